This design comes from an exercise in tuning for small area on the open sky130 flow, not from production work. Where RTL was checked, it was by simulation tests only, not by an equivalence proof against the original. The runs stand in the order in which they began. Some may have run side by side, so a run need not build on the results above it, and the first need not be the original design. Not every run is shown, and edits may drop behaviour that the tests do not exercise. Only the layout flow was run in runs 1 to 4, 11, 12, 15, 29 and 30; the RTL was not checked for function there. Power is estimated from default activity; no workload was simulated.

==> design/flow/design.v <==
package io_pkg;
  localparam int AddrWidth = 32;
  localparam int DataWidth = 32;
  localparam int NumHarts = 2;
endpackage
`timescale 1ns/1ps
module io_fabric (
  input  logic                          clk_i,
  input  logic                          reset_i,
  input  logic                          req_valid_i,
  input  logic [io_pkg::AddrWidth-1:0]  req_addr_i,
  input  logic                          req_wr_i,
  input  logic [io_pkg::DataWidth-1:0]  req_wdata_i,
  input  logic [6:1]                    irq_i,
  output logic                          rsp_valid_o,
  output logic [io_pkg::DataWidth-1:0]  rsp_rdata_o,
  output logic                          rsp_err_o,
  output logic [io_pkg::NumHarts-1:0]   msip_o,
  output logic [io_pkg::NumHarts-1:0]   mtip_o,
  output logic [io_pkg::NumHarts-1:0]   eip_o
);
  logic        clint_hit, plic_hit;
  logic        wr, rd;
  logic [15:0] co;
  logic [21:0] po;
  logic        msip_hit, cmp_hit, time_hit;
  logic        pend_hit, en_hit, claim_hit;
  assign clint_hit = req_addr_i[31:16] == 16'h1140;
  assign plic_hit  = req_addr_i[31:22] == 10'h044;
  assign wr = req_valid_i & req_wr_i;
  assign rd = req_valid_i & ~req_wr_i;
  assign co = req_addr_i[15:0];
  assign po = req_addr_i[21:0];
  assign msip_hit  = clint_hit && co[15:3] == 13'h0000;
  assign cmp_hit   = clint_hit && co[15:4] == 12'h400;
  assign time_hit  = clint_hit && co[15:3] == 13'h17FF;
  assign pend_hit  = plic_hit && po == 22'h001000;
  assign en_hit    = plic_hit && po[21:8] == 14'h0020 && po[6:0] == 7'h00;
  assign claim_hit = plic_hit && po[21:13] == 9'h100 && po[11:0] == 12'h004;
  logic [63:0] mt_q;
  logic        lag_q;
  logic [1:0]  presc_q;
  logic [63:0] mt_now;
  logic        twr_lo, twr_hi;
  assign mt_now = mt_q + {63'd0, lag_q};
  assign twr_lo = wr & time_hit & ~co[2];
  assign twr_hi = wr & time_hit & co[2];
  always_ff @(posedge clk_i) begin
    if (reset_i) begin
      mt_q    <= '0;
      lag_q   <= 1'b0;
      presc_q <= '0;
    end else begin
      mt_q[31:0]  <= twr_lo ? req_wdata_i : mt_now[31:0];
      mt_q[63:32] <= twr_hi ? req_wdata_i : mt_now[63:32];
      if (twr_lo || twr_hi) begin
        lag_q   <= 1'b0;
        presc_q <= '0;
      end else begin
        lag_q   <= &presc_q;
        presc_q <= presc_q + 2'd1;
      end
    end
  end
  logic [3:0][31:0] cmp_q;    
  logic [1:0]       msip_q;
  logic [1:0]       mtip_q;
  always_ff @(posedge clk_i) begin
    for (int k = 0; k < 4; k++) begin
      if (reset_i) begin
        cmp_q[k] <= '1;
      end else if (wr && cmp_hit && co[3:2] == k[1:0]) begin
        cmp_q[k] <= req_wdata_i;
      end
    end
  end
  always_ff @(posedge clk_i) begin
    if (reset_i) begin
      msip_q <= '0;
    end else if (wr && msip_hit) begin
      msip_q[co[2]] <= req_wdata_i[0];
    end
  end
  always_ff @(posedge clk_i) begin
    if (reset_i) begin
      mtip_q <= '0;
    end else begin
      mtip_q[0] <= mt_now >= {cmp_q[1], cmp_q[0]};
      mtip_q[1] <= mt_now >= {cmp_q[3], cmp_q[2]};
    end
  end
  logic [6:1]      pend_q, clm_q;
  logic [1:0][7:1] en_q;
  logic [1:0]      eip_q;
  logic [7:1]      claim_en;
  logic [6:1]      cand, grant;
  logic [2:0]      claim_id;
  logic            complete;
  assign claim_en = po[12] ? en_q[1] : en_q[0];
  assign cand     = pend_q & claim_en[6:1];
  always_comb begin
    grant = '0;
    for (int n = 6; n >= 1; n--) begin
      if (cand[n]) grant = 6'(1) << (n - 1);
    end
    claim_id = '0;
    for (int n = 1; n <= 6; n++) begin
      if (grant[n]) claim_id = n[2:0];
    end
  end
  assign complete = wr & claim_hit;
  always_ff @(posedge clk_i) begin
    for (int n = 1; n <= 6; n++) begin
      if (reset_i) begin
        pend_q[n] <= 1'b0;
        clm_q[n]  <= 1'b0;
      end else if (pend_q[n]) begin
        if (rd && claim_hit && grant[n]) begin
          pend_q[n] <= 1'b0;
          clm_q[n]  <= 1'b1;
        end
      end else if (clm_q[n]) begin
        if (complete && req_wdata_i[2:0] == n[2:0]) begin
          clm_q[n] <= 1'b0;
        end
      end else begin
        pend_q[n] <= irq_i[n];
      end
    end
  end
  always_ff @(posedge clk_i) begin
    for (int c = 0; c < 2; c++) begin
      if (reset_i) begin
        en_q[c] <= '0;
      end else if (wr && en_hit && po[7] == c[0]) begin
        en_q[c] <= req_wdata_i[7:1];
      end
    end
  end
  always_ff @(posedge clk_i) begin
    if (reset_i) begin
      eip_q <= '0;
    end else begin
      eip_q[0] <= |(pend_q & en_q[0][6:1]);
      eip_q[1] <= |(pend_q & en_q[1][6:1]);
    end
  end
  logic       rsp_valid_q;
  logic       err_q;
  logic [7:0] small_d, small_q;
  logic [3:0] sel_cmp_q;      
  logic [1:0] sel_time_q;     
  always_comb begin
    small_d = '0;
    if (!req_wr_i) begin
      if (msip_hit)  small_d[0]   = msip_q[co[2]];
      if (pend_hit)  small_d[6:1] = pend_q;
      if (en_hit)    small_d[7:1] = po[7] ? en_q[1] : en_q[0];
      if (claim_hit) small_d[2:0] = claim_id;
    end
  end
  always_ff @(posedge clk_i) begin
    if (reset_i) begin
      rsp_valid_q <= 1'b0;
    end else begin
      rsp_valid_q <= req_valid_i;
    end
  end
  always_ff @(posedge clk_i) begin
    err_q   <= !(clint_hit || plic_hit);
    small_q <= small_d;
    for (int k = 0; k < 4; k++) begin
      sel_cmp_q[k] <= !req_wr_i && cmp_hit && co[3:2] == k[1:0];
    end
    sel_time_q[0] <= !req_wr_i && time_hit && !co[2];
    sel_time_q[1] <= !req_wr_i && time_hit && co[2];
  end
  always_comb begin
    rsp_rdata_o = {24'd0, small_q};
    for (int k = 0; k < 4; k++) begin
      rsp_rdata_o = rsp_rdata_o | ({32{sel_cmp_q[k]}} & cmp_q[k]);
    end
    rsp_rdata_o = rsp_rdata_o | ({32{sel_time_q[0]}} & mt_q[31:0])
                              | ({32{sel_time_q[1]}} & mt_q[63:32]);
  end
  assign rsp_valid_o = rsp_valid_q;
  assign rsp_err_o   = err_q;
  assign msip_o      = msip_q;
  assign mtip_o      = mtip_q;
  assign eip_o       = eip_q;
endmodule
==> design/flow/run.sh <==
#!/bin/bash
# synth_recipe.tcl (not shown) runs the flow's synth.tcl, then flattens the netlist and writes it again
# the make line also repeats each setting of config.mk as NAME=value (left out here)
make -C /OpenROAD-flow-scripts/flow DESIGN_CONFIG=/design/flow/config.mk WORK_HOME=/design/flow/orfs CLKGATE_MAP_FILE= SYNTH_SCRIPT=/design/flow/synth_recipe.tcl finish
==> design/flow/config.mk <==
export PLATFORM = sky130hd
export DESIGN_NAME = io_fabric
export DESIGN_NICKNAME = io_fabric
export VERILOG_FILES = /design/flow/design.v
export SDC_FILE = /design/flow/constraint.sdc
export NUM_CORES = 4
export LEC_CHECK = 0
export CAP_MARGIN = 20
export CORE_MARGIN = 2
export CORE_UTILIZATION = 40
export SLEW_MARGIN = 20
==> design/flow/constraint.sdc <==
create_clock -name core_clock -period 4.0 [get_ports {clk_i}]
set_input_delay 0.8000 -clock core_clock [delete_from_list [all_inputs] [get_ports {clk_i}]]
set_output_delay 0.8000 -clock core_clock [all_outputs]
set_load 0.01 [all_outputs]
==> results of run 1 <==
-- what timing repair did --
item / in CTS / in global routing
setup endpoints to repair: 1 / 2
hold buffers: 0 / 0
gates resized for setup: 2 / 9
pin swaps: 0 / 5
-- state kept, by name, summed over array words and instances (netlist names), named ones only --
name,flops
cmp_q,128
rsp_valid_q,1
mtip_q,2
en_q,14
pend_q,6
small_q,8
err_q,1
eip_q,2
presc_q,2
sel_time_q,2
sel_cmp_q,4
mt_q,64
clm_q,6
lag_q,1
-- worst paths after layout --
kind         depth (start not counted)                    end             startpoint
max                                 13   mtip_q[1]$_SDFF_PP0_    mt_q[13]$_SDFF_PP0_
min                                  1  presc_q[0]$_SDFF_PP0_  presc_q[0]$_SDFF_PP0_
max reg2reg                         13   mtip_q[1]$_SDFF_PP0_    mt_q[13]$_SDFF_PP0_
min reg2reg                          1  presc_q[0]$_SDFF_PP0_  presc_q[0]$_SDFF_PP0_
-- cells by family after synthesis --
group | after synthesis
AO/OA/AOI/OAI | 411
buffers and inverters | 265
XOR/XNOR | 60
AND/OR/NAND/NOR | 622
multiplexers | 36
flip-flops | 243
adder cells (fa/ha/maj) | 131
-- layer usage --
| metal | share of wire [%] | GRT usage (%) | wire length, um | up-vias |
|---|---|---|---|---|
| met5 | 0 | 0 | 0 | - |
| met4 | 2.0 | 6.26 | 957 | 0 |
| met3 | 7.1 | 4.44 | 3450 | 70 |
| met2 | 46 | 42.0 | 22200 | 453 |
| met1 | 45 | 33.6 | 21800 | 6452 |
| li1 | - | - | - | 6566 |
-- area by class of cell --
type | instances | share of cell area (%)
clock buffer | 37 | 4.54
clock inverter | 12 | 1.01
inverter | 164 | 3.53
multi-input combinational | 1260 | 50.3
sequential | 243 | 27.8
tap | 468 | 3.34
timing repair buffer | 172 | 9.47
-- Yosys cell counts, types with 12 or more instances --
master,instances
a21oi_1,76
clkbuf_1,63
mux2i_1,26
dfxtp_1,243
o211ai_2,29
nor4_1,15
o211ai_1,97
o21ai_0,32
xnor2_1,32
a21o_1,14
nor2_1,132
buf_2,29
nand2_1,198
xor2_1,28
a22oi_1,87
nand3_1,69
and2_1,12
nor3_1,55
and4_1,15
inv_1,163
a211oi_1,21
o21a_1,12
nand4_1,43
ha_1,131
-- per-stage QoR --
step	hold slack (ns)	setup TNS, ns
global placement	0.418	0
global route	0.474	-0.00548
detailed placement	0.431	-0.0974
finish	0.436	0
floorplan	0.408	0
CTS	0.439	0
-- report_power, final --
group | switching [mW] | total [mW] | internal [mW]
clock network | 1.10 | 2.74 | 1.65
logic | 0.127 | 0.220 | 0.0932
registers | 0.00936 | 2.44 | 2.43
==> flow_summary.ini, run 1 <==
[cells_and_area]
antenna_cells = 0
syn_to_final_growth_pct = 19.1
multi_input_area_um2 = 8810
seq_area_um2 = 4870
utilization_pct = 48.1
layoutNonFillerInstCount = 2356
nFillCells = 3554
finalNetCount = 2074
layout_common_cells = 242 x dfxtp_1, 197 x nand2_1, 163 x inv_1, 132 x nor2_1, 130 x ha_1
drive_gt1_share_pct = 9.96
layout_commonest_cell = dfxtp_1
fin_area_um2 = 17500

[clock_network]
clk_latency_ns = 0.57
cts_tree = built
clk_pin_slew_ns = 0.07
cts_root_buffer = clkbuf_16
clock-sinks = 243
cts_buffers = 28
clk_path_buf_depth = 3
cts-htree-levels = 1
post_cts_buffers = 0

[synth]
synth_ff_type = dfxtp_1
synth-seq-area-share_pct = 33.1
syn-num-nets = 1973
yosys.area.top_type = dfxtp_1
synthesis.area_um2 = 14700
syn_avg_cell_area_um2 = 8.31
synth-edff-count = 0
ys_types = 72
synth_simple_gate_area_share_pct = 21.7
synth_comb_area_leader = simple AND/OR/NAND/NOR gates
yosys_register_bits = 243
ys.warnings.count = 1
synthArstFlopShare_pct = 0
netlist.area_leader.share_pct = 33.1
synth_compound_area_share_pct = 20.6
synthMuxAreaShare_pct = 2.54
synth_area_leaders = dfxtp_1 33%, ha_1 11%, nand2_1 5.1%
syn_inst = 1768
synth_xor_area_share_pct = 3.57
synthAdderAreaFrac_pct = 11.1

[grt]
antenna_found_initial = 0
grt_overflow = 0
grt_pass1_vias = 13500
grt_pass1_wl_um = 76200
gr-usage-all-layers_pct = 25.1
grt_max_degree = 65

[drt]
drc = 0
vias = 13500
first_pass_iters = 7
drt_wl_total_um = 48300
dr.first_iter.drc_count = 1062
detail-route-antenna-nets = 0
wire_per_inst_um = 20.5
viasPerCell = 5.75

[setup_path]
r2r_setup_slack_ns = 0.15
cp_num_buf_inv = 1
cp_top_family = simple AND/OR/NAND/NOR gates
crit_type = reg2reg
crit_chain = nand4_1, nor4_1, or4b_1, nor3_1, xnor2_1, inv_1, ha_1, a21o_1, a221o_1, a221oi_1, o21ai_0, a22oi_1, nand2_1
slowest_stage = or4b_1
endpoint_kind = register
crit_fanout = 6
critPathLaunchType = register
arrival_ns = 4.31
critical-path-max-stage-delay_ns = 0.53
required_ns = 4.46

[floorplan]
dieArea_um2 = 38300
start_util_pct = 40.3
io-pin-count = 114
core-area_um2 = 36400
die_x_um = 196
rows = 70
die_h_um = 196

[placed_design]
place_inst = 2307
dp_slack_ns = -0.0974
routabilityCongestion = 0.910
dp_hpwl_um = 34800
place_area_um2 = 16500
port_buffers = 113

[timing]
timing.final.crit_period_ns = 3.85
tightest_slew_ns = 0.860
slew_headroom_pct = 41.2
finalHoldViolations = 0
max_freq_mhz = 260
setup_viol = 0
drv_slew = 0
fin_crit_sh_pct = 96.3
worst_slack_ns = 0.150
finalClockSkew_ns = 0.0195

[pwr]
power_density_nw_per_um2 = 308
leakage_nw = 8.17
irDropWorstVdd_uv = 396
power_mw = 5.40

[run]
maxCapViolations = 0

[hold_path]
hold_class = reg2reg

[run_status]
status = timing/DRC/antenna clean
==> run 2: changes to the inputs <==
--- a/design/flow/design.v
+++ b/design/flow/design.v
@@ -43,5 +43,9 @@
   logic [63:0] mt_now;
   logic        twr_lo, twr_hi;
-  assign mt_now = mt_q + {63'd0, lag_q};
+  always_comb begin
+    for (int i = 0; i < 64; i++) begin
+      mt_now[i] = (lag_q && &(mt_q | ~((64'd1 << i) - 64'd1))) ? ~mt_q[i] : mt_q[i];
+    end
+  end
   assign twr_lo = wr & time_hit & ~co[2];
   assign twr_hi = wr & time_hit & co[2];
@@ -63,5 +67,5 @@
     end
   end
-  logic [3:0][31:0] cmp_q;    
+  logic [3:0][31:0] cmpn_q;   
   logic [1:0]       msip_q;
   logic [1:0]       mtip_q;
@@ -69,10 +73,41 @@
     for (int k = 0; k < 4; k++) begin
       if (reset_i) begin
-        cmp_q[k] <= '1;
+        cmpn_q[k] <= '0;
       end else if (wr && cmp_hit && co[3:2] == k[1:0]) begin
-        cmp_q[k] <= req_wdata_i;
-      end
-    end
-  end
+        cmpn_q[k] <= ~req_wdata_i;
+      end
+    end
+  end
+  function automatic logic ge(input logic [63:0] x, input logic [63:0] yn);
+    logic [63:0] g, p;
+    logic [31:0] g1, p1;
+    logic [15:0] g2, p2;
+    logic [7:0]  g3, p3;
+    logic [3:0]  g4, p4;
+    logic [1:0]  g5, p5;
+    g = x & yn;
+    p = x | yn;
+    for (int i = 0; i < 32; i++) begin
+      g1[i] = g[2*i+1] | p[2*i+1] & g[2*i];
+      p1[i] = p[2*i+1] & p[2*i];
+    end
+    for (int i = 0; i < 16; i++) begin
+      g2[i] = g1[2*i+1] | p1[2*i+1] & g1[2*i];
+      p2[i] = p1[2*i+1] & p1[2*i];
+    end
+    for (int i = 0; i < 8; i++) begin
+      g3[i] = g2[2*i+1] | p2[2*i+1] & g2[2*i];
+      p3[i] = p2[2*i+1] & p2[2*i];
+    end
+    for (int i = 0; i < 4; i++) begin
+      g4[i] = g3[2*i+1] | p3[2*i+1] & g3[2*i];
+      p4[i] = p3[2*i+1] & p3[2*i];
+    end
+    for (int i = 0; i < 2; i++) begin
+      g5[i] = g4[2*i+1] | p4[2*i+1] & g4[2*i];
+      p5[i] = p4[2*i+1] & p4[2*i];
+    end
+    ge = g5[1] | p5[1] & g5[0] | p5[1] & p5[0];
+  endfunction
   always_ff @(posedge clk_i) begin
     if (reset_i) begin
@@ -86,6 +121,6 @@
       mtip_q <= '0;
     end else begin
-      mtip_q[0] <= mt_now >= {cmp_q[1], cmp_q[0]};
-      mtip_q[1] <= mt_now >= {cmp_q[3], cmp_q[2]};
+      mtip_q[0] <= ge(mt_now, {cmpn_q[1], cmpn_q[0]});
+      mtip_q[1] <= ge(mt_now, {cmpn_q[3], cmpn_q[2]});
     end
   end
@@ -179,5 +214,5 @@
     rsp_rdata_o = {24'd0, small_q};
     for (int k = 0; k < 4; k++) begin
-      rsp_rdata_o = rsp_rdata_o | ({32{sel_cmp_q[k]}} & cmp_q[k]);
+      rsp_rdata_o = rsp_rdata_o | ({32{sel_cmp_q[k]}} & ~cmpn_q[k]);
     end
     rsp_rdata_o = rsp_rdata_o | ({32{sel_time_q[0]}} & mt_q[31:0])
==> run 2 against run 1 <==
  * Largest cell class unchanged
  * Register-to-register slack better by 0.02 ns
  * First-iteration DRC count grew 38%
  * Critical path type unchanged
  * Critical path depth grew 1
  * Final cell count up 6.7%
  * Fmax increased by 0.51%
  * Synthesized cell count rose by 5.3%
  * Non-clock buffer count increased by 100
  * Utilization grew 2.8 points
  * Design area grew 0.34%
  * Sequential share of layout area shrank 0.10 points
  * Die area down 4.3%
==> flow_summary.ini, run 2 <==
[grt]
grt_overflow = 0
grt_use_met1_pct = 39.8
grt_max_degree = 128
use_met2_pct = 42.9
grt_pass1_vias = 14200
grt_pass1_wl_um = 80600
grt_util_met3_pct = 4.31
antenna_found_initial = 1
gr-usage-all-layers_pct = 27.8
top_usage_layer = met2

[floorplan]
dieArea_um2 = 36600
die_x_um = 191
start_util_pct = 40.7
core-area_um2 = 34500
rows = 68
die_h_um = 191
io-pin-count = 114

[synth]
synth_ff_type = dfxtp_1
synth-seq-area-share_pct = 34.6
netlist.area_leader.share_pct = 34.6
ys_types = 87
yosys.area.top_type = dfxtp_1
syn_avg_cell_area_um2 = 7.55
synth_most_common_cell = nor2_1
synthArstFlopShare_pct = 0
yosys_register_bits = 243
syn_inst = 1861
synth_area_leaders = dfxtp_1 35%, nor2_1 9.8%, a211oi_1 7.3%
synth-edff-count = 0
ys.warnings.count = 1
synthesis.area_um2 = 14100
syn-num-nets = 1937
synth_common_cells = 366 x nor2_1, 243 x dfxtp_1, 137 x a211oi_1

[drt]
first_pass_iters = 7
viasPerCell = 6.04
wire_per_inst_um = 20.5
dr.first_iter.drc_count = 1469
detail-route-antenna-nets = 0
vias = 15200
drc = 0
drt_wl_total_um = 51500

[setup_path]
rr_endpoint = mtip_q[0]$_SDFF_PP0_
startpoint = mt_q[0]$_SDFF_PP0_
r2r_cells = 14
crit_fanout = 8
required_ns = 4.44
endpoint_kind = register
crit_type = reg2reg
endpoint = mtip_q[0]$_SDFF_PP0_
r2r-start = mt_q[0]$_SDFF_PP0_
r2r_setup_slack_ns = 0.17
arrival_ns = 4.28
critPathLaunchType = register

[timing]
fin_crit_sh_pct = 95.8
tightest_slew_ns = 0.858
finalHoldViolations = 0
timing.final.crit_period_ns = 3.83
max_freq_mhz = 261
slew_headroom_pct = 42.8
drv_slew = 0
setup_viol = 0
finalClockSkew_ns = 0.0272
grt_setup_unrepaired = no
finalSetupTns_ns = 0

[run]
maxCapViolations = 0

[pwr]
power_density_nw_per_um2 = 303
irDropWorstVdd_uv = 314
leakage_nw = 6.29

[cells_and_area]
layoutNonFillerInstCount = 2513
antenna_cells = 0
drive_gt1_share_pct = 12.8
top_register = cmpn_q
layout_common_cells = 366 x nor2_1, 243 x dfxtp_1, 153 x buf_4, 137 x a211oi_1, 114 x nand2_1
reg_top3 = cmpn_q (128), mt_q (64), en_q (14)
layout_commonest_cell = nor2_1
largest_reg_flops = 128
finalNetCount = 2117
syn_to_final_growth_pct = 25.0
nFillCells = 3358

[clock_network]
cts_root_buffer = clkbuf_16
clk_pin_slew_ns = 0.06
cts-htree-levels = 1
clock-sinks = 243
clk_path_buf_depth = 3
cts_buffers = 29
ctsHoldBuffers = 0
cts_tree = built
post_cts_buffers = 0
clk_latency_ns = 0.59

[run_status]
status = timing/DRC/antenna clean

[placed_design]
dp_hpwl_um = 37500
place_inst = 2465
port_buffers = 113
routabilityCongestion = 0.953

[hold_path]
hold_class = reg2reg
## run 2: changes by cell type in the layout (fill, tap and decap cells not counted), moves of 51 or more
| cell | delta |
|---|---|
| a211oi_1 | +116 |
| inv_1 | -109 |
| o211ai_1 | -83 |
| nor3_1 | +52 |
| nand2_1 | -83 |
| ha_1 | -128 |
| o22ai_1 | +51 |
| nor2_1 | +234 |
| a22oi_1 | -70 |
| buf_4 | +100 |
## run 2: repair_timing
item / CTS / global route
setup endpoints to repair: 1 / 1
resized for setup: 1 / 4
gates cloned: 0 / 0
## run 2: layer usage
layer,vias to the layer above,routed length (um)
li1,7238,-
met1,7239,23400
met2,615,22600
met3,94,4040
met4,2,1460
met5,-,14
## run 2: final cells by class
class | count | area [um2] | area share [%]
clock buffers | 36 | 792 | 4.51
clock inverters | 12 | 161 | 0.919
inverters | 56 | 210 | 1.20
multi-input cells | 1439 | 8570 | 48.8
flip-flops and latches | 243 | 4860 | 27.7
well taps | 455 | 569 | 3.24
repair buffers | 272 | 2400 | 13.7
## run 2: through the flow
step	utilization (%)	hold slack [ns]	power [mW]	instance area, um2	worst slack [ns]
4_1_cts	50.8	0.440	5.36	17500	0.0718
5_1_grt	50.9	0.442	5.47	17600	0.00626
6_report	50.9	0.442	5.32	17600	0.169
3_5_place_dp	48.0	0.430	2.69	16600	0.0258
2_1_floorplan	-	0.408	2.56	14100	0.507
3_3_place_gp	48.0	0.417	2.69	16600	0.0763
## run 2: cells by family after synthesis
logic type / after synthesis / share of synthesized area, %
flip-flops: 243 / 34.6
AND/OR/NAND/NOR: 818 / 27.7
multiplexers: 34 / 2.49
adder cells (fa/ha/maj): 14 / 1.05
XOR/XNOR: 52 / 3.29
buffers and inverters: 179 / 4.98
AO/OA/AOI/OAI: 521 / 25.9
## run 2: report_power, final
part / switching (mW) / total, mW / leakage, nW / internal (mW)
Combinational: 0.119 / 0.206 / 3.86 / 0.0870
Sequential: 0.0102 / 2.44 / 1.96 / 2.43
Clock: 1.09 / 2.68 / 0.462 / 1.59
## run 2: worst min path at each step
stage                            endpoint  slack [ns]  depth (start not counted)                  start
detailed placement  presc_q[0]$_SDFF_PP0_        0.43                          1  presc_q[0]$_SDFF_PP0_
floorplan           presc_q[0]$_SDFF_PP0_        0.41                          1  presc_q[0]$_SDFF_PP0_
finish              presc_q[0]$_SDFF_PP0_        0.44                          1  presc_q[0]$_SDFF_PP0_
global route        presc_q[0]$_SDFF_PP0_        0.44                          1  presc_q[0]$_SDFF_PP0_
global placement    presc_q[0]$_SDFF_PP0_        0.42                          1  presc_q[0]$_SDFF_PP0_
CTS                 presc_q[0]$_SDFF_PP0_        0.44                          1  presc_q[0]$_SDFF_PP0_
## run 2: worst max-delay path, cell delays in order, from the launching register on
cell,delay (ns)
dfxtp_1,0.39
buf_4,0.14
and3_1,0.37
buf_4,0.18
nand4_1,0.20
and3_1,0.25
a2111oi_0,0.39
o21ai_0,0.15
a21oi_1,0.35
nor4b_1,0.10
o311a_1,0.34
o21ai_1,0.14
a21boi_1,0.08
buf_4,0.16
o41a_1,0.43
==> run 3: changes to the inputs <==
--- a/design/flow/design.v
+++ b/design/flow/design.v
@@ -39,30 +39,32 @@
   assign claim_hit = plic_hit && po[21:13] == 9'h100 && po[11:0] == 12'h004;
   logic [63:0] mt_q;
-  logic        lag_q;
   logic [1:0]  presc_q;
-  logic [63:0] mt_now;
+  logic        tick;
+  logic [63:0] mt_inc;
   logic        twr_lo, twr_hi;
-  always_comb begin
-    for (int i = 0; i < 64; i++) begin
-      mt_now[i] = (lag_q && &(mt_q | ~((64'd1 << i) - 64'd1))) ? ~mt_q[i] : mt_q[i];
-    end
-  end
   assign twr_lo = wr & time_hit & ~co[2];
   assign twr_hi = wr & time_hit & co[2];
+  assign tick   = &presc_q & ~twr_lo & ~twr_hi;
+  always_comb begin
+    for (int i = 0; i < 64; i++) begin
+      mt_inc[i] = &(mt_q | ~((64'd1 << i) - 64'd1)) ? ~mt_q[i] : mt_q[i];
+    end
+  end
   always_ff @(posedge clk_i) begin
     if (reset_i) begin
       mt_q    <= '0;
-      lag_q   <= 1'b0;
       presc_q <= '0;
     end else begin
-      mt_q[31:0]  <= twr_lo ? req_wdata_i : mt_now[31:0];
-      mt_q[63:32] <= twr_hi ? req_wdata_i : mt_now[63:32];
-      if (twr_lo || twr_hi) begin
-        lag_q   <= 1'b0;
-        presc_q <= '0;
-      end else begin
-        lag_q   <= &presc_q;
-        presc_q <= presc_q + 2'd1;
-      end
+      if (twr_lo) begin
+        mt_q[31:0] <= req_wdata_i;
+      end else if (tick) begin
+        mt_q[31:0] <= mt_inc[31:0];
+      end
+      if (twr_hi) begin
+        mt_q[63:32] <= req_wdata_i;
+      end else if (tick) begin
+        mt_q[63:32] <= mt_inc[63:32];
+      end
+      presc_q <= (twr_lo || twr_hi) ? 2'd0 : presc_q + 2'd1;
     end
   end
@@ -121,6 +123,6 @@
       mtip_q <= '0;
     end else begin
-      mtip_q[0] <= ge(mt_now, {cmpn_q[1], cmpn_q[0]});
-      mtip_q[1] <= ge(mt_now, {cmpn_q[3], cmpn_q[2]});
+      mtip_q[0] <= ge(mt_q, {cmpn_q[1], cmpn_q[0]});
+      mtip_q[1] <= ge(mt_q, {cmpn_q[3], cmpn_q[2]});
     end
   end
@@ -211,4 +213,14 @@
     sel_time_q[1] <= !req_wr_i && time_hit && co[2];
   end
+  logic [31:0] time_word, time_rd;
+  logic        time_borrow;
+  assign time_word   = sel_time_q[1] ? mt_q[63:32] : mt_q[31:0];
+  assign time_borrow = presc_q == 2'd0 && (sel_time_q[0] || mt_q[31:0] == 32'd0);
+  always_comb begin
+    for (int i = 0; i < 32; i++) begin
+      time_rd[i] = (time_borrow && ~|(time_word & ((32'd1 << i) - 32'd1))) ? ~time_word[i]
+                                                                            : time_word[i];
+    end
+  end
   always_comb begin
     rsp_rdata_o = {24'd0, small_q};
@@ -216,6 +228,5 @@
       rsp_rdata_o = rsp_rdata_o | ({32{sel_cmp_q[k]}} & ~cmpn_q[k]);
     end
-    rsp_rdata_o = rsp_rdata_o | ({32{sel_time_q[0]}} & mt_q[31:0])
-                              | ({32{sel_time_q[1]}} & mt_q[63:32]);
+    rsp_rdata_o = rsp_rdata_o | ({32{|sel_time_q}} & time_rd);
   end
   assign rsp_valid_o = rsp_valid_q;
==> run 3 against run 2 <==
  * Die area fell by 0.20%
  * Synthesized area fell by 0.20%
  * Fmax fell by 5.6%
  * Now fails the layout checks on negative setup slack
  * First-iteration DRC count fell by 9.8%
  * Sequential power barely moved
  * Critical path type is now reg2out
  * Combinational power rose by 130%
==> flow_summary.ini, run 3 <==
[run_status]
status = finished with violations
so.violations = negative setup slack

[placed_design]
routabilityCongestion = 0.931
port_buffers = 113
dp_slack_ns = 0.0275
dp_hpwl_um = 37400

[cells_and_area]
layout_common_cells = 328 x nor2_1, 241 x dfxtp_1, 184 x a211oi_1, 125 x buf_4, 99 x o22ai_1
drive_gt1_share_pct = 15.4
antenna_cells = 0
reg_top3 = cmpn_q (128), mt_q (64), en_q (14)
utilization_pct = 50.9
layout_commonest_cell = nor2_1
largest_reg_flops = 128
top_register = cmpn_q
finalNetCount = 2010
syn_to_final_growth_pct = 25.3

[timing]
tightest_slew_ns = 1.10
worst_slack_ns = -0.0592
finalClockSkew_ns = 0.0259
finalSetupTns_ns = -0.315
finalHoldViolations = 0
max_freq_mhz = 246
timing.final.crit_period_ns = 4.06
setup_viol = 9
slew_headroom_pct = 26.8
drv_slew = 0
fin_crit_sh_pct = 101
grt_setup_unrepaired = yes

[clock_network]
cts_buffers = 29
cts_tree = built
clk_path_buf_depth = 3
cts_root_buffer = clkbuf_16
cts-htree-levels = 1
clk_pin_slew_ns = 0.06
clk_latency_ns = 0.58
ctsHoldBuffers = 0
clock-sinks = 242

[pwr]
irDropWorstVdd_uv = 337
combPwrFrac_pct = 8.2
power_frac_seq_pct = 43.1
clkPwrFrac_pct = 48.7
power_switching_mw = 1.35
switching_share_pct = 24.0
leakage_nw = 6.09
power_density_nw_per_um2 = 321
intPower_mw = 4.28

[floorplan]
io-pin-count = 114
core-area_um2 = 34500
start_util_pct = 40.6
dieArea_um2 = 36600
die_h_um = 191
die_x_um = 191
rows = 68

[synth]
netlist.area_leader.share_pct = 34.5
yosys_register_bits = 242
synth_ff_type = dfxtp_1
ys.warnings.count = 1
syn_avg_cell_area_um2 = 7.74
ys_types = 78
yosys.area.top_type = dfxtp_1
syn-num-nets = 1889
synthArstFlopShare_pct = 0
synth-seq-area-share_pct = 34.5
syn_inst = 1812
synth_area_leaders = dfxtp_1 35%, a211oi_1 9.9%, nor2_1 8.9%
synth_most_common_cell = nor2_1
synthesis.area_um2 = 14000
synth-edff-count = 0
synth_common_cells = 332 x nor2_1, 242 x dfxtp_1, 184 x a211oi_1

[setup_path]
critPathLaunchType = register
crit_chain = mux2_4, or4_4, or4_4, buf_12, buf_6, nor3_4, xor2_1, a221o_1, buf_2
r2r_setup_slack_ns = 0.78
critical-path-max-stage-delay_ns = 0.53
endpoint_kind = primary output
slowest_stage = or4_4
critPathMostFrequentCell = or4_4
crit_type = reg2out
required_ns = 3.20
crit_fanout = 7
arrival_ns = 3.26

[drt]
detail-route-antenna-nets = 0
drc = 0
wire_per_inst_um = 21.5
wirelength_met1_um = 21800
vias = 14700
viasPerCell = 6.08
drt_wl_total_um = 51800
met2_length_um = 24500
first_pass_iters = 6
top_layer_used = met4
wl_met3_um = 3490
dr.first_iter.drc_count = 1325

[grt]
antenna_found_initial = 1
grt_pass1_wl_um = 80400
grt_overflow = 0
gr-usage-all-layers_pct = 27.9
grt_pass1_vias = 13900
grt_max_degree = 125

[hold_path]
hold_class = reg2reg

[run]
maxCapViolations = 0
run 3: kinds of logic (layout without fill, tap and decap cells):
group,Yosys count,in the layout,share of synthesized area (%)
buf+inv,196,339,5.46
xor+xnor,87,87,5.43
compound gates,518,518,25.7
mux,50,50,3.64
fa+ha+maj,15,15,1.12
flops,242,242,34.5
simple gates,704,704,24.1
run 3: worst max-delay path: cells and delay by family, from the launching register on:
kind / cells / cell delay, ns
compound gates: 1 / 0.37
xor+xnor: 1 / 0.08
buf+inv: 3 / 0.44
flops: 1 / 0.40
mux: 1 / 0.32
simple gates: 3 / 1.08
run 3: per-layer routing:
layer	global-route usage, %	vias to the layer above
met1	36.2	6956
met2	47.5	602
met5	0	-
met4	9.32	0
met3	3.69	130
li1	-	6974
run 3: layout make-up:
cell class / count / area [um2]
Clock buffer: 42 / 875
Clock inverter: 11 / 119
Timing Repair Buffer: 252 / 2230
Tap cell: 455 / 569
Multi-Input combinational cell: 1374 / 8800
Fill cell: 3346 / 17000
Sequential cell: 242 / 4850
Inverter: 34 / 128
run 3: path summary, 6_finish.rpt:
kind | startpoint | depth (start not counted) | endpoint
max | sel_time_q[1]$_DFF_P_ | 9 | rsp_rdata_o[27]
min | presc_q[0]$_SDFF_PP0_ | 1 | presc_q[0]$_SDFF_PP0_
max reg2reg | mt_q[3]$_SDFFE_PP0P_ | 10 | mt_q[47]$_SDFFE_PP0P_
min reg2reg | presc_q[0]$_SDFF_PP0_ | 1 | presc_q[0]$_SDFF_PP0_
run 3: what timing repair did:
item,in CTS,in global routing
pin swaps,15,23
resized for setup,111,57
endpoints found under the setup margin,30,30
gates cloned,0,0
hold endpoints to repair,0,0
setup buffers,7,4
run 3: power by group through the flow:
stage                     registers, mW  clock network [mW]  logic, mW
final                              2.43                2.74      0.464
after global routing               2.43                2.86      0.494
after CTS                          2.43                2.78      0.425
after detailed placement           2.48                   0      0.383
after global placement             2.48                   0      0.380
after floorplan                    2.48                   0      0.182
run 3: stage by stage:
stage / cells / power [mW] / instance area, um2 / hold slack (ns)
floorplan: 1812 / 2.66 / 14000 / 0.432
global placement: 2346 / 2.86 / 16100 / 0.437
detailed placement: 2346 / 2.86 / 16100 / 0.457
CTS: 2406 / 5.64 / 17300 / 0.465
global route: 2410 / 5.78 / 17600 / 0.477
finish: 2410 / 5.63 / 17600 / 0.463
==> run 4: changes to the inputs <==
--- a/design/flow/design.v
+++ b/design/flow/design.v
@@ -46,7 +46,20 @@
   assign twr_hi = wr & time_hit & co[2];
   assign tick   = &presc_q & ~twr_lo & ~twr_hi;
+  logic [7:0]  byte_cin;
+  logic [64:0] mt_c;
   always_comb begin
-    for (int i = 0; i < 64; i++) begin
-      mt_inc[i] = &(mt_q | ~((64'd1 << i) - 64'd1)) ? ~mt_q[i] : mt_q[i];
+    for (int k = 0; k < 8; k++) begin
+      byte_cin[k] = tick;
+      for (int j = 0; j < k; j++) begin
+        byte_cin[k] = byte_cin[k] & (&mt_q[8*j +: 8]);
+      end
+    end
+    mt_c = '0;
+    for (int k = 0; k < 8; k++) begin
+      mt_c[8*k] = byte_cin[k];
+      for (int i = 8*k; i < 8*k + 8; i++) begin
+        mt_inc[i]  = mt_q[i] ^ mt_c[i];
+        mt_c[i+1]  = mt_q[i] & mt_c[i];
+      end
     end
   end
@@ -56,14 +69,6 @@
       presc_q <= '0;
     end else begin
-      if (twr_lo) begin
-        mt_q[31:0] <= req_wdata_i;
-      end else if (tick) begin
-        mt_q[31:0] <= mt_inc[31:0];
-      end
-      if (twr_hi) begin
-        mt_q[63:32] <= req_wdata_i;
-      end else if (tick) begin
-        mt_q[63:32] <= mt_inc[63:32];
-      end
+      mt_q[31:0]  <= twr_lo ? req_wdata_i : mt_inc[31:0];
+      mt_q[63:32] <= twr_hi ? req_wdata_i : mt_inc[63:32];
       presc_q <= (twr_lo || twr_hi) ? 2'd0 : presc_q + 2'd1;
     end
@@ -183,16 +188,16 @@
     end
   end
-  logic       rsp_valid_q;
-  logic       err_q;
-  logic [7:0] small_d, small_q;
-  logic [3:0] sel_cmp_q;      
-  logic [1:0] sel_time_q;     
+  logic        rsp_valid_q;
+  logic        err_q;
+  logic [31:0] rdata_d, rdata_q;
   always_comb begin
-    small_d = '0;
+    rdata_d = '0;
     if (!req_wr_i) begin
-      if (msip_hit)  small_d[0]   = msip_q[co[2]];
-      if (pend_hit)  small_d[6:1] = pend_q;
-      if (en_hit)    small_d[7:1] = po[7] ? en_q[1] : en_q[0];
-      if (claim_hit) small_d[2:0] = claim_id;
+      if (msip_hit)  rdata_d[0]   = msip_q[co[2]];
+      if (cmp_hit)   rdata_d      = ~cmpn_q[co[3:2]];
+      if (time_hit)  rdata_d      = co[2] ? mt_q[63:32] : mt_q[31:0];
+      if (pend_hit)  rdata_d[6:1] = pend_q;
+      if (en_hit)    rdata_d[7:1] = po[7] ? en_q[1] : en_q[0];
+      if (claim_hit) rdata_d[2:0] = claim_id;
     end
   end
@@ -206,28 +211,7 @@
   always_ff @(posedge clk_i) begin
     err_q   <= !(clint_hit || plic_hit);
-    small_q <= small_d;
-    for (int k = 0; k < 4; k++) begin
-      sel_cmp_q[k] <= !req_wr_i && cmp_hit && co[3:2] == k[1:0];
-    end
-    sel_time_q[0] <= !req_wr_i && time_hit && !co[2];
-    sel_time_q[1] <= !req_wr_i && time_hit && co[2];
-  end
-  logic [31:0] time_word, time_rd;
-  logic        time_borrow;
-  assign time_word   = sel_time_q[1] ? mt_q[63:32] : mt_q[31:0];
-  assign time_borrow = presc_q == 2'd0 && (sel_time_q[0] || mt_q[31:0] == 32'd0);
-  always_comb begin
-    for (int i = 0; i < 32; i++) begin
-      time_rd[i] = (time_borrow && ~|(time_word & ((32'd1 << i) - 32'd1))) ? ~time_word[i]
-                                                                            : time_word[i];
-    end
-  end
-  always_comb begin
-    rsp_rdata_o = {24'd0, small_q};
-    for (int k = 0; k < 4; k++) begin
-      rsp_rdata_o = rsp_rdata_o | ({32{sel_cmp_q[k]}} & ~cmpn_q[k]);
-    end
-    rsp_rdata_o = rsp_rdata_o | ({32{|sel_time_q}} & time_rd);
-  end
+    rdata_q <= rdata_d;
+  end
+  assign rsp_rdata_o = rdata_q;
   assign rsp_valid_o = rsp_valid_q;
   assign rsp_err_o   = err_q;
--- a/design/flow/config.mk
+++ b/design/flow/config.mk
@@ -6,6 +6,7 @@
 export NUM_CORES = 4
 export LEC_CHECK = 0
-export CAP_MARGIN = 20
+export CAP_MARGIN = 0
 export CORE_MARGIN = 2
-export CORE_UTILIZATION = 40
-export SLEW_MARGIN = 20
+export CORE_UTILIZATION = 60
+export GPL_TIMING_DRIVEN = 0
+export SLEW_MARGIN = 0
==> run 4 against run 3 <==
  * The run now finishes clean
  * Critical path depth increased by 7
  * Combinational power down about 40%
  * Hold slack lost 0.017 ns
  * Register-to-register slack worse by 0.54 ns
  * Clock skew shrank 0.013 ns
  * Setup slack better by 0.11 ns
==> flow_summary.ini, run 4 <==
[cells_and_area]
antenna_cells = 0
layout_common_cells = 284 x nor2_1, 260 x dfxtp_1, 146 x nand2_1, 112 x a21oi_1, 106 x a211oi_1
fin_area_um2 = 16000
layoutNonFillerInstCount = 1973
drive_gt1_share_pct = 10.8
finalNetCount = 1803
syn_to_final_growth_pct = 20.1
top_register = cmpn_q
reg_top3 = cmpn_q (128), mt_q (64), rdata_q (32)
largest_reg_flops = 128
layout_commonest_cell = nor2_1

[drt]
drc = 0
vias = 13300
first_pass_iters = 6
viasPerCell = 6.72
dr.first_iter.drc_count = 1582
wire_per_inst_um = 23.5
drt_wl_total_um = 46300
detail-route-antenna-nets = 0

[placed_design]
port_buffers = 106
dp_hpwl_um = 34300
place_inst = 1922
place_area_um2 = 15000
routabilityCongestion = 0.982

[pwr]
irDropWorstVdd_uv = 319
leakage_nw = 5.59
power_mw = 5.60
power_density_nw_per_um2 = 350

[floorplan]
core-area_um2 = 21800
io-pin-count = 114
die_x_um = 153
die_h_um = 153
start_util_pct = 61.1
dieArea_um2 = 23400
rows = 54

[synth]
synthArstFlopShare_pct = 0
synth_area_leaders = dfxtp_1 39%, nor2_1 8.0%, a211oi_1 6.1%
yosys.area.top_type = dfxtp_1
synth-seq-area-share_pct = 39.0
syn_avg_cell_area_um2 = 8.69
synth-edff-count = 0
synth_ff_type = dfxtp_1
syn-num-nets = 1667
netlist.area_leader.share_pct = 39.0
ys.warnings.count = 1
ys_types = 65
synth_most_common_cell = nor2_1
synthesis.area_um2 = 13300
synth_common_cells = 285 x nor2_1, 260 x dfxtp_1, 147 x nand2_1
yosys_register_bits = 260
syn_inst = 1536

[grt]
use_met2_pct = 59.9
grt_max_degree = 14
grt_overflow = 0
top_usage_layer = met2
grt_use_met1_pct = 54.1
gr-usage-all-layers_pct = 38.8
antenna_found_initial = 0
grt_pass1_wl_um = 71900
grt_util_met3_pct = 6.75
grt_pass1_vias = 12400

[run]
maxCapViolations = 0

[timing]
timing.final.crit_period_ns = 3.94
finalSetupTns_ns = 0
max_freq_mhz = 254
finalHoldViolations = 0
setup_viol = 0
finalClockSkew_ns = 0.0131
grt_setup_unrepaired = yes
slew_headroom_pct = 32.7
fin_crit_sh_pct = 98.6
holdWs_ns = 0.446
tightest_slew_ns = 1.01
drv_slew = 0

[setup_path]
crit_fanout = 5
required_ns = 4.42
critPathLaunchType = input port
arrival_ns = 4.36
endpoint_kind = register
crit_type = in2reg
r2r_setup_slack_ns = 0.24

[clock_network]
clk_latency_ns = 0.56
cts_root_buffer = clkbuf_16
cts-htree-levels = 1
ctsHoldBuffers = 0
clk_path_buf_depth = 3
clock-sinks = 260
clk_pin_slew_ns = 0.06
cts_tree = built
cts_buffers = 28

[hold_path]
hold_class = reg2reg

[run_status]
status = timing/DRC/antenna clean
## run 4: cell count changes in the layout (fill, tap and decap cells not counted), sizes merged, moves of 31 or more
cell / change
buf: -115
a211oi: -69
nand2: +65
clkbuf: +61
o22ai: -60
a21oi: +55
ha: +54
nor3: -49
xor2: -48
nor2: -47
mux4: +32
xnor2: -31
## run 4: area by class of cell
type	instances	area (um2)
Fill cell	1717	5800
Sequential cell	260	5200
Timing Repair Buffer	108	1080
Clock buffer	37	806
Clock inverter	14	153
Inverter	13	48.8
Tap cell	280	350
Buffer	107	469
Multi-Input combinational cell	1154	7920
## run 4: power by group
| part | total [mW] | switching [mW] | internal, mW |
|---|---|---|---|
| clock | 2.71 | 1.11 | 1.61 |
| combinational | 0.278 | 0.174 | 0.105 |
| sequential | 2.61 | 0.0112 | 2.60 |
| total | 5.60 | 1.29 | 4.31 |
## run 4: cells by family after synthesis
family	after synthesis	synth area share, %
flops	260	39.0
xor+xnor	8	0.525
simple gates	558	18.2
mux	98	10.4
buf+inv	122	3.89
fa+ha+maj	67	6.10
compound gates	423	21.8
## run 4: what timing repair did
| action | in CTS | in global routing |
|---|---|---|
| setup buffers | 2 | 0 |
| resized for setup | 18 | 11 |
| pin swaps | 9 | 5 |
| endpoints found under the setup margin | 35 | 36 |
| endpoints found under the hold margin | 0 | 0 |
## run 4: final timing paths
| check | end | from | depth (start not counted) |
|---|---|---|---|
| worst max-delay path | mt_q[7]$_SDFF_PP0_ | req_addr_i[17] | 16 |
| worst min-delay path | presc_q[0]$_SDFF_PP0_ | presc_q[0]$_SDFF_PP0_ | 1 |
| worst max register to register | mt_q[63]$_SDFF_PP0_ | mt_q[7]$_SDFF_PP0_ | 16 |
| worst min register to register | presc_q[0]$_SDFF_PP0_ | presc_q[0]$_SDFF_PP0_ | 1 |
## run 4: worst max-delay path, stage by stage
cell	delay, ns
dlygate4sd2_1	0.23
or4_4	0.53
or4b_4	0.53
nor4b_4	0.21
buf_4	0.18
buf_6	0.13
nor2b_1	0.05
ha_1	0.17
ha_1	0.22
ha_1	0.23
ha_1	0.20
ha_1	0.18
ha_1	0.19
ha_2	0.19
xnor2_2	0.21
a211oi_2	0.10
## run 4: metal layers
metal	vias up	share of wire [%]
li1	5966	-
met1	6340	40
met2	810	45
met3	140	11
met4	0	4.2
met5	-	0
## run 4: per-stage QoR
| step | worst slack (ns) | util [%] |
|---|---|---|
| after floorplan | -0.0599 | - |
| after global placement | -1.16 | 68.6 |
| after detailed placement | -1.24 | 68.6 |
| after CTS | 0.0176 | 73.2 |
| after global routing | -0.0235 | 73.4 |
| final | 0.0552 | 73.4 |
==> run 5: changes to the inputs <==
--- a/design/flow/design.v
+++ b/design/flow/design.v
@@ -77,10 +77,16 @@
   logic [1:0]       msip_q;
   logic [1:0]       mtip_q;
-  always_ff @(posedge clk_i) begin
-    for (int k = 0; k < 4; k++) begin
-      if (reset_i) begin
-        cmpn_q[k] <= '0;
-      end else if (wr && cmp_hit && co[3:2] == k[1:0]) begin
-        cmpn_q[k] <= ~req_wdata_i;
+  logic [31:0] cmp_load_d;
+  logic [3:0]  cmp_load;
+  assign cmp_load_d = ~(req_wdata_i | {32{reset_i}});
+  always_comb begin
+    for (int k = 0; k < 4; k++) begin
+      cmp_load[k] = reset_i || (wr && cmp_hit && co[3:2] == k[1:0]);
+    end
+  end
+  always_ff @(posedge clk_i) begin
+    for (int k = 0; k < 4; k++) begin
+      if (cmp_load[k]) begin
+        cmpn_q[k] <= cmp_load_d;
       end
     end
@@ -191,14 +197,26 @@
   logic        err_q;
   logic [31:0] rdata_d, rdata_q;
-  always_comb begin
+  logic [3:0] rd_cmp;
+  logic [1:0] rd_time;
+  logic       rd_msip, rd_pend, rd_en, rd_claim;
+  always_comb begin
+    for (int k = 0; k < 4; k++) begin
+      rd_cmp[k] = !req_wr_i && cmp_hit && co[3:2] == k[1:0];
+    end
+    rd_time[0] = !req_wr_i && time_hit && !co[2];
+    rd_time[1] = !req_wr_i && time_hit && co[2];
+    rd_msip    = !req_wr_i && msip_hit;
+    rd_pend    = !req_wr_i && pend_hit;
+    rd_en      = !req_wr_i && en_hit;
+    rd_claim   = !req_wr_i && claim_hit;
     rdata_d = '0;
-    if (!req_wr_i) begin
-      if (msip_hit)  rdata_d[0]   = msip_q[co[2]];
-      if (cmp_hit)   rdata_d      = ~cmpn_q[co[3:2]];
-      if (time_hit)  rdata_d      = co[2] ? mt_q[63:32] : mt_q[31:0];
-      if (pend_hit)  rdata_d[6:1] = pend_q;
-      if (en_hit)    rdata_d[7:1] = po[7] ? en_q[1] : en_q[0];
-      if (claim_hit) rdata_d[2:0] = claim_id;
-    end
+    for (int k = 0; k < 4; k++) begin
+      rdata_d = rdata_d | ({32{rd_cmp[k]}} & ~cmpn_q[k]);
+    end
+    rdata_d = rdata_d | ({32{rd_time[0]}} & mt_q[31:0]) | ({32{rd_time[1]}} & mt_q[63:32]);
+    rdata_d[0]   = rdata_d[0] | (rd_msip & msip_q[co[2]]);
+    rdata_d[6:1] = rdata_d[6:1] | ({6{rd_pend}} & pend_q);
+    rdata_d[7:1] = rdata_d[7:1] | ({7{rd_en}} & (po[7] ? en_q[1] : en_q[0]));
+    rdata_d[2:0] = rdata_d[2:0] | ({3{rd_claim}} & claim_id);
   end
   always_ff @(posedge clk_i) begin
--- a/design/flow/config.mk
+++ b/design/flow/config.mk
@@ -9,4 +9,5 @@
 export CORE_MARGIN = 2
 export CORE_UTILIZATION = 60
+export CTS_BUF_LIST = sky130_fd_sc_hd__clkbuf_4
 export GPL_TIMING_DRIVEN = 0
 export SLEW_MARGIN = 0
==> run 5 against run 4 <==
  * Still clean
  * Hold slack worse by 0.013 ns
  * Utilization grew 0.89 points
  * Total power increased by 9.5%
  * Register-to-register slack gained 0.11 ns
  * Count of clock-buffer cells in the layout up 70
  * Largest cell class is now flip-flops and latches
==> flow_summary.ini, run 5 <==
[pwr]
irDropWorstVdd_uv = 303
power_switching_mw = 1.46
clkPwrFrac_pct = 44.9
combPwrFrac_pct = 5.5
switching_share_pct = 23.9
leakage_nw = 5.69
power_density_nw_per_um2 = 394
power_frac_seq_pct = 49.7
intPower_mw = 4.67
power_mw = 6.13

[drt]
drt_wl_total_um = 40600
dr.first_iter.drc_count = 1252
wire_per_inst_um = 22.5
first_pass_iters = 5
detail-route-antenna-nets = 0
viasPerCell = 6.52
vias = 11800
drc = 0

[floorplan]
core-area_um2 = 21000
die_x_um = 150
die_h_um = 150
dieArea_um2 = 22400
io-pin-count = 114
rows = 53
start_util_pct = 60.8

[setup_path]
endpoint_kind = register
r2r_cells = 16
r2r_setup_slack_ns = 0.35
crit_type = in2reg
required_ns = 4.61
critPathLaunchType = input port
rr_endpoint = mt_q[55]$_SDFF_PP0_
arrival_ns = 4.46
r2r-start = mt_q[15]$_SDFF_PP0_
crit_fanout = 3

[synth]
synth_common_cells = 196 x nor2_1, 154 x nand2_1, 132 x dfxtp_1
ys.warnings.count = 1
synthesis.area_um2 = 12800
syn_avg_cell_area_um2 = 9.92
ys_types = 69
syn-num-nets = 1416
synth_area_leaders = edfxtp_1 30%, dfxtp_1 21%, nor2_1 5.8%
synthArstFlopShare_pct = 0
yosys_register_bits = 260
syn_inst = 1285
synth_most_common_cell = nor2_1
synth_ff_type = dfxtp_1
synth-edff-count = 128
netlist.area_leader.share_pct = 30.1
yosys.area.top_type = edfxtp_1
synth-seq-area-share_pct = 50.9

[placed_design]
dp_hpwl_um = 29100
port_buffers = 110
routabilityCongestion = 0.945

[hold_path]
hold_class = reg2reg
hold_start = presc_q[0]$_SDFF_PP0_
min_to = presc_q[0]$_SDFF_PP0_
whs_path_depth = 1

[cells_and_area]
reg_top3 = cmpn_q (128), mt_q (64), rdata_q (32)
drive_gt1_share_pct = 13.2
largest_reg_flops = 128
layout_common_cells = 195 x nor2_1, 154 x nand2_1, 132 x dfxtp_1, 128 x edfxtp_1
top_register = cmpn_q
finalNetCount = 1607
layout_commonest_cell = nor2_1
syn_to_final_growth_pct = 22.1

[timing]
finalHoldViolations = 0
slew_headroom_pct = 37.1
max_freq_mhz = 259
setup_viol = 0
timing.final.crit_period_ns = 3.85
tightest_slew_ns = 0.943
fin_crit_sh_pct = 96.4
holdWs_ns = 0.433
drv_slew = 0
grt_setup_unrepaired = no
finalClockSkew_ns = 0.0652

[grt]
gr-usage-all-layers_pct = 36.6
grt_pass1_vias = 11100
grt_overflow = 0
grt_pass1_wl_um = 62300
antenna_found_initial = 1
grt_max_degree = 29

[clock_network]
cts_root_buffer = clkbuf_4
clock-sinks = 260
cts_buffers = 70
ctsHoldBuffers = 0
clk_path_buf_depth = 3
cts_tree = built
cts-htree-levels = 3
clk_pin_slew_ns = 0.06
clk_latency_ns = 0.71

[run_status]
status = timing/DRC/antenna clean

[run]
maxCapViolations = 0
==> run 5: worst max-delay path, cell delays in order <==
cell             delay, ns
clkdlybuf4s50_1       0.39
or4_4                 0.42
or2_4                 0.29
nor4_4                0.32
buf_6                 0.15
a41oi_4               0.17
nand3_4               0.20
nor4_4                0.08
and2_4                0.18
ha_4                  0.16
ha_4                  0.16
ha_4                  0.16
ha_4                  0.16
ha_4                  0.16
ha_4                  0.15
ha_4                  0.17
xnor2_2               0.13
a211oi_2              0.20
==> run 5: layer usage <==
metal | global-route usage (%) | part of all wire [%]
met1 | 49.6 | 40
met2 | 57.9 | 46
met3 | 7.59 | 11
met4 | 14.6 | 3.9
met5 | 0 | 0
==> run 5: power by group through the flow <==
stage          Combinational (mW)  Clock [mW]  Sequential [mW]
3_5_place_dp                0.327           0             3.10
5_1_grt                     0.360        2.92             3.06
6_report                    0.335        2.75             3.05
3_3_place_gp                0.312           0             3.10
4_1_cts                     0.329        2.76             3.04
2_1_floorplan               0.159           0             3.05
==> run 5: cells by family (layout without fill, tap and decap cells) <==
family | count (synthesis) | in the layout | synth area share (%)
other | 0 | 1 | 0
adder cells (fa/ha/maj) | 66 | 66 | 6.30
XOR/XNOR | 8 | 8 | 0.550
buffers and inverters | 79 | 326 | 2.77
AND/OR/NAND/NOR | 469 | 469 | 16.5
multiplexers | 62 | 62 | 4.99
flip-flops | 260 | 260 | 50.9
AO/OA/AOI/OAI | 341 | 341 | 18.0
==> run 5: worst max path at each step <==
stage / cells past startpoint / slack (ns) / endpoint / startpoint
final: 18 / 0.15 / mt_q[63]$_SDFF_PP0_ / req_addr_i[16]
after global routing: 18 / 0.03 / mt_q[63]$_SDFF_PP0_ / req_addr_i[16]
after CTS: 18 / 0.02 / mt_q[63]$_SDFF_PP0_ / req_addr_i[16]
after detailed placement: 18 / -0.98 / mt_q[63]$_SDFF_PP0_ / req_addr_i[16]
after global placement: 18 / -0.97 / mt_q[63]$_SDFF_PP0_ / req_addr_i[16]
after floorplan: 17 / -0.02 / mt_q[63]$_SDFF_PP0_ / req_addr_i[16]
==> run 5: cell type report <==
cell class	count	area, um2
diodes	1	2.50
plain buffers	70	325
clock buffers	107	803
clock inverters	21	239
fillers	1583	5380
inverters	9	33.8
multi-input cells	946	6110
flip-flops and latches	260	6490
well taps	275	344
repair buffers	119	1230
==> run 5: metrics by stage <==
step	std cells	util (%)	instance area (um2)	TNS (ns)	setup slack, ns
after floorplan	1285	-	12800	-0.0535	-0.0237
after global placement	1670	68.1	14300	-102.43	-0.971
after detailed placement	1674	68.5	14400	-22.92	-0.977
after CTS	1805	73.7	15400	0	0.0211
after global routing	1808	74.3	15600	0	0.0264
final	1808	74.3	15600	0	0.145
==> run 5: timing repair <==
item / 4_1_cts / 5_1_grt
endpoints found under the hold margin: 0 / 0
pin swaps: 4 / 16
setup buffers: 3 / 2
endpoints found under the setup margin: 12 / 16
resized for setup: 4 / 25
==> run 6: changes to the inputs <==
--- a/design/flow/config.mk
+++ b/design/flow/config.mk
@@ -9,5 +9,7 @@
 export CORE_MARGIN = 2
 export CORE_UTILIZATION = 60
-export CTS_BUF_LIST = sky130_fd_sc_hd__clkbuf_4
+export CTS_BUF_LIST = sky130_fd_sc_hd__clkbuf_16
+export CTS_CLUSTER_DIAMETER = 80
+export CTS_CLUSTER_SIZE = 30
 export GPL_TIMING_DRIVEN = 0
 export SLEW_MARGIN = 0
==> run 6 against run 5 <==
  * Synthesized area unchanged
  * Still clean on timing, DRC and antenna
  * Synthesized cell count did not move
  * Design area fell by 3.7%
  * Sequential power is essentially flat
  * Count of clock-buffer cells in the layout decreased by 93
  * Clock skew is 0.045 ns lower
  * Final cell count decreased by 5.9%
  * Via count shrank 3.5%
==> flow_summary.ini, run 6 <==
[grt]
antenna_found_initial = 0
grt_max_degree = 32
grt_pass1_vias = 10700
gr-usage-all-layers_pct = 35.7
grt_overflow = 0
grt_pass1_wl_um = 61100

[setup_path]
cp_num_buf_inv = 2
crit_fanout = 6
critPathLaunchType = input port
critical-path-max-stage-delay_ns = 0.51
crit_type = in2reg
endpoint_kind = register
critPathMostFrequentCell = ha_1
slowest_stage = or4_4
arrival_ns = 4.31
r2r_setup_slack_ns = 0.37
required_ns = 4.41
cp_top_family = simple AND/OR/NAND/NOR gates
crit_chain = dlygate4sd2_1, or4_4, or2_4, nor4_4, and4_1, buf_6, nor2b_1, ha_2, ha_1, ha_1, ha_1, ha_2, ha_1, ha_1, xnor2_1, a211oi_1

[synth]
synthAdderAreaFrac_pct = 6.30
netlist.area_leader.share_pct = 30.1
yosys_register_bits = 260
ys_types = 69
synthesis.area_um2 = 12800
synth-edff-count = 128
synth_simple_gate_area_share_pct = 16.5
synth_comb_area_leader = compound AO/OA/AOI/OAI gates
syn_inst = 1285
synth_compound_area_share_pct = 18.0
synth_ff_type = dfxtp_1
synth_common_cells = 196 x nor2_1, 154 x nand2_1, 132 x dfxtp_1
synthMuxAreaShare_pct = 4.99
synth_area_leaders = edfxtp_1 30%, dfxtp_1 21%, nor2_1 5.8%
synth_most_common_cell = nor2_1
syn-num-nets = 1416
synth_xor_area_share_pct = 0.550
yosys.area.top_type = edfxtp_1
syn_avg_cell_area_um2 = 9.92
synthArstFlopShare_pct = 0
synth-seq-area-share_pct = 50.9
ys.warnings.count = 1

[timing]
setup_viol = 0
drv_slew = 0
finalHoldViolations = 0
slew_headroom_pct = 35.6
tightest_slew_ns = 0.965
grt_setup_unrepaired = yes
timing.final.crit_period_ns = 3.91
fin_crit_sh_pct = 97.7
max_freq_mhz = 256
finalClockSkew_ns = 0.0198

[drt]
viasPerCell = 6.69
drc = 0
dr.first_iter.drc_count = 1150
drt_wl_total_um = 40000
detail-route-antenna-nets = 0
wire_per_inst_um = 23.5
vias = 11400
first_pass_iters = 10

[run]
maxCapViolations = 0

[cells_and_area]
finalNetCount = 1552
fin_area_um2 = 15000
reg_top3 = cmpn_q (128), mt_q (64), rdata_q (32)
top_register = cmpn_q
layout_common_cells = 195 x nor2_1, 154 x nand2_1, 132 x dfxtp_1, 128 x edfxtp_1, 106 x clkdlybuf4s50_1
drive_gt1_share_pct = 8.20
antenna_cells = 0
layout_commonest_cell = nor2_1
syn_to_final_growth_pct = 17.6
largest_reg_flops = 128

[clock_network]
cts_root_buffer = clkbuf_16
clk_pin_slew_ns = 0.12
cts-htree-levels = 1
clk_path_buf_depth = 3
clk_latency_ns = 0.50
cts_tree = built
cts_buffers = 13
clock-sinks = 260

[floorplan]
die_x_um = 150
core-area_um2 = 21000
io-pin-count = 114
die_h_um = 150
rows = 53
dieArea_um2 = 22400
start_util_pct = 60.8

[hold_path]
hold_class = reg2reg

[placed_design]
place_area_um2 = 14400
port_buffers = 110
dp_hpwl_um = 29100
routabilityCongestion = 0.945

[pwr]
leakage_nw = 5.26
irDropWorstVdd_uv = 336
power_mw = 4.91
power_density_nw_per_um2 = 327

[run_status]
status = timing/DRC/antenna clean
==> run 6: cell counts after synthesis <==
Identical to the previous run, type by type.
==> run 6: area by class of cell <==
type	instances	area, um2
Sequential cell	260	6490
Tap cell	275	344
Inverter	9	33.8
Timing Repair Buffer	121	1240
Fill cell	1636	5960
Clock inverter	7	53.8
Clock buffer	14	350
Multi-Input combinational cell	946	6160
Buffer	70	329
==> run 6: what timing repair did <==
item,CTS,global route
resized for setup,23,22
endpoints found under the setup margin,23,16
pin swaps,14,18
setup buffers,5,2
hold buffers,0,0
==> run 6: final timing paths <==
path | from | endpoint | cells past startpoint
setup / recovery | req_addr_i[19] | mt_q[15]$_SDFF_PP0_ | 16
setup reg to reg | mt_q[15]$_SDFF_PP0_ | mt_q[55]$_SDFF_PP0_ | 16
hold / removal | presc_q[0]$_SDFF_PP0_ | presc_q[0]$_SDFF_PP0_ | 1
hold reg to reg | presc_q[0]$_SDFF_PP0_ | presc_q[0]$_SDFF_PP0_ | 1
==> run 6: report_power, final <==
part	internal, mW	switching (mW)	total (mW)
Sequential	2.92	0.125	3.05
Clock	0.660	0.865	1.53
Combinational	0.138	0.198	0.336
==> run 6: cell families after synthesis <==
| kind of cell | after synthesis |
|---|---|
| AOI/OAI and AO/OA | 341 |
| xor gates and xnor gates | 8 |
| adders and majority gates | 66 |
| buffers and inverters | 79 |
| DFF | 260 |
| muxes | 62 |
| and+or+nand+nor | 469 |
==> run 6: routing by layer <==
metal / GRT usage [%] / up-vias / routed length (um)
met4: 14.2 / 0 / 1420
li1: - / 5137 / -
met1: 49.4 / 5473 / 16200
met3: 5.21 / 105 / 3640
met2: 57.1 / 669 / 18700
met5: 0 / - / 0
==> run 6: worst reg2reg max path: stages (launching register included) <==
cell and delay [ns]:
dfxtp_1 0.33, clkbuf_1 0.34, nand4_1 0.13, nor2_1 0.20, nand2_1 0.17, a41oi_4 0.32, nand3_4 0.16, nor4_4 0.41
ha_2 0.25, ha_2 0.16, ha_2 0.17, ha_1 0.14, ha_1 0.15, ha_2 0.19, ha_4 0.14, xnor2_2 0.07
a211oi_1 0.20
==> run 6: through the flow <==
stage / setup TNS, ns / cells / utilization [%] / hold WS, ns / worst slack (ns)
after global routing: -0.0350 / 1702 / 71.6 / 0.464 / -0.0162
after CTS: 0 / 1700 / 71.1 / 0.440 / 0.00554
after global placement: -102.43 / 1670 / 68.1 / 0.413 / -0.971
after detailed placement: -22.92 / 1674 / 68.5 / 0.424 / -0.977
final: 0 / 1702 / 71.6 / 0.441 / 0.0935
after floorplan: -0.0535 / 1285 / - / 0.404 / -0.0237
==> run 7: changes to the inputs <==
==> design/flow/flow/run.sh (new file) <==
#!/bin/bash
# The standard layout, with every port buffered by the smallest buffer
# cell instead of the default choice. All of make's output goes to
# standard.log in this folder; ORFS's per-step logs stay under orfs/logs/.
set -euo pipefail
export BUFFER_PORTS_ARGS="-buffer_cell sky130_fd_sc_hd__buf_1"
bash standard.sh > standard.log 2>&1
==> design/flow/standard.sh (new file) <==
#!/bin/bash
# synth_recipe.tcl (not shown) runs the flow's synth.tcl, then flattens the netlist and writes it again
# the make line also repeats each setting of config.mk as NAME=value (left out here)
make -C /OpenROAD-flow-scripts/flow DESIGN_CONFIG=/design/flow/config.mk WORK_HOME=/design/flow/orfs CLKGATE_MAP_FILE= SYNTH_SCRIPT=/design/flow/synth_recipe.tcl "${@:-finish}"
removed: design/flow/run.sh
==> run 7 against run 6 <==
  * Still clean on timing, DRC and antenna
  * Via count shrank 1.7%
  * Clock skew grew 0.00073 ns
  * Synthesized area did not move
  * Largest power group unchanged
==> flow_summary.ini, run 7 <==
[run_status]
status = timing/DRC/antenna clean

[timing]
finalSetupTns_ns = 0
slew_headroom_pct = 29.3
holdWs_ns = 0.448
worst_slack_ns = 0.0743
timing.final.crit_period_ns = 3.93
drv_slew = 0
grt_setup_unrepaired = yes
max_freq_mhz = 255
tightest_slew_ns = 1.05
finalClockSkew_ns = 0.0205
setup_viol = 0
fin_crit_sh_pct = 98.1
finalHoldViolations = 0

[synth]
synthArstFlopShare_pct = 0
synth_most_common_cell = nor2_1
synth-seq-area-share_pct = 50.9
synthesis.area_um2 = 12800
ys_types = 69
syn_avg_cell_area_um2 = 9.92
synth-edff-count = 128
synth_common_cells = 196 x nor2_1, 154 x nand2_1, 132 x dfxtp_1
syn_inst = 1285
yosys_register_bits = 260
netlist.area_leader.share_pct = 30.1
ys.warnings.count = 1
yosys.area.top_type = edfxtp_1
syn-num-nets = 1416
synth_area_leaders = edfxtp_1 30%, dfxtp_1 21%, nor2_1 5.8%
synth_ff_type = dfxtp_1

[clock_network]
cts_buffers = 14
clk_pin_slew_ns = 0.11
clock-sinks = 260
cts_tree = built
cts-htree-levels = 1
cts_root_buffer = clkbuf_16
clk_path_buf_depth = 3
clk_latency_ns = 0.51
ctsHoldBuffers = 0

[drt]
viasPerCell = 6.58
dr.first_iter.drc_count = 1203
detail-route-antenna-nets = 0
vias = 11200
wire_per_inst_um = 23.4
drc = 0
drt_wl_total_um = 39700
first_pass_iters = 6

[placed_design]
routabilityCongestion = 0.929
place_area_um2 = 13700
dp_slack_ns = -0.652
dp_hpwl_um = 29000
port_buffers = 110
place_inst = 1674

[setup_path]
endpoint_kind = register
r2r_setup_slack_ns = 0.32
crit_chain = buf_1, or4_4, or2_4, nor4_4, buf_6, a41oi_4, nand3_4, nor4_4, and2_4, ha_4, ha_4, ha_2, ha_2, ha_4, ha_4, ha_4, xnor2_1, a211oi_1
crit_type = in2reg
required_ns = 4.40
critPathMostFrequentCell = ha_4
arrival_ns = 4.33
critical-path-max-stage-delay_ns = 0.52
crit_fanout = 4
critPathLaunchType = input port
slowest_stage = or4_4

[cells_and_area]
layout_common_cells = 196 x nor2_1, 154 x nand2_1, 132 x dfxtp_1, 128 x edfxtp_1, 119 x buf_1
layout_commonest_cell = nor2_1
utilization_pct = 67.7
largest_reg_flops = 128
fin_area_um2 = 14200
antenna_cells = 0
finalNetCount = 1549
seq_area_um2 = 6490
syn_to_final_growth_pct = 11.3
layoutNonFillerInstCount = 1701
nFillCells = 1719
drive_gt1_share_pct = 6.52
top_register = cmpn_q
reg_top3 = cmpn_q (128), mt_q (64), rdata_q (32)
multi_input_area_um2 = 6040

[pwr]
power_mw = 4.93
power_frac_seq_pct = 61.7
intPower_mw = 3.72
power_density_nw_per_um2 = 348
leakage_nw = 5.02
irDropWorstVdd_uv = 463
clkPwrFrac_pct = 32.4
switching_share_pct = 24.6
combPwrFrac_pct = 5.9
power_switching_mw = 1.21

[floorplan]
start_util_pct = 60.8
rows = 53
dieArea_um2 = 22400
die_h_um = 150
core-area_um2 = 21000
die_x_um = 150
io-pin-count = 114

[grt]
grt_overflow = 0
grt_pass1_wl_um = 59900
grt_max_degree = 32
grt_pass1_vias = 10200
antenna_found_initial = 0
gr-usage-all-layers_pct = 35.2

[run]
maxCapViolations = 0

[hold_path]
hold_class = reg2reg
[run 7: metal layers]
layer,vias up,wire length [um],track usage [%]
li1,5131,-,-
met1,5300,16200,48.4
met2,648,18300,56.9
met3,108,3810,5.76
met4,0,1390,12.2
met5,-,0,0
[run 7: power by group through the flow]
stage,registers [mW],clock network (mW),logic (mW)
final,3.05,1.60,0.291
after floorplan,3.05,0,0.159
after global routing,3.06,1.70,0.311
after CTS,3.04,1.62,0.284
after global placement,3.10,0,0.267
after detailed placement,3.10,0,0.283
[run 7: layout make-up]
| class | instances | share of cell area, % |
|---|---|---|
| tap | 275 | 2.43 |
| clock buffer | 15 | 2.65 |
| multi-input combinational | 946 | 42.6 |
| clock inverter | 9 | 0.467 |
| timing repair buffer | 117 | 3.63 |
| buffer | 70 | 2.28 |
| sequential | 260 | 45.7 |
| inverter | 9 | 0.238 |
[run 7: worst max-delay path, delay by kind of cell]
family                     cells  cell delay [ns]
AOI/OAI and AO/OA              2             0.39
adders and majority gates      7             1.15
xor gates and xnor gates       1             0.12
buffers and inverters          2             0.23
and+or+nand+nor                6             1.62
[run 7: cell families (layout without fill, tap and decap cells)]
family	Yosys count	after routing	synth area share (%)
xor gates and xnor gates	8	8	0.550
AOI/OAI and AO/OA	341	341	18.0
muxes	62	62	4.99
buffers and inverters	79	220	2.77
and+or+nand+nor	469	469	16.5
DFF	260	260	50.9
adders and majority gates	66	66	6.30
[run 7: repair_timing]
action | 4_1_cts | 5_1_grt
setup buffers | 0 | 3
gates cloned | 0 | 0
pin swaps | 1 | 7
gates resized for setup | 3 | 6
endpoints found under the setup margin | 8 | 11
[run 7: path summary, 6_finish.rpt]
| kind | startpoint | endpoint | cells past startpoint |
|---|---|---|---|
| setup / recovery | req_addr_i[16] | mt_q[63]$_SDFF_PP0_ | 18 |
| hold / removal | presc_q[0]$_SDFF_PP0_ | presc_q[0]$_SDFF_PP0_ | 1 |
| setup reg to reg | mt_q[15]$_SDFF_PP0_ | mt_q[63]$_SDFF_PP0_ | 17 |
| hold reg to reg | presc_q[0]$_SDFF_PP0_ | presc_q[0]$_SDFF_PP0_ | 1 |
==> run 8: changes to the inputs <==
--- a/design/flow/config.mk
+++ b/design/flow/config.mk
@@ -8,5 +8,5 @@
 export CAP_MARGIN = 0
 export CORE_MARGIN = 2
-export CORE_UTILIZATION = 60
+export CORE_UTILIZATION = 75
 export CTS_BUF_LIST = sky130_fd_sc_hd__clkbuf_16
 export CTS_CLUSTER_DIAMETER = 80
==> run 8 against run 7 <==
  * Synthesized area did not move
  * Sequential share of layout area rose by 0.47 points
  * Global-route usage rose by 9.4 points
  * Setup slack improved by 0.0041 ns
  * Hold slack improved by 0.0033 ns
  * Count of clock-buffer cells in the layout fell by 2
  * First-iteration DRC count rose by 68%
  * Final cell count fell by 3.4%
  * Sequential power barely moved
  * Critical path type unchanged
  * Register-to-register slack got worse by 0.18 ns
  * Critical path depth fell by 1
==> flow_summary.ini, run 8 <==
[timing]
worst_slack_ns = 0.0783
finalSetupTns_ns = 0
drv_slew = 0
tightest_slew_ns = 1.04
max_freq_mhz = 255
finalHoldViolations = 0
grt_setup_unrepaired = no
slew_headroom_pct = 30.8
setup_viol = 0
timing.final.crit_period_ns = 3.92
fin_crit_sh_pct = 98.0
finalClockSkew_ns = 0.0183

[placed_design]
port_buffers = 110
dp_slack_ns = -0.665
dp_hpwl_um = 28700
place_area_um2 = 13600
routabilityCongestion = 0.989

[synth]
yosys_register_bits = 260
synth_most_common_cell = nor2_1
synth-seq-area-share_pct = 50.9
synth_area_leaders = edfxtp_1 30%, dfxtp_1 21%, nor2_1 5.8%
synth_ff_type = dfxtp_1
ys.warnings.count = 1
synth_common_cells = 196 x nor2_1, 154 x nand2_1, 132 x dfxtp_1
syn-num-nets = 1416
netlist.area_leader.share_pct = 30.1
syn_inst = 1285
synthArstFlopShare_pct = 0
yosys.area.top_type = edfxtp_1
syn_avg_cell_area_um2 = 9.92
synthesis.area_um2 = 12800
ys_types = 69
synth-edff-count = 128

[cells_and_area]
reg_top3 = cmpn_q (128), mt_q (64), rdata_q (32)
top_register = cmpn_q
drive_gt1_share_pct = 6.39
layout_common_cells = 195 x nor2_1, 154 x nand2_1, 132 x dfxtp_1, 128 x edfxtp_1, 119 x buf_1
largest_reg_flops = 128
utilization_pct = 84.7
syn_to_final_growth_pct = 10.1
fin_area_um2 = 14000
finalNetCount = 1549
antenna_cells = 0
layout_commonest_cell = nor2_1

[floorplan]
start_util_pct = 76.9
rows = 47
die_x_um = 134
io-pin-count = 114
die_h_um = 134
core-area_um2 = 16600
dieArea_um2 = 18100

[pwr]
power_density_nw_per_um2 = 345
intPower_mw = 3.64
irDropWorstVdd_uv = 432
leakage_nw = 4.99
combPwrFrac_pct = 6.1
switching_share_pct = 24.9
power_frac_seq_pct = 62.9
clkPwrFrac_pct = 31.1
power_switching_mw = 1.21

[grt]
grt_max_degree = 33
antenna_found_initial = 0
grt_overflow = 0
gr-usage-all-layers_pct = 44.6
grt_pass1_vias = 11500
grt_pass1_wl_um = 61700

[clock_network]
cts_tree = built
cts-htree-levels = 1
clk_latency_ns = 0.50
clock-sinks = 260
clk_path_buf_depth = 3
cts_buffers = 13
cts_root_buffer = clkbuf_16
clk_pin_slew_ns = 0.12

[setup_path]
required_ns = 4.41
critPathLaunchType = input port
arrival_ns = 4.33
endpoint_kind = register
crit_type = in2reg
r2r_setup_slack_ns = 0.14
crit_fanout = 6

[drt]
dr.first_iter.drc_count = 2025
wire_per_inst_um = 24.9
drc = 0
vias = 12100
viasPerCell = 7.33
drt_wl_total_um = 40900
detail-route-antenna-nets = 0
first_pass_iters = 6

[run_status]
status = timing/DRC/antenna clean

[hold_path]
hold_class = reg2reg

[run]
maxCapViolations = 0
## run 8: cell counts after synthesis
No cell type changed its count.
## run 8: cell families (layout without fill, tap and decap cells)
logic type,after synthesis,after routing,share of synthesized area [%]
AOI/OAI and AO/OA,341,341,18.0
xor gates and xnor gates,8,8,0.550
adders and majority gates,66,66,6.30
buffers and inverters,79,218,2.77
DFF,260,260,50.9
muxes,62,62,4.99
and+or+nand+nor,469,469,16.5
## run 8: path summary, 6_finish.rpt
| check | start | endpoint | cells past startpoint |
|---|---|---|---|
| max | req_addr_i[16] | mt_q[15]$_SDFF_PP0_ | 17 |
| min | presc_q[0]$_SDFF_PP0_ | presc_q[0]$_SDFF_PP0_ | 1 |
| max reg2reg | mt_q[15]$_SDFF_PP0_ | mt_q[63]$_SDFF_PP0_ | 17 |
| min reg2reg | presc_q[0]$_SDFF_PP0_ | presc_q[0]$_SDFF_PP0_ | 1 |
## run 8: final cells by class
type	instances	area, um2
clock inverter	8	65.1
fill	976	2540
timing repair buffer	118	510
sequential	260	6490
buffer	70	325
inverter	9	33.8
clock buffer	13	325
multi-input combinational	946	6020
tap	220	275
## run 8: critical path, stage by stage
cell      delay, ns
buf_1          0.07
or4_4          0.53
or2_4          0.26
nor4_4         0.33
buf_4          0.17
and4_1         0.17
buf_4          0.16
nor2b_1        0.09
ha_1           0.23
ha_1           0.20
ha_1           0.18
ha_1           0.18
ha_1           0.20
ha_1           0.18
ha_1           0.20
xnor2_1        0.13
a211oi_1       0.24
## run 8: metal layers
metal / track usage [%] / share of wire, % / vias up
met3: 10.5 / 14 / 276
met2: 69.5 / 44 / 1124
met1: 57.3 / 35 / 5533
li1: - / - / 5123
met5: 0 / 0 / -
met4: 26.1 / 6.9 / 0
## run 8: power groups by stage
stage	clock (mW)	sequential, mW	combinational [mW]
6_report	1.51	3.05	0.294
3_5_place_dp	0	3.09	0.277
4_1_cts	1.48	3.03	0.279
5_1_grt	1.58	3.05	0.308
2_1_floorplan	0	3.05	0.159
3_3_place_gp	0	3.09	0.259
## run 8: stage by stage
stage	hold WS [ns]	cells	power (mW)
after CTS	0.439	1640	4.80
after floorplan	0.404	1285	3.21
after global routing	0.451	1644	4.94
final	0.451	1644	4.85
after detailed placement	0.421	1618	3.37
after global placement	0.415	1615	3.35
## run 8: repair_timing
action,in CTS,in global routing
hold buffers,0,0
resized for setup,3,6
gates cloned,0,0
setup buffers,1,4
pin swaps,2,5
setup endpoints to repair,10,11
==> run 9: changes to the inputs <==
--- a/design/flow/config.mk
+++ b/design/flow/config.mk
@@ -8,7 +8,7 @@
 export CAP_MARGIN = 0
 export CORE_MARGIN = 2
-export CORE_UTILIZATION = 75
+export CORE_UTILIZATION = 60
 export CTS_BUF_LIST = sky130_fd_sc_hd__clkbuf_16
-export CTS_CLUSTER_DIAMETER = 80
+export CTS_CLUSTER_DIAMETER = 200
 export CTS_CLUSTER_SIZE = 30
 export GPL_TIMING_DRIVEN = 0
==> run 9 against run 8 <==
  * Final cell count grew 3.2%
  * Clock skew is essentially flat
  * Total power is 1.4% lower
==> flow_summary.ini, run 9 <==
[synth]
netlist.area_leader.share_pct = 30.1
synth-edff-count = 128
yosys.area.top_type = edfxtp_1
syn-num-nets = 1416
synth_area_leaders = edfxtp_1 30%, dfxtp_1 21%, nor2_1 5.8%
synthArstFlopShare_pct = 0
syn_inst = 1285
synth-seq-area-share_pct = 50.9
synth_ff_type = dfxtp_1
ys_types = 69
ys.warnings.count = 1
synth_common_cells = 196 x nor2_1, 154 x nand2_1, 132 x dfxtp_1
yosys_register_bits = 260
synthesis.area_um2 = 12800
syn_avg_cell_area_um2 = 9.92
synth_most_common_cell = nor2_1

[drt]
detail-route-antenna-nets = 0
vias = 11200
wire_per_inst_um = 23.4
first_pass_iters = 6
dr.first_iter.drc_count = 1204
drt_wl_total_um = 39600
viasPerCell = 6.63
drc = 0

[pwr]
clkPwrFrac_pct = 30.2
power_switching_mw = 1.16
intPower_mw = 3.62
switching_share_pct = 24.3
combPwrFrac_pct = 6.1
power_density_nw_per_um2 = 339
leakage_nw = 4.99
power_frac_seq_pct = 63.7
irDropWorstVdd_uv = 383

[cells_and_area]
seq_area_um2 = 6490
finalNetCount = 1547
syn_to_final_growth_pct = 10.5
antenna_cells = 0
layout_common_cells = 196 x nor2_1, 154 x nand2_1, 132 x dfxtp_1, 128 x edfxtp_1, 119 x buf_1
largest_reg_flops = 128
top_register = cmpn_q
reg_top3 = cmpn_q (128), mt_q (64), rdata_q (32)
nFillCells = 1727
drive_gt1_share_pct = 6.05
layout_commonest_cell = nor2_1
layoutNonFillerInstCount = 1697
multi_input_area_um2 = 6030

[setup_path]
critPathLaunchType = input port
endpoint_kind = register
arrival_ns = 4.34
required_ns = 4.43
crit_type = in2reg
crit_fanout = 4

[placed_design]
place_inst = 1674
port_buffers = 110
routabilityCongestion = 0.929
dp_slack_ns = -0.652
dp_hpwl_um = 29000

[clock_network]
clk_path_buf_depth = 3
cts_root_buffer = clkbuf_16
cts_buffers = 12
ctsHoldBuffers = 0
clk_latency_ns = 0.51
clock-sinks = 260
cts-htree-levels = 1
clk_pin_slew_ns = 0.12
cts_tree = built

[timing]
timing.final.crit_period_ns = 3.91
slew_headroom_pct = 31.5
max_freq_mhz = 256
grt_setup_unrepaired = yes
finalHoldViolations = 0
tightest_slew_ns = 1.02
fin_crit_sh_pct = 97.8
worst_slack_ns = 0.0886
finalSetupTns_ns = 0
setup_viol = 0
drv_slew = 0
finalClockSkew_ns = 0.0179

[floorplan]
dieArea_um2 = 22400
die_h_um = 150
io-pin-count = 114
rows = 53
start_util_pct = 60.8
die_x_um = 150
core-area_um2 = 21000

[run]
maxCapViolations = 0

[grt]
grt_pass1_wl_um = 59700
antenna_found_initial = 0
gr-usage-all-layers_pct = 35.1
grt_max_degree = 32
grt_overflow = 0
grt_pass1_vias = 10200

[hold_path]
hold_class = reg2reg

[run_status]
status = timing/DRC/antenna clean
run 9: cell counts after synthesis:
No cell type changed its count.
run 9: kinds of logic after synthesis:
logic type,after synthesis,share of synthesized area (%)
AO/OA/AOI/OAI,341,18.0
XOR/XNOR,8,0.550
adder cells (fa/ha/maj),66,6.30
buffers and inverters,79,2.77
flip-flops,260,50.9
multiplexers,62,4.99
AND/OR/NAND/NOR,469,16.5
run 9: critical path: stages:
cell and delay [ns]:
buf_1 0.07, or4_4 0.52, or2_4 0.26, nor4_4 0.37
buf_6 0.16, a41oi_4 0.16, nand3_4 0.21, nor4_4 0.08
and2_4 0.15, ha_2 0.19, ha_4 0.17, ha_2 0.16
ha_2 0.18, ha_4 0.17, ha_4 0.16, ha_4 0.16
xnor2_1 0.12, a211oi_1 0.23
run 9: per-layer routing:
layer  part of all wire, %  up-vias  global-route usage (%)
met1                    41     5375                    48.8
met4                   3.5        0                    10.7
met3                   9.6      109                    5.34
met5                     0        -                       0
li1                      -     5122                       -
met2                    46      638                    57.3
run 9: layout make-up:
class	instances	share of cell area, %
multi-input cells	946	42.8
inverters	9	0.240
plain buffers	70	2.29
clock inverters	7	0.240
clock buffers	13	2.31
flip-flops and latches	260	46.0
repair buffers	117	3.66
well taps	275	2.44
run 9: power by group through the flow:
stage	registers [mW]	logic, mW	clock network [mW]
6_report	3.05	0.290	1.44
5_1_grt	3.06	0.311	1.54
4_1_cts	3.04	0.284	1.44
3_5_place_dp	3.10	0.283	0
3_3_place_gp	3.10	0.267	0
2_1_floorplan	3.05	0.159	0
run 9: through the flow:
stage | power [mW] | util (%) | hold slack [ns] | instance area [um2]
2_1_floorplan | 3.21 | - | 0.404 | 12800
3_3_place_gp | 3.37 | 64.8 | 0.414 | 13600
3_5_place_dp | 3.38 | 65.2 | 0.425 | 13700
4_1_cts | 4.77 | 67.0 | 0.441 | 14000
5_1_grt | 4.91 | 67.3 | 0.459 | 14100
6_report | 4.78 | 67.3 | 0.450 | 14100
run 9: path summary, 6_finish.rpt:
path	endpoint	slack (ns)	start	cells after the start
min	presc_q[0]$_SDFF_PP0_	0.45	presc_q[0]$_SDFF_PP0_	1
min reg2reg	presc_q[0]$_SDFF_PP0_	0.45	presc_q[0]$_SDFF_PP0_	1
max	mt_q[63]$_SDFF_PP0_	0.09	req_addr_i[16]	18
max reg2reg	mt_q[63]$_SDFF_PP0_	0.26	mt_q[15]$_SDFF_PP0_	17
run 9: what timing repair did:
item	CTS	global route
setup endpoints to repair	8	11
pin swaps	1	7
setup buffers	0	3
resized for setup	3	5
==> run 10: changes to the inputs <==
--- a/design/flow/design.v
+++ b/design/flow/design.v
@@ -177,10 +177,16 @@
     end
   end
-  always_ff @(posedge clk_i) begin
+  logic [7:1] en_load_d;
+  logic [1:0] en_load;
+  assign en_load_d = req_wdata_i[7:1] & ~{7{reset_i}};
+  always_comb begin
     for (int c = 0; c < 2; c++) begin
-      if (reset_i) begin
-        en_q[c] <= '0;
-      end else if (wr && en_hit && po[7] == c[0]) begin
-        en_q[c] <= req_wdata_i[7:1];
+      en_load[c] = reset_i || (wr && en_hit && po[7] == c[0]);
+    end
+  end
+  always_ff @(posedge clk_i) begin
+    for (int c = 0; c < 2; c++) begin
+      if (en_load[c]) begin
+        en_q[c] <= en_load_d;
       end
     end
==> run 10 against run 9 <==
  * Synthesized cell count down 3.2%
  * Setup slack lost 0.025 ns
  * Die area about the same
  * Via count down 0.12%
  * Hold slack better by 0.0077 ns
  * Clock skew rose by 0.011 ns
  * Combinational power grew about 20%
  * Highest routed layer unchanged
==> flow_summary.ini, run 10 <==
[clock_network]
clk_latency_ns = 0.50
clk_path_buf_depth = 3
cts_buffers = 12
clk_pin_slew_ns = 0.12
clock-sinks = 260
ctsHoldBuffers = 0
cts_root_buffer = clkbuf_16
cts_tree = built
cts-htree-levels = 1

[synth]
ys.warnings.count = 1
synth_area_leaders = edfxtp_1 33%, dfxtp_1 19%, ha_1 5.6%
synth-edff-count = 142
ys_types = 71
synth_ff_type = edfxtp_1
syn-num-nets = 1375
synthArstFlopShare_pct = 0
synth_common_cells = 161 x nand2_1, 142 x edfxtp_1, 120 x nor2_1
syn_inst = 1244
synthesis.area_um2 = 12800
syn_avg_cell_area_um2 = 10.3
yosys.area.top_type = edfxtp_1
netlist.area_leader.share_pct = 33.4
yosys_register_bits = 260
synth-seq-area-share_pct = 52.0
synth_most_common_cell = nand2_1

[floorplan]
start_util_pct = 60.9
io-pin-count = 114
core-area_um2 = 21000
rows = 53
die_h_um = 150
dieArea_um2 = 22400
die_x_um = 150

[grt]
grt_pass1_wl_um = 60400
grt_pass1_vias = 10400
grt_max_degree = 32
antenna_found_initial = 1
grt_overflow = 0
gr-usage-all-layers_pct = 36.3

[setup_path]
critPathLaunchType = input port
cp_num_buf_inv = 1
crit_fanout = 3
slowest_stage = or4_4
crit_chain = buf_1, or4_4, or3_4, o41a_1, nand4_1, nor4_4, and2_4, ha_2, ha_1, ha_1, ha_2, ha_1, ha_1, ha_2, xnor2_1, a211oi_1
required_ns = 4.41
crit_type = in2reg
arrival_ns = 4.35
critPathMostFrequentCell = ha_1
endpoint_kind = register
cp_top_family = simple AND/OR/NAND/NOR gates
critical-path-max-stage-delay_ns = 0.54

[cells_and_area]
largest_reg_flops = 128
top_register = cmpn_q
layout_common_cells = 161 x nand2_1, 142 x edfxtp_1, 120 x nor2_1, 118 x dfxtp_1, 114 x buf_1
drive_gt1_share_pct = 6.38
finalNetCount = 1505
reg_top3 = cmpn_q (128), mt_q (64), rdata_q (32)
layout_commonest_cell = nand2_1
antenna_cells = 0
syn_to_final_growth_pct = 10.2

[drt]
vias = 11200
first_pass_iters = 7
viasPerCell = 6.79
wire_per_inst_um = 24.8
dr.first_iter.drc_count = 1327
detail-route-antenna-nets = 0
drt_wl_total_um = 41000
drc = 0

[placed_design]
port_buffers = 108
dp_slack_ns = -0.688
dp_hpwl_um = 30500
routabilityCongestion = 0.983

[timing]
holdWs_ns = 0.458
setup_viol = 0
fin_crit_sh_pct = 98.4
max_freq_mhz = 254
grt_setup_unrepaired = no
finalHoldViolations = 0
timing.final.crit_period_ns = 3.94
slew_headroom_pct = 18.2
drv_slew = 0
finalClockSkew_ns = 0.0294
tightest_slew_ns = 1.21
worst_slack_ns = 0.0633

[pwr]
irDropWorstVdd_uv = 346
power_density_nw_per_um2 = 347
leakage_nw = 4.82

[run]
maxCapViolations = 0

[hold_path]
hold_class = reg2reg

[run_status]
status = timing/DRC/antenna clean
run 10: cell types whose count changed in the layout (fill, tap and decap cells not counted), sizes merged, moves of 14 or more:
| cell | before | now |
|---|---|---|
| o221ai | 30 | 10 |
| o211ai | 8 | 32 |
| o22ai | 81 | 52 |
| edfxtp | 128 | 142 |
| a222oi | 2 | 31 |
| nor2 | 196 | 120 |
| o22a | 4 | 27 |
| mux2i | 49 | 9 |
| dfxtp | 132 | 118 |
| inv | 16 | 45 |
run 10: routing by layer:
metal | part of all wire (%) | global-route usage (%) | vias to the layer above
met5 | 0 | 0 | -
met2 | 46 | 56.9 | 728
met1 | 39 | 50.3 | 5345
li1 | - | - | 5065
met4 | 3.3 | 13.1 | 0
met3 | 12 | 7.47 | 92
run 10: final cells by class:
type	count	area, um2
Timing Repair Buffer	117	523
Buffer	67	304
Fill cell	1726	6910
Inverter	39	146
Tap cell	275	344
Sequential cell	260	6630
Clock buffer	13	325
Multi-Input combinational cell	877	5750
Clock inverter	7	33.8
run 10: where the power goes:
group	switching [mW]	leakage [nW]	total (mW)	internal [mW]
combinational	0.231	2.30	0.348	0.117
sequential	0.131	2.32	3.09	2.96
clock	0.834	0.198	1.44	0.604
total	1.20	4.82	4.87	3.68
run 10: cells by family (layout without fill, tap and decap cells):
kind of cell               count (synthesis)  after routing  synth area share [%]
and+or+nand+nor                          409            409                  15.0
AOI/OAI and AO/OA                        371            371                  20.7
DFF                                      260            260                  52.0
buffers and inverters                    107            243                  3.52
adders and majority gates                 63             63                  6.06
muxes                                     26             26                  2.21
xor gates and xnor gates                   8              8                 0.549
run 10: path summary, 6_finish.rpt:
| path | startpoint | endpoint | slack [ns] | cells after the start |
|---|---|---|---|---|
| worst max-delay path | req_addr_i[20] | mt_q[63]$_SDFF_PP0_ | 0.06 | 16 |
| worst max register to register | mt_q[9]$_SDFF_PP0_ | mt_q[63]$_SDFF_PP0_ | 0.17 | 16 |
| worst min register to register | presc_q[0]$_SDFF_PP0_ | presc_q[0]$_SDFF_PP0_ | 0.46 | 1 |
| worst min-delay path | presc_q[0]$_SDFF_PP0_ | presc_q[0]$_SDFF_PP0_ | 0.46 | 1 |
run 10: stage by stage:
stage	TNS, ns	power [mW]	utilization (%)	cells	instance area, um2
after floorplan	-50.79	3.29	-	1244	12800
after global routing	0	5.00	67.0	1655	14000
final	0	4.87	67.0	1655	14000
after detailed placement	-7.75	3.48	64.9	1631	13600
after global placement	-221.81	3.47	64.4	1627	13500
after CTS	-0.0157	4.87	67.0	1655	14000
run 10: repair_timing:
action,in CTS,in global routing
setup buffers,4,0
resized for setup,9,8
pin swaps,6,3
endpoints found under the setup margin,3,9
hold endpoints to repair,0,0
==> run 11: changes to the inputs <==
--- a/design/flow/design.v
+++ b/design/flow/design.v
@@ -177,16 +177,10 @@
     end
   end
-  logic [7:1] en_load_d;
-  logic [1:0] en_load;
-  assign en_load_d = req_wdata_i[7:1] & ~{7{reset_i}};
-  always_comb begin
+  always_ff @(posedge clk_i) begin
     for (int c = 0; c < 2; c++) begin
-      en_load[c] = reset_i || (wr && en_hit && po[7] == c[0]);
-    end
-  end
-  always_ff @(posedge clk_i) begin
-    for (int c = 0; c < 2; c++) begin
-      if (en_load[c]) begin
-        en_q[c] <= en_load_d;
+      if (reset_i) begin
+        en_q[c] <= '0;
+      end else if (wr && en_hit && po[7] == c[0]) begin
+        en_q[c] <= req_wdata_i[7:1];
       end
     end
@@ -203,10 +197,10 @@
   logic        err_q;
   logic [31:0] rdata_d, rdata_q;
-  logic [3:0] rd_cmp;
+  logic [3:0] rd_cmp_d, rd_cmp_q;
   logic [1:0] rd_time;
   logic       rd_msip, rd_pend, rd_en, rd_claim;
   always_comb begin
     for (int k = 0; k < 4; k++) begin
-      rd_cmp[k] = !req_wr_i && cmp_hit && co[3:2] == k[1:0];
+      rd_cmp_d[k] = !req_wr_i && cmp_hit && co[3:2] == k[1:0];
     end
     rd_time[0] = !req_wr_i && time_hit && !co[2];
@@ -216,9 +210,5 @@
     rd_en      = !req_wr_i && en_hit;
     rd_claim   = !req_wr_i && claim_hit;
-    rdata_d = '0;
-    for (int k = 0; k < 4; k++) begin
-      rdata_d = rdata_d | ({32{rd_cmp[k]}} & ~cmpn_q[k]);
-    end
-    rdata_d = rdata_d | ({32{rd_time[0]}} & mt_q[31:0]) | ({32{rd_time[1]}} & mt_q[63:32]);
+    rdata_d = ({32{rd_time[0]}} & mt_q[31:0]) | ({32{rd_time[1]}} & mt_q[63:32]);
     rdata_d[0]   = rdata_d[0] | (rd_msip & msip_q[co[2]]);
     rdata_d[6:1] = rdata_d[6:1] | ({6{rd_pend}} & pend_q);
@@ -235,7 +225,13 @@
   always_ff @(posedge clk_i) begin
     err_q   <= !(clint_hit || plic_hit);
-    rdata_q <= rdata_d;
-  end
-  assign rsp_rdata_o = rdata_q;
+    rdata_q  <= rdata_d;
+    rd_cmp_q <= rd_cmp_d;
+  end
+  always_comb begin
+    rsp_rdata_o = rdata_q;
+    for (int k = 0; k < 4; k++) begin
+      rsp_rdata_o = rsp_rdata_o | ({32{rd_cmp_q[k]}} & ~cmpn_q[k]);
+    end
+  end
   assign rsp_valid_o = rsp_valid_q;
   assign rsp_err_o   = err_q;
==> run 11 against run 10 <==
  * Still clean on timing, DRC and antenna
  * Wire length is 3.3% lower
  * Critical path depth is 1 higher
  * Non-clock buffer count is 6 higher
  * Design area is 1.2% higher
  * Combinational power is 16% lower
  * Sequential cell count is 4 higher
  * First-iteration DRC count is 15% lower
  * Synthesized cell count is 5.5% higher
  * Synthesized area is 1.2% higher
  * Clock power hardly changed
  * Clock skew is 0.0033 ns lower
  * Largest power group unchanged
==> flow_summary.ini, run 11 <==
[placed_design]
port_buffers = 110
dp_slack_ns = -0.568
place_area_um2 = 13800
dp_hpwl_um = 29200
routabilityCongestion = 0.960

[drt]
vias = 11300
drt_wl_total_um = 39700
first_pass_iters = 6
drc = 0
viasPerCell = 6.56
detail-route-antenna-nets = 0
dr.first_iter.drc_count = 1125
wire_per_inst_um = 23.0

[clock_network]
ctsHoldBuffers = 0
clk_pin_slew_ns = 0.12
clk_path_buf_depth = 3
cts_buffers = 12
clock-sinks = 264
clk_latency_ns = 0.50
cts_tree = built
cts-htree-levels = 1
cts_root_buffer = clkbuf_16

[hold_path]
hold_start = presc_q[0]$_SDFF_PP0_
min_to = presc_q[0]$_SDFF_PP0_
hold_class = reg2reg
whs_path_depth = 1

[synth]
netlist.area_leader.share_pct = 29.8
synth_most_common_cell = nand2_1
ys_types = 61
synthArstFlopShare_pct = 0
synth_common_cells = 153 x nand2_1, 143 x nor2_1, 136 x dfxtp_1
synthesis.area_um2 = 12900
ys.warnings.count = 1
syn-num-nets = 1444
synth_area_leaders = edfxtp_1 30%, dfxtp_1 21%, ha_1 5.5%
synth_ff_type = dfxtp_1
yosys_register_bits = 264
synth-seq-area-share_pct = 50.9
syn_avg_cell_area_um2 = 9.83
yosys.area.top_type = edfxtp_1
synth-edff-count = 128
syn_inst = 1313

[setup_path]
crit_fanout = 7
critPathLaunchType = input port
r2r_setup_slack_ns = 0.19
startpoint = req_addr_i[16]
endpoint_kind = register
rr_endpoint = mt_q[63]$_SDFF_PP0_
arrival_ns = 4.29
required_ns = 4.42
crit_chain = buf_1, or4_4, or3_4, nor4b_4, buf_4, and2_1, buf_4, nor2b_1, ha_1, ha_1, ha_1, ha_1, ha_1, ha_1, ha_1, xnor2_1, a211oi_1
critPathMostFrequentCell = ha_1
slowest_stage = or4_4
critical-path-max-stage-delay_ns = 0.54
r2r-start = mt_q[31]$_SDFF_PP0_
crit_type = in2reg
r2r_cells = 17

[grt]
gr-usage-all-layers_pct = 34.8
grt_pass1_wl_um = 60100
grt_max_degree = 32
antenna_found_initial = 0
grt_pass1_vias = 10800
grt_overflow = 0

[floorplan]
io-pin-count = 114
die_h_um = 151
die_x_um = 151
start_util_pct = 61.2
dieArea_um2 = 22700
rows = 53
core-area_um2 = 21100

[cells_and_area]
syn_to_final_growth_pct = 10.1
largest_reg_flops = 128
layout_common_cells = 152 x nand2_1, 143 x nor2_1, 136 x dfxtp_1, 128 x edfxtp_1, 116 x buf_1
top_register = cmpn_q
utilization_pct = 67.4
antenna_cells = 0
finalNetCount = 1574
layout_commonest_cell = nand2_1
reg_top3 = cmpn_q (128), mt_q (64), rdata_q (32)
drive_gt1_share_pct = 4.28
fin_area_um2 = 14200

[timing]
finalHoldViolations = 0
tightest_slew_ns = 1.07
max_freq_mhz = 258
fin_crit_sh_pct = 96.8
timing.final.crit_period_ns = 3.87
grt_setup_unrepaired = yes
drv_slew = 0
setup_viol = 0
slew_headroom_pct = 28.7
worst_slack_ns = 0.128
finalClockSkew_ns = 0.0260

[pwr]
leakage_nw = 5.10
irDropWorstVdd_uv = 366
power_density_nw_per_um2 = 339

[run_status]
status = timing/DRC/antenna clean

[run]
maxCapViolations = 0
run 11: cell count changes after synthesis, moves of 16 or more:
| cell | previous run | this run |
|---|---|---|
| o22a_1 | 27 | 11 |
| a21oi_1 | 80 | 107 |
| inv_1 | 38 | 16 |
| or3_1 | 4 | 35 |
| a222oi_1 | 31 | 4 |
| o211ai_1 | 32 | 14 |
| nor2_1 | 120 | 143 |
| a22oi_1 | 39 | 20 |
| o22ai_1 | 52 | 102 |
| mux2i_1 | 9 | 54 |
| dfxtp_1 | 118 | 136 |
run 11: worst max-delay path by stage:
| stage | to | slack [ns] |
|---|---|---|
| after global routing | mt_q[31]$_SDFF_PP0_ | -0.03 |
| after global placement | cmpn_q[115]$_DFFE_PP_ | -3.57 |
| after CTS | mt_q[63]$_SDFF_PP0_ | 0.02 |
| after detailed placement | mt_q[63]$_SDFF_PP0_ | -0.57 |
| final | mt_q[7]$_SDFF_PP0_ | 0.13 |
| after floorplan | cmpn_q[0]$_DFFE_PP_ | -0.83 |
run 11: cell type report:
type | instances | area, um2
plain buffers | 73 | 300
multi-input cells | 959 | 6060
well taps | 275 | 344
repair buffers | 117 | 531
inverters | 16 | 60.1
fillers | 1789 | 6870
flip-flops and latches | 264 | 6570
clock inverters | 7 | 31.3
clock buffers | 13 | 325
run 11: kinds of logic after synthesis:
| kind of cell | after synthesis | synth area share (%) |
|---|---|---|
| and+or+nand+nor | 449 | 16.3 |
| AOI/OAI and AO/OA | 374 | 18.4 |
| DFF | 264 | 50.9 |
| buffers and inverters | 90 | 2.80 |
| adders and majority gates | 67 | 6.30 |
| muxes | 61 | 4.80 |
| xor gates and xnor gates | 8 | 0.543 |
run 11: stage by stage:
| step | hold slack [ns] | total power, mW | std cells | setup TNS, ns |
|---|---|---|---|---|
| after global placement | 0.416 | 3.42 | 1698 | -440.30 |
| after CTS | 0.446 | 4.82 | 1723 | 0 |
| after floorplan | 0.404 | 3.25 | 1313 | -105.79 |
| final | 0.444 | 4.82 | 1724 | 0 |
| after detailed placement | 0.424 | 3.43 | 1702 | -5.86 |
| after global routing | 0.461 | 4.95 | 1724 | -0.0512 |
run 11: worst max-delay path: cells and delay by family:
kind            cells  cell delay [ns]
compound gates      1             0.25
simple gates        5             1.38
buf+inv             3             0.39
fa+ha+maj           7             1.35
xor+xnor            1             0.12
run 11: what timing repair did:
| action | 4_1_cts | 5_1_grt |
|---|---|---|
| cloned | 0 | 0 |
| endpoints found under the setup margin | 1 | 8 |
| pin swaps | 2 | 3 |
| setup buffers | 1 | 1 |
| gates resized for setup | 2 | 6 |
run 11: power by group:
| part | switching, mW | internal (mW) | total [mW] |
|---|---|---|---|
| logic | 0.196 | 0.0960 | 0.292 |
| clock network | 0.839 | 0.601 | 1.44 |
| registers | 0.126 | 2.96 | 3.09 |
run 11: per-layer routing:
layer | vias to the layer above | part of all wire [%] | global-route usage (%) | routed length (um)
met5 | - | 0 | 0 | 0
met4 | 0 | 3.4 | 12.5 | 1350
met3 | 96 | 9.1 | 5.06 | 3600
met2 | 553 | 47 | 57.0 | 18600
met1 | 5435 | 41 | 47.2 | 16200
li1 | 5222 | - | - | -
==> run 12: changes to the inputs <==
--- a/design/flow/design.v
+++ b/design/flow/design.v
@@ -64,11 +64,14 @@
     end
   end
-  always_ff @(posedge clk_i) begin
-    if (reset_i) begin
-      mt_q    <= '0;
+  logic [31:0] mt_load_d;
+  assign mt_load_d = req_wdata_i & ~{32{reset_i}};
+  always_ff @(posedge clk_i) begin
+    mt_q[31:0]  <= (twr_lo || reset_i) ? mt_load_d : mt_inc[31:0];
+    mt_q[63:32] <= (twr_hi || reset_i) ? mt_load_d : mt_inc[63:32];
+  end
+  always_ff @(posedge clk_i) begin
+    if (reset_i) begin
       presc_q <= '0;
     end else begin
-      mt_q[31:0]  <= twr_lo ? req_wdata_i : mt_inc[31:0];
-      mt_q[63:32] <= twr_hi ? req_wdata_i : mt_inc[63:32];
       presc_q <= (twr_lo || twr_hi) ? 2'd0 : presc_q + 2'd1;
     end
@@ -197,10 +200,10 @@
   logic        err_q;
   logic [31:0] rdata_d, rdata_q;
-  logic [3:0] rd_cmp_d, rd_cmp_q;
+  logic [3:0] rd_cmp;
   logic [1:0] rd_time;
   logic       rd_msip, rd_pend, rd_en, rd_claim;
   always_comb begin
     for (int k = 0; k < 4; k++) begin
-      rd_cmp_d[k] = !req_wr_i && cmp_hit && co[3:2] == k[1:0];
+      rd_cmp[k] = !req_wr_i && cmp_hit && co[3:2] == k[1:0];
     end
     rd_time[0] = !req_wr_i && time_hit && !co[2];
@@ -210,5 +213,9 @@
     rd_en      = !req_wr_i && en_hit;
     rd_claim   = !req_wr_i && claim_hit;
-    rdata_d = ({32{rd_time[0]}} & mt_q[31:0]) | ({32{rd_time[1]}} & mt_q[63:32]);
+    rdata_d = '0;
+    for (int k = 0; k < 4; k++) begin
+      rdata_d = rdata_d | ({32{rd_cmp[k]}} & ~cmpn_q[k]);
+    end
+    rdata_d = rdata_d | ({32{rd_time[0]}} & mt_q[31:0]) | ({32{rd_time[1]}} & mt_q[63:32]);
     rdata_d[0]   = rdata_d[0] | (rd_msip & msip_q[co[2]]);
     rdata_d[6:1] = rdata_d[6:1] | ({6{rd_pend}} & pend_q);
@@ -225,13 +232,7 @@
   always_ff @(posedge clk_i) begin
     err_q   <= !(clint_hit || plic_hit);
-    rdata_q  <= rdata_d;
-    rd_cmp_q <= rd_cmp_d;
-  end
-  always_comb begin
-    rsp_rdata_o = rdata_q;
-    for (int k = 0; k < 4; k++) begin
-      rsp_rdata_o = rsp_rdata_o | ({32{rd_cmp_q[k]}} & ~cmpn_q[k]);
-    end
-  end
+    rdata_q <= rdata_d;
+  end
+  assign rsp_rdata_o = rdata_q;
   assign rsp_valid_o = rsp_valid_q;
   assign rsp_err_o   = err_q;
==> run 12 against run 11 <==
  * Hold slack worse by 0.0013 ns
  * Clock skew is 0.011 ns lower
  * Combinational power is 130% higher
  * Register-to-register slack hardly changed
  * Count of clock-buffer cells in the layout stayed put
  * Sequential share of layout area is 0.14 points lower
  * First-iteration DRC count is 12% higher
  * Utilization is 0.32 points lower
  * Final cell count is 4.8% lower
  * Die area is 0.73% lower
  * Via count is 3.9% lower
==> flow_summary.ini, run 12 <==
[pwr]
clkPwrFrac_pct = 27.2
combPwrFrac_pct = 12.9
power_mw = 5.32
power_switching_mw = 1.47
power_density_nw_per_um2 = 378
intPower_mw = 3.85
irDropWorstVdd_uv = 351
leakage_nw = 5.27
switching_share_pct = 27.6
power_frac_seq_pct = 60.0

[timing]
finalHoldViolations = 0
fin_crit_sh_pct = 95.4
worst_slack_ns = 0.183
max_freq_mhz = 262
setup_viol = 0
tightest_slew_ns = 1.14
grt_setup_unrepaired = no
slew_headroom_pct = 24.0
finalClockSkew_ns = 0.0153
timing.final.crit_period_ns = 3.82
drv_slew = 0

[cells_and_area]
finalNetCount = 1492
largest_reg_flops = 128
antenna_cells = 0
top_register = cmpn_q
multi_input_area_um2 = 6100
utilization_pct = 67.1
layout_commonest_cell = nand2_1
drive_gt1_share_pct = 6.36
layout_common_cells = 160 x nand2_1, 137 x nor2_1, 128 x edfxtp_1, 125 x dfxtp_1, 120 x buf_1
seq_area_um2 = 6490
reg_top3 = cmpn_q (128), mt_q (64), rdata_q (32)
nFillCells = 1688
syn_to_final_growth_pct = 10.1

[synth]
ys_types = 68
netlist.area_leader.share_pct = 30.0
syn-num-nets = 1368
syn_inst = 1237
synth_ff_type = dfxtp_1
synth-seq-area-share_pct = 50.6
synth-edff-count = 128
synthArstFlopShare_pct = 0
yosys.area.top_type = edfxtp_1
ys.warnings.count = 1
synth_area_leaders = edfxtp_1 30%, dfxtp_1 21%, ha_1 5.6%
synthesis.area_um2 = 12800
synth_common_cells = 162 x nand2_1, 137 x nor2_1, 132 x dfxtp_1
yosys_register_bits = 260
synth_most_common_cell = nand2_1
syn_avg_cell_area_um2 = 10.4

[clock_network]
clk_pin_slew_ns = 0.12
ctsHoldBuffers = 0
cts-htree-levels = 1
clock-sinks = 260
cts_root_buffer = clkbuf_16
clk_latency_ns = 0.50
clk_path_buf_depth = 3
cts_buffers = 12
cts_tree = built

[placed_design]
dp_slack_ns = -1.16
dp_hpwl_um = 29000
routabilityCongestion = 0.915
port_buffers = 110

[hold_path]
min_to = presc_q[0]$_SDFF_PP0_
hold_class = reg2reg
hold_start = presc_q[0]$_SDFF_PP0_
whs_path_depth = 1

[setup_path]
required_ns = 4.38
r2r-start = mt_q[14]$_DFF_P_
crit_fanout = 5
r2r_cells = 17
critPathLaunchType = input port
crit_type = in2reg
arrival_ns = 4.19
r2r_setup_slack_ns = 0.19
endpoint_kind = register
rr_endpoint = mt_q[63]$_DFF_P_

[drt]
drc = 0
drt_wl_total_um = 39300
vias = 10900
wire_per_inst_um = 23.9
viasPerCell = 6.62
detail-route-antenna-nets = 0
dr.first_iter.drc_count = 1255
first_pass_iters = 7

[floorplan]
rows = 53
die_h_um = 150
start_util_pct = 60.9
die_x_um = 150
core-area_um2 = 21000
dieArea_um2 = 22500
io-pin-count = 114

[grt]
grt_pass1_wl_um = 58900
grt_pass1_vias = 10200
grt_max_degree = 32
antenna_found_initial = 0
grt_overflow = 0
gr-usage-all-layers_pct = 34.5

[run]
maxCapViolations = 0

[run_status]
status = timing/DRC/antenna clean
==> run 12: critical path, stage by stage <==
cell	delay (ns)
buf_1	0.07
nor4b_1	0.30
nand4b_1	0.30
nor4_4	0.32
buf_4	0.20
a2111oi_2	0.08
nand2_1	0.20
nor3_4	0.08
and2_1	0.18
ha_1	0.21
ha_1	0.19
ha_1	0.18
ha_1	0.19
ha_1	0.19
ha_1	0.18
ha_1	0.21
xor2_1	0.15
nand2_1	0.08
o21ai_0	0.08
==> run 12: timing repair <==
action	CTS	global route
pin swaps	1	1
setup buffers	1	0
gates cloned	0	0
setup endpoints to repair	24	6
gates resized for setup	10	15
==> run 12: worst max-delay path by stage <==
| stage | start | endpoint | slack, ns |
|---|---|---|---|
| 2_1_floorplan | req_addr_i[8] | cmpn_q[64]$_DFFE_PP_ | -0.01 |
| 3_3_place_gp | req_addr_i[3] | cmpn_q[108]$_DFFE_PP_ | -2.39 |
| 3_5_place_dp | req_addr_i[3] | mt_q[31]$_DFF_P_ | -1.16 |
| 4_1_cts | req_addr_i[3] | mt_q[31]$_DFF_P_ | 0.003 |
| 5_1_grt | mt_q[21]$_DFF_P_ | mt_q[63]$_DFF_P_ | 0.006 |
| 6_report | req_addr_i[29] | mt_q[63]$_DFF_P_ | 0.18 |
==> run 12: cells by family (layout without fill, tap and decap cells) <==
kind of cell | count (synthesis) | count (layout) | synth area share [%]
AO/OA/AOI/OAI | 316 | 316 | 16.1
XOR/XNOR | 8 | 8 | 0.547
adder cells (fa/ha/maj) | 64 | 64 | 6.11
buffers and inverters | 82 | 212 | 2.41
flip-flops | 260 | 260 | 50.6
multiplexers | 88 | 88 | 9.47
AND/OR/NAND/NOR | 419 | 419 | 14.7
==> run 12: area by class of cell <==
class                      instances  share of cell area (%)
sequential                       260                    46.1
multi-input combinational        895                    43.2
timing repair buffer             115                    3.60
tap                              275                    2.44
clock buffer                      13                    2.31
buffer                            62                    1.70
inverter                          15                   0.399
clock inverter                     7                   0.240
==> run 12: routing by layer <==
metal  vias up  track usage [%]  share of wire (%)  wire [um]
met5         -                0                  0          0
met4         0             12.0                3.5       1390
met3        88             5.21                8.8       3460
met2       591             54.8                 46      18000
met1      5229             48.7                 42      16400
li1       4958                -                  -          -
==> run 12: power by group through the flow <==
stage                     logic [mW]  clock network, mW  registers (mW)
after CTS                      0.680               1.45            3.17
after global routing           0.750               1.54            3.21
after floorplan                0.457                  0            3.16
after detailed placement       0.680                  0            3.23
after global placement         0.655                  0            3.23
final                          0.685               1.45            3.19
==> run 12: per-stage QoR <==
| stage | hold slack [ns] | area, um2 | instances | setup TNS (ns) |
|---|---|---|---|---|
| CTS | 0.441 | 14100 | 1645 | 0 |
| floorplan | 0.404 | 12800 | 1237 | -0.921 |
| global route | 0.458 | 14100 | 1642 | 0 |
| finish | 0.443 | 14100 | 1642 | 0 |
| global placement | 0.418 | 13600 | 1622 | -223.20 |
| detailed placement | 0.422 | 13700 | 1626 | -35.42 |
==> run 13: changes to the inputs <==
--- a/design/flow/design.v
+++ b/design/flow/design.v
@@ -64,14 +64,11 @@
     end
   end
-  logic [31:0] mt_load_d;
-  assign mt_load_d = req_wdata_i & ~{32{reset_i}};
-  always_ff @(posedge clk_i) begin
-    mt_q[31:0]  <= (twr_lo || reset_i) ? mt_load_d : mt_inc[31:0];
-    mt_q[63:32] <= (twr_hi || reset_i) ? mt_load_d : mt_inc[63:32];
-  end
-  always_ff @(posedge clk_i) begin
-    if (reset_i) begin
+  always_ff @(posedge clk_i) begin
+    if (reset_i) begin
+      mt_q    <= '0;
       presc_q <= '0;
     end else begin
+      mt_q[31:0]  <= twr_lo ? req_wdata_i : mt_inc[31:0];
+      mt_q[63:32] <= twr_hi ? req_wdata_i : mt_inc[63:32];
       presc_q <= (twr_lo || twr_hi) ? 2'd0 : presc_q + 2'd1;
     end
@@ -180,10 +177,16 @@
     end
   end
-  always_ff @(posedge clk_i) begin
+  logic [7:1] en_load_d;
+  logic [1:0] en_load;
+  assign en_load_d = req_wdata_i[7:1] & ~{7{reset_i}};
+  always_comb begin
     for (int c = 0; c < 2; c++) begin
-      if (reset_i) begin
-        en_q[c] <= '0;
-      end else if (wr && en_hit && po[7] == c[0]) begin
-        en_q[c] <= req_wdata_i[7:1];
+      en_load[c] = reset_i || (wr && en_hit && po[7] == c[0]);
+    end
+  end
+  always_ff @(posedge clk_i) begin
+    for (int c = 0; c < 2; c++) begin
+      if (en_load[c]) begin
+        en_q[c] <= en_load_d;
       end
     end
--- a/design/flow/config.mk
+++ b/design/flow/config.mk
@@ -13,3 +13,4 @@
 export CTS_CLUSTER_SIZE = 30
 export GPL_TIMING_DRIVEN = 0
+export PLACE_DENSITY = 0.75
 export SLEW_MARGIN = 0
==> run 13 against run 12 <==
  * Still clean
  * Utilization shrank 0.13 points
  * Via count rose by 3.7%
  * Fmax is 2.9% lower
  * Non-clock buffer count up 3
  * Sequential share of layout area is 1.2 points higher
  * Synthesized cell count rose by 0.57%
  * Critical path depth decreased by 3
  * Final cell count is 0.55% higher
  * Hold slack better by 0.014 ns
  * Largest cell class unchanged
  * Largest power group unchanged
==> flow_summary.ini, run 13 <==
[run_status]
status = timing/DRC/antenna clean

[setup_path]
slowest_stage = or4_4
cp_top_family = simple AND/OR/NAND/NOR gates
critical-path-max-stage-delay_ns = 0.54
crit_chain = buf_1, or4_4, or3_4, o41a_1, nand4_1, nor4_4, and2_4, ha_1, ha_1, ha_1, ha_1, ha_1, ha_1, ha_2, xnor2_1, a211oi_1
required_ns = 4.44
crit_fanout = 3
crit_type = in2reg
cp_num_buf_inv = 1
critPathMostFrequentCell = ha_1
endpoint_kind = register
arrival_ns = 4.37
critPathLaunchType = input port

[pwr]
combPwrFrac_pct = 7.2
power_switching_mw = 1.22
leakage_nw = 4.83
power_mw = 4.90
intPower_mw = 3.68
switching_share_pct = 24.9
irDropWorstVdd_uv = 378
power_density_nw_per_um2 = 349
clkPwrFrac_pct = 29.8
power_frac_seq_pct = 63.0

[clock_network]
ctsHoldBuffers = 0
cts_buffers = 12
cts_tree = built
cts-htree-levels = 1
clock-sinks = 260
clk_pin_slew_ns = 0.12
clk_latency_ns = 0.52
clk_path_buf_depth = 3
cts_root_buffer = clkbuf_16

[grt]
grt_use_met1_pct = 52.1
grt_pass1_wl_um = 62100
grt_overflow = 0
use_met2_pct = 58.1
grt_max_degree = 32
grt_pass1_vias = 10700
gr-usage-all-layers_pct = 36.9
top_usage_layer = met2
antenna_found_initial = 0
grt_util_met3_pct = 6.22

[timing]
max_freq_mhz = 254
drv_slew = 0
finalHoldViolations = 0
setup_viol = 0
tightest_slew_ns = 1.26
fin_crit_sh_pct = 98.3
finalClockSkew_ns = 0.0418
grt_setup_unrepaired = no
slew_headroom_pct = 15.1
timing.final.crit_period_ns = 3.93
worst_slack_ns = 0.0678
holdWs_ns = 0.457

[floorplan]
core-area_um2 = 21000
io-pin-count = 114
start_util_pct = 60.9
die_x_um = 150
rows = 53
die_h_um = 150
dieArea_um2 = 22400

[synth]
synth_most_common_cell = nand2_1
synth_common_cells = 161 x nand2_1, 142 x edfxtp_1, 120 x nor2_1
synthesis.area_um2 = 12800
syn_inst = 1244
netlist.area_leader.share_pct = 33.4
syn-num-nets = 1375
syn_avg_cell_area_um2 = 10.3
yosys.area.top_type = edfxtp_1
synth_area_leaders = edfxtp_1 33%, dfxtp_1 19%, ha_1 5.6%
ys.warnings.count = 1
synth-edff-count = 142
ys_types = 71
synth_ff_type = edfxtp_1
synth-seq-area-share_pct = 52.0
yosys_register_bits = 260
synthArstFlopShare_pct = 0

[cells_and_area]
largest_reg_flops = 128
top_register = cmpn_q
layout_common_cells = 161 x nand2_1, 142 x edfxtp_1, 119 x nor2_1, 118 x dfxtp_1, 114 x buf_1
utilization_pct = 66.9
reg_top3 = cmpn_q (128), mt_q (64), rdata_q (32)
seq_area_um2 = 6630
finalNetCount = 1501
fin_area_um2 = 14000
nFillCells = 1735
multi_input_area_um2 = 5740
drive_gt1_share_pct = 5.81
syn_to_final_growth_pct = 10.0
layout_commonest_cell = nand2_1
antenna_cells = 0

[drt]
drc = 0
detail-route-antenna-nets = 0
viasPerCell = 6.82
drt_wl_total_um = 41300
first_pass_iters = 9
wire_per_inst_um = 25.0
vias = 11300
dr.first_iter.drc_count = 1325

[hold_path]
hold_class = reg2reg

[placed_design]
routabilityCongestion = 0.988
dp_hpwl_um = 30500
place_area_um2 = 13600
dp_slack_ns = -0.657
port_buffers = 108

[run]
maxCapViolations = 0
run 13: per-layer routing:
metal | vias to the layer above | routed length, um
li1 | 5034 | -
met1 | 5369 | 16000
met2 | 767 | 19000
met3 | 97 | 5150
met4 | 0 | 1200
met5 | - | 0
run 13: cell type report:
cell class	instances	share of cell area, %
multi-input combinational	877	40.9
clock buffer	13	2.32
sequential	260	47.2
tap	275	2.45
timing repair buffer	113	3.62
clock inverter	7	0.241
buffer	67	2.17
inverter	39	1.04
run 13: stage by stage:
step           TNS, ns  instances
6_report             0       1651
5_1_grt              0       1651
4_1_cts              0       1652
3_5_place_dp     -7.45       1631
3_3_place_gp   -212.55       1627
2_1_floorplan   -50.79       1244
run 13: timing repair:
item / in CTS / in global routing
setup buffers: 1 / 0
pin swaps: 3 / 3
resized for setup: 4 / 10
endpoints found under the setup margin: 5 / 9
run 13: path summary, 6_finish.rpt:
kind	slack, ns	end	depth (start not counted)	startpoint
worst min register to register	0.46	presc_q[0]$_SDFF_PP0_	1	presc_q[0]$_SDFF_PP0_
worst max-delay path	0.07	mt_q[63]$_SDFF_PP0_	16	req_addr_i[20]
worst min-delay path	0.46	presc_q[0]$_SDFF_PP0_	1	presc_q[0]$_SDFF_PP0_
worst max register to register	0.18	mt_q[63]$_SDFF_PP0_	16	mt_q[9]$_SDFF_PP0_
run 13: cells by family (layout without fill, tap and decap cells):
| logic type | Yosys count | in the layout | synth area share [%] |
|---|---|---|---|
| AOI/OAI and AO/OA | 371 | 371 | 20.7 |
| xor gates and xnor gates | 8 | 8 | 0.549 |
| adders and majority gates | 63 | 63 | 6.06 |
| buffers and inverters | 107 | 239 | 3.52 |
| DFF | 260 | 260 | 52.0 |
| muxes | 26 | 26 | 2.21 |
| and+or+nand+nor | 409 | 409 | 15.0 |
run 13: power by group through the flow:
stage,logic (mW),registers (mW),clock network [mW]
5_1_grt,0.377,3.10,1.54
2_1_floorplan,0.196,3.10,0
4_1_cts,0.343,3.08,1.47
3_5_place_dp,0.339,3.14,0
6_report,0.350,3.09,1.46
3_3_place_gp,0.320,3.14,0
==> run 14: changes to the inputs <==
--- a/design/flow/config.mk
+++ b/design/flow/config.mk
@@ -8,9 +8,9 @@
 export CAP_MARGIN = 0
 export CORE_MARGIN = 2
-export CORE_UTILIZATION = 60
+export CORE_UTILIZATION = 50
 export CTS_BUF_LIST = sky130_fd_sc_hd__clkbuf_16
 export CTS_CLUSTER_DIAMETER = 200
 export CTS_CLUSTER_SIZE = 30
 export GPL_TIMING_DRIVEN = 0
-export PLACE_DENSITY = 0.75
+export PLACE_DENSITY = 0.6
 export SLEW_MARGIN = 0
==> run 14 against run 13 <==
  * Still clean on timing, DRC and antenna
  * Total power down 0.13%
  * Clock power barely moved
  * Design area grew 1.1%
  * Synthesized area unchanged
  * Die area rose by 19%
  * Sequential power about the same
  * Non-clock buffer count rose by 4
  * Critical path depth did not move
  * Final cell count increased by 3.6%
  * Hold slack worse by 0.016 ns
  * Count of clock-buffer cells in the layout unchanged
  * Largest power group unchanged
  * Highest routed layer unchanged
==> flow_summary.ini, run 14 <==
[synth]
netlist.area_leader.share_pct = 33.4
yosys_register_bits = 260
synth_simple_gate_area_share_pct = 15.0
syn-num-nets = 1375
synthAdderAreaFrac_pct = 6.06
synth_area_leaders = edfxtp_1 33%, dfxtp_1 19%, ha_1 5.6%
synthArstFlopShare_pct = 0
synth_most_common_cell = nand2_1
synth-seq-area-share_pct = 52.0
synth_xor_area_share_pct = 0.549
synthMuxAreaShare_pct = 2.21
synth_compound_area_share_pct = 20.7
ys_types = 71
syn_inst = 1244
synth-edff-count = 142
synth_common_cells = 161 x nand2_1, 142 x edfxtp_1, 120 x nor2_1
yosys.area.top_type = edfxtp_1
synth_ff_type = edfxtp_1
synth_comb_area_leader = compound AO/OA/AOI/OAI gates
syn_avg_cell_area_um2 = 10.3
synthesis.area_um2 = 12800
ys.warnings.count = 1

[floorplan]
core-area_um2 = 25100
die_h_um = 164
die_x_um = 164
io-pin-count = 114
start_util_pct = 50.8
rows = 58
dieArea_um2 = 26800

[clock_network]
cts_root_buffer = clkbuf_16
cts_tree = built
ctsHoldBuffers = 0
clk_latency_ns = 0.50
cts_buffers = 12
clk_pin_slew_ns = 0.12
cts-htree-levels = 1
clk_path_buf_depth = 3
clock-sinks = 260

[hold_path]
hold_class = reg2reg
whs_path_depth = 1
min_to = presc_q[0]$_SDFF_PP0_
hold_start = presc_q[0]$_SDFF_PP0_

[cells_and_area]
layout_commonest_cell = nand2_1
top_register = cmpn_q
reg_top3 = cmpn_q (128), mt_q (64), rdata_q (32)
drive_gt1_share_pct = 7.32
fin_area_um2 = 14200
antenna_cells = 0
largest_reg_flops = 128
finalNetCount = 1505
syn_to_final_growth_pct = 11.2
layoutNonFillerInstCount = 1710
layout_common_cells = 161 x nand2_1, 142 x edfxtp_1, 119 x nor2_1, 118 x dfxtp_1, 114 x buf_1

[placed_design]
port_buffers = 108
routabilityCongestion = 0.927
place_area_um2 = 13700
dp_slack_ns = -0.695
dp_hpwl_um = 31400
place_inst = 1686

[grt]
grt_pass1_wl_um = 62800
grt_max_degree = 32
grt_pass1_vias = 10300
grt_overflow = 0
antenna_found_initial = 0
gr-usage-all-layers_pct = 31.5

[timing]
worst_slack_ns = 0.0904
timing.final.crit_period_ns = 3.91
slew_headroom_pct = 16.0
max_freq_mhz = 256
finalHoldViolations = 0
grt_setup_unrepaired = no
setup_viol = 0
fin_crit_sh_pct = 97.7
finalClockSkew_ns = 0.0247
tightest_slew_ns = 1.25
drv_slew = 0

[setup_path]
cp_num_buf_inv = 2
r2r_setup_slack_ns = 0.31
endpoint_kind = register
arrival_ns = 4.33
crit_chain = buf_1, or4_4, or3_4, o41a_1, nand4_1, nor4_4, buf_4, ha_1, ha_2, ha_1, ha_2, ha_2, ha_2, ha_2, xnor2_1, a211oi_1
critical-path-max-stage-delay_ns = 0.53
crit_fanout = 4
cp.depth = 16
critPathMostFrequentCell = ha_2
r2r-start = mt_q[9]$_SDFF_PP0_
slowest_stage = or4_4
cp_top_family = simple AND/OR/NAND/NOR gates
required_ns = 4.42
critPathLaunchType = input port
crit_type = in2reg
rr_endpoint = mt_q[54]$_SDFF_PP0_
r2r_cells = 16

[drt]
drt_wl_total_um = 42600
wire_per_inst_um = 24.9
viasPerCell = 6.50
drc = 0
detail-route-antenna-nets = 0
first_pass_iters = 9
dr.first_iter.drc_count = 1480
vias = 11100

[pwr]
power_density_nw_per_um2 = 345
irDropWorstVdd_uv = 373
leakage_nw = 4.80

[run_status]
status = timing/DRC/antenna clean

[run]
maxCapViolations = 0
==> run 14: worst max-delay path by stage <==
stage,start,slack (ns),endpoint
2_1_floorplan,req_addr_i[20],-0.79,cmpn_q[100]$_DFFE_PP_
3_3_place_gp,req_addr_i[20],-3.48,cmpn_q[117]$_DFFE_PP_
3_5_place_dp,req_addr_i[12],-0.70,mt_q[63]$_SDFF_PP0_
4_1_cts,req_addr_i[18],0.007,mt_q[63]$_SDFF_PP0_
5_1_grt,req_addr_i[18],0.01,mt_q[47]$_SDFF_PP0_
6_report,req_addr_i[18],0.09,mt_q[55]$_SDFF_PP0_
==> run 14: metal layers <==
metal  vias up  routed length, um  track usage [%]
met1      5441              18400             44.7
met3        69               3600             4.57
met5         -                  0                0
met4         0               1170             9.57
met2       568              19400             50.3
li1       5041                  -                -
==> run 14: power by group <==
group	switching [mW]	internal, mW
clock	0.850	0.604
sequential	0.126	2.96
combinational	0.236	0.117
total	1.21	3.68
==> run 14: timing repair <==
item,CTS,global route
pin swaps,10,7
resized for setup,21,13
endpoints found under the setup margin,6,8
setup buffers,3,1
==> run 14: metrics by stage <==
step	hold WS [ns]	power, mW	util (%)	TNS [ns]
CTS	0.444	4.90	56.3	0
detailed placement	0.426	3.48	54.5	-9.26
finish	0.441	4.89	56.5	0
floorplan	0.404	3.29	-	-50.79
global route	0.462	5.03	56.5	0
global placement	0.417	3.47	54.1	-237.11
==> run 14: area by class of cell <==
class / count / area [um2]
fillers: 2317 / 10900
multi-input cells: 877 / 5810
inverters: 39 / 146
flip-flops and latches: 260 / 6630
repair buffers: 117 / 523
clock buffers: 13 / 325
plain buffers: 67 / 304
clock inverters: 7 / 33.8
well taps: 330 / 413
==> run 14: kinds of logic (layout without fill, tap and decap cells) <==
group                    count (synthesis)  in the layout
AND/OR/NAND/NOR                        409            409
AO/OA/AOI/OAI                          371            371
flip-flops                             260            260
buffers and inverters                  107            243
adder cells (fa/ha/maj)                 63             63
multiplexers                            26             26
XOR/XNOR                                 8              8
==> run 15: changes to the inputs <==
--- a/design/flow/design.v
+++ b/design/flow/design.v
@@ -46,19 +46,19 @@
   assign twr_hi = wr & time_hit & co[2];
   assign tick   = &presc_q & ~twr_lo & ~twr_hi;
-  logic [7:0]  byte_cin;
+  logic [15:0] nib_cin;
   logic [64:0] mt_c;
   always_comb begin
-    for (int k = 0; k < 8; k++) begin
-      byte_cin[k] = tick;
+    for (int k = 0; k < 16; k++) begin
+      nib_cin[k] = tick;
       for (int j = 0; j < k; j++) begin
-        byte_cin[k] = byte_cin[k] & (&mt_q[8*j +: 8]);
+        nib_cin[k] = nib_cin[k] & (&mt_q[4*j +: 4]);
       end
     end
     mt_c = '0;
-    for (int k = 0; k < 8; k++) begin
-      mt_c[8*k] = byte_cin[k];
-      for (int i = 8*k; i < 8*k + 8; i++) begin
-        mt_inc[i]  = mt_q[i] ^ mt_c[i];
-        mt_c[i+1]  = mt_q[i] & mt_c[i];
+    for (int k = 0; k < 16; k++) begin
+      mt_c[4*k] = nib_cin[k];
+      for (int i = 4*k; i < 4*k + 4; i++) begin
+        mt_inc[i] = mt_q[i] ^ mt_c[i];
+        mt_c[i+1] = mt_q[i] & mt_c[i];
       end
     end
--- a/design/flow/config.mk
+++ b/design/flow/config.mk
@@ -8,9 +8,9 @@
 export CAP_MARGIN = 0
 export CORE_MARGIN = 2
-export CORE_UTILIZATION = 50
+export CORE_UTILIZATION = 60
 export CTS_BUF_LIST = sky130_fd_sc_hd__clkbuf_16
 export CTS_CLUSTER_DIAMETER = 200
 export CTS_CLUSTER_SIZE = 30
 export GPL_TIMING_DRIVEN = 0
-export PLACE_DENSITY = 0.6
+export PLACE_DENSITY = 0.75
 export SLEW_MARGIN = 0
==> run 15 against run 14 <==
  * Still clean
  * Setup slack better by 0.43 ns
  * Hold slack better by 0.0022 ns
  * Critical path depth down 4
  * Design area about the same
  * Largest power group unchanged
  * Highest routed layer unchanged
==> flow_summary.ini, run 15 <==
[synth]
synthMuxAreaShare_pct = 11.2
synthesis.area_um2 = 13000
ys_types = 75
yosys.area.top_type = edfxtp_1
synth_ff_type = edfxtp_1
synthArstFlopShare_pct = 0
yosys_register_bits = 260
syn-num-nets = 1302
synthAdderAreaFrac_pct = 5.20
syn_avg_cell_area_um2 = 11.0
synth_comb_area_leader = compound AO/OA/AOI/OAI gates
netlist.area_leader.share_pct = 32.9
synth-edff-count = 142
synth_simple_gate_area_share_pct = 14.1
synth_most_common_cell = nor2_1
synth_area_leaders = edfxtp_1 33%, dfxtp_1 18%, mux4_2 5.6%
synth_common_cells = 150 x nor2_1, 142 x edfxtp_1, 118 x dfxtp_1
synth_xor_area_share_pct = 1.08
synth_compound_area_share_pct = 14.8
ys.warnings.count = 1
synth-seq-area-share_pct = 51.2
syn_inst = 1179

[timing]
max_freq_mhz = 288
timing.final.crit_period_ns = 3.48
slew_headroom_pct = 14.2
finalHoldViolations = 0
finalClockSkew_ns = 0.0276
setup_viol = 0
grt_setup_unrepaired = no
tightest_slew_ns = 1.28
fin_crit_sh_pct = 86.9
drv_slew = 0

[pwr]
power_density_nw_per_um2 = 350
irDropWorstVdd_uv = 413
power_mw = 4.97
leakage_nw = 5.12

[cells_and_area]
layout_common_cells = 150 x nor2_1, 142 x edfxtp_1, 118 x dfxtp_1, 116 x buf_1, 90 x nand2_1
largest_reg_flops = 128
top_register = cmpn_q
layout_commonest_cell = nor2_1
utilization_pct = 67.3
reg_top3 = cmpn_q (128), mt_q (64), rdata_q (32)
drive_gt1_share_pct = 7.53
finalNetCount = 1431
syn_to_final_growth_pct = 9.54

[setup_path]
crit_fanout = 8
required_ns = 4.42
crit_type = reg2reg
arrival_ns = 3.90
endpoint_kind = register
critPathLaunchType = register

[grt]
grt_pass1_vias = 10000
grt_pass1_wl_um = 58500
antenna_found_initial = 1
grt_overflow = 0
grt_max_degree = 32
gr-usage-all-layers_pct = 34.4

[drt]
detail-route-antenna-nets = 0
drt_wl_total_um = 38800
drc = 0
wire_per_inst_um = 24.4
first_pass_iters = 6
dr.first_iter.drc_count = 1171
vias = 10700
viasPerCell = 6.72

[hold_path]
hold_class = reg2reg

[placed_design]
routabilityCongestion = 0.925
port_buffers = 111
dp_hpwl_um = 28500

[clock_network]
cts_buffers = 12
ctsHoldBuffers = 0
clock-sinks = 260
clk_latency_ns = 0.52
clk_pin_slew_ns = 0.12
cts_resized = 0
post_cts_buffers = 0
cts_root_buffer = clkbuf_16
cts-htree-levels = 1
cts_tree = built
clk_path_buf_depth = 3

[run]
maxCapViolations = 0

[floorplan]
die_x_um = 151
io-pin-count = 114
die_h_um = 151
rows = 53
core-area_um2 = 21100
start_util_pct = 61.4
dieArea_um2 = 22800

[run_status]
status = timing/DRC/antenna clean
-- run 15: cell count changes after synthesis, sizes merged, moves of 26 or more --
| cell | previous run | this run |
|---|---|---|
| mux4 | 0 | 32 |
| a222oi | 31 | 2 |
| inv | 38 | 9 |
| nand2 | 161 | 94 |
| mux2i | 9 | 66 |
| nor2 | 120 | 151 |
| o211ai | 32 | 6 |
-- run 15: per-layer routing --
layer / GRT usage (%) / vias to the layer above / part of all wire, %
met4: 13.2 / 0 / 3.8
met5: 0 / - / 0
li1: - / 4785 / -
met2: 53.8 / 698 / 45
met1: 49.2 / 5110 / 40
met3: 4.85 / 92 / 10
-- run 15: power breakdown --
group / leakage, nW / total (mW) / switching (mW) / internal, mW
Sequential: 2.32 / 3.08 / 0.126 / 2.96
Clock: 0.198 / 1.46 / 0.856 / 0.604
Combinational: 2.60 / 0.424 / 0.252 / 0.172
Total: 5.12 / 4.97 / 1.23 / 3.73
-- run 15: area by class of cell --
cell class                      count  area [um2]
Timing Repair Buffer              115         512
Antenna cell                        1        2.50
Clock buffer                       13         325
Inverter                            9        33.8
Buffer                             71         295
Fill cell                        1693        6900
Clock inverter                      7        33.8
Multi-Input combinational cell    839        6020
Tap cell                          275         344
Sequential cell                   260        6630
-- run 15: stage by stage --
step	hold slack, ns	cells	setup slack (ns)	TNS (ns)	area [um2]
4_1_cts	0.441	1589	0.519	0	14200
6_report	0.443	1590	0.524	0	14200
2_1_floorplan	0.404	1179	0.116	0	13000
5_1_grt	0.460	1589	0.376	0	14200
3_3_place_gp	0.413	1565	-1.59	-68.10	13700
3_5_place_dp	0.424	1569	0.200	0	13800
-- run 15: worst paths after layout --
kind / startpoint / endpoint / slack, ns / cells past startpoint
setup reg to reg: mt_q[7]$_SDFF_PP0_ / mt_q[63]$_SDFF_PP0_ / 0.52 / 12
hold reg to reg: presc_q[0]$_SDFF_PP0_ / presc_q[0]$_SDFF_PP0_ / 0.44 / 1
hold / removal: presc_q[0]$_SDFF_PP0_ / presc_q[0]$_SDFF_PP0_ / 0.44 / 1
setup / recovery: mt_q[7]$_SDFF_PP0_ / mt_q[63]$_SDFF_PP0_ / 0.52 / 12
-- run 15: worst max-delay path, stage by stage (launching register included) --
cell and delay [ns]:
dfxtp_1 0.53, nand4_1 0.18, or4_4 0.56, nor3_2 0.25
o21ai_2 0.21, nor4_4 0.45, nand2_2 0.18, nor3_2 0.21
ha_1 0.18, ha_1 0.15, ha_1 0.18, xnor2_1 0.08
a211oi_1 0.24
-- run 15: cell families after synthesis --
| group | after synthesis |
|---|---|
| fa+ha+maj | 55 |
| xor+xnor | 16 |
| buf+inv | 80 |
| flops | 260 |
| compound gates | 282 |
| mux | 104 |
| simple gates | 382 |
==> run 16: changes to the inputs <==
--- a/design/flow/design.v
+++ b/design/flow/design.v
@@ -46,29 +46,32 @@
   assign twr_hi = wr & time_hit & co[2];
   assign tick   = &presc_q & ~twr_lo & ~twr_hi;
-  logic [15:0] nib_cin;
+  logic [7:0]  byte_cin;
   logic [64:0] mt_c;
   always_comb begin
-    for (int k = 0; k < 16; k++) begin
-      nib_cin[k] = tick;
+    for (int k = 0; k < 8; k++) begin
+      byte_cin[k] = tick;
       for (int j = 0; j < k; j++) begin
-        nib_cin[k] = nib_cin[k] & (&mt_q[4*j +: 4]);
+        byte_cin[k] = byte_cin[k] & (&mt_q[8*j +: 8]);
       end
     end
     mt_c = '0;
-    for (int k = 0; k < 16; k++) begin
-      mt_c[4*k] = nib_cin[k];
-      for (int i = 4*k; i < 4*k + 4; i++) begin
-        mt_inc[i] = mt_q[i] ^ mt_c[i];
-        mt_c[i+1] = mt_q[i] & mt_c[i];
-      end
-    end
-  end
-  always_ff @(posedge clk_i) begin
-    if (reset_i) begin
-      mt_q    <= '0;
+    for (int k = 0; k < 8; k++) begin
+      mt_c[8*k] = byte_cin[k];
+      for (int i = 8*k; i < 8*k + 8; i++) begin
+        mt_inc[i]  = mt_q[i] ^ mt_c[i];
+        mt_c[i+1]  = mt_q[i] & mt_c[i];
+      end
+    end
+  end
+  logic [31:0] mt_load_d;
+  assign mt_load_d = req_wdata_i & ~{32{reset_i}};
+  always_ff @(posedge clk_i) begin
+    mt_q[31:0]  <= (twr_lo || reset_i) ? mt_load_d : mt_inc[31:0];
+    mt_q[63:32] <= (twr_hi || reset_i) ? mt_load_d : mt_inc[63:32];
+  end
+  always_ff @(posedge clk_i) begin
+    if (reset_i) begin
       presc_q <= '0;
     end else begin
-      mt_q[31:0]  <= twr_lo ? req_wdata_i : mt_inc[31:0];
-      mt_q[63:32] <= twr_hi ? req_wdata_i : mt_inc[63:32];
       presc_q <= (twr_lo || twr_hi) ? 2'd0 : presc_q + 2'd1;
     end
@@ -177,7 +180,5 @@
     end
   end
-  logic [7:1] en_load_d;
   logic [1:0] en_load;
-  assign en_load_d = req_wdata_i[7:1] & ~{7{reset_i}};
   always_comb begin
     for (int c = 0; c < 2; c++) begin
@@ -188,5 +189,5 @@
     for (int c = 0; c < 2; c++) begin
       if (en_load[c]) begin
-        en_q[c] <= en_load_d;
+        en_q[c] <= mt_load_d[7:1];
       end
     end
==> run 16 against run 15 <==
  * Still clean
  * Global-route usage decreased by 1.4 points
  * Setup slack got worse by 0.39 ns
  * Synthesized area decreased by 1.4%
  * Register-to-register slack got worse by 0.32 ns
  * Largest cell class unchanged
==> flow_summary.ini, run 16 <==
[setup_path]
rr_endpoint = mt_q[62]$_DFF_P_
cp_top_family = adder cells
crit_fanout = 9
arrival_ns = 4.25
crit_chain = buf_2, nand4_1, nor4_2, nand4_2, o2111a_1, nand3_1, inv_1, ha_1, ha_1, ha_1, ha_1, ha_1, ha_1, ha_1, mux2_2
r2r_cells = 14
r2r_setup_slack_ns = 0.20
r2r-start = mt_q[12]$_DFF_P_
crit_type = in2reg
slowest_stage = o2111a_1
cp_num_buf_inv = 2
endpoint_kind = register
critical-path-max-stage-delay_ns = 0.44
required_ns = 4.38
critPathLaunchType = input port
critPathMostFrequentCell = ha_1

[placed_design]
dp_hpwl_um = 27600
port_buffers = 111
routabilityCongestion = 0.961

[drt]
viasPerCell = 6.80
first_pass_iters = 8
dr.first_iter.drc_count = 1238
detail-route-antenna-nets = 0
vias = 10600
drt_wl_total_um = 37200
wire_per_inst_um = 24.0
drc = 0

[timing]
grt_setup_unrepaired = no
finalClockSkew_ns = 0.0287
max_freq_mhz = 258
fin_crit_sh_pct = 96.8
finalHoldViolations = 0
timing.final.crit_period_ns = 3.87
slew_headroom_pct = 34.5
setup_viol = 0
holdWs_ns = 0.450
drv_slew = 0
tightest_slew_ns = 0.972

[synth]
synth_ff_type = edfxtp_1
syn_inst = 1144
netlist.area_leader.share_pct = 33.4
syn_avg_cell_area_um2 = 11.2
synth_common_cells = 142 x edfxtp_1, 123 x nor2_1, 118 x dfxtp_1
syn-num-nets = 1275
synth-edff-count = 142
yosys_register_bits = 260
synthesis.area_um2 = 12800
ys_types = 78
synth_area_leaders = edfxtp_1 33%, dfxtp_1 19%, ha_1 5.6%
synth_most_common_cell = edfxtp_1
synthArstFlopShare_pct = 0
ys.warnings.count = 1
synth-seq-area-share_pct = 51.9
yosys.area.top_type = edfxtp_1

[hold_path]
hold_start = presc_q[0]$_SDFF_PP0_
whs_path_depth = 1
min_to = presc_q[0]$_SDFF_PP0_
hold_class = reg2reg

[floorplan]
start_util_pct = 60.9
rows = 53
io-pin-count = 114
core-area_um2 = 21000
die_h_um = 150
die_x_um = 150
dieArea_um2 = 22500

[pwr]
irDropWorstVdd_uv = 481
switching_share_pct = 27.1
power_frac_seq_pct = 61.0
leakage_nw = 5.13
intPower_mw = 3.90
combPwrFrac_pct = 12.2
power_switching_mw = 1.45
clkPwrFrac_pct = 26.8
power_mw = 5.34
power_density_nw_per_um2 = 382

[cells_and_area]
antenna_cells = 0
layout_commonest_cell = edfxtp_1
top_register = cmpn_q
reg_top3 = cmpn_q (128), mt_q (64), rdata_q (32)
layout_common_cells = 142 x edfxtp_1, 123 x nor2_1, 118 x dfxtp_1, 112 x buf_1, 59 x mux2_2
syn_to_final_growth_pct = 9.54
largest_reg_flops = 128
finalNetCount = 1401
drive_gt1_share_pct = 9.48

[clock_network]
clk_path_buf_depth = 3
cts_root_buffer = clkbuf_16
clk_pin_slew_ns = 0.12
ctsHoldBuffers = 0
cts_resized = 1
cts-htree-levels = 1
clk_latency_ns = 0.51
post_cts_buffers = 0
clock-sinks = 260
cts_buffers = 12
cts_tree = built

[grt]
grt_max_degree = 32
top_usage_layer = met2
gr-usage-all-layers_pct = 33.0
antenna_found_initial = 0
grt_util_met3_pct = 4.79
grt_pass1_vias = 10000
grt_pass1_wl_um = 56300
grt_use_met1_pct = 45.2
use_met2_pct = 54.3
grt_overflow = 0

[run]
maxCapViolations = 0

[run_status]
status = timing/DRC/antenna clean
run 16: cell type report:
| type | count | area (um2) |
|---|---|---|
| plain buffers | 54 | 258 |
| clock buffers | 13 | 325 |
| clock inverters | 7 | 33.8 |
| fillers | 1676 | 6970 |
| inverters | 33 | 124 |
| multi-input cells | 794 | 5770 |
| flip-flops and latches | 260 | 6630 |
| well taps | 275 | 344 |
| repair buffers | 115 | 504 |
run 16: cell families after synthesis:
group                    Yosys count  share of synthesized area [%]
multiplexers                      78                           6.76
AO/OA/AOI/OAI                    320                           18.9
adder cells (fa/ha/maj)           58                           5.66
AND/OR/NAND/NOR                  330                           13.2
flip-flops                       260                           51.9
XOR/XNOR                           8                          0.549
buffers and inverters             90                           3.05
run 16: power by group through the flow:
stage	clock network, mW	registers [mW]	logic (mW)
floorplan	0	3.22	0.447
global placement	0	3.30	0.621
detailed placement	0	3.30	0.647
CTS	1.45	3.24	0.650
global route	1.53	3.28	0.718
finish	1.43	3.26	0.654
run 16: how the worst max path moves through the flow:
| stage | start | endpoint | cells past startpoint |
|---|---|---|---|
| floorplan | req_addr_i[12] | mt_q[62]$_DFF_P_ | 15 |
| global placement | req_addr_i[25] | mt_q[62]$_DFF_P_ | 15 |
| detailed placement | req_addr_i[25] | mt_q[62]$_DFF_P_ | 15 |
| CTS | mt_q[21]$_DFF_P_ | mt_q[62]$_DFF_P_ | 14 |
| global route | mt_q[19]$_DFF_P_ | mt_q[62]$_DFF_P_ | 14 |
| finish | req_addr_i[3] | mt_q[46]$_DFF_P_ | 15 |
run 16: routing by layer:
metal,up-vias,share of wire (%)
li1,4753,-
met1,5064,41
met2,653,47
met3,82,9.3
met4,0,3.0
met5,-,0
run 16: per-stage QoR:
stage / setup TNS (ns) / setup slack, ns / cell area (um2) / cells / utilization [%]
CTS: 0 / 0.104 / 14000 / 1554 / 66.8
detailed placement: -2.74 / -0.393 / 13600 / 1534 / 65.0
global route: 0 / 0.00838 / 14000 / 1551 / 66.7
floorplan: 0 / 0.267 / 12800 / 1144 / -
finish: 0 / 0.129 / 14000 / 1551 / 66.7
global placement: -14.32 / -0.358 / 13500 / 1530 / 64.6
==> run 17: changes to the inputs <==
==> design/flow/flow/run.sh (replaced) <==
#!/bin/bash
set -euo pipefail
export BUFFER_PORTS_ARGS="-buffer_cell sky130_fd_sc_hd__buf_1"
export CTS_ARGS="-sink_clustering_enable -repair_clock_nets -sink_clustering_size 30 -sink_clustering_max_diameter 200 -buf_list sky130_fd_sc_hd__clkbuf_16 -dont_use_dummy_load"
bash standard.sh > standard.log 2>&1
==> run 17 against run 16 <==
  * Still clean
  * Synthesized cell count is the same
  * Hold slack gained 0.0024 ns
  * Total power shrank 1.7%
  * Count of clock-buffer cells in the layout shrank 1
  * Combinational power is essentially flat
  * Design area shrank 0.39%
  * Clock power shrank 6%
  * Global-route usage shrank 0.079 points
  * Critical endpoint is now mt_q[62]$_DFF_P_
  * Largest cell class unchanged
==> flow_summary.ini, run 17 <==
[floorplan]
core-area_um2 = 21000
die_h_um = 150
start_util_pct = 60.9
dieArea_um2 = 22500
die_x_um = 150
rows = 53
io-pin-count = 114

[cells_and_area]
finalNetCount = 1402
layout_commonest_cell = edfxtp_1
fin_area_um2 = 13900
drive_gt1_share_pct = 9.38
top_register = cmpn_q
antenna_cells = 0
nFillCells = 1681
largest_reg_flops = 128
layout_common_cells = 142 x edfxtp_1, 123 x nor2_1, 118 x dfxtp_1, 112 x buf_1, 59 x mux2_2
reg_top3 = cmpn_q (128), mt_q (64), rdata_q (32)
syn_to_final_growth_pct = 9.11
utilization_pct = 66.5

[pwr]
power_switching_mw = 1.41
power_density_nw_per_um2 = 377
clkPwrFrac_pct = 25.5
switching_share_pct = 26.9
combPwrFrac_pct = 12.5
leakage_nw = 5.08
intPower_mw = 3.84
power_frac_seq_pct = 62.0
irDropWorstVdd_uv = 473

[timing]
worst_slack_ns = 0.104
finalClockSkew_ns = 0.0330
fin_crit_sh_pct = 97.4
drv_slew = 0
timing.final.crit_period_ns = 3.90
tightest_slew_ns = 0.979
grt_setup_unrepaired = no
setup_viol = 0
slew_headroom_pct = 34.0
max_freq_mhz = 257
finalHoldViolations = 0

[grt]
antenna_found_initial = 0
top_usage_layer = met2
grt_overflow = 0
gr-usage-all-layers_pct = 32.9
grt_pass1_wl_um = 56100
grt_pass1_vias = 9994
grt_max_degree = 31
grt_util_met3_pct = 4.85
grt_use_met1_pct = 45.1
use_met2_pct = 54.1

[synth]
synthesis.area_um2 = 12800
synth_ff_type = edfxtp_1
ys_types = 78
synth_most_common_cell = edfxtp_1
synth-seq-area-share_pct = 51.9
yosys.area.top_type = edfxtp_1
synth_area_leaders = edfxtp_1 33%, dfxtp_1 19%, ha_1 5.6%
syn_inst = 1144
syn-num-nets = 1275
yosys_register_bits = 260
synthArstFlopShare_pct = 0
synth-edff-count = 142
synth_common_cells = 142 x edfxtp_1, 123 x nor2_1, 118 x dfxtp_1
ys.warnings.count = 1
syn_avg_cell_area_um2 = 11.2
netlist.area_leader.share_pct = 33.4

[clock_network]
clk_latency_ns = 0.50
cts_buffers = 12
cts-htree-levels = 1
cts_root_buffer = clkbuf_16
clk_path_buf_depth = 3
cts_tree = built
post_cts_buffers = 0
ctsHoldBuffers = 0
clk_pin_slew_ns = 0.12
clock-sinks = 260

[placed_design]
dp_hpwl_um = 27600
port_buffers = 111
place_area_um2 = 13600
dp_slack_ns = -0.393
routabilityCongestion = 0.961

[setup_path]
endpoint = mt_q[62]$_DFF_P_
critPathLaunchType = input port
crit_type = in2reg
arrival_ns = 4.27
critPathMostFrequentCell = ha_1
required_ns = 4.38
r2r-start = mt_q[12]$_DFF_P_
rr_endpoint = mt_q[62]$_DFF_P_
r2r_setup_slack_ns = 0.12
endpoint_kind = register
crit_chain = buf_2, nand4_1, nor4_2, nand4_2, o2111a_1, nand3_1, nor4b_2, ha_1, ha_1, ha_1, ha_1, ha_1, ha_1, ha_1, mux2_1
slowest_stage = o2111a_1
crit_fanout = 9
r2r_cells = 14
critical-path-max-stage-delay_ns = 0.45
startpoint = req_addr_i[3]

[drt]
viasPerCell = 6.82
dr.first_iter.drc_count = 1195
detail-route-antenna-nets = 0
drt_wl_total_um = 37100
drc = 0
first_pass_iters = 9
wire_per_inst_um = 24.0
vias = 10500

[run]
maxCapViolations = 0

[hold_path]
hold_class = reg2reg

[run_status]
status = timing/DRC/antenna clean
## run 17: stage by stage
step	hold WS [ns]	TNS, ns	power (mW)	instances
global placement	0.414	-14.32	3.92	1530
global route	0.470	0	5.43	1544
floorplan	0.404	0	3.67	1144
CTS	0.448	0	5.25	1546
detailed placement	0.431	-2.74	3.95	1534
finish	0.452	0	5.25	1544
## run 17: timing repair
| item | 4_1_cts | 5_1_grt |
|---|---|---|
| pin swaps | 0 | 0 |
| setup endpoints to repair | 1 | 1 |
| gates resized for setup | 1 | 6 |
## run 17: how the worst min path moves through the flow
stage                             to  cells after the start                   from
2_1_floorplan  presc_q[0]$_SDFF_PP0_                      1  presc_q[0]$_SDFF_PP0_
3_3_place_gp   presc_q[0]$_SDFF_PP0_                      1  presc_q[0]$_SDFF_PP0_
3_5_place_dp   presc_q[0]$_SDFF_PP0_                      1  presc_q[0]$_SDFF_PP0_
4_1_cts        presc_q[0]$_SDFF_PP0_                      1  presc_q[0]$_SDFF_PP0_
5_1_grt        presc_q[0]$_SDFF_PP0_                      1  presc_q[0]$_SDFF_PP0_
6_report       presc_q[0]$_SDFF_PP0_                      1  presc_q[0]$_SDFF_PP0_
## run 17: cells by family (layout without fill, tap and decap cells)
group / Yosys count / after routing / synth area share [%]
AO/OA/AOI/OAI: 320 / 320 / 18.9
XOR/XNOR: 8 / 8 / 0.549
adder cells (fa/ha/maj): 58 / 58 / 5.66
buffers and inverters: 90 / 215 / 3.05
flip-flops: 260 / 260 / 51.9
multiplexers: 78 / 78 / 6.76
AND/OR/NAND/NOR: 330 / 330 / 13.2
## run 17: power by group through the flow
stage / Sequential [mW] / Combinational [mW] / Clock, mW
6_report: 3.26 / 0.656 / 1.34
5_1_grt: 3.28 / 0.721 / 1.43
4_1_cts: 3.24 / 0.650 / 1.36
3_5_place_dp: 3.30 / 0.647 / 0
3_3_place_gp: 3.30 / 0.621 / 0
2_1_floorplan: 3.22 / 0.447 / 0
## run 17: layout make-up
type,instances,area (um2),area share [%]
multi-input combinational,794,5770,41.4
inverter,33,124,0.889
tap,275,344,2.47
sequential,260,6630,47.6
clock buffer,12,300,2.16
buffer,55,262,1.88
timing repair buffer,115,504,3.62
## run 17: worst max-delay path, delay by kind of cell
kind,cells,cell delay (ns)
AOI/OAI and AO/OA,1,0.45
adders and majority gates,7,1.45
buffers and inverters,1,0.21
muxes,1,0.28
and+or+nand+nor,5,1.07
## run 17: routing by layer
layer	part of all wire, %	up-vias
met5	0	-
met4	2.9	0
met3	9.6	75
met2	47	647
met1	41	5065
li1	-	4747
==> run 18: changes to the inputs <==
==> design/flow/flow/run.sh (replaced) <==
#!/bin/bash
set -euo pipefail
export BUFFER_PORTS_ARGS="-buffer_cell sky130_fd_sc_hd__buf_1"
export CTS_ARGS="-sink_clustering_enable -repair_clock_nets -sink_clustering_size 30 -sink_clustering_max_diameter 200 -buf_list sky130_fd_sc_hd__clkbuf_16 -root_buf sky130_fd_sc_hd__clkbuf_4 -tree_buf sky130_fd_sc_hd__clkbuf_8 -sink_clustering_buffer sky130_fd_sc_hd__clkbuf_16 -dont_use_dummy_load"
bash standard.sh > standard.log 2>&1
==> run 18 against run 17 <==
  * Hold slack worse by 0.089 ns
  * Design area down 0.35%
  * Combinational power about the same
  * Non-clock buffer count unchanged
  * Global-route usage about the same
  * Final cell count about the same
  * Total power down 2.2%
  * Synthesized cell count unchanged
  * Critical path depth down 1
  * Synthesized area unchanged
  * Count of clock-buffer cells in the layout unchanged
  * Wire length up 0.11%
==> flow_summary.ini, run 18 <==
[run_status]
status = timing/DRC/antenna clean

[floorplan]
die_h_um = 150
io-pin-count = 114
dieArea_um2 = 22500
start_util_pct = 60.9
core-area_um2 = 21000
die_x_um = 150
rows = 53

[drt]
drc = 0
first_pass_iters = 10
dr.first_iter.drc_count = 1261
wire_per_inst_um = 24.0
viasPerCell = 6.84
detail-route-antenna-nets = 0
drt_wl_total_um = 37100
vias = 10600

[setup_path]
crit_chain = clkbuf_1, nand4_1, nor2_1, o2111a_2, nand3_1, nor4b_2, ha_1, ha_1, ha_1, ha_1, ha_1, ha_1, ha_1, mux2_1
r2r-start = mt_q[3]$_DFF_P_
crit_type = reg2reg
crit_fanout = 8
required_ns = 4.51
critical-path-max-stage-delay_ns = 0.43
r2r_cells = 14
r2r_setup_slack_ns = 0.19
rr_endpoint = mt_q[62]$_DFF_P_
slowest_stage = nor4b_2
critPathMostFrequentCell = ha_1
endpoint_kind = register
arrival_ns = 4.32
critPathLaunchType = register

[synth]
synth_area_leaders = edfxtp_1 33%, dfxtp_1 19%, ha_1 5.6%
synth-seq-area-share_pct = 51.9
yosys.area.top_type = edfxtp_1
syn-num-nets = 1275
syn_avg_cell_area_um2 = 11.2
synth_ff_type = edfxtp_1
synth_most_common_cell = edfxtp_1
ys_types = 78
netlist.area_leader.share_pct = 33.4
syn_inst = 1144
synth_common_cells = 142 x edfxtp_1, 123 x nor2_1, 118 x dfxtp_1
synth-edff-count = 142
yosys_register_bits = 260
synthArstFlopShare_pct = 0
synthesis.area_um2 = 12800
ys.warnings.count = 1

[timing]
finalHoldViolations = 0
timing.final.crit_period_ns = 3.81
finalClockSkew_ns = 0.0776
drv_slew = 0
fin_crit_sh_pct = 95.2
max_freq_mhz = 263
worst_slack_ns = 0.194
finalSetupTns_ns = 0
setup_viol = 0
grt_setup_unrepaired = no
slew_headroom_pct = 36.4
tightest_slew_ns = 0.944

[hold_path]
min_to = pend_q[4]$_SDFF_PP0_
hold_class = in2reg
hold_start = irq_i[4]
whs_path_depth = 3

[clock_network]
cts_root_buffer = clkbuf_4
ctsHoldBuffers = 0
post_cts_buffers = 0
cts-htree-levels = 1
clock-sinks = 260
clk_pin_slew_ns = 0.12
cts_tree = built
clk_latency_ns = 0.68
clk_path_buf_depth = 3
cts_buffers = 12

[pwr]
power_mw = 5.14
power_density_nw_per_um2 = 370
leakage_nw = 5.06
irDropWorstVdd_uv = 466

[placed_design]
place_inst = 1534
port_buffers = 111
routabilityCongestion = 0.961
dp_slack_ns = -0.393
dp_hpwl_um = 27600

[cells_and_area]
syn_to_final_growth_pct = 8.73
finalNetCount = 1402
nFillCells = 1691
layout_common_cells = 142 x edfxtp_1, 123 x nor2_1, 118 x dfxtp_1, 112 x buf_1, 59 x mux2_2
layoutNonFillerInstCount = 1545
drive_gt1_share_pct = 9.46
utilization_pct = 66.3
top_register = cmpn_q
reg_top3 = cmpn_q (128), mt_q (64), rdata_q (32)
layout_commonest_cell = edfxtp_1
largest_reg_flops = 128

[grt]
grt_overflow = 0
antenna_found_initial = 1
gr-usage-all-layers_pct = 32.9
grt_pass1_wl_um = 56100
grt_max_degree = 31
grt_pass1_vias = 9974

[run]
maxCapViolations = 0
-- run 18: cell counts after synthesis --
Identical to the previous run, type by type.
-- run 18: cell type report --
type / instances / area (um2) / area share (%)
Sequential cell: 260 / 6630 / 47.7
Multi-Input combinational cell: 794 / 5770 / 41.6
Timing Repair Buffer: 115 / 504 / 3.63
Tap cell: 275 / 344 / 2.48
Buffer: 55 / 262 / 1.88
Clock buffer: 12 / 248 / 1.78
Inverter: 33 / 124 / 0.892
Antenna cell: 1 / 2.50 / 0.0180
-- run 18: critical path: cells and delay by family (launching register included) --
family | cells | cell delay (ns)
and+or+nand+nor | 4 | 1.04
DFF | 1 | 0.36
buffers and inverters | 1 | 0.33
muxes | 1 | 0.28
adders and majority gates | 7 | 1.28
AOI/OAI and AO/OA | 1 | 0.35
-- run 18: how the worst max path moves through the flow --
| stage | startpoint | cells past startpoint | end | slack (ns) |
|---|---|---|---|---|
| final | mt_q[3]$_DFF_P_ | 14 | mt_q[62]$_DFF_P_ | 0.19 |
| after CTS | mt_q[9]$_DFF_P_ | 14 | mt_q[62]$_DFF_P_ | 0.10 |
| after floorplan | req_addr_i[12] | 15 | mt_q[62]$_DFF_P_ | 0.27 |
| after global placement | req_addr_i[25] | 15 | mt_q[62]$_DFF_P_ | -0.36 |
| after global routing | mt_q[18]$_DFF_P_ | 14 | mt_q[62]$_DFF_P_ | 0.002 |
| after detailed placement | req_addr_i[25] | 15 | mt_q[62]$_DFF_P_ | -0.39 |
-- run 18: metrics by stage --
step	hold slack, ns	area (um2)
3_3_place_gp	0.414	13500
3_5_place_dp	0.431	13600
4_1_cts	0.360	13900
2_1_floorplan	0.404	12800
6_report	0.363	13900
5_1_grt	0.393	13900
-- run 18: report_power, final --
part	switching, mW	internal, mW	leakage, nW	total [mW]
Combinational	0.382	0.273	2.60	0.655
Sequential	0.237	3.02	2.34	3.26
Clock	0.789	0.439	0.125	1.23
-- run 18: logic make-up (layout without fill, tap and decap cells) --
family	count (synthesis)	in the layout	share of synthesized area [%]
flops	260	260	51.9
other cells	0	1	0
buf+inv	90	215	3.05
compound gates	320	320	18.9
simple gates	330	330	13.2
xor+xnor	8	8	0.549
fa+ha+maj	58	58	5.66
mux	78	78	6.76
-- run 18: routing by layer --
| layer | track usage [%] | vias up | share of wire [%] |
|---|---|---|---|
| met2 | 54.7 | 680 | 47 |
| met3 | 4.91 | 73 | 9.8 |
| met4 | 9.01 | 0 | 2.5 |
| met5 | 0 | - | 0 |
| li1 | - | 4740 | - |
| met1 | 45.2 | 5070 | 41 |
-- run 18: repair_timing --
item                                    CTS  global route
pin swaps                                 0             0
gates resized for setup                   1             7
endpoints found under the setup margin    1             1
==> run 19: changes to the inputs <==
==> design/flow/flow/run.sh (replaced) <==
#!/bin/bash
set -euo pipefail
export BUFFER_PORTS_ARGS="-buffer_cell sky130_fd_sc_hd__buf_1"
export CTS_ARGS="-sink_clustering_enable -repair_clock_nets -sink_clustering_size 30 -sink_clustering_max_diameter 200 -buf_list sky130_fd_sc_hd__clkbuf_16 -dont_use_dummy_load"
export RECOVER_POWER=100
bash standard.sh > standard.log 2>&1
==> run 19 against run 18 <==
  * First-iteration DRC count decreased by 1.1%
  * Setup slack lost 0.091 ns
  * The layout now fails its checks (max-capacitance violations, max-slew violations)
  * Largest power group unchanged
  * Design area down 0.68%
  * Highest routed layer unchanged
==> flow_summary.ini, run 19 <==
[clock_network]
clk_pin_slew_ns = 0.11
clock-sinks = 260
cts_resized = 1
cts-htree-levels = 1
post_cts_buffers = 0
cts_root_buffer = clkbuf_16
cts_tree = built
clk_path_buf_depth = 3
clk_latency_ns = 0.50
cts_buffers = 12
ctsHoldBuffers = 0

[drt]
detail-route-antenna-nets = 0
wirelength_met1_um = 14900
top_layer_used = met4
viasPerCell = 6.85
met2_length_um = 17200
wire_per_inst_um = 24.1
first_pass_iters = 9
drc = 0
vias = 10600
wl_met3_um = 3870
drt_wl_total_um = 37100
dr.first_iter.drc_count = 1247

[setup_path]
slowest_stage = o2111a_1
r2r_cells = 14
critPathLaunchType = input port
critical-path-max-stage-delay_ns = 0.43
crit_chain = buf_2, nand4_1, nor4_1, nand4_2, o2111a_1, nand3_1, inv_1, ha_1, ha_1, ha_1, ha_1, ha_1, ha_1, ha_1, mux2_2
r2r-start = mt_q[15]$_DFF_P_
crit_type = in2reg
cp_num_buf_inv = 2
arrival_ns = 4.27
crit_fanout = 9
r2r_setup_slack_ns = 0.17
endpoint_kind = register
cp_top_family = adder cells
critPathMostFrequentCell = ha_1
required_ns = 4.37
rr_endpoint = mt_q[62]$_DFF_P_

[timing]
tightest_slew_ns = 1.67
fin_crit_sh_pct = 97.4
grt_setup_unrepaired = no
finalClockSkew_ns = 0.0351
timing.final.crit_period_ns = 3.90
slew_headroom_pct = -13.1
worst_slack_ns = 0.103
setup_viol = 0
drv_slew = 17
max_freq_mhz = 257
finalHoldViolations = 0

[synth]
synthAdderAreaFrac_pct = 5.66
netlist.area_leader.share_pct = 33.4
synth_common_cells = 142 x edfxtp_1, 123 x nor2_1, 118 x dfxtp_1
synth_comb_area_leader = compound AO/OA/AOI/OAI gates
synth_simple_gate_area_share_pct = 13.2
synth_compound_area_share_pct = 18.9
synth_xor_area_share_pct = 0.549
syn_inst = 1144
ys_types = 78
ys.warnings.count = 1
syn-num-nets = 1275
yosys.area.top_type = edfxtp_1
synthArstFlopShare_pct = 0
synth-seq-area-share_pct = 51.9
synth_most_common_cell = edfxtp_1
synthesis.area_um2 = 12800
synth_area_leaders = edfxtp_1 33%, dfxtp_1 19%, ha_1 5.6%
synth_ff_type = edfxtp_1
synthMuxAreaShare_pct = 6.76
synth-edff-count = 142
syn_avg_cell_area_um2 = 11.2
yosys_register_bits = 260

[placed_design]
routabilityCongestion = 0.961
port_buffers = 111
dp_slack_ns = -0.393
dp_hpwl_um = 27600

[cells_and_area]
layout_commonest_cell = edfxtp_1
syn_to_final_growth_pct = 8.00
reg_top3 = cmpn_q (128), mt_q (64), rdata_q (32)
antenna_cells = 0
top_register = cmpn_q
largest_reg_flops = 128
utilization_pct = 65.8
finalNetCount = 1402
drive_gt1_share_pct = 8.04
layout_common_cells = 142 x edfxtp_1, 124 x nor2_1, 118 x dfxtp_1, 111 x buf_1, 59 x mux2_2

[pwr]
switching_share_pct = 26.9
power_switching_mw = 1.41
intPower_mw = 3.83
leakage_nw = 5.01
irDropWorstVdd_uv = 470
power_density_nw_per_um2 = 380
combPwrFrac_pct = 12.3
clkPwrFrac_pct = 25.5
power_frac_seq_pct = 62.2

[grt]
grt_max_degree = 31
grt_pass1_vias = 9994
grt_pass1_wl_um = 56100
grt_overflow = 0
gr-usage-all-layers_pct = 32.9
antenna_found_initial = 0

[hold_path]
hold_start = presc_q[0]$_SDFF_PP0_
min_to = presc_q[0]$_SDFF_PP0_
hold_class = reg2reg
whs_path_depth = 1

[run_status]
so.violations = max-capacitance violations, max-slew violations
status = finished with violations

[floorplan]
dieArea_um2 = 22500
core-area_um2 = 21000
die_h_um = 150
die_x_um = 150
rows = 53
start_util_pct = 60.9
io-pin-count = 114

[run]
maxCapViolations = 2
run 19: cell counts after synthesis:
Identical to the previous run, type by type.
run 19: layout make-up:
class	count	area, um2
fill	1710	7170
sequential	260	6630
multi-input combinational	794	5690
timing repair buffer	115	479
tap	275	344
clock buffer	12	300
buffer	55	224
inverter	33	124
run 19: worst max-delay path by stage:
| stage | from | endpoint | depth (start not counted) |
|---|---|---|---|
| floorplan | req_addr_i[12] | mt_q[62]$_DFF_P_ | 15 |
| global placement | req_addr_i[25] | mt_q[62]$_DFF_P_ | 15 |
| detailed placement | req_addr_i[25] | mt_q[62]$_DFF_P_ | 15 |
| CTS | mt_q[21]$_DFF_P_ | mt_q[62]$_DFF_P_ | 14 |
| global route | mt_q[18]$_DFF_P_ | mt_q[62]$_DFF_P_ | 14 |
| finish | req_addr_i[3] | mt_q[46]$_DFF_P_ | 15 |
run 19: metal layers:
metal / global-route usage [%] / vias to the layer above
met2: 54.1 / 671
met4: 10.4 / 0
li1: - / 4744
met1: 45.1 / 5071
met5: 0 / -
met3: 4.85 / 97
run 19: cell families after synthesis:
kind of cell	count (synthesis)
simple gates	330
fa+ha+maj	58
mux	78
buf+inv	90
flops	260
compound gates	320
xor+xnor	8
run 19: power groups by stage:
stage	Combinational (mW)	Sequential, mW	Clock [mW]
finish	0.645	3.26	1.34
global route	0.709	3.28	1.43
CTS	0.650	3.24	1.36
detailed placement	0.647	3.30	0
global placement	0.621	3.30	0
floorplan	0.447	3.22	0
run 19: stage by stage:
| stage | setup TNS [ns] | instance area (um2) | power [mW] | cells | hold WS [ns] |
|---|---|---|---|---|---|
| after global routing | 0 | 13800 | 5.42 | 1544 | 0.470 |
| final | 0 | 13800 | 5.24 | 1544 | 0.447 |
| after detailed placement | -2.74 | 13600 | 3.95 | 1534 | 0.431 |
| after CTS | 0 | 13900 | 5.25 | 1546 | 0.448 |
| after global placement | -14.32 | 13500 | 3.92 | 1530 | 0.414 |
| after floorplan | 0 | 12800 | 3.67 | 1144 | 0.404 |
run 19: worst reg2reg max path, delay by kind of cell, from the launching register on:
| family | cells | cell delay [ns] |
|---|---|---|
| adder cells (fa/ha/maj) | 7 | 1.27 |
| AND/OR/NAND/NOR | 4 | 1.07 |
| AO/OA/AOI/OAI | 1 | 0.41 |
| buffers and inverters | 1 | 0.35 |
| flip-flops | 1 | 0.33 |
| multiplexers | 1 | 0.28 |
==> run 20: changes to the inputs <==
==> design/flow/flow/run.sh (replaced) <==
#!/bin/bash
set -euo pipefail
export BUFFER_PORTS_ARGS="-buffer_cell sky130_fd_sc_hd__buf_1"
export CTS_ARGS="-sink_clustering_enable -repair_clock_nets -sink_clustering_size 30 -sink_clustering_max_diameter 200 -buf_list sky130_fd_sc_hd__clkbuf_16 -dont_use_dummy_load"
export RECOVER_POWER=40
bash standard.sh > standard.log 2>&1
==> run 20 against run 19 <==
  * Still fails the layout checks on max-capacitance violations, max-slew violations
  * Hold slack got worse by 0.0038 ns
  * Synthesized area stayed put
  * Global-route usage is the same
  * Utilization rose by 0.39 points
  * Synthesized cell count unchanged
  * Critical path depth is the same
  * Sequential share of layout area decreased by 0.29 points
  * Non-clock buffer count stayed put
  * Critical path type unchanged
  * Highest routed layer unchanged
==> flow_summary.ini, run 20 <==
[drt]
detail-route-antenna-nets = 0
first_pass_iters = 10
vias = 10600
drc = 0
dr.first_iter.drc_count = 1322
viasPerCell = 6.84
wire_per_inst_um = 24.1
drt_wl_total_um = 37100

[synth]
synth_ff_type = edfxtp_1
synth_area_leaders = edfxtp_1 33%, dfxtp_1 19%, ha_1 5.6%
ys.warnings.count = 1
synth_common_cells = 142 x edfxtp_1, 123 x nor2_1, 118 x dfxtp_1
yosys.area.top_type = edfxtp_1
syn_inst = 1144
syn-num-nets = 1275
yosys_register_bits = 260
synth-seq-area-share_pct = 51.9
syn_avg_cell_area_um2 = 11.2
synth_most_common_cell = edfxtp_1
synthesis.area_um2 = 12800
synth-edff-count = 142
netlist.area_leader.share_pct = 33.4
ys_types = 78
synthArstFlopShare_pct = 0

[floorplan]
core-area_um2 = 21000
rows = 53
io-pin-count = 114
die_x_um = 150
die_h_um = 150
dieArea_um2 = 22500
start_util_pct = 60.9

[placed_design]
dp_hpwl_um = 27600
routabilityCongestion = 0.961
port_buffers = 111
place_inst = 1534
place_area_um2 = 13600
dp_slack_ns = -0.393

[cells_and_area]
layout_common_cells = 142 x edfxtp_1, 123 x nor2_1, 118 x dfxtp_1, 111 x buf_1, 59 x mux2_2
top_register = cmpn_q
syn_to_final_growth_pct = 8.64
finalNetCount = 1402
layoutNonFillerInstCount = 1544
utilization_pct = 66.2
reg_top3 = cmpn_q (128), mt_q (64), rdata_q (32)
largest_reg_flops = 128
layout_commonest_cell = edfxtp_1
drive_gt1_share_pct = 8.83
antenna_cells = 0
fin_area_um2 = 13900

[setup_path]
r2r_cells = 14
endpoint_kind = register
critPathLaunchType = input port
rr_endpoint = mt_q[62]$_DFF_P_
r2r-start = mt_q[12]$_DFF_P_
r2r_setup_slack_ns = 0.18
critPathMostFrequentCell = ha_1
required_ns = 4.37
crit_fanout = 9
crit_type = in2reg
crit_chain = buf_2, nand4_1, nor4_2, nand4_2, o2111a_1, nand3_1, inv_1, ha_1, ha_1, ha_1, ha_1, ha_1, ha_1, ha_1, mux2_2
arrival_ns = 4.22
critical-path-max-stage-delay_ns = 0.44
slowest_stage = o2111a_1

[pwr]
irDropWorstVdd_uv = 471
leakage_nw = 5.05
power_density_nw_per_um2 = 379

[hold_path]
hold_start = presc_q[0]$_SDFF_PP0_
whs_path_depth = 1
hold_class = reg2reg
min_to = presc_q[0]$_SDFF_PP0_

[timing]
finalSetupTns_ns = 0
grt_setup_unrepaired = no
fin_crit_sh_pct = 96.2
finalClockSkew_ns = 0.0357
drv_slew = 9
setup_viol = 0
max_freq_mhz = 260
timing.final.crit_period_ns = 3.85
slew_headroom_pct = -20.4
tightest_slew_ns = 1.79
finalHoldViolations = 0
worst_slack_ns = 0.153

[clock_network]
cts_root_buffer = clkbuf_16
ctsHoldBuffers = 0
clk_path_buf_depth = 3
clk_pin_slew_ns = 0.12
clock-sinks = 260
cts_tree = built
cts-htree-levels = 1
clk_latency_ns = 0.50
cts_buffers = 12

[run_status]
status = finished with violations
so.violations = max-capacitance violations, max-slew violations

[grt]
grt_pass1_wl_um = 56100
gr-usage-all-layers_pct = 32.9
grt_max_degree = 31
grt_pass1_vias = 9994
grt_overflow = 0
antenna_found_initial = 0

[run]
maxCapViolations = 1
run 20: cell counts after synthesis:
Identical to the previous run, type by type.
run 20: worst max-delay path by stage:
| stage | startpoint | end | slack, ns | depth (start not counted) |
|---|---|---|---|---|
| after floorplan | req_addr_i[12] | mt_q[62]$_DFF_P_ | 0.27 | 15 |
| after global placement | req_addr_i[25] | mt_q[62]$_DFF_P_ | -0.36 | 15 |
| after detailed placement | req_addr_i[25] | mt_q[62]$_DFF_P_ | -0.39 | 15 |
| after CTS | mt_q[21]$_DFF_P_ | mt_q[62]$_DFF_P_ | 0.11 | 14 |
| after global routing | mt_q[18]$_DFF_P_ | mt_q[62]$_DFF_P_ | 0.003 | 14 |
| final | req_addr_i[3] | mt_q[46]$_DFF_P_ | 0.15 | 15 |
run 20: cell families (layout without fill, tap and decap cells):
logic type	after synthesis	in the layout	share of synthesized area, %
AOI/OAI and AO/OA	320	320	18.9
xor gates and xnor gates	8	8	0.549
adders and majority gates	58	58	5.66
buffers and inverters	90	215	3.05
DFF	260	260	51.9
muxes	78	78	6.76
and+or+nand+nor	330	330	13.2
run 20: stage by stage:
step	hold WS, ns	power [mW]
floorplan	0.404	3.67
global placement	0.414	3.92
detailed placement	0.431	3.95
CTS	0.448	5.25
global route	0.470	5.43
finish	0.444	5.25
run 20: layout make-up:
| class | count | area, um2 |
|---|---|---|
| multi-input cells | 794 | 5730 |
| plain buffers | 55 | 246 |
| flip-flops and latches | 260 | 6630 |
| clock buffers | 12 | 300 |
| fillers | 1692 | 7080 |
| repair buffers | 115 | 504 |
| inverters | 33 | 124 |
| well taps | 275 | 344 |
run 20: repair_timing:
action	CTS	global route
endpoints found under the setup margin	1	1
setup buffers	0	0
hold endpoints to repair	0	0
resized for setup	1	6
run 20: power by group:
| group | leakage (nW) | internal [mW] | total (mW) | switching, mW |
|---|---|---|---|---|
| combinational | 2.57 | 0.271 | 0.653 | 0.382 |
| sequential | 2.34 | 3.02 | 3.26 | 0.238 |
| clock | 0.148 | 0.546 | 1.34 | 0.797 |
run 20: per-layer routing:
| metal | vias to the layer above | wire (um) | GRT usage (%) | part of all wire, % |
|---|---|---|---|---|
| li1 | 4748 | - | - | - |
| met1 | 5055 | 15000 | 45.1 | 40 |
| met2 | 670 | 17200 | 54.1 | 46 |
| met3 | 87 | 3740 | 4.85 | 10 |
| met4 | 0 | 1150 | 10.4 | 3.1 |
| met5 | - | 0 | 0 | 0 |
run 20: worst max-delay path, delay by kind of cell:
family | cells | cell delay [ns]
AO/OA/AOI/OAI | 1 | 0.44
adder cells (fa/ha/maj) | 7 | 1.45
buffers and inverters | 2 | 0.33
multiplexers | 1 | 0.26
AND/OR/NAND/NOR | 4 | 0.94
==> run 21: changes to the inputs <==
==> design/flow/flow/run.sh (replaced) <==
#!/bin/bash
set -euo pipefail
export BUFFER_PORTS_ARGS="-buffer_cell sky130_fd_sc_hd__buf_1"
export CTS_ARGS="-sink_clustering_enable -repair_clock_nets -sink_clustering_size 30 -sink_clustering_max_diameter 200 -buf_list sky130_fd_sc_hd__clkbuf_16 -dont_use_dummy_load"
export RECOVER_POWER=15
bash standard.sh > standard.log 2>&1
==> run 21 against run 20 <==
  * The run now finishes clean
  * Global-route usage stayed put
  * Largest power group unchanged
  * Clock skew hardly changed
  * Sequential cell count stayed put
==> flow_summary.ini, run 21 <==
[run_status]
status = timing/DRC/antenna clean

[pwr]
power_density_nw_per_um2 = 378
switching_share_pct = 26.9
power_frac_seq_pct = 62.0
power_switching_mw = 1.41
leakage_nw = 5.07
combPwrFrac_pct = 12.4
power_mw = 5.25
intPower_mw = 3.84
clkPwrFrac_pct = 25.6
irDropWorstVdd_uv = 472

[synth]
synth_area_leaders = edfxtp_1 33%, dfxtp_1 19%, ha_1 5.6%
synth_most_common_cell = edfxtp_1
syn_inst = 1144
syn_avg_cell_area_um2 = 11.2
synth-seq-area-share_pct = 51.9
synthesis.area_um2 = 12800
synth_common_cells = 142 x edfxtp_1, 123 x nor2_1, 118 x dfxtp_1
netlist.area_leader.share_pct = 33.4
yosys.area.top_type = edfxtp_1
synth_ff_type = edfxtp_1
ys_types = 78
ys.warnings.count = 1
synth-edff-count = 142
yosys_register_bits = 260
syn-num-nets = 1275
synthArstFlopShare_pct = 0

[drt]
detail-route-antenna-nets = 0
drt_wl_total_um = 37000
wire_per_inst_um = 24.0
viasPerCell = 6.83
dr.first_iter.drc_count = 1217
first_pass_iters = 8
vias = 10500
drc = 0

[timing]
fin_crit_sh_pct = 97.2
finalClockSkew_ns = 0.0358
worst_slack_ns = 0.114
grt_setup_unrepaired = no
drv_slew = 0
max_freq_mhz = 257
finalHoldViolations = 0
tightest_slew_ns = 0.968
setup_viol = 0
slew_headroom_pct = 34.8
timing.final.crit_period_ns = 3.89

[setup_path]
startpoint = req_addr_i[3]
r2r-start = mt_q[12]$_DFF_P_
critical-path-max-stage-delay_ns = 0.46
crit_chain = buf_2, nand4_1, nor4_2, nand4_2, o2111a_1, nand3_1, inv_1, ha_1, ha_1, ha_1, ha_1, ha_1, ha_1, ha_1, mux2_2
required_ns = 4.37
critPathMostFrequentCell = ha_1
slowest_stage = o2111a_1
arrival_ns = 4.26
critPathLaunchType = input port
crit_fanout = 9
crit_type = in2reg
endpoint_kind = register

[run]
maxCapViolations = 0

[floorplan]
io-pin-count = 114
dieArea_um2 = 22500
start_util_pct = 60.9
die_x_um = 150
core-area_um2 = 21000
rows = 53
die_h_um = 150

[grt]
grt_pass1_wl_um = 56100
gr-usage-all-layers_pct = 32.9
grt_overflow = 0
antenna_found_initial = 0
grt_max_degree = 31
grt_pass1_vias = 9994

[clock_network]
clk_path_buf_depth = 3
ctsHoldBuffers = 0
post_cts_buffers = 0
cts_root_buffer = clkbuf_16
clk_latency_ns = 0.50
cts_tree = built
clock-sinks = 260
cts_buffers = 12
clk_pin_slew_ns = 0.12
cts-htree-levels = 1

[cells_and_area]
top_register = cmpn_q
layout_common_cells = 142 x edfxtp_1, 123 x nor2_1, 118 x dfxtp_1, 111 x buf_1, 59 x mux2_2
largest_reg_flops = 128
antenna_cells = 0
finalNetCount = 1402
syn_to_final_growth_pct = 8.95
reg_top3 = cmpn_q (128), mt_q (64), rdata_q (32)
layout_commonest_cell = edfxtp_1
nFillCells = 1685
drive_gt1_share_pct = 9.14
fin_area_um2 = 13900

[placed_design]
routabilityCongestion = 0.961
dp_hpwl_um = 27600
place_area_um2 = 13600
port_buffers = 111
dp_slack_ns = -0.393

[hold_path]
hold_start = presc_q[0]$_SDFF_PP0_
hold_class = reg2reg
run 21: worst paths after layout:
path	endpoint	slack, ns	depth (start not counted)
worst min register to register	presc_q[0]$_SDFF_PP0_	0.45	1
worst max register to register	mt_q[62]$_DFF_P_	0.16	14
worst max-delay path	mt_q[46]$_DFF_P_	0.11	15
worst min-delay path	presc_q[0]$_SDFF_PP0_	0.45	1
run 21: final cells by class:
class                           count  area, um2  area share (%)
Clock buffer                       12        300            2.16
Timing Repair Buffer              115        504            3.62
Buffer                             55        246            1.77
Tap cell                          275        344            2.47
Sequential cell                   260       6630            47.6
Multi-Input combinational cell    794       5770            41.4
Inverter                           33        124           0.890
run 21: critical path: cells and delay by family:
family,cells,cell delay [ns]
multiplexers,1,0.26
AO/OA/AOI/OAI,1,0.46
adder cells (fa/ha/maj),7,1.43
buffers and inverters,2,0.33
AND/OR/NAND/NOR,4,0.95
run 21: power by group through the flow:
stage	Combinational [mW]	Sequential [mW]	Clock, mW
after CTS	0.650	3.24	1.36
final	0.652	3.26	1.34
after detailed placement	0.647	3.30	0
after global placement	0.621	3.30	0
after floorplan	0.447	3.22	0
after global routing	0.719	3.28	1.43
run 21: cell families after synthesis:
logic type      after synthesis  share of synthesized area (%)
buf+inv                      90                           3.05
simple gates                330                           13.2
xor+xnor                      8                          0.549
compound gates              320                           18.9
flops                       260                           51.9
mux                          78                           6.76
fa+ha+maj                    58                           5.66
run 21: repair_timing:
action,CTS,global route
gates cloned,0,0
pin swaps,0,0
hold endpoints to repair,0,0
resized for setup,1,6
setup endpoints to repair,1,1
run 21: layer usage:
metal	GRT usage (%)	wire length, um	vias to the layer above
li1	-	-	4750
met1	45.1	15000	5079
met2	54.1	17200	632
met3	4.85	3730	78
met4	10.4	1100	0
met5	0	0	-
run 21: per-stage QoR:
stage,util (%),hold WS (ns),TNS [ns],cells
floorplan,-,0.404,0,1144
global placement,64.6,0.414,-14.32,1530
detailed placement,65.0,0.431,-2.74,1534
CTS,66.5,0.448,0,1546
global route,66.4,0.470,0,1544
finish,66.4,0.447,0,1544
==> run 22: changes to the inputs <==
==> design/flow/flow/run.sh (replaced) <==
#!/bin/bash
set -euo pipefail
export BUFFER_PORTS_ARGS="-buffer_cell sky130_fd_sc_hd__buf_1"
export CTS_ARGS="-sink_clustering_enable -repair_clock_nets -sink_clustering_size 30 -sink_clustering_max_diameter 200 -buf_list sky130_fd_sc_hd__clkbuf_16 -root_buf sky130_fd_sc_hd__clkbuf_4 -tree_buf sky130_fd_sc_hd__clkbuf_8 -sink_clustering_buffer sky130_fd_sc_hd__clkbuf_16 -dont_use_dummy_load"
bash standard.sh > standard.log 2>&1
==> run 22 against run 21 <==
  * Global-route usage hardly changed
  * Non-clock buffer count stayed put
  * Design area is 0.20% lower
  * Count of clock-buffer cells in the layout stayed put
  * Clock power is 8% lower
  * First-iteration DRC count is 3.6% higher
==> flow_summary.ini, run 22 <==
[drt]
first_pass_iters = 10
dr.first_iter.drc_count = 1261
vias = 10600
drc = 0
viasPerCell = 6.84
drt_wl_total_um = 37100
detail-route-antenna-nets = 0
wire_per_inst_um = 24.0

[timing]
holdWs_ns = 0.363
finalHoldViolations = 0
grt_setup_unrepaired = no
slew_headroom_pct = 36.4
worst_slack_ns = 0.194
tightest_slew_ns = 0.944
timing.final.crit_period_ns = 3.81
fin_crit_sh_pct = 95.2
finalClockSkew_ns = 0.0776
max_freq_mhz = 263
setup_viol = 0
drv_slew = 0
finalSetupTns_ns = 0

[pwr]
irDropWorstVdd_uv = 466
leakage_nw = 5.06
power_density_nw_per_um2 = 370
power_mw = 5.14

[clock_network]
cts_root_buffer = clkbuf_4
cts-htree-levels = 1
cts_tree = built
cts_buffers = 12
clk_latency_ns = 0.68
clock-sinks = 260
ctsHoldBuffers = 0
post_cts_buffers = 0
clk_pin_slew_ns = 0.12
clk_path_buf_depth = 3

[cells_and_area]
syn_to_final_growth_pct = 8.73
drive_gt1_share_pct = 9.46
reg_top3 = cmpn_q (128), mt_q (64), rdata_q (32)
fin_area_um2 = 13900
finalNetCount = 1402
nFillCells = 1691
largest_reg_flops = 128
layout_common_cells = 142 x edfxtp_1, 123 x nor2_1, 118 x dfxtp_1, 112 x buf_1, 59 x mux2_2
layout_commonest_cell = edfxtp_1
top_register = cmpn_q

[grt]
gr-usage-all-layers_pct = 32.9
grt_pass1_wl_um = 56100
antenna_found_initial = 1
grt_max_degree = 31
grt_overflow = 0
grt_pass1_vias = 9974

[floorplan]
core-area_um2 = 21000
dieArea_um2 = 22500
io-pin-count = 114
rows = 53
die_h_um = 150
die_x_um = 150
start_util_pct = 60.9

[synth]
yosys.area.top_type = edfxtp_1
synth_common_cells = 142 x edfxtp_1, 123 x nor2_1, 118 x dfxtp_1
synth_most_common_cell = edfxtp_1
synthArstFlopShare_pct = 0
synth-edff-count = 142
synth_ff_type = edfxtp_1
syn-num-nets = 1275
syn_avg_cell_area_um2 = 11.2
ys.warnings.count = 1
ys_types = 78
synth-seq-area-share_pct = 51.9
synth_area_leaders = edfxtp_1 33%, dfxtp_1 19%, ha_1 5.6%
netlist.area_leader.share_pct = 33.4
syn_inst = 1144
yosys_register_bits = 260
synthesis.area_um2 = 12800

[hold_path]
hold_class = in2reg
whs_path_depth = 3

[setup_path]
endpoint_kind = register
critPathLaunchType = register
r2r_cells = 14
arrival_ns = 4.32
required_ns = 4.51
crit_type = reg2reg
crit_fanout = 8

[placed_design]
dp_hpwl_um = 27600
dp_slack_ns = -0.393
routabilityCongestion = 0.961
port_buffers = 111
place_area_um2 = 13600

[run_status]
status = timing/DRC/antenna clean

[run]
maxCapViolations = 0
## run 22: repair_timing
action,CTS,global route
endpoints found under the hold margin,0,0
gates resized for setup,1,7
endpoints found under the setup margin,1,1
## run 22: cell families (layout without fill, tap and decap cells)
group           after synthesis  count (layout)  share of synthesized area [%]
simple gates                330             330                           13.2
compound gates              320             320                           18.9
flops                       260             260                           51.9
buf+inv                      90             215                           3.05
mux                          78              78                           6.76
fa+ha+maj                    58              58                           5.66
xor+xnor                      8               8                          0.549
other cells                   0               1                              0
## run 22: path summary, 6_finish.rpt
check                                            from               endpoint  slack (ns)
worst max-delay path                  mt_q[3]$_DFF_P_       mt_q[62]$_DFF_P_        0.19
worst min-delay path                         irq_i[4]   pend_q[4]$_SDFF_PP0_        0.36
worst max register to register        mt_q[3]$_DFF_P_       mt_q[62]$_DFF_P_        0.19
worst min register to register  presc_q[0]$_SDFF_PP0_  presc_q[0]$_SDFF_PP0_        0.44
## run 22: worst max-delay path, cell delays in order (launching register included)
cell and delay [ns]:
dfxtp_1 0.36, clkbuf_1 0.33, nand4_1 0.17, nor2_1 0.22, o2111a_2 0.35, nand3_1 0.22, nor4b_2 0.43, ha_1 0.25
ha_1 0.19, ha_1 0.18, ha_1 0.16, ha_1 0.14, ha_1 0.14, ha_1 0.22, mux2_1 0.28
## run 22: final cells by class
class | instances | area [um2] | share of cell area (%)
sequential | 260 | 6630 | 47.7
inverter | 33 | 124 | 0.892
tap | 275 | 344 | 2.48
buffer | 55 | 262 | 1.88
timing repair buffer | 115 | 504 | 3.63
clock buffer | 12 | 248 | 1.78
antenna | 1 | 2.50 | 0.0180
multi-input combinational | 794 | 5770 | 41.6
## run 22: where the power goes
group / switching, mW / leakage [nW] / internal [mW]
Clock: 0.789 / 0.125 / 0.439
Sequential: 0.237 / 2.34 / 3.02
Combinational: 0.382 / 2.60 / 0.273
Total: 1.41 / 5.06 / 3.73
## run 22: metal layers
metal | share of wire (%) | track usage, % | vias up
met5 | 0 | 0 | -
met4 | 2.5 | 9.01 | 0
met3 | 9.8 | 4.91 | 73
met2 | 47 | 54.7 | 680
met1 | 41 | 45.2 | 5070
li1 | - | - | 4740
## run 22: through the flow
stage | util, % | std cells
2_1_floorplan | - | 1144
6_report | 66.3 | 1545
4_1_cts | 66.3 | 1546
5_1_grt | 66.3 | 1545
3_5_place_dp | 65.0 | 1534
3_3_place_gp | 64.6 | 1530
==> run 23: changes to the inputs <==
==> design/flow/flow/run.sh (replaced) <==
#!/bin/bash
set -euo pipefail
export BUFFER_PORTS_ARGS="-buffer_cell sky130_fd_sc_hd__buf_1"
export CTS_ARGS="-sink_clustering_enable -repair_clock_nets -sink_clustering_size 30 -sink_clustering_max_diameter 200 -buf_list sky130_fd_sc_hd__clkbuf_16 -root_buf sky130_fd_sc_hd__clkbuf_4 -tree_buf sky130_fd_sc_hd__clkbuf_8 -sink_clustering_buffer sky130_fd_sc_hd__clkbuf_16 -dont_use_dummy_load"
export RECOVER_POWER=100
export POST_GLOBAL_ROUTE_TCL="$PWD/flow/post_grt.tcl"
bash standard.sh > standard.log 2>&1
==> design/flow/flow/post_grt.tcl (new file) <==
# Sourced by ORFS's global_route.tcl (POST_GLOBAL_ROUTE_TCL) after its power
# recovery. Power recovery downsizes gates on paths with positive slack and can
# leave a net over its max slew or capacitance, so repair the design (with a
# 10% margin below those limits) and the timing once more with global-route
# parasitics, then legalize and re-route
# the changed nets and rewrite the route guides, as global_route.tcl itself
# does after each of its repairs.
log_cmd estimate_parasitics -global_routing
log_cmd global_route -start_incremental
log_cmd repair_design -verbose -cap_margin 10 -slew_margin 10
repair_timing_helper
log_cmd detailed_placement
log_cmd global_route -end_incremental
log_cmd estimate_parasitics -global_routing
write_guides $::env(RESULTS_DIR)/route.guide
==> run 23 against run 22 <==
  * Die area is the same
  * Register-to-register slack is essentially flat
  * Highest routed layer unchanged
  * Count of clock-buffer cells in the layout is the same
  * Fmax is essentially flat
  * Final cell count is essentially flat
  * Total power shrank 0.29%
  * Sequential cell count is the same
  * Still clean
==> flow_summary.ini, run 23 <==
[run_status]
status = timing/DRC/antenna clean

[timing]
setup_viol = 0
finalSetupTns_ns = 0
worst_slack_ns = 0.193
drv_slew = 0
finalHoldViolations = 0
finalClockSkew_ns = 0.0721
max_freq_mhz = 263
holdWs_ns = 0.376
fin_crit_sh_pct = 95.2
tightest_slew_ns = 0.952
slew_headroom_pct = 36.2
timing.final.crit_period_ns = 3.81

[setup_path]
critPathLaunchType = register
crit_fanout = 8
slowest_stage = nor4b_2
cp_top_family = simple AND/OR/NAND/NOR gates
crit_chain = clkbuf_1, nand4_1, or2_2, nor3_1, nand3_1, nor4b_2, ha_1, ha_1, ha_1, ha_1, ha_1, ha_1, ha_1, mux2_1
critPathMostFrequentCell = ha_1
r2r-start = mt_q[19]$_DFF_P_
crit_type = reg2reg
critical-path-max-stage-delay_ns = 0.44
arrival_ns = 4.31
cp_num_buf_inv = 1
endpoint_kind = register
startpoint = mt_q[19]$_DFF_P_
required_ns = 4.51

[drt]
viasPerCell = 6.82
wire_per_inst_um = 24.0
detail-route-antenna-nets = 0
drc = 0
dr.first_iter.drc_count = 1313
drt_wl_total_um = 37200
vias = 10500
first_pass_iters = 9

[floorplan]
dieArea_um2 = 22500
rows = 53
die_h_um = 150
core-area_um2 = 21000
start_util_pct = 60.9
io-pin-count = 114
die_x_um = 150

[clock_network]
clock-sinks = 260
post_cts_buffers = 0
clk_pin_slew_ns = 0.11
clk_path_buf_depth = 3
cts_tree = built
cts_buffers = 12
cts-htree-levels = 1
cts_resized = 1
clk_latency_ns = 0.67
ctsHoldBuffers = 0
cts_root_buffer = clkbuf_4

[placed_design]
dp_slack_ns = -0.393
dp_hpwl_um = 27600
routabilityCongestion = 0.961
place_area_um2 = 13600
port_buffers = 111

[cells_and_area]
drive_gt1_share_pct = 8.27
largest_reg_flops = 128
finalNetCount = 1403
top_register = cmpn_q
fin_area_um2 = 13800
reg_top3 = cmpn_q (128), mt_q (64), rdata_q (32)
syn_to_final_growth_pct = 7.80
layout_commonest_cell = edfxtp_1
nFillCells = 1710
layout_common_cells = 142 x edfxtp_1, 124 x nor2_1, 118 x dfxtp_1, 111 x buf_1, 59 x mux2_2

[synth]
synth-seq-area-share_pct = 51.9
yosys.area.top_type = edfxtp_1
synth_most_common_cell = edfxtp_1
synthesis.area_um2 = 12800
yosys_register_bits = 260
ys_types = 78
synth_area_leaders = edfxtp_1 33%, dfxtp_1 19%, ha_1 5.6%
synth_ff_type = edfxtp_1
synthArstFlopShare_pct = 0
syn_inst = 1144
netlist.area_leader.share_pct = 33.4
ys.warnings.count = 1
syn_avg_cell_area_um2 = 11.2
synth-edff-count = 142
synth_common_cells = 142 x edfxtp_1, 123 x nor2_1, 118 x dfxtp_1
syn-num-nets = 1275

[pwr]
leakage_nw = 4.99
irDropWorstVdd_uv = 470
power_density_nw_per_um2 = 372
power_mw = 5.13

[hold_path]
hold_class = in2reg
hold_start = irq_i[4]

[grt]
antenna_found_initial = 1
grt_pass1_wl_um = 56100
grt_max_degree = 31
grt_overflow = 0
gr-usage-all-layers_pct = 32.9
grt_pass1_vias = 9974

[run]
maxCapViolations = 0
==> run 23: changes by cell type in the layout (fill, tap and decap cells not counted), sizes merged <==
cell,before,now
buf,130,120
clkbuf,52,63
==> run 23: tightest hold or removal path, stage by stage <==
cell and delay [ns]:
buf_1 0.07, nand2b_1 0.06, a221oi_1 0.06
==> run 23: layout make-up <==
class | count | area, um2 | share of cell area [%]
Inverter | 33 | 124 | 0.900
Timing Repair Buffer | 116 | 487 | 3.54
Antenna cell | 1 | 2.50 | 0.0182
Sequential cell | 260 | 6630 | 48.1
Tap cell | 275 | 344 | 2.50
Buffer | 55 | 223 | 1.62
Multi-Input combinational cell | 794 | 5710 | 41.5
Clock buffer | 12 | 248 | 1.80
==> run 23: worst paths after layout <==
| path | slack [ns] | cells past startpoint | endpoint |
|---|---|---|---|
| worst max register to register | 0.19 | 14 | mt_q[62]$_DFF_P_ |
| worst max-delay path | 0.19 | 14 | mt_q[62]$_DFF_P_ |
| worst min register to register | 0.45 | 1 | presc_q[0]$_SDFF_PP0_ |
| worst min-delay path | 0.38 | 3 | pend_q[4]$_SDFF_PP0_ |
==> run 23: through the flow <==
step	cells	util [%]
after floorplan	1144	-
after global placement	1530	64.6
after CTS	1546	66.3
after detailed placement	1534	65.0
final	1546	65.7
==> run 23: per-layer routing <==
layer | track usage (%) | wire length (um) | share of wire, %
met2 | 54.7 | 17500 | 47
met3 | 4.91 | 3970 | 11
met5 | 0 | 0 | 0
met4 | 9.01 | 1010 | 2.7
met1 | 45.2 | 14700 | 40
==> run 23: cell families after synthesis <==
| family | synth area share [%] |
|---|---|
| adders and majority gates | 5.66 |
| buffers and inverters | 3.05 |
| and+or+nand+nor | 13.2 |
| muxes | 6.76 |
| AOI/OAI and AO/OA | 18.9 |
| xor gates and xnor gates | 0.549 |
| DFF | 51.9 |
==> run 23: power breakdown <==
group	switching, mW	internal, mW	total, mW
Combinational	0.379	0.266	0.645
Sequential	0.237	3.02	3.26
Clock	0.784	0.439	1.22
Total	1.40	3.73	5.13
==> run 24: changes to the inputs <==
--- a/design/flow/design.v
+++ b/design/flow/design.v
@@ -64,14 +64,11 @@
     end
   end
-  logic [31:0] mt_load_d;
-  assign mt_load_d = req_wdata_i & ~{32{reset_i}};
-  always_ff @(posedge clk_i) begin
-    mt_q[31:0]  <= (twr_lo || reset_i) ? mt_load_d : mt_inc[31:0];
-    mt_q[63:32] <= (twr_hi || reset_i) ? mt_load_d : mt_inc[63:32];
-  end
-  always_ff @(posedge clk_i) begin
-    if (reset_i) begin
+  always_ff @(posedge clk_i) begin
+    if (reset_i) begin
+      mt_q    <= '0;
       presc_q <= '0;
     end else begin
+      mt_q[31:0]  <= twr_lo ? req_wdata_i : mt_inc[31:0];
+      mt_q[63:32] <= twr_hi ? req_wdata_i : mt_inc[63:32];
       presc_q <= (twr_lo || twr_hi) ? 2'd0 : presc_q + 2'd1;
     end
@@ -180,5 +177,7 @@
     end
   end
+  logic [7:1] en_load_d;
   logic [1:0] en_load;
+  assign en_load_d = req_wdata_i[7:1] & ~{7{reset_i}};
   always_comb begin
     for (int c = 0; c < 2; c++) begin
@@ -189,5 +188,5 @@
     for (int c = 0; c < 2; c++) begin
       if (en_load[c]) begin
-        en_q[c] <= mt_load_d[7:1];
+        en_q[c] <= en_load_d;
       end
     end
==> run 24 against run 23 <==
  * Sequential cell count did not move
  * Wire length is 10% higher
  * Via count up 6.6%
  * Sequential power down 5%
  * Setup slack lost 0.051 ns
  * Clock power barely moved
  * Still clean on timing, DRC and antenna
  * Non-clock buffer count is 12 higher
  * Critical endpoint is now mt_q[63]$_SDFF_PP0_
  * Highest routed layer unchanged
  * Combinational power is 47% lower
  * Hold slack gained 0.015 ns
==> flow_summary.ini, run 24 <==
[grt]
gr-usage-all-layers_pct = 36.6
grt_overflow = 0
antenna_found_initial = 1
grt_max_degree = 31
grt_pass1_vias = 10600
grt_pass1_wl_um = 61600

[clock_network]
cts_tree = built
cts_buffers = 12
clk_pin_slew_ns = 0.12
clock-sinks = 260
post_cts_buffers = 0
clk_path_buf_depth = 3
cts-htree-levels = 1
cts_root_buffer = clkbuf_4
cts_resized = 1
clk_latency_ns = 0.66
ctsHoldBuffers = 0

[drt]
viasPerCell = 6.83
drt_wl_total_um = 41000
vias = 11200
detail-route-antenna-nets = 0
dr.first_iter.drc_count = 1340
first_pass_iters = 9
wire_per_inst_um = 24.9
drc = 0

[setup_path]
crit_type = reg2reg
arrival_ns = 4.38
r2r_cells = 16
cp_num_buf_inv = 1
required_ns = 4.53
cp_top_family = simple AND/OR/NAND/NOR gates
critPathMostFrequentCell = ha_1
critical-path-max-stage-delay_ns = 0.49
crit_chain = clkbuf_2, nand4_1, or2_2, nor3_1, nand4_1, nor4_4, and2_4, ha_1, ha_1, ha_1, ha_1, ha_1, ha_1, ha_1, xnor2_1, a211oi_1
slowest_stage = nor4_4
critPathLaunchType = register
rr_endpoint = mt_q[63]$_SDFF_PP0_
r2r_setup_slack_ns = 0.14
cp.depth = 16
r2r-start = mt_q[14]$_SDFF_PP0_
endpoint_kind = register
crit_fanout = 8

[cells_and_area]
syn_to_final_growth_pct = 8.55
nFillCells = 1767
drive_gt1_share_pct = 5.11
reg_top3 = cmpn_q (128), mt_q (64), rdata_q (32)
layout_common_cells = 161 x nand2_1, 142 x edfxtp_1, 120 x nor2_1, 118 x dfxtp_1, 110 x buf_1
layoutNonFillerInstCount = 1647
largest_reg_flops = 128
finalNetCount = 1504
top_register = cmpn_q
layout_commonest_cell = nand2_1

[placed_design]
routabilityCongestion = 0.988
place_inst = 1631
dp_slack_ns = -0.657
dp_hpwl_um = 30500
port_buffers = 108

[timing]
timing.final.crit_period_ns = 3.86
fin_crit_sh_pct = 96.5
setup_viol = 0
drv_slew = 0
tightest_slew_ns = 1.25
max_freq_mhz = 259
finalClockSkew_ns = 0.0738
finalHoldViolations = 0
slew_headroom_pct = 15.8
worst_slack_ns = 0.142

[synth]
syn-num-nets = 1375
synth_most_common_cell = nand2_1
synth_common_cells = 161 x nand2_1, 142 x edfxtp_1, 120 x nor2_1
yosys.area.top_type = edfxtp_1
synth-seq-area-share_pct = 52.0
yosys_register_bits = 260
ys_types = 71
synth_ff_type = edfxtp_1
synth-edff-count = 142
ys.warnings.count = 1
netlist.area_leader.share_pct = 33.4
synth_area_leaders = edfxtp_1 33%, dfxtp_1 19%, ha_1 5.6%
syn_inst = 1244
syn_avg_cell_area_um2 = 10.3
synthesis.area_um2 = 12800
synthArstFlopShare_pct = 0

[floorplan]
die_h_um = 150
start_util_pct = 60.9
dieArea_um2 = 22400
rows = 53
io-pin-count = 114
core-area_um2 = 21000
die_x_um = 150

[run]
maxCapViolations = 0

[hold_path]
hold_start = req_wdata_i[25]
hold_class = in2reg
min_to = mt_q[57]$_SDFF_PP0_
whs_path_depth = 3

[run_status]
status = timing/DRC/antenna clean

[pwr]
power_mw = 4.66
irDropWorstVdd_uv = 368
leakage_nw = 4.74
power_density_nw_per_um2 = 337
-- run 24: worst max path at each step --
stage,end,slack (ns),start
floorplan,cmpn_q[100]$_DFFE_PP_,-0.79,req_addr_i[20]
global placement,cmpn_q[116]$_DFFE_PP_,-3.32,req_addr_i[20]
detailed placement,mt_q[63]$_SDFF_PP0_,-0.66,req_addr_i[12]
CTS,mt_q[63]$_SDFF_PP0_,0.001,mt_q[9]$_SDFF_PP0_
finish,mt_q[63]$_SDFF_PP0_,0.14,mt_q[14]$_SDFF_PP0_
-- run 24: per-layer routing --
layer | track usage (%) | vias up | routed length [um]
li1 | - | 5040 | -
met4 | 11.3 | 0 | 1280
met2 | 57.8 | 759 | 18700
met3 | 6.28 | 95 | 4870
met5 | 0 | - | 0
met1 | 51.9 | 5349 | 16200
-- run 24: cell families (layout without fill, tap and decap cells) --
group	after synthesis	count (layout)	share of synthesized area (%)
AO/OA/AOI/OAI	371	371	20.7
XOR/XNOR	8	8	0.549
adder cells (fa/ha/maj)	63	63	6.06
buffers and inverters	107	234	3.52
flip-flops	260	260	52.0
multiplexers	26	26	2.21
other	0	1	0
AND/OR/NAND/NOR	409	409	15.0
-- run 24: tightest hold or removal path, stage by stage --
cell and delay, ns:
buf_1 0.10, nand2_1 0.06, a21oi_1 0.05
-- run 24: layout make-up --
type                            count  area [um2]  share of cell area [%]
Sequential cell                   260        6630                    47.9
Multi-Input combinational cell    877        5700                    41.1
Timing Repair Buffer              116         483                    3.49
Tap cell                          275         344                    2.49
Buffer                             67         298                    2.15
Clock buffer                       12         248                    1.79
Inverter                           39         146                    1.06
Antenna cell                        1        2.50                  0.0181
-- run 24: where the power goes --
group          internal (mW)  switching [mW]  total [mW]  leakage [nW]
Combinational          0.113           0.230       0.342          2.30
Sequential              2.96           0.129        3.09          2.32
Clock                  0.440           0.793        1.23         0.125
-- run 24: stage by stage --
stage | util [%] | hold slack [ns] | TNS [ns] | cell area, um2
after detailed placement | 65.0 | 0.429 | -7.45 | 13600
after global placement | 64.4 | 0.412 | -212.55 | 13500
final | 66.1 | 0.391 | 0 | 13800
after floorplan | - | 0.404 | -50.79 | 12800
after CTS | 66.2 | 0.377 | 0 | 13900
==> run 25: changes to the inputs <==
--- a/design/flow/design.v
+++ b/design/flow/design.v
@@ -177,16 +177,10 @@
     end
   end
-  logic [7:1] en_load_d;
-  logic [1:0] en_load;
-  assign en_load_d = req_wdata_i[7:1] & ~{7{reset_i}};
-  always_comb begin
+  always_ff @(posedge clk_i) begin
     for (int c = 0; c < 2; c++) begin
-      en_load[c] = reset_i || (wr && en_hit && po[7] == c[0]);
-    end
-  end
-  always_ff @(posedge clk_i) begin
-    for (int c = 0; c < 2; c++) begin
-      if (en_load[c]) begin
-        en_q[c] <= en_load_d;
+      if (reset_i) begin
+        en_q[c] <= '0;
+      end else if (wr && en_hit && po[7] == c[0]) begin
+        en_q[c] <= req_wdata_i[7:1];
       end
     end
==> run 25 against run 24 <==
  * Synthesized cell count is 3.3% higher
  * Non-clock buffer count is 2 lower
  * Register-to-register slack worse by 0.02 ns
  * Sequential power is 2% lower
  * Die area hardly changed
  * Hold slack better by 0.0097 ns
  * Still clean
  * Utilization is 0.19 points lower
  * Design area is 0.29% lower
  * Wire length is 4.7% lower
  * Count of clock-buffer cells in the layout stayed put
==> flow_summary.ini, run 25 <==
[hold_path]
hold_class = in2reg
whs_path_depth = 3

[synth]
synth_xor_area_share_pct = 0.550
ys_types = 69
synth_compound_area_share_pct = 18.0
yosys_register_bits = 260
synth_common_cells = 196 x nor2_1, 154 x nand2_1, 132 x dfxtp_1
syn_inst = 1285
synth-seq-area-share_pct = 50.9
ys.warnings.count = 1
synthAdderAreaFrac_pct = 6.30
synth_comb_area_leader = compound AO/OA/AOI/OAI gates
yosys.area.top_type = edfxtp_1
synthMuxAreaShare_pct = 4.99
netlist.area_leader.share_pct = 30.1
synthArstFlopShare_pct = 0
synth_most_common_cell = nor2_1
synth_ff_type = dfxtp_1
syn-num-nets = 1416
synth_area_leaders = edfxtp_1 30%, dfxtp_1 21%, nor2_1 5.8%
synth-edff-count = 128
syn_avg_cell_area_um2 = 9.92
synthesis.area_um2 = 12800
synth_simple_gate_area_share_pct = 16.5

[drt]
drt_wl_total_um = 39100
dr.first_iter.drc_count = 1222
drc = 0
first_pass_iters = 6
detail-route-antenna-nets = 0
wire_per_inst_um = 23.2
viasPerCell = 6.60
vias = 11100

[timing]
fin_crit_sh_pct = 97.6
tightest_slew_ns = 1.06
max_freq_mhz = 256
slew_headroom_pct = 29.2
finalHoldViolations = 0
drv_slew = 0
finalClockSkew_ns = 0.0660
setup_viol = 0
holdWs_ns = 0.401
finalSetupTns_ns = 0
worst_slack_ns = 0.0978
timing.final.crit_period_ns = 3.90

[floorplan]
dieArea_um2 = 22400
start_util_pct = 60.8
core-area_um2 = 21000
rows = 53
die_x_um = 150
io-pin-count = 114
die_h_um = 150

[cells_and_area]
layout_commonest_cell = nor2_1
drive_gt1_share_pct = 4.40
layout_common_cells = 196 x nor2_1, 155 x nand2_1, 132 x dfxtp_1, 128 x edfxtp_1, 114 x buf_1
syn_to_final_growth_pct = 8.26
finalNetCount = 1541
reg_top3 = cmpn_q (128), mt_q (64), rdata_q (32)
fin_area_um2 = 13800
top_register = cmpn_q
largest_reg_flops = 128

[placed_design]
place_area_um2 = 13600
routabilityCongestion = 0.953
dp_hpwl_um = 28800
dp_slack_ns = -0.667
port_buffers = 110

[pwr]
irDropWorstVdd_uv = 356
leakage_nw = 4.82
power_mw = 4.55
power_density_nw_per_um2 = 329

[grt]
grt_pass1_vias = 10400
grt_overflow = 0
grt_pass1_wl_um = 59600
antenna_found_initial = 1
grt_max_degree = 33
gr-usage-all-layers_pct = 35.0

[clock_network]
post_cts_buffers = 0
clock-sinks = 260
cts-htree-levels = 1
clk_latency_ns = 0.67
ctsHoldBuffers = 0
cts_buffers = 12
cts_root_buffer = clkbuf_4
clk_path_buf_depth = 3
cts_resized = 0
cts_tree = built
clk_pin_slew_ns = 0.12

[setup_path]
crit_fanout = 10
critical-path-max-stage-delay_ns = 0.53
r2r_cells = 16
endpoint_kind = register
critPathMostFrequentCell = ha_2
crit_chain = buf_1, or4_4, or2_4, nor4_4, buf_6, a41oi_4, nand3_4, nor4_2, and2_0, ha_2, ha_2, ha_2, ha_2, ha_4, ha_4, ha_4, xnor2_1, a211oi_1
crit_type = in2reg
arrival_ns = 4.48
slowest_stage = or4_4
required_ns = 4.58
critPathLaunchType = input port

[run_status]
status = timing/DRC/antenna clean

[run]
maxCapViolations = 0
==> run 25: cell count changes in the layout (fill, tap and decap cells not counted), sizes merged, moves of 20 or more <==
cell	delta
nor2	+76
mux2i	+40
a222oi	-29
inv	-29
o22ai	+29
o211ai	-24
o22a	-23
o221ai	+20
==> run 25: area by class of cell <==
type	count	area, um2
repair buffers	113	428
plain buffers	68	289
diodes	1	2.50
inverters	9	33.8
fillers	1780	7150
well taps	275	344
multi-input cells	946	5970
flip-flops and latches	260	6490
clock buffers	12	248
==> run 25: cell families after synthesis <==
| kind of cell | Yosys count |
|---|---|
| xor+xnor | 8 |
| fa+ha+maj | 66 |
| flops | 260 |
| compound gates | 341 |
| buf+inv | 79 |
| mux | 62 |
| simple gates | 469 |
==> run 25: metal layers <==
metal	part of all wire [%]	vias up	routed length [um]	track usage, %
li1	-	5101	-	-
met1	39	5233	15400	48.0
met2	46	660	18000	57.0
met3	10	115	4030	4.88
met4	4.1	0	1610	13.1
met5	0	-	0	0
==> run 25: path summary, 6_finish.rpt <==
kind	startpoint	to	slack (ns)
max	req_addr_i[16]	mt_q[63]$_SDFF_PP0_	0.1
min	req_wdata_i[17]	mt_q[17]$_SDFF_PP0_	0.40
max reg2reg	mt_q[6]$_SDFF_PP0_	mt_q[63]$_SDFF_PP0_	0.12
min reg2reg	presc_q[0]$_SDFF_PP0_	presc_q[0]$_SDFF_PP0_	0.44
==> run 25: stage by stage <==
step                std cells  utilization (%)
floorplan                1285                -
global placement         1670             64.8
detailed placement       1673             65.1
CTS                      1685             66.3
finish                   1684             65.9
==> run 25: where the power goes <==
part           leakage, nW  internal, mW  switching (mW)
Combinational         2.40        0.0853           0.196
Sequential            2.30          2.92           0.120
Clock                0.125         0.439           0.783
Total                 4.82          3.45            1.10
==> run 25: worst max-delay path, delay by kind of cell <==
family | cells | cell delay (ns)
AND/OR/NAND/NOR | 6 | 1.62
adder cells (fa/ha/maj) | 7 | 1.20
AO/OA/AOI/OAI | 2 | 0.45
buffers and inverters | 2 | 0.28
XOR/XNOR | 1 | 0.11
==> run 26: changes to the inputs <==
--- a/design/flow/design.v
+++ b/design/flow/design.v
@@ -64,11 +64,14 @@
     end
   end
-  always_ff @(posedge clk_i) begin
-    if (reset_i) begin
-      mt_q    <= '0;
+  logic [31:0] mt_load_d;
+  assign mt_load_d = req_wdata_i & ~{32{reset_i}};
+  always_ff @(posedge clk_i) begin
+    mt_q[31:0]  <= (twr_lo || reset_i) ? mt_load_d : mt_inc[31:0];
+    mt_q[63:32] <= (twr_hi || reset_i) ? mt_load_d : mt_inc[63:32];
+  end
+  always_ff @(posedge clk_i) begin
+    if (reset_i) begin
       presc_q <= '0;
     end else begin
-      mt_q[31:0]  <= twr_lo ? req_wdata_i : mt_inc[31:0];
-      mt_q[63:32] <= twr_hi ? req_wdata_i : mt_inc[63:32];
       presc_q <= (twr_lo || twr_hi) ? 2'd0 : presc_q + 2'd1;
     end
@@ -177,10 +180,14 @@
     end
   end
-  always_ff @(posedge clk_i) begin
+  logic [1:0] en_load;
+  always_comb begin
     for (int c = 0; c < 2; c++) begin
-      if (reset_i) begin
-        en_q[c] <= '0;
-      end else if (wr && en_hit && po[7] == c[0]) begin
-        en_q[c] <= req_wdata_i[7:1];
+      en_load[c] = reset_i || (wr && en_hit && po[7] == c[0]);
+    end
+  end
+  always_ff @(posedge clk_i) begin
+    for (int c = 0; c < 2; c++) begin
+      if (en_load[c]) begin
+        en_q[c] <= mt_load_d[7:1];
       end
     end
==> design/flow/flow/run.sh (replaced) <==
#!/bin/bash
set -euo pipefail
export BUFFER_PORTS_ARGS="-buffer_cell sky130_fd_sc_hd__buf_1"
export CTS_ARGS="-sink_clustering_enable -repair_clock_nets -sink_clustering_size 16 -sink_clustering_max_diameter 200 -buf_list sky130_fd_sc_hd__clkbuf_8 -root_buf sky130_fd_sc_hd__clkbuf_4 -tree_buf sky130_fd_sc_hd__clkbuf_8 -sink_clustering_buffer sky130_fd_sc_hd__clkbuf_8 -dont_use_dummy_load"
export RECOVER_POWER=100
export POST_GLOBAL_ROUTE_TCL="$PWD/flow/post_grt.tcl"
bash standard.sh > standard.log 2>&1
--- a/design/flow/config.mk
+++ b/design/flow/config.mk
@@ -9,7 +9,7 @@
 export CORE_MARGIN = 2
 export CORE_UTILIZATION = 60
-export CTS_BUF_LIST = sky130_fd_sc_hd__clkbuf_16
+export CTS_BUF_LIST = sky130_fd_sc_hd__clkbuf_8
 export CTS_CLUSTER_DIAMETER = 200
-export CTS_CLUSTER_SIZE = 30
+export CTS_CLUSTER_SIZE = 16
 export GPL_TIMING_DRIVEN = 0
 export PLACE_DENSITY = 0.75
==> run 26 against run 25 <==
  * Die area is 0.13% higher
  * Sequential share of layout area is 1.1 points higher
  * Largest power group unchanged
  * Synthesized area is 0.14% higher
  * Largest cell class unchanged
  * Fmax is 1.5% higher
==> flow_summary.ini, run 26 <==
[run_status]
status = timing/DRC/antenna clean

[cells_and_area]
layout_commonest_cell = edfxtp_1
fin_area_um2 = 13800
largest_reg_flops = 128
syn_to_final_growth_pct = 7.87
finalNetCount = 1412
layout_common_cells = 142 x edfxtp_1, 124 x nor2_1, 118 x dfxtp_1, 112 x buf_1, 59 x mux2_2
drive_gt1_share_pct = 8.60
layoutNonFillerInstCount = 1555
reg_top3 = cmpn_q (128), mt_q (64), rdata_q (32)
top_register = cmpn_q

[hold_path]
hold_start = req_wdata_i[31]
hold_class = in2reg
min_to = mt_q[31]$_DFF_P_
whs_path_depth = 3

[timing]
fin_crit_sh_pct = 96.1
worst_slack_ns = 0.156
setup_viol = 0
max_freq_mhz = 260
slew_headroom_pct = 36.1
timing.final.crit_period_ns = 3.84
tightest_slew_ns = 0.953
drv_slew = 0
finalClockSkew_ns = 0.0847
finalHoldViolations = 0
finalSetupTns_ns = 0

[synth]
yosys_register_bits = 260
syn-num-nets = 1275
ys.warnings.count = 1
synth-seq-area-share_pct = 51.9
synthesis.area_um2 = 12800
synthArstFlopShare_pct = 0
synth_ff_type = edfxtp_1
syn_inst = 1144
synth-edff-count = 142
netlist.area_leader.share_pct = 33.4
synth_common_cells = 142 x edfxtp_1, 123 x nor2_1, 118 x dfxtp_1
synth_most_common_cell = edfxtp_1
syn_avg_cell_area_um2 = 11.2
synth_area_leaders = edfxtp_1 33%, dfxtp_1 19%, ha_1 5.6%
yosys.area.top_type = edfxtp_1
ys_types = 78

[floorplan]
die_h_um = 150
core-area_um2 = 21000
start_util_pct = 60.9
dieArea_um2 = 22500
die_x_um = 150
rows = 53
io-pin-count = 114

[clock_network]
cts_tree = built
cts-htree-levels = 1
ctsHoldBuffers = 0
post_cts_buffers = 0
clk_pin_slew_ns = 0.11
clock-sinks = 260
clk_latency_ns = 0.69
cts_resized = 1
clk_path_buf_depth = 3
cts_root_buffer = clkbuf_4
cts_buffers = 20

[placed_design]
place_area_um2 = 13600
dp_hpwl_um = 27600
routabilityCongestion = 0.961
dp_slack_ns = -0.393
port_buffers = 111
place_inst = 1534

[setup_path]
critPathLaunchType = register
critical-path-max-stage-delay_ns = 0.42
crit_chain = clkbuf_1, nand4_1, nor2_1, o2111a_1, nand3_1, nor4b_2, ha_1, ha_1, ha_1, ha_1, ha_1, ha_1, ha_1, mux2_1
r2r_cells = 14
required_ns = 4.58
cp_num_buf_inv = 1
endpoint_kind = register
r2r_setup_slack_ns = 0.16
crit_fanout = 9
cp_top_family = adder cells
arrival_ns = 4.43
r2r-start = mt_q[15]$_DFF_P_
slowest_stage = nor4b_2
critPathMostFrequentCell = ha_1
crit_type = reg2reg
rr_endpoint = mt_q[62]$_DFF_P_

[grt]
antenna_found_initial = 1
gr-usage-all-layers_pct = 33.0
grt_max_degree = 28
grt_pass1_vias = 10000
grt_overflow = 0
grt_pass1_wl_um = 56200

[drt]
vias = 10600
viasPerCell = 6.79
detail-route-antenna-nets = 0
drt_wl_total_um = 37400
dr.first_iter.drc_count = 1276
drc = 0
first_pass_iters = 6
wire_per_inst_um = 24.1

[pwr]
power_mw = 5.13
irDropWorstVdd_uv = 288
power_density_nw_per_um2 = 372
leakage_nw = 5.00

[run]
maxCapViolations = 0
[run 26: cell types whose count changed after synthesis, sizes merged, moves of 35 or more]
cell,change
a21oi,-48
mux2i,-37
nand2,-99
nor2,-72
o22a,+35
o22ai,-37
mux2,+53
[run 26: cell families (layout without fill, tap and decap cells)]
kind of cell,count (synthesis),count (layout),synth area share (%)
adders and majority gates,58,58,5.66
xor gates and xnor gates,8,8,0.549
and+or+nand+nor,330,330,13.2
DFF,260,260,51.9
AOI/OAI and AO/OA,320,320,18.9
buffers and inverters,90,225,3.05
muxes,78,78,6.76
other,0,1,0
[run 26: cell type report]
class / count / area, um2
buffer: 56 / 224
multi-input combinational: 794 / 5710
tap: 275 / 344
sequential: 260 / 6630
clock buffer: 20 / 256
antenna: 1 / 2.50
fill: 1709 / 7180
timing repair buffer: 116 / 487
inverter: 33 / 124
[run 26: worst max path at each step]
| stage | startpoint | to | slack, ns | cells past startpoint |
|---|---|---|---|---|
| 2_1_floorplan | req_addr_i[12] | mt_q[62]$_DFF_P_ | 0.27 | 15 |
| 3_3_place_gp | req_addr_i[25] | mt_q[62]$_DFF_P_ | -0.36 | 15 |
| 3_5_place_dp | req_addr_i[25] | mt_q[62]$_DFF_P_ | -0.39 | 15 |
| 4_1_cts | mt_q[21]$_DFF_P_ | mt_q[62]$_DFF_P_ | 0.09 | 14 |
| 6_report | mt_q[15]$_DFF_P_ | mt_q[62]$_DFF_P_ | 0.16 | 14 |
[run 26: per-stage QoR]
| stage | hold WS (ns) | util, % |
|---|---|---|
| 3_3_place_gp | 0.414 | 64.6 |
| 2_1_floorplan | 0.404 | - |
| 6_report | 0.383 | 65.7 |
| 3_5_place_dp | 0.431 | 65.0 |
| 4_1_cts | 0.363 | 66.3 |
[run 26: power breakdown]
group | leakage (nW) | internal, mW | switching [mW]
combinational | 2.52 | 0.267 | 0.382
clock | 0.136 | 0.411 | 0.809
sequential | 2.34 | 3.02 | 0.237
[run 26: metal layers]
layer	part of all wire, %	track usage [%]	wire length (um)	vias up
li1	-	-	-	4763
met1	40	45.2	15100	5019
met2	46	54.3	17200	688
met3	10	4.94	3790	91
met4	3.5	10.8	1330	0
met5	0	0	0	-
[run 26: worst min-delay path, stage by stage]
cell and delay, ns:
buf_1 0.08, nand2_1 0.08, mux2i_1 0.07
==> run 27: changes to the inputs <==
==> design/flow/flow/run.sh (replaced) <==
#!/bin/bash
set -euo pipefail
export BUFFER_PORTS_ARGS="-buffer_cell sky130_fd_sc_hd__buf_1"
export CTS_ARGS="-sink_clustering_enable -repair_clock_nets -sink_clustering_size 30 -sink_clustering_max_diameter 200 -buf_list sky130_fd_sc_hd__clkbuf_16 -root_buf sky130_fd_sc_hd__clkbuf_4 -tree_buf sky130_fd_sc_hd__clkbuf_8 -sink_clustering_buffer sky130_fd_sc_hd__clkbuf_16 -dont_use_dummy_load"
export RECOVER_POWER=100
export POST_GLOBAL_ROUTE_TCL="$PWD/flow/post_grt.tcl"
bash standard.sh > standard.log 2>&1
--- a/design/flow/config.mk
+++ b/design/flow/config.mk
@@ -8,9 +8,9 @@
 export CAP_MARGIN = 0
 export CORE_MARGIN = 2
-export CORE_UTILIZATION = 60
-export CTS_BUF_LIST = sky130_fd_sc_hd__clkbuf_8
+export CORE_UTILIZATION = 65
+export CTS_BUF_LIST = sky130_fd_sc_hd__clkbuf_16
 export CTS_CLUSTER_DIAMETER = 200
-export CTS_CLUSTER_SIZE = 16
+export CTS_CLUSTER_SIZE = 30
 export GPL_TIMING_DRIVEN = 0
-export PLACE_DENSITY = 0.75
+export PLACE_DENSITY = 0.85
 export SLEW_MARGIN = 0
==> run 27 against run 26 <==
  * Setup slack worse by 0.079 ns
  * Combinational power hardly changed
  * Register-to-register slack worse by 0.08 ns
  * Hold slack better by 0.035 ns
  * Die area is 7.5% lower
  * Still clean
  * Non-clock buffer count is 1 lower
  * Sequential share of layout area is 0.092 points higher
  * Total power hardly changed
  * Final cell count is 1.2% lower
  * Via count is 1.8% higher
  * Critical path type unchanged
  * Clock power hardly changed
  * Synthesized area stayed put
==> flow_summary.ini, run 27 <==
[run_status]
status = timing/DRC/antenna clean

[timing]
slew_headroom_pct = 19.0
finalHoldViolations = 0
timing.final.crit_period_ns = 3.92
setup_viol = 0
worst_slack_ns = 0.0776
fin_crit_sh_pct = 98.1
tightest_slew_ns = 1.20
finalClockSkew_ns = 0.114
max_freq_mhz = 255
finalSetupTns_ns = 0
drv_slew = 0

[setup_path]
crit_chain = clkbuf_1, nand4_1, or2_2, nor3_1, nand3_2, nor4b_4, ha_1, ha_1, ha_1, ha_1, ha_1, ha_1, ha_1, mux2_1
critical-path-max-stage-delay_ns = 0.47
crit_fanout = 7
endpoint_kind = register
critPathMostFrequentCell = ha_1
cp_num_buf_inv = 1
cp_top_family = simple AND/OR/NAND/NOR gates
critPathLaunchType = register
required_ns = 4.59
slowest_stage = nor4b_4
crit_type = reg2reg
arrival_ns = 4.51

[drt]
top_layer_used = met4
wirelength_met1_um = 13900
viasPerCell = 7.00
first_pass_iters = 8
wl_met3_um = 4710
detail-route-antenna-nets = 0
drt_wl_total_um = 36700
met2_length_um = 16800
drc = 0
wire_per_inst_um = 23.9
vias = 10800
dr.first_iter.drc_count = 1666

[grt]
grt_pass1_wl_um = 54400
grt_pass1_vias = 9882
grt_overflow = 0
gr-usage-all-layers_pct = 34.7
grt_max_degree = 33
antenna_found_initial = 2

[synth]
syn_avg_cell_area_um2 = 11.2
synthMuxAreaShare_pct = 6.76
syn-num-nets = 1275
synth_common_cells = 142 x edfxtp_1, 123 x nor2_1, 118 x dfxtp_1
synth_comb_area_leader = compound AO/OA/AOI/OAI gates
ys_types = 78
yosys.area.top_type = edfxtp_1
ys.warnings.count = 1
synth_most_common_cell = edfxtp_1
synth_xor_area_share_pct = 0.549
synth-seq-area-share_pct = 51.9
synth_ff_type = edfxtp_1
synthArstFlopShare_pct = 0
synth_area_leaders = edfxtp_1 33%, dfxtp_1 19%, ha_1 5.6%
yosys_register_bits = 260
synth_simple_gate_area_share_pct = 13.2
synthesis.area_um2 = 12800
synthAdderAreaFrac_pct = 5.66
synth_compound_area_share_pct = 18.9
syn_inst = 1144
netlist.area_leader.share_pct = 33.4
synth-edff-count = 142

[cells_and_area]
layout_common_cells = 142 x edfxtp_1, 123 x nor2_1, 118 x dfxtp_1, 111 x buf_1, 59 x mux2_2
drive_gt1_share_pct = 8.27
fin_area_um2 = 13700
reg_top3 = cmpn_q (128), mt_q (64), rdata_q (32)
syn_to_final_growth_pct = 7.66
largest_reg_flops = 128
utilization_pct = 70.9
finalNetCount = 1403
nFillCells = 1460
top_register = cmpn_q
layout_commonest_cell = edfxtp_1

[floorplan]
die_h_um = 144
rows = 51
die_x_um = 144
core-area_um2 = 19400
start_util_pct = 65.8
io-pin-count = 114
dieArea_um2 = 20800

[clock_network]
ctsHoldBuffers = 0
cts-htree-levels = 1
clk_path_buf_depth = 3
cts_tree = built
clock-sinks = 260
cts_resized = 1
post_cts_buffers = 0
cts_root_buffer = clkbuf_4
clk_pin_slew_ns = 0.12
cts_buffers = 12
clk_latency_ns = 0.69

[pwr]
leakage_nw = 5.00
irDropWorstVdd_uv = 342
power_mw = 5.13
power_density_nw_per_um2 = 373

[placed_design]
dp_slack_ns = -0.426
place_area_um2 = 13600
dp_hpwl_um = 27000
port_buffers = 111
routabilityCongestion = 0.961

[run]
maxCapViolations = 0

[hold_path]
hold_class = in2reg
run 27: cell types whose count changed in the layout (fill, tap and decap cells not counted), sizes merged:
| cell | change |
|---|---|
| buf | +3 |
| clkbuf | -12 |
| diode | +1 |
run 27: per-layer routing:
| layer | global-route usage [%] | up-vias |
|---|---|---|
| met5 | 0 | - |
| met4 | 12.9 | 0 |
| met3 | 7.88 | 115 |
| met2 | 56.7 | 844 |
| met1 | 45.5 | 5040 |
| li1 | - | 4754 |
run 27: power breakdown:
| part | leakage, nW | total (mW) | internal, mW | switching (mW) |
|---|---|---|---|---|
| Sequential | 2.34 | 3.26 | 3.02 | 0.237 |
| Clock | 0.125 | 1.23 | 0.439 | 0.788 |
| Combinational | 2.53 | 0.646 | 0.265 | 0.380 |
| Total | 5.00 | 5.13 | 3.73 | 1.41 |
run 27: logic make-up after synthesis:
group	count (synthesis)
and+or+nand+nor	330
AOI/OAI and AO/OA	320
DFF	260
buffers and inverters	90
muxes	78
adders and majority gates	58
xor gates and xnor gates	8
run 27: worst reg2reg max path, delay by kind of cell, from the launching register on:
kind / cells / cell delay (ns)
flip-flops: 1 / 0.33
AND/OR/NAND/NOR: 5 / 1.62
adder cells (fa/ha/maj): 7 / 1.27
buffers and inverters: 1 / 0.32
multiplexers: 1 / 0.28
run 27: stage by stage:
| step | hold WS, ns | std cells |
|---|---|---|
| 2_1_floorplan | 0.404 | 1144 |
| 3_3_place_gp | 0.415 | 1520 |
| 3_5_place_dp | 0.432 | 1522 |
| 4_1_cts | 0.410 | 1534 |
| 6_report | 0.418 | 1537 |
run 27: path summary, 6_finish.rpt:
| path | depth (start not counted) | startpoint | slack, ns | end |
|---|---|---|---|---|
| setup / recovery | 14 | mt_q[23]$_DFF_P_ | 0.08 | mt_q[62]$_DFF_P_ |
| hold / removal | 3 | req_wdata_i[31] | 0.42 | mt_q[63]$_DFF_P_ |
| setup reg to reg | 14 | mt_q[23]$_DFF_P_ | 0.08 | mt_q[62]$_DFF_P_ |
| hold reg to reg | 1 | presc_q[0]$_SDFF_PP0_ | 0.45 | presc_q[0]$_SDFF_PP0_ |
run 27: layout make-up:
type | instances | area (um2) | area share (%)
well taps | 265 | 332 | 2.41
inverters | 33 | 124 | 0.901
clock buffers | 12 | 248 | 1.80
repair buffers | 115 | 459 | 3.34
diodes | 2 | 5.00 | 0.0364
multi-input cells | 794 | 5720 | 41.6
plain buffers | 56 | 233 | 1.69
flip-flops and latches | 260 | 6630 | 48.2
==> run 28: changes to the inputs <==
==> design/flow/run.sh (new file) <==
#!/bin/bash
# synth_recipe.tcl (not shown) runs the flow's synth.tcl, then flattens the netlist and writes it again
# the make line also repeats each setting of config.mk as NAME=value (left out here)
make -C /OpenROAD-flow-scripts/flow DESIGN_CONFIG=/design/flow/config.mk WORK_HOME=/design/flow/orfs CLKGATE_MAP_FILE= SYNTH_SCRIPT=/design/flow/synth_recipe.tcl finish
--- a/design/flow/config.mk
+++ b/design/flow/config.mk
@@ -8,9 +8,9 @@
 export CAP_MARGIN = 0
 export CORE_MARGIN = 2
-export CORE_UTILIZATION = 65
+export CORE_UTILIZATION = 60
 export CTS_BUF_LIST = sky130_fd_sc_hd__clkbuf_16
 export CTS_CLUSTER_DIAMETER = 200
 export CTS_CLUSTER_SIZE = 30
 export GPL_TIMING_DRIVEN = 0
-export PLACE_DENSITY = 0.85
+export PLACE_DENSITY = 0.75
 export SLEW_MARGIN = 0
removed: design/flow/flow/run.sh
removed: design/flow/flow/post_grt.tcl
removed: design/flow/standard.sh
==> run 28 against run 27 <==
  * Still clean
  * Count of clock-buffer cells in the layout rose by 1
  * Hold slack improved by 0.043 ns
  * Clock skew fell by 0.084 ns
  * First-iteration DRC count fell by 24%
  * Sequential cell count did not move
  * Critical endpoint unchanged
  * Largest cell class unchanged
  * Largest power group unchanged
==> flow_summary.ini, run 28 <==
[run_status]
status = timing/DRC/antenna clean

[clock_network]
cts_root_buffer = clkbuf_16
cts_tree = built
cts-htree-levels = 1
cts_buffers = 12
clk_latency_ns = 0.50
clk_path_buf_depth = 3
clock-sinks = 260
ctsHoldBuffers = 0
clk_pin_slew_ns = 0.12

[pwr]
power_switching_mw = 1.45
leakage_nw = 5.48
intPower_mw = 3.95
combPwrFrac_pct = 13.3
switching_share_pct = 26.9
power_frac_seq_pct = 60.2
clkPwrFrac_pct = 26.5
irDropWorstVdd_uv = 356
power_density_nw_per_um2 = 366

[drt]
drt_wl_total_um = 38000
detail-route-antenna-nets = 0
drc = 0
vias = 10600
viasPerCell = 6.79
first_pass_iters = 8
wire_per_inst_um = 24.4
dr.first_iter.drc_count = 1265

[grt]
grt_overflow = 0
gr-usage-all-layers_pct = 33.8
grt_pass1_vias = 10000
grt_max_degree = 32
antenna_found_initial = 1
grt_pass1_wl_um = 57900

[synth]
synth_most_common_cell = edfxtp_1
synthesis.area_um2 = 12800
netlist.area_leader.share_pct = 33.4
synthArstFlopShare_pct = 0
synth_ff_type = edfxtp_1
yosys_register_bits = 260
ys.warnings.count = 1
syn-num-nets = 1275
synth_common_cells = 142 x edfxtp_1, 123 x nor2_1, 118 x dfxtp_1
synth-edff-count = 142
synth_area_leaders = edfxtp_1 33%, dfxtp_1 19%, ha_1 5.6%
syn_avg_cell_area_um2 = 11.2
yosys.area.top_type = edfxtp_1
syn_inst = 1144
ys_types = 78
synth-seq-area-share_pct = 51.9

[setup_path]
r2r_setup_slack_ns = 0.31
crit_type = in2reg
endpoint_kind = register
arrival_ns = 4.25
required_ns = 4.39
critPathLaunchType = input port
crit_fanout = 4

[floorplan]
rows = 53
dieArea_um2 = 22500
die_h_um = 150
start_util_pct = 60.9
core-area_um2 = 21000
io-pin-count = 114
die_x_um = 150

[cells_and_area]
layoutNonFillerInstCount = 1558
antenna_cells = 0
finalNetCount = 1408
largest_reg_flops = 128
syn_to_final_growth_pct = 15.6
top_register = cmpn_q
layout_commonest_cell = edfxtp_1
drive_gt1_share_pct = 9.98
reg_top3 = cmpn_q (128), mt_q (64), rdata_q (32)
layout_common_cells = 142 x edfxtp_1, 123 x nor2_1, 118 x dfxtp_1, 108 x clkdlybuf4s50_1, 59 x mux2_2

[placed_design]
routabilityCongestion = 0.959
dp_hpwl_um = 28000
place_inst = 1534
port_buffers = 111

[timing]
finalSetupTns_ns = 0
tightest_slew_ns = 0.917
finalHoldViolations = 0
slew_headroom_pct = 38.2
max_freq_mhz = 259
drv_slew = 0
fin_crit_sh_pct = 96.4
finalClockSkew_ns = 0.0297
setup_viol = 0
timing.final.crit_period_ns = 3.86

[run]
maxCapViolations = 0

[hold_path]
hold_class = reg2reg
-- run 28: cell counts after synthesis --
Identical to the previous run, type by type.
-- run 28: cell type report --
type | instances | area [um2]
flip-flops and latches | 260 | 6630
fillers | 1658 | 6200
multi-input cells | 794 | 5810
repair buffers | 119 | 1230
well taps | 275 | 344
clock buffers | 13 | 325
plain buffers | 57 | 267
inverters | 33 | 124
clock inverters | 7 | 33.8
-- run 28: final timing paths --
kind / start / to / cells after the start
setup / recovery: req_addr_i[30] / mt_q[62]$_DFF_P_ / 16
hold / removal: presc_q[0]$_SDFF_PP0_ / presc_q[0]$_SDFF_PP0_ / 1
setup reg to reg: mt_q[17]$_DFF_P_ / mt_q[62]$_DFF_P_ / 14
hold reg to reg: presc_q[0]$_SDFF_PP0_ / presc_q[0]$_SDFF_PP0_ / 1
-- run 28: power groups by stage --
stage / registers [mW] / clock network, mW / logic, mW
after detailed placement: 3.30 / 0 / 0.703
after global routing: 3.28 / 1.53 / 0.783
final: 3.25 / 1.43 / 0.717
after CTS: 3.24 / 1.45 / 0.706
after floorplan: 3.22 / 0 / 0.447
after global placement: 3.30 / 0 / 0.673
-- run 28: layer usage --
metal / part of all wire, % / global-route usage, % / vias to the layer above
li1: - / - / 4776
met1: 40 / 46.4 / 5089
met2: 46 / 54.8 / 631
met3: 11 / 5.79 / 87
met4: 3.1 / 10.9 / 2
met5: 0.034 / 0 / -
-- run 28: critical path, stage by stage --
cell and delay [ns]:
clkdlybuf4s50_1 0.41, nor3_2 0.21, and4_2 0.28, nand4_2 0.15, buf_4 0.18, o2111a_2 0.32
nand3_4 0.11, nor4b_4 0.07, ha_1 0.19, ha_1 0.21, ha_1 0.21, ha_1 0.18
ha_1 0.18, ha_1 0.19, ha_1 0.26, mux2_1 0.28
-- run 28: cell families (layout without fill, tap and decap cells) --
kind of cell	count (synthesis)	in the layout	share of synthesized area, %
AND/OR/NAND/NOR	330	330	13.2
XOR/XNOR	8	8	0.549
AO/OA/AOI/OAI	320	320	18.9
buffers and inverters	90	229	3.05
adder cells (fa/ha/maj)	58	58	5.66
flip-flops	260	260	51.9
multiplexers	78	78	6.76
-- run 28: per-stage QoR --
| step | hold slack (ns) | area (um2) | worst slack, ns | utilization [%] | power [mW] |
|---|---|---|---|---|---|
| after floorplan | 0.404 | 12800 | 0.267 | - | 3.67 |
| after global placement | 0.415 | 14200 | -0.883 | 67.9 | 3.97 |
| after detailed placement | 0.441 | 14300 | -0.882 | 68.3 | 4.00 |
| after CTS | 0.458 | 14700 | 0.00275 | 70.1 | 5.40 |
| after global routing | 0.470 | 14800 | -0.00546 | 70.4 | 5.59 |
| final | 0.461 | 14800 | 0.143 | 70.4 | 5.40 |
-- run 28: repair_timing --
item / CTS / global route
resized for setup: 3 / 11
endpoints found under the hold margin: 0 / 0
setup buffers: 1 / 3
endpoints found under the setup margin: 12 / 8
pin swaps: 1 / 3
==> run 29: changes to the inputs <==
--- a/design/flow/design.v
+++ b/design/flow/design.v
@@ -127,8 +127,8 @@
   endfunction
   always_ff @(posedge clk_i) begin
-    if (reset_i) begin
-      msip_q <= '0;
-    end else if (wr && msip_hit) begin
-      msip_q[co[2]] <= req_wdata_i[0];
+    for (int h = 0; h < 2; h++) begin
+      if (reset_i || (wr && msip_hit && co[2] == h[0])) begin
+        msip_q[h] <= mt_load_d[0];
+      end
     end
   end
==> design/flow/flow/run.sh (new file) <==
#!/bin/bash
set -euo pipefail
export BUFFER_PORTS_ARGS="-buffer_cell sky130_fd_sc_hd__buf_1"
export CTS_ARGS="-sink_clustering_enable -repair_clock_nets -sink_clustering_size 30 -sink_clustering_max_diameter 200 -buf_list sky130_fd_sc_hd__clkbuf_16 -root_buf sky130_fd_sc_hd__clkbuf_4 -tree_buf sky130_fd_sc_hd__clkbuf_8 -sink_clustering_buffer sky130_fd_sc_hd__clkbuf_16 -dont_use_dummy_load"
export RECOVER_POWER=100
export POST_GLOBAL_ROUTE_TCL="$PWD/flow/post_grt.tcl"
bash standard.sh > standard.log 2>&1
==> design/flow/flow/post_grt.tcl (new file) <==
# Sourced by ORFS's global_route.tcl (POST_GLOBAL_ROUTE_TCL) after its power
# recovery. Power recovery downsizes gates on paths with positive slack and can
# leave a net over its max slew or capacitance, so repair the design (with a
# 10% margin below those limits) and the timing once more with global-route
# parasitics, then legalize and re-route
# the changed nets and rewrite the route guides, as global_route.tcl itself
# does after each of its repairs.
log_cmd estimate_parasitics -global_routing
log_cmd global_route -start_incremental
log_cmd repair_design -verbose -cap_margin 10 -slew_margin 10
repair_timing_helper
log_cmd detailed_placement
log_cmd global_route -end_incremental
log_cmd estimate_parasitics -global_routing
write_guides $::env(RESULTS_DIR)/route.guide
==> design/flow/standard.sh (new file) <==
#!/bin/bash
# synth_recipe.tcl (not shown) runs the flow's synth.tcl, then flattens the netlist and writes it again
# the make line also repeats each setting of config.mk as NAME=value (left out here)
make -C /OpenROAD-flow-scripts/flow DESIGN_CONFIG=/design/flow/config.mk WORK_HOME=/design/flow/orfs CLKGATE_MAP_FILE= SYNTH_SCRIPT=/design/flow/synth_recipe.tcl "${@:-finish}"
removed: design/flow/run.sh
==> run 29 against run 28 <==
  * Sequential cell count unchanged
  * Clock power decreased by 15%
  * Final cell count increased by 2.8%
==> flow_summary.ini, run 29 <==
[drt]
dr.first_iter.drc_count = 1458
drt_wl_total_um = 37700
vias = 10700
viasPerCell = 6.68
detail-route-antenna-nets = 0
wire_per_inst_um = 23.5
first_pass_iters = 9
drc = 0

[floorplan]
rows = 52
die_x_um = 148
io-pin-count = 114
start_util_pct = 61.4
dieArea_um2 = 22000
core-area_um2 = 20400
die_h_um = 148

[synth]
synth-edff-count = 144
synthMuxAreaShare_pct = 4.20
syn-num-nets = 1331
yosys_register_bits = 260
synth_area_leaders = edfxtp_1 35%, dfxtp_1 19%, ha_1 5.7%
synth_simple_gate_area_share_pct = 15.7
synth_comb_area_leader = compound AO/OA/AOI/OAI gates
yosys.area.top_type = edfxtp_1
netlist.area_leader.share_pct = 34.6
synth-seq-area-share_pct = 53.1
ys.warnings.count = 1
synth_compound_area_share_pct = 17.3
syn_inst = 1200
ys_types = 65
synth_common_cells = 148 x nor2_1, 144 x edfxtp_1, 116 x dfxtp_1
synthArstFlopShare_pct = 0
synthAdderAreaFrac_pct = 6.18
syn_avg_cell_area_um2 = 10.4
synth_xor_area_share_pct = 0.560
synth_ff_type = edfxtp_1
synthesis.area_um2 = 12500
synth_most_common_cell = nor2_1

[cells_and_area]
nFillCells = 1615
syn_to_final_growth_pct = 10.3
top_register = cmpn_q
reg_top3 = cmpn_q (128), mt_q (64), rdata_q (32)
layoutNonFillerInstCount = 1602
utilization_pct = 67.8
layout_common_cells = 148 x nor2_1, 144 x edfxtp_1, 116 x dfxtp_1, 110 x buf_1, 88 x nand2_1
finalNetCount = 1464
largest_reg_flops = 128
layout_commonest_cell = nor2_1
drive_gt1_share_pct = 6.01

[setup_path]
arrival_ns = 4.47
crit_fanout = 3
cp_num_buf_inv = 2
critical-path-max-stage-delay_ns = 0.53
endpoint_kind = register
crit_chain = buf_1, or4b_4, or3_4, o41ai_4, and4b_2, buf_4, and2_1, ha_2, ha_4, ha_4, ha_4, ha_4, ha_2, ha_1, xor2_1, nand2_1, o21ai_0
critPathLaunchType = input port
slowest_stage = or4b_4
cp_top_family = simple AND/OR/NAND/NOR gates
critPathMostFrequentCell = ha_4
required_ns = 4.56
crit_type = in2reg

[timing]
max_freq_mhz = 256
fin_crit_sh_pct = 97.8
timing.final.crit_period_ns = 3.91
tightest_slew_ns = 1.18
finalHoldViolations = 0
setup_viol = 0
finalClockSkew_ns = 0.0529
worst_slack_ns = 0.0871
slew_headroom_pct = 20.2
drv_slew = 0

[clock_network]
cts_root_buffer = clkbuf_4
cts_resized = 0
clk_path_buf_depth = 3
cts_buffers = 12
post_cts_buffers = 0
clk_latency_ns = 0.68
clk_pin_slew_ns = 0.12
cts_tree = built
ctsHoldBuffers = 0
clock-sinks = 260
cts-htree-levels = 1

[run_status]
status = timing/DRC/antenna clean

[pwr]
power_mw = 5.10
power_frac_seq_pct = 63.9
intPower_mw = 3.71
clkPwrFrac_pct = 23.8
power_switching_mw = 1.40
power_density_nw_per_um2 = 370
combPwrFrac_pct = 12.2
leakage_nw = 5.11
switching_share_pct = 27.3
irDropWorstVdd_uv = 406

[grt]
grt_overflow = 0
grt_pass1_wl_um = 57400
gr-usage-all-layers_pct = 34.2
grt_max_degree = 31
grt_pass1_vias = 10200
antenna_found_initial = 1

[placed_design]
port_buffers = 109
dp_hpwl_um = 28400
place_inst = 1587
routabilityCongestion = 0.982
dp_slack_ns = -0.572

[run]
maxCapViolations = 0

[hold_path]
hold_class = in2reg
==> run 29: final cells by class <==
class                      instances  area, um2  share of cell area, %
tap                              270        338                   2.45
inverter                          37        139                   1.01
sequential                       260       6650                   48.2
clock buffer                      12        248                   1.80
multi-input combinational        850       5670                   41.1
buffer                            53        213                   1.54
timing repair buffer             119        547                   3.96
antenna                            1       2.50                 0.0181
==> run 29: power by group through the flow <==
stage | Clock, mW | Combinational [mW] | Sequential [mW]
floorplan | 0 | 0.409 | 3.23
global placement | 0 | 0.579 | 3.31
detailed placement | 0 | 0.613 | 3.31
CTS | 1.22 | 0.614 | 3.25
finish | 1.22 | 0.623 | 3.26
==> run 29: worst reg2reg max path: stages, from the launching register on <==
cell	delay (ns)
dfxtp_1	0.36
clkbuf_1	0.31
nand4_1	0.13
nor2_1	0.22
and4b_2	0.30
nand3_4	0.09
nor3_2	0.28
and2_1	0.21
ha_2	0.18
ha_2	0.20
ha_2	0.18
ha_2	0.17
ha_2	0.17
ha_2	0.20
ha_1	0.23
nand2_1	0.06
o21ai_0	0.09
==> run 29: worst paths after layout <==
kind | cells after the start | to | slack [ns] | start
worst max register to register | 16 | mt_q[62]$_DFF_P_ | 0.50 | mt_q[22]$_DFF_P_
worst min-delay path | 2 | err_q$_DFF_P_ | 0.38 | req_addr_i[22]
worst max-delay path | 17 | mt_q[39]$_DFF_P_ | 0.09 | req_addr_i[29]
worst min register to register | 2 | clm_q[4]$_SDFFE_PP0P_ | 0.47 | clm_q[4]$_SDFFE_PP0P_
==> run 29: cells by family (layout without fill, tap and decap cells) <==
family	after synthesis	after routing
simple gates	409	409
compound gates	320	320
mux	50	50
other cells	0	1
fa+ha+maj	63	63
xor+xnor	8	8
buf+inv	90	221
flops	260	260
==> run 29: per-layer routing <==
layer  GRT usage, %  vias to the layer above  share of wire, %
met5              0                        -                 0
met1           47.0                     5027                39
met3           5.95                      115                11
met2           53.5                      695                45
li1               -                     4866                 -
met4           15.3                        0               4.3
==> run 29: stage by stage <==
step	TNS, ns	hold WS (ns)	area (um2)
6_report	0	0.379	13800
2_1_floorplan	-0.00851	0.404	12700
3_3_place_gp	-108.53	0.414	13400
4_1_cts	0	0.363	13800
3_5_place_dp	-9.84	0.430	13500
==> run 30: changes to the inputs <==
--- a/design/flow/design.v
+++ b/design/flow/design.v
@@ -127,8 +127,8 @@
   endfunction
   always_ff @(posedge clk_i) begin
-    for (int h = 0; h < 2; h++) begin
-      if (reset_i || (wr && msip_hit && co[2] == h[0])) begin
-        msip_q[h] <= mt_load_d[0];
-      end
+    if (reset_i) begin
+      msip_q <= '0;
+    end else if (wr && msip_hit) begin
+      msip_q[co[2]] <= req_wdata_i[0];
     end
   end
@@ -204,10 +204,10 @@
   logic        err_q;
   logic [31:0] rdata_d, rdata_q;
-  logic [3:0] rd_cmp;
+  logic [3:0] rd_cmp_d, rd_cmp_q;
   logic [1:0] rd_time;
   logic       rd_msip, rd_pend, rd_en, rd_claim;
   always_comb begin
     for (int k = 0; k < 4; k++) begin
-      rd_cmp[k] = !req_wr_i && cmp_hit && co[3:2] == k[1:0];
+      rd_cmp_d[k] = !req_wr_i && cmp_hit && co[3:2] == k[1:0];
     end
     rd_time[0] = !req_wr_i && time_hit && !co[2];
@@ -217,9 +217,5 @@
     rd_en      = !req_wr_i && en_hit;
     rd_claim   = !req_wr_i && claim_hit;
-    rdata_d = '0;
-    for (int k = 0; k < 4; k++) begin
-      rdata_d = rdata_d | ({32{rd_cmp[k]}} & ~cmpn_q[k]);
-    end
-    rdata_d = rdata_d | ({32{rd_time[0]}} & mt_q[31:0]) | ({32{rd_time[1]}} & mt_q[63:32]);
+    rdata_d = ({32{rd_time[0]}} & mt_q[31:0]) | ({32{rd_time[1]}} & mt_q[63:32]);
     rdata_d[0]   = rdata_d[0] | (rd_msip & msip_q[co[2]]);
     rdata_d[6:1] = rdata_d[6:1] | ({6{rd_pend}} & pend_q);
@@ -236,7 +232,13 @@
   always_ff @(posedge clk_i) begin
     err_q   <= !(clint_hit || plic_hit);
-    rdata_q <= rdata_d;
-  end
-  assign rsp_rdata_o = rdata_q;
+    rdata_q  <= rdata_d;
+    rd_cmp_q <= rd_cmp_d;
+  end
+  always_comb begin
+    rsp_rdata_o = rdata_q;
+    for (int k = 0; k < 4; k++) begin
+      rsp_rdata_o = rsp_rdata_o | ({32{rd_cmp_q[k]}} & ~cmpn_q[k]);
+    end
+  end
   assign rsp_valid_o = rsp_valid_q;
   assign rsp_err_o   = err_q;
==> run 30 against run 29 <==
  * Still clean on timing, DRC and antenna
  * Fmax rose by 0.49%
  * Sequential power rose by 1%
  * Count of clock-buffer cells in the layout did not move
  * Sequential share of layout area fell by 0.46 points
  * Utilization fell by 1.1 points
  * Critical path type is now reg2reg
==> flow_summary.ini, run 30 <==
[pwr]
power_density_nw_per_um2 = 370
leakage_nw = 5.30
intPower_mw = 3.79
power_frac_seq_pct = 63.5
switching_share_pct = 27.1
power_switching_mw = 1.41
combPwrFrac_pct = 12.9
irDropWorstVdd_uv = 301
clkPwrFrac_pct = 23.6

[synth]
synth-edff-count = 142
syn_avg_cell_area_um2 = 10.9
synth_common_cells = 142 x edfxtp_1, 139 x nor2_1, 122 x dfxtp_1
synth_ff_type = edfxtp_1
netlist.area_leader.share_pct = 32.9
synthArstFlopShare_pct = 0
ys_types = 78
synth-seq-area-share_pct = 51.7
ys.warnings.count = 1
yosys_register_bits = 264
synthesis.area_um2 = 13000
syn_inst = 1191
yosys.area.top_type = edfxtp_1
syn-num-nets = 1322
synth_most_common_cell = edfxtp_1
synth_area_leaders = edfxtp_1 33%, dfxtp_1 19%, ha_1 5.5%

[placed_design]
place_inst = 1580
routabilityCongestion = 0.931
port_buffers = 108
dp_hpwl_um = 27400
place_area_um2 = 13900

[clock_network]
clk_pin_slew_ns = 0.12
cts-htree-levels = 1
clock-sinks = 264
post_cts_buffers = 1
ctsHoldBuffers = 0
cts_tree = built
cts_resized = 2
cts_buffers = 12
clk_path_buf_depth = 3
clk_latency_ns = 0.64
cts_root_buffer = clkbuf_4

[cells_and_area]
layoutNonFillerInstCount = 1596
nFillCells = 1708
fin_area_um2 = 14100
finalNetCount = 1453
drive_gt1_share_pct = 8.33
largest_reg_flops = 128
top_register = cmpn_q
syn_to_final_growth_pct = 8.46
layout_common_cells = 142 x edfxtp_1, 139 x nor2_1, 122 x dfxtp_1, 109 x buf_1, 106 x o22ai_1
reg_top3 = cmpn_q (128), mt_q (64), rdata_q (32)
layout_commonest_cell = edfxtp_1
utilization_pct = 66.7

[floorplan]
io-pin-count = 114
dieArea_um2 = 22800
die_x_um = 151
die_h_um = 151
core-area_um2 = 21100
start_util_pct = 61.5
rows = 53

[timing]
fin_crit_sh_pct = 97.3
tightest_slew_ns = 1.37
timing.final.crit_period_ns = 3.89
finalClockSkew_ns = 0.0503
drv_slew = 0
finalSetupTns_ns = 0
max_freq_mhz = 257
finalHoldViolations = 0
setup_viol = 0
slew_headroom_pct = 7.96

[grt]
grt_util_met3_pct = 4.04
grt_overflow = 0
use_met2_pct = 52.9
grt_pass1_wl_um = 56200
gr-usage-all-layers_pct = 32.3
grt_pass1_vias = 9997
grt_max_degree = 31
antenna_found_initial = 1
grt_use_met1_pct = 45.7
top_usage_layer = met2

[drt]
vias = 10600
drc = 0
viasPerCell = 6.65
dr.first_iter.drc_count = 1099
detail-route-antenna-nets = 0
wire_per_inst_um = 23.3
first_pass_iters = 6
drt_wl_total_um = 37200

[setup_path]
r2r_cells = 16
endpoint_kind = register
arrival_ns = 4.44
crit_fanout = 3
endpoint = mt_q[62]$_DFF_P_
rr_endpoint = mt_q[62]$_DFF_P_
required_ns = 4.55
r2r_setup_slack_ns = 0.11
critPathLaunchType = register
r2r-start = presc_q[0]$_SDFF_PP0_
crit_type = reg2reg
startpoint = presc_q[0]$_SDFF_PP0_

[run]
maxCapViolations = 0

[run_status]
status = timing/DRC/antenna clean

[hold_path]
hold_class = in2reg
## run 30: changes by cell type after synthesis, moves of 13 or more
cell / before / now
mux2i_1: 30 / 46
nor3_1: 31 / 18
nand2_1: 88 / 41
o21ai_0: 67 / 35
a21oi_1: 31 / 51
o22ai_1: 66 / 106
nand3_1: 24 / 9
nor2b_1: 7 / 36
a22oi_1: 55 / 23
inv_1: 36 / 17
mux2_2: 19 / 56
## run 30: metrics by stage
step           power [mW]  worst slack [ns]  hold slack [ns]
6_report             5.20             0.106            0.447
4_1_cts              5.20           0.00334            0.440
3_5_place_dp         4.02            -0.600            0.431
3_3_place_gp         3.98             -3.42            0.414
2_1_floorplan        3.74            -0.686            0.404
## run 30: final cells by class
cell class                      count  area [um2]  area share, %
Antenna cell                        1        2.50         0.0178
Buffer                             56         235           1.67
Clock buffer                       12         248           1.76
Inverter                           17        63.8          0.454
Multi-Input combinational cell    853        5920           42.1
Sequential cell                   264        6710           47.7
Tap cell                          275         344           2.45
Timing Repair Buffer              118         536           3.81
## run 30: metal layers
| metal | vias to the layer above | routed length (um) |
|---|---|---|
| met5 | - | 0 |
| met4 | 0 | 843 |
| met3 | 67 | 3470 |
| met2 | 617 | 17300 |
| met1 | 5090 | 15500 |
| li1 | 4834 | - |
## run 30: worst min path at each step
stage	startpoint	to	depth (start not counted)
after floorplan	presc_q[0]$_SDFF_PP0_	presc_q[0]$_SDFF_PP0_	1
after global placement	presc_q[0]$_SDFF_PP0_	presc_q[0]$_SDFF_PP0_	1
after detailed placement	presc_q[0]$_SDFF_PP0_	presc_q[0]$_SDFF_PP0_	1
after CTS	req_addr_i[22]	err_q$_DFF_P_	3
final	req_addr_i[22]	err_q$_DFF_P_	3
## run 30: power by group through the flow
| stage | registers (mW) | logic [mW] | clock network (mW) |
|---|---|---|---|
| 6_report | 3.30 | 0.671 | 1.23 |
| 4_1_cts | 3.29 | 0.672 | 1.24 |
| 3_5_place_dp | 3.35 | 0.670 | 0 |
| 3_3_place_gp | 3.35 | 0.630 | 0 |
| 2_1_floorplan | 3.27 | 0.462 | 0 |
## run 30: cell families (layout without fill, tap and decap cells)
logic type      count (synthesis)  in the layout  synth area share (%)
compound gates                305            305                  15.4
other cells                     0              1                     0
simple gates                  368            368                  15.0
xor+xnor                        8              8                 0.540
flops                         264            264                  51.7
buf+inv                        74            203                  2.44
fa+ha+maj                      69             69                  6.43
mux                           103            103                  8.50
## run 30: critical path, cell delays in order, from the launching register on
cell,delay (ns)
dfxtp_1,0.37
ha_1,0.21
nand4_1,0.11
nor2_1,0.14
nand4_1,0.23
nor3_2,0.25
nand4b_1,0.28
nor4_4,0.43
and2_4,0.21
ha_1,0.14
ha_1,0.19
ha_1,0.18
ha_1,0.15
ha_1,0.17
ha_1,0.21
ha_1,0.25
mux2_2,0.26

-- port drivers added, routing unchanged --
How much do the figures lean on ideal ports? The routed layouts below were timed once more, with nothing changed but the port constraints.
Step 1 sets driving cells, clkbuf_16 on the clock port and buf_2 on the other inputs (assumed; they add their load-dependent delay and slew).
Step 2 adds t to the input delays and takes it off the output delays; t is the mean of the earliest and latest rising clock arrival at the registers after step 1. Input paths then give back, and output paths get back, about the clock's delay inside the block.
a / b / c = ideal / step 1 / step 2; a / b = the first two.
run	t (ns)	setup slack, ns	pins driven straight from the clock port
run 1	0.615	0.150 / 0.150 / 0.150	1
run 2	0.627	0.169 / 0.169 / -0.071	1
run 3	0.611	-0.059 / -0.109 / 0.048	1
run 4	0.603	0.055 / 0.071 / -0.532	1
run 5	0.724	0.145 / 0.166 / -0.558	1
run 6	0.536	0.093 / 0.123 / -0.413	1
run 7	0.548	0.074 / 0.105 / -0.443	1
run 8	0.541	0.078 / 0.104 / -0.437	1
run 9	0.548	0.089 / 0.118 / -0.431	1
run 10	0.537	0.063 / 0.093 / -0.444	1
run 11	0.536	0.128 / 0.152 / -0.384	1
run 12	0.541	0.183 / 0.190 / -0.334	1
run 13	0.545	0.068 / 0.094 / -0.451	1
run 14	0.544	0.090 / 0.122 / -0.422	1
run 15	0.548	0.524 / 0.524 / 0.152	1
run 16	0.536	0.129 / 0.152 / -0.384	1
run 17	0.530	0.104 / 0.123 / -0.403	1
run 18	0.679	0.194 / 0.194 / -0.373	1
run 19	0.529	0.103 / 0.126 / -0.403	1
run 20	0.532	0.153 / 0.177 / -0.354	1
run 21	0.532	0.114 / 0.138 / -0.394	1
run 22	0.679	0.194 / 0.194 / -0.373	1
run 23	0.675	0.193 / 0.193 / -0.444	1
run 24	0.668	0.142 / 0.142 / -0.499	1
run 25	0.678	0.098 / 0.119 / -0.559	1
run 26	0.692	0.156 / 0.156 / -0.420	1
run 27	0.678	0.078 / 0.078 / -0.397	1
run 28	0.532	0.143 / 0.165 / -0.367	1
run 29	0.693	0.087 / 0.103 / -0.590	1
run 30	0.661	0.106 / 0.106 / -0.485	1
For run 5, which loses most, drivers alone change the setup slack by +0.021 ns; drivers and shift together by -0.703 ns.
